Background: an optimization exercise with open tools, aiming at small area, a short achievable clock period and few clock cycles per item. Do not read the settings as production practice.
Where RTL was checked, it was by simulation tests only, not by an equivalence proof against the original.
Order is by start time. A run may have started before the one above it ended, and the first run may already hold edits.
Not every run is shown, and edits may drop behaviour that the tests do not exercise.
No functional check of the RTL was part of runs 2 to 10, 12, 15, 16 and 20.
Power and IR drop assume default switching activity.

$ cat flow/design.v
package fetch_types_pkg;
    typedef logic [32-1:0]  addr_t;   
    typedef logic [32-1:0] instr_t;  
    localparam int TARGET_LSB = 0;
    localparam int PRED_BIT   = TARGET_LSB + 32;    
    localparam int BR_BIT     = PRED_BIT + 1;                
    localparam int PC_LSB     = BR_BIT + 1;
    localparam int INSTR_LSB  = PC_LSB + 32;
    localparam int ENTRY_W    = INSTR_LSB + 32;    
    typedef logic [ENTRY_W-1:0] fifo_entry_t;
    localparam int JUMP_OFF_W = 26;
    localparam int BR_OFF_W   = 16;
endpackage
package mem_types_pkg;
    localparam int BYTE_BITS   = $clog2(32 / 8);   
    localparam int WORD_BITS   = $clog2(4);        
    localparam int OFFSET_BITS = BYTE_BITS + WORD_BITS;      
    localparam int INDEX_BITS  = $clog2(16);
    localparam int TAG_BITS    = 32 - INDEX_BITS - OFFSET_BITS;
    typedef logic [4*32-1:0] line_t;    
    typedef logic [TAG_BITS-1:0]                  tag_t;
    typedef logic [INDEX_BITS-1:0]                index_t;
    typedef enum logic [1:0] {
        IDLE,     
        REQ,      
        RELEASE   
    } refill_state_t;
endpackage
`timescale 1ns/1ps
module fetch_pc (
    input  logic                    clk,
    input  logic                    rst_n,
    input  logic                    recovery_valid,
    input  fetch_types_pkg::addr_t  recovery_pc,
    input  logic                    hit,
    input  fetch_types_pkg::instr_t instr,
    output fetch_types_pkg::addr_t  pc,
    output logic                         fetch_valid,
    output fetch_types_pkg::fifo_entry_t fetch_entry,
    input  logic                         fetch_ready
);
    logic [5:0] opcode;
    logic       is_jump;
    logic       is_cond;
    logic       is_branch;
    logic       pred_taken;
    fetch_types_pkg::addr_t      pc_plus4;
    fetch_types_pkg::addr_t      jump_off;    
    fetch_types_pkg::addr_t      br_off;
    fetch_types_pkg::addr_t      target;
    logic       advance;     
    fetch_types_pkg::addr_t      next_pc;
    assign opcode  = instr[32-1 -: 6];
    assign is_jump = (opcode == 6'b000010);
    assign is_cond = (opcode == 6'b000100);
    assign pc_plus4 = pc + fetch_types_pkg::addr_t'(4);
    assign jump_off = {{(32-fetch_types_pkg::JUMP_OFF_W-2){instr[fetch_types_pkg::JUMP_OFF_W-1]}},
                       instr[fetch_types_pkg::JUMP_OFF_W-1:0], 2'b00};
    assign br_off   = {{(32-fetch_types_pkg::BR_OFF_W-2){instr[fetch_types_pkg::BR_OFF_W-1]}},
                       instr[fetch_types_pkg::BR_OFF_W-1:0], 2'b00};
    always_comb begin
        is_branch  = 1'b0;
        pred_taken = 1'b0;
        target     = '0;             
        if (is_jump) begin
            is_branch  = 1'b1;
            pred_taken = 1'b1;       
            target     = pc_plus4 + jump_off;
        end else if (is_cond) begin
            is_branch  = 1'b1;
            pred_taken = instr[fetch_types_pkg::BR_OFF_W-1];  
            target     = pc_plus4 + br_off;
        end
    end
    assign advance = hit && fetch_ready;
    always_comb begin
        if (recovery_valid)
            next_pc = recovery_pc;                   
        else if (!advance)
            next_pc = pc;                            
        else if (pred_taken)
            next_pc = target;
        else
            next_pc = pc_plus4;
    end
    always_ff @(posedge clk or negedge rst_n) begin
        if (!rst_n)
            pc <= fetch_types_pkg::addr_t'(32'h0000_0000);
        else
            pc <= next_pc;
    end
    assign fetch_valid = hit;
    always_comb begin
        fetch_entry = '0;
        fetch_entry[fetch_types_pkg::INSTR_LSB +: 32] = instr;
        fetch_entry[fetch_types_pkg::PC_LSB +: 32]     = pc;
        fetch_entry[fetch_types_pkg::BR_BIT]                    = is_branch;
        fetch_entry[fetch_types_pkg::PRED_BIT]                  = pred_taken;
        fetch_entry[fetch_types_pkg::TARGET_LSB +: 32] = target;
    end
endmodule
`timescale 1ns/1ps
module icache (
    input  logic                    clk,
    input  logic                    rst_n,
    input  fetch_types_pkg::addr_t  pc,
    output logic                    hit,
    output fetch_types_pkg::instr_t instr,
    output logic                    mem_req,
    output fetch_types_pkg::addr_t  mem_addr,
    input  logic                    mem_ack,
    input  mem_types_pkg::line_t    mem_data
);
    mem_types_pkg::tag_t                  tag_arr  [16];
    mem_types_pkg::line_t                 data_arr [16];
    logic [16-1:0]  valid_arr;            
    mem_types_pkg::index_t                idx;
    mem_types_pkg::tag_t                  pc_tag;
    logic [mem_types_pkg::WORD_BITS-1:0]  word_sel;
    mem_types_pkg::line_t                 rd_line;
    mem_types_pkg::refill_state_t         state;
    mem_types_pkg::refill_state_t         state_nxt;
    fetch_types_pkg::addr_t                 miss_addr;            
    mem_types_pkg::index_t                fill_idx;
    mem_types_pkg::tag_t                  fill_tag;
    logic                  fill_we;
    assign idx      = pc[mem_types_pkg::OFFSET_BITS +: mem_types_pkg::INDEX_BITS];     
    assign word_sel = pc[mem_types_pkg::BYTE_BITS +: mem_types_pkg::WORD_BITS];        
    assign pc_tag   = pc[32-1 -: mem_types_pkg::TAG_BITS];
    assign rd_line = data_arr[idx];
    assign hit     = valid_arr[idx] && (tag_arr[idx] == pc_tag);
    assign instr   = rd_line[word_sel*32 +: 32];
    assign fill_idx = miss_addr[mem_types_pkg::OFFSET_BITS +: mem_types_pkg::INDEX_BITS];
    assign fill_tag = miss_addr[32-1 -: mem_types_pkg::TAG_BITS];
    assign fill_we  = (state == mem_types_pkg::REQ) && mem_ack;         
    always_comb begin
        state_nxt = state;
        case (state)
            mem_types_pkg::IDLE:    if (!hit) state_nxt = mem_types_pkg::REQ;          
            mem_types_pkg::REQ:     if (mem_ack) state_nxt = mem_types_pkg::RELEASE;   
            mem_types_pkg::RELEASE: if (!mem_ack) state_nxt = mem_types_pkg::IDLE;     
            default: state_nxt = mem_types_pkg::IDLE;
        endcase
    end
    always_ff @(posedge clk or negedge rst_n) begin
        if (!rst_n) begin
            state     <= mem_types_pkg::IDLE;
            valid_arr <= '0;
        end else begin
            state <= state_nxt;
            if (fill_we)
                valid_arr[fill_idx] <= 1'b1;
        end
    end
    always_ff @(posedge clk) begin
        if (state == mem_types_pkg::IDLE && !hit)
            miss_addr <= {pc[32-1:mem_types_pkg::OFFSET_BITS], {mem_types_pkg::OFFSET_BITS{1'b0}}};
    end
    always_ff @(posedge clk) begin
        if (fill_we) begin
            data_arr[fill_idx] <= mem_data;
            tag_arr[fill_idx]  <= fill_tag;
        end
    end
    assign mem_req  = (state == mem_types_pkg::REQ);
    assign mem_addr = miss_addr;
endmodule
`timescale 1ns/1ps
module instr_fifo (
    input  logic                         clk,
    input  logic                         rst_n,
    input  logic                         flush,
    input  logic                         enq_valid,
    input  fetch_types_pkg::fifo_entry_t enq_entry,
    output logic                         enq_ready,
    input  logic                         dispatch_ready,
    output logic                         deq_valid,
    output fetch_types_pkg::fifo_entry_t deq_entry
);
    localparam int PTR_W = $clog2(8);
    fetch_types_pkg::fifo_entry_t        buf_mem [8];  
    logic [PTR_W-1:0]   wr_ptr;
    logic [PTR_W-1:0]   rd_ptr;
    logic [PTR_W:0]     count;                  
    logic               full;
    logic               push;
    logic               pop;
    assign full      = (count == (PTR_W+1)'(8));
    assign enq_ready = !full;
    assign deq_valid = (count != '0);
    assign deq_entry = buf_mem[rd_ptr];        
    assign push = enq_valid && enq_ready && !flush;
    assign pop  = deq_valid && dispatch_ready && !flush;
    always_ff @(posedge clk or negedge rst_n) begin
        if (!rst_n) begin
            wr_ptr <= '0;
            rd_ptr <= '0;
            count  <= '0;
        end else if (flush) begin
            wr_ptr <= '0;                      
            rd_ptr <= '0;
            count  <= '0;
        end else begin
            if (push)
                wr_ptr <= wr_ptr + 1'b1;       
            if (pop)
                rd_ptr <= rd_ptr + 1'b1;
            case ({push, pop})
                2'b10:   count <= count + 1'b1;
                2'b01:   count <= count - 1'b1;
                default: count <= count;       
            endcase
        end
    end
    always_ff @(posedge clk) begin
        if (push)
            buf_mem[wr_ptr] <= enq_entry;
    end
endmodule
`timescale 1ns/1ps
module ifu (
    input  logic                    clk,
    input  logic                    rst_n,
    input  logic                    recovery_valid,
    input  fetch_types_pkg::addr_t  recovery_pc,
    output logic                    mem_req,
    output fetch_types_pkg::addr_t  mem_addr,
    input  logic                    mem_ack,
    input  mem_types_pkg::line_t    mem_data,
    input  logic                    dispatch_ready,
    output logic                    instr_valid,
    output fetch_types_pkg::instr_t instr_data,
    output fetch_types_pkg::addr_t  instr_pc,
    output logic                    instr_is_branch,
    output logic                    instr_pred_taken,
    output fetch_types_pkg::addr_t  instr_target
);
    fetch_types_pkg::addr_t       pc;
    logic        hit;
    fetch_types_pkg::instr_t      instr;
    fetch_types_pkg::fifo_entry_t deq_entry;
    logic        fetch_valid;
    logic        fetch_ready;
    fetch_types_pkg::fifo_entry_t fetch_entry;
    fetch_pc pc_stage (
        .clk            (clk),
        .rst_n          (rst_n),
        .recovery_valid (recovery_valid),
        .recovery_pc    (recovery_pc),
        .hit            (hit),
        .instr          (instr),
        .pc             (pc),
        .fetch_valid    (fetch_valid),
        .fetch_entry    (fetch_entry),
        .fetch_ready    (fetch_ready)
    );
    icache icache_unit (
        .clk      (clk),
        .rst_n    (rst_n),
        .pc       (pc),
        .hit      (hit),
        .instr    (instr),
        .mem_req  (mem_req),
        .mem_addr (mem_addr),
        .mem_ack  (mem_ack),
        .mem_data (mem_data)
    );
    instr_fifo ififo (
        .clk            (clk),
        .rst_n          (rst_n),
        .flush          (recovery_valid),    
        .enq_valid      (fetch_valid),
        .enq_entry      (fetch_entry),
        .enq_ready      (fetch_ready),
        .dispatch_ready (dispatch_ready),
        .deq_valid      (instr_valid),
        .deq_entry      (deq_entry)
    );
    assign instr_data       = deq_entry[fetch_types_pkg::INSTR_LSB +: 32];
    assign instr_pc         = deq_entry[fetch_types_pkg::PC_LSB +: 32];
    assign instr_is_branch  = deq_entry[fetch_types_pkg::BR_BIT];
    assign instr_pred_taken = deq_entry[fetch_types_pkg::PRED_BIT];
    assign instr_target     = deq_entry[fetch_types_pkg::TARGET_LSB +: 32];
endmodule
$ cat flow/run.sh
#!/bin/bash
# synth_recipe.tcl (not shown) runs the flow's synth.tcl, then flattens the netlist and writes it again
# the make line also repeats each setting of config.mk as NAME=value (left out here)
make -C /OpenROAD-flow-scripts/flow DESIGN_CONFIG=/design/flow/config.mk WORK_HOME=/design/flow/orfs CLKGATE_MAP_FILE= SYNTH_SCRIPT=/design/flow/synth_recipe.tcl finish
$ cat flow/constraint.sdc
create_clock -name core_clock -period 8.0 [get_ports {clk}]
set_input_delay 1.6000 -clock core_clock [delete_from_list [all_inputs] [get_ports {clk}]]
set_output_delay 1.6000 -clock core_clock [all_outputs]
set_load 0.01 [all_outputs]
$ cat flow/config.mk
export PLATFORM = sky130hd
export DESIGN_NAME = ifu
export DESIGN_NICKNAME = ifu
export VERILOG_FILES = /design/flow/design.v
export SDC_FILE = /design/flow/constraint.sdc
export NUM_CORES = 4
export LEC_CHECK = 0
export CAP_MARGIN = 20
export CORE_MARGIN = 2
export CORE_UTILIZATION = 40
export SLEW_MARGIN = 20
==> results by group, run 1 <==
Global routing
  • Antenna violations before repair: 58
  • Total congestion overflow after global routing: 0
  • Via count of the first global-routing pass: 63,853
  • Maximum number of pins on one net before global-route repair: 138
  • Wire length of the first global-routing pass: 485,100 um
  • GRT Total Usage: 20.49%

Floorplanning
  • # IOs: 297
  • Number of rows in the core area: 209
  • Floorplan die area: 329,000 sq um
  • Floorplan die width: approximately 570 um
  • Die Span Y: around 570 um
  • Floorplan Core Area: 323,500 sq um
  • Starting Density: approximately two fifths

Worst hold path
  • Worst hold path class: flip-flop to flip-flop

Route
  • Via count normalized by instance count: 5.765
  • Pre-antenna DRT Iters: 6
  • Final wirelength: 341,800 um
  • Detailed-route DRC error count: 0
  • Met2 routed wirelength: approximately 160,000 um
  • Count of routing violations after the opening detailed-route iteration: 7,553
  • Antenna viol nets, final: 0
  • Top layer reached by signal wires: met5
  • Routed len/inst: 31.19 um
  • Detailed route wirelength on metal3: about 26,000 um
  • Length of routed wiring on met1: 142,600 um
  • Via count: ~63,000

Clock tree
  • Total clock sinks: 3,304
  • Clock buffers created by TritonCTS: approximately 340
  • CTS H-tree lvls: 5
  • Clk buf depth: 4
  • CTS hold repair buffers: 0
  • Clock transition at the registers of the reported paths: approximately 0.070 ns
  • Root Driver: sky130_fd_sc_hd__clkbuf_16
  • Clock Latency Late Sink: 0.93 ns
  • Number of gates resized after CTS: 0
  • Clock tree from TritonCTS: built
  • Post-CTS setup repair buffer count: 0

Worst setup path
  • Maximum fanout encountered on the critical timing path: between 50 and 60
  • Category of the critical setup timing path: flip-flop to flip-flop
  • Arrival time worst endpoint: ~7.6 ns
  • Category of the worst setup path capture point: flip-flop
  • CP Data Required Time: 8.83 ns
  • CP Launch Type: flip-flop

Yosys
  • Syn. warnings: 3
  • Most instantiated flip-flop cell in the synthesis netlist: sky130_fd_sc_hd__edfxtp_1
  • Mapped Area: 129,800 sq um
  • Synthesized netlist cell count: 5,800
  • Seq cells post-synth: 3,304
  • FFs w/ async S/R, synth: 1.816%
  • Fraction of the yosys area taken by sequential cells: 76.22%
  • Average size of a mapped cell: 22.37 sq um
  • Count of distinct cell types in the synthesized netlist: 90
  • Number of enable-type register cells in the synthesized netlist: 3,244

Timing
  • Unrepaired setup endpoints after global routing: no
  • Slew Limit Headroom: roughly a fifth
  • Fin. Hold Viols: 0
  • Number of setup violations in the final report: 0
  • Worst clock skew on the final layout: 0.07744 ns
  • Worst-Margin Slew: 1.185 ns
  • Minimum clock period: roughly 6.8 ns
  • Summed negative setup slack over all endpoints: 0 ns
  • Final cycle utilization of the critical path: 84.71%
  • Count of final max-slew check failures: 0
  • Highest attainable clock frequency: 147.6 MHz

Layout
  • Final net count: about 6,600
  • Final instance area: 150,400 sq um
  • Non-Filler Instances: about 11,000
  • Area growth from synthesis to layout: 15.92%
  • Most used cells in the layout excluding fill and tap cells: sky130_fd_sc_hd__edfxtp_1, sky130_fd_sc_hd__mux4_2, sky130_fd_sc_hd__clkbuf_16
  • Fill cell instance count of the final layout: 26,537
  • Leading cell type in the layout, fill and taps excluded: sky130_fd_sc_hd__edfxtp_1
  • Fraction of final layout cells sized beyond drive strength 1: between 20% and 30%

Power and ir drop
  • P_int: 32.30 mW
  • VDD IR-drop max: 0.1847 mV
  • Areal power density over the cells: 289.0 nW/um^2
  • NetSw: around 11 mW
  • Leakage power: 47.23 nW
  • Part of the total power dissipated in combinational logic: between 15 and 20%
  • Switch share: 25.69%
  • Seq pwr share: a little under half
  • Clock network fraction of design power: a little under two fifths

Run
  • Maxcap violations: 0

Placed design
  • Instance area after placement: about 140,000 sq um
  • Post-placement cell count: 10,316
  • Half-perimeter wire length of the detailed placement result: 194,600 um
  • Number of port buffers: 292
  • Global placer's final weighted congestion: around 0.9

Status
  • Status: timing/DRC/antenna clean
## per-stage QoR
step	utilization [%]	power, mW	hold slack, ns	worst slack [ns]
after global routing	46.49	44.92	0.4647	0.7983
after floorplan	-	24.96	0.4226	-2.419
final	46.50	43.47	0.4596	1.223
after global placement	43.00	27.88	0.4338	1.491
after detailed placement	43.00	27.97	0.4392	1.267
after CTS	46.49	43.87	0.4563	1.243
## logic make-up (layout without fill, tap and decap cells)
family | after synthesis | count (layout) | share of synthesized area, %
mux | 1141 | 1141 | 17.36
xor+xnor | 90 | 90 | 0.6074
compound gates | 402 | 402 | 2.161
fa+ha+maj | 54 | 54 | 0.5322
simple gates | 469 | 469 | 1.861
buf+inv | 339 | 1148 | 1.256
flops | 3304 | 3304 | 76.22
other cells | 1 | 28 | 0.002890
## power by group through the flow
stage,Combinational [mW],Clock (mW),Sequential [mW]
2_1_floorplan,4.24,0,20.7
3_3_place_gp,7.01,0,20.9
3_5_place_dp,7.04,0,20.9
4_1_cts,7.07,16.2,20.6
5_1_grt,7.38,16.9,20.6
6_report,6.95,16.0,20.6
## worst max-delay path, stage by stage (launching register included)
cell                        delay [ns]
sky130_fd_sc_hd__dfrtp_4          0.72
sky130_fd_sc_hd__buf_12           0.29
sky130_fd_sc_hd__buf_12           0.31
sky130_fd_sc_hd__buf_12           0.41
sky130_fd_sc_hd__nand4_1          0.19
sky130_fd_sc_hd__nor4_1           0.94
sky130_fd_sc_hd__and4_1           0.42
sky130_fd_sc_hd__nand3_1          0.12
sky130_fd_sc_hd__xnor2_1          0.48
sky130_fd_sc_hd__ha_1             0.36
sky130_fd_sc_hd__inv_1            0.19
sky130_fd_sc_hd__nor2_1           0.08
sky130_fd_sc_hd__nor2_1           0.19
sky130_fd_sc_hd__o2111ai_1        0.28
sky130_fd_sc_hd__a41oi_1          0.32
sky130_fd_sc_hd__xnor2_1          0.10
sky130_fd_sc_hd__o22ai_1          0.68
sky130_fd_sc_hd__o21ai_0          0.24
sky130_fd_sc_hd__a21oi_1          0.19
## final cells by class
cell class | count | area (sq um) | area share, %
clock buffers | 427 | 9025 | 5.999
diodes | 24 | 60.06 | 0.03992
inverters | 44 | 173.9 | 0.1156
repair buffers | 483 | 5072 | 3.372
flip-flops and latches | 3304 | 98940 | 65.77
clock inverters | 194 | 2240 | 1.489
multi-input cells | 2160 | 29500 | 19.61
well taps | 4325 | 5411 | 3.597
## state kept, by name (all words and copies together), names as in the netlist
signal and cells:
icache_unit.miss_addr 28, icache_unit.data_arr 2048, ififo.wr_ptr 3, icache_unit.valid_arr 16, ififo.rd_ptr 3, ififo.buf_mem 784
ififo.count 4, pc_stage.pc 32, icache_unit.state 2, icache_unit.tag_arr 384
## Yosys cell counts (8+ instances only)
master	number	area share [%]
sky130_fd_sc_hd__nor2_1	107	0.31
sky130_fd_sc_hd__mux4_2	875	15
sky130_fd_sc_hd__xor2_1	31	0.21
sky130_fd_sc_hd__nor2b_1	19	0.092
sky130_fd_sc_hd__a31oi_1	18	0.087
sky130_fd_sc_hd__o21ai_0	44	0.17
sky130_fd_sc_hd__o22ai_1	28	0.13
sky130_fd_sc_hd__clkbuf_1	148	0.43
sky130_fd_sc_hd__and3_1	15	0.072
sky130_fd_sc_hd__xnor2_1	59	0.40
sky130_fd_sc_hd__buf_6	27	0.23
sky130_fd_sc_hd__mux2_2	117	1.0
sky130_fd_sc_hd__buf_4	19	0.11
sky130_fd_sc_hd__a21oi_1	71	0.27
sky130_fd_sc_hd__mux2i_1	148	1.1
sky130_fd_sc_hd__a22o_1	11	0.074
sky130_fd_sc_hd__nor3_1	41	0.16
sky130_fd_sc_hd__inv_1	42	0.12
sky130_fd_sc_hd__and2_1	16	0.077
sky130_fd_sc_hd__o21a_1	9	0.052
sky130_fd_sc_hd__o211ai_1	10	0.058
sky130_fd_sc_hd__a221oi_1	12	0.081
sky130_fd_sc_hd__nand3_1	51	0.20
sky130_fd_sc_hd__a22oi_1	56	0.32
sky130_fd_sc_hd__buf_2	58	0.22
sky130_fd_sc_hd__edfxtp_1	3244	75
sky130_fd_sc_hd__buf_1	42	0.12
sky130_fd_sc_hd__nand4_1	17	0.082
sky130_fd_sc_hd__o21bai_1	9	0.052
sky130_fd_sc_hd__a21o_1	38	0.22
sky130_fd_sc_hd__nor4_1	26	0.13
sky130_fd_sc_hd__nand2_1	98	0.28
sky130_fd_sc_hd__ha_1	52	0.50
sky130_fd_sc_hd__a211oi_1	17	0.098
sky130_fd_sc_hd__dfrtp_1	60	1.2
sky130_fd_sc_hd__or3_1	8	0.039
sky130_fd_sc_hd__and4_1	10	0.067
sky130_fd_sc_hd__nand2b_1	21	0.10
## layer usage
metal  up-vias  global-route usage [%]
li1      25803                       -
met1     34184                   29.08
met2      2616                   33.17
met3       553                   3.501
met4        30                   4.823
met5         -                       0
## worst paths after layout
check / depth (start not counted) / end / from / slack, ns
min in group asynchronous: 2 / icache_unit.valid_arr[11]$_DFFE_PN0P_ / rst_n / 0.97
min: 1 / icache_unit.valid_arr[4]$_DFFE_PN0P_ / icache_unit.valid_arr[4]$_DFFE_PN0P_ / 0.46
max reg2reg: 18 / pc_stage.pc[31]$_DFFE_PN0P_ / pc_stage.pc[4]$_DFFE_PN0P_ / 1.22
max: 18 / pc_stage.pc[31]$_DFFE_PN0P_ / pc_stage.pc[4]$_DFFE_PN0P_ / 1.22
min reg2reg: 1 / icache_unit.valid_arr[4]$_DFFE_PN0P_ / icache_unit.valid_arr[4]$_DFFE_PN0P_ / 0.46
max in group asynchronous: 2 / pc_stage.pc[4]$_DFFE_PN0P_ / rst_n / 6.19
Testbench counts, summed over its fixed seeds: cycles 131,130, items 64,895.
==> run 2, diff against run 1 <==
==> flow/design.v (replaced) <==
`timescale 1ns/1ps
module ifu (
    input  logic         clk,
    input  logic         rst_n,
    input  logic         recovery_valid,
    input  logic [31:0]  recovery_pc,
    output logic         mem_req,
    output logic [31:0]  mem_addr,
    input  logic         mem_ack,
    input  logic [127:0] mem_data,
    input  logic         dispatch_ready,
    output logic         instr_valid,
    output logic [31:0]  instr_data,
    output logic [31:0]  instr_pc,
    output logic         instr_is_branch,
    output logic         instr_pred_taken,
    output logic [31:0]  instr_target
);
    logic        v;
    logic [31:0] d;
    logic [29:0] p;          
    logic        en;         
    logic        armed;      
    logic [27:0] ma;
    logic        is_j, is_b, br, tk;
    logic [29:0] off, tgt, p1, nx;
    assign is_j = (d[31:26] == 6'b000010);
    assign is_b = (d[31:26] == 6'b000100);
    assign br   = is_j || is_b;
    assign tk   = is_j || (is_b && d[15]);
    assign off  = is_j ? {{4{d[25]}}, d[25:0]} : {{14{d[15]}}, d[15:0]};
    assign tgt  = p + off + 30'd1;
    assign p1   = p + 30'd1;
    assign nx   = !v ? p : tk ? tgt : p1;
    logic        have;
    logic [31:0] w;
    logic        wtk;
    assign have = armed && mem_ack && (ma == nx[29:2]);
    assign w    = mem_data[nx[1:0]*32 +: 32];
    assign wtk  = (w[31:26] == 6'b000010) || ((w[31:26] == 6'b000100) && w[15]);
    logic take;
    assign take = !v || dispatch_ready;
    always_ff @(posedge clk or negedge rst_n) begin
        if (!rst_n) begin
            v <= 1'b0;
            p <= 30'd0;
        end else if (recovery_valid) begin
            v <= 1'b0;
            p <= recovery_pc[31:2];
        end else if (take) begin
            v <= have;
            p <= nx;
        end
    end
    always_ff @(posedge clk) begin
        if (take)
            d <= w;
    end
    logic leave;
    assign leave = !recovery_valid && take && have && (nx[1:0] == 2'd3 || wtk);
    always_ff @(posedge clk or negedge rst_n) begin
        if (!rst_n) begin
            en    <= 1'b0;
            armed <= 1'b0;
            ma    <= 28'd0;
        end else begin
            en <= 1'b1;
            if (armed) begin
                if (mem_ack && (leave || ma != nx[29:2]))
                    armed <= 1'b0;
            end else if (mem_ack) begin
                ma <= nx[29:2];
            end else if (en) begin
                armed <= 1'b1;
            end
        end
    end
    assign mem_req  = en && (armed || !mem_ack);
    assign mem_addr = {ma, 4'b0000};
    assign instr_valid      = v;
    assign instr_data       = d;
    assign instr_pc         = {p, 2'b00};
    assign instr_is_branch  = br;
    assign instr_pred_taken = tk;
    assign instr_target     = br ? {tgt, 2'b00} : 32'd0;
endmodule
==> results by group, run 2 <==
Global routing
  • Most Crowded Layer GR: met2
  • Met2 track demand over resource: 53.47%
  • Antenna violations before repair: 0
  • Wire length of the first global-routing pass: between 50,000 and 60,000 um
  • Total congestion overflow after global routing: 0
  • GRT Total Usage: 30.78%
  • Via count of the first global-routing pass: 9,858
  • GR met3 Demand/Resource: under 10%
  • Maximum number of pins on one net before global-route repair: 67
  • Met1 track utilization from global routing: 38.46%

Clock tree
  • CTS hold repair buffers: 0
  • Clock tree from TritonCTS: built
  • Clk buf depth: 2
  • Clock transition at the registers of the reported paths: 0.07 ns
  • Clock buffers created by TritonCTS: 9
  • Total clock sinks: 93
  • Post-CTS setup repair buffer count: 0
  • CTS H-tree lvls: 3
  • Clock Latency Late Sink: approximately 0.37 ns
  • Root Driver: sky130_fd_sc_hd__clkbuf_16
  • Number of gates resized after CTS: 0

Yosys
  • Synthesized netlist cell count: roughly 1,200
  • Most instantiated flip-flop cell in the synthesis netlist: sky130_fd_sc_hd__dfrtp_1
  • Top cell type's share of synthesized area: around 16%
  • Synth top area cells: sky130_fd_sc_hd__dfrtp_1, sky130_fd_sc_hd__edfxtp_1, sky130_fd_sc_hd__nand2_1
  • Library cell with the largest summed area after synthesis: sky130_fd_sc_hd__dfrtp_1
  • Average size of a mapped cell: about 7.7 sq um
  • Syn. warnings: 1
  • FFs w/ async S/R, synth: 65.59%
  • Fraction of the yosys area taken by sequential cells: 26.64%
  • Leading cell type by number of instances after synthesis: sky130_fd_sc_hd__nand2_1
  • Count of distinct cell types in the synthesized netlist: 108
  • Leading cell types by count after synthesis: sky130_fd_sc_hd__nand2_1, sky130_fd_sc_hd__o21ai_0, sky130_fd_sc_hd__nor2_1
  • Mapped Area: 9338 sq um
  • Seq cells post-synth: between 90 and 100
  • Number of enable-type register cells in the synthesized netlist: 32

Worst setup path
  • Number of cells traversed by the worst register-to-register path: 14
  • CP Launch Type: flip-flop
  • Worst Path Buf+Inv: 1
  • Arrival time worst endpoint: ~5.2 ns
  • Kind of cell with the highest combined delay on the critical path: compound AO/OA/AOI/OAI gates
  • CP Data Required Time: 6.40 ns
  • Worst-path cell chain: or4_4 -> o21ai_1 -> nand2_1 -> ha_1 -> a21oi_1 -> nand2_1 -> a211oi_1 -> nand2_1 -> xor2_1 -> and2_1 -> clkdlybuf4s50_1
  • Count of cell instances traversed by the critical path: 11
  • Maximum fanout encountered on the critical timing path: 10
  • Cell seen most often among critical-path stages: sky130_fd_sc_hd__nand2_1
  • Delay contributed by the slowest stage of the critical path: 0.66 ns
  • Critical path's slowest cell: sky130_fd_sc_hd__o21ai_1
  • Category of the critical setup timing path: flip-flop to output pin
  • Category of the worst setup path capture point: output pin

Layout
  • Most used cells in the layout excluding fill and tap cells: sky130_fd_sc_hd__clkdlybuf4s50_1, sky130_fd_sc_hd__nand2_1, sky130_fd_sc_hd__o21ai_0
  • Leading cell type in the layout, fill and taps excluded: sky130_fd_sc_hd__clkdlybuf4s50_1
  • N_diodes: 0
  • Fraction of the core area covered by cells at the end of the flow: 55.30%
  • Final instance area: 12,600 sq um
  • Fraction of final layout cells sized beyond drive strength 1: 7.069%
  • Fill cell instance count of the final layout: 2,209
  • Number of flip-flops in the largest register: 32
  • Area growth from synthesis to layout: 34.91%
  • Largest Register: d
  • Largest registers: d: 32 flops, p: 30 flops, ma: 28 flops
  • Final net count: approximately 1,600

Timing
  • Slew Limit Headroom: 38.46%
  • Fin. Hold Viols: 0
  • Number of setup violations in the final report: 0
  • Minimum clock period: 6.760 ns
  • Unrepaired setup endpoints after global routing: no
  • Worst clock skew on the final layout: 0.01705 ns
  • Highest attainable clock frequency: approximately 150 MHz
  • Worst-Margin Slew: 0.9202 ns
  • Summed negative setup slack over all endpoints: 0 ns
  • Minimum setup slack in the final design: roughly 1.2 ns
  • Final cycle utilization of the critical path: around 84%
  • Smallest hold slack: 0.4998 ns
  • Count of final max-slew check failures: 0

Placed design
  • Half-perimeter wire length of the detailed placement result: 29,730 um
  • Post-placement worst setup slack: 1.662 ns
  • Instance area after placement: between 10,000 and 15,000 sq um
  • Global placer's final weighted congestion: 0.9505
  • Number of port buffers: approximately 290

Worst hold path
  • Worst hold path class: flip-flop to flip-flop
  • WHS Path Cells: 2

Route
  • Routed len/inst: 21.77 um
  • Detailed-route DRC error count: 0
  • Via count: 10,279
  • Pre-antenna DRT Iters: 6
  • Count of routing violations after the opening detailed-route iteration: between 1,000 and 1,500
  • Final wirelength: 38,240 um
  • Antenna viol nets, final: 0
  • Via count normalized by instance count: 5.854

Floorplanning
  • Starting Density: 40.99%
  • Floorplan die area: 24,580 sq um
  • # IOs: 297
  • Number of rows in the core area: between 50 and 60
  • Die Span Y: 156.8 um
  • Floorplan die width: 156.8 um
  • Floorplan Core Area: 22,780 sq um

Power and ir drop
  • Seq pwr share: 30.7%
  • P_int: 1.270 mW
  • Areal power density over the cells: 173.4 nW/um^2
  • Leakage power: between 4 and 5 nW
  • VDD IR-drop max: roughly 0.09 mV
  • Part of the total power dissipated in combinational logic: 47.6%
  • NetSw: 0.9145 mW
  • Switch share: 41.86%
  • Clock network fraction of design power: between 20% and 30%

Run
  • Maxcap violations: 0

Status
  • Status: timing/DRC/antenna clean
run 2: layout make-up:
| type | count | area [sq um] | area share [%] |
|---|---|---|---|
| Timing Repair Buffer | 300 | 2958 | 23.48 |
| Multi-Input combinational cell | 1015 | 6376 | 50.62 |
| Inverter | 19 | 73.82 | 0.5860 |
| Sequential cell | 93 | 2489 | 19.76 |
| Tap cell | 313 | 391.6 | 3.109 |
| Clock inverter | 6 | 70.07 | 0.5562 |
| Clock buffer | 10 | 239.0 | 1.897 |
run 2: cells by family (layout without fill, tap and decap cells):
| logic type | Yosys count | count (layout) | share of synthesized area (%) |
|---|---|---|---|
| AND/OR/NAND/NOR | 526 | 526 | 28.23 |
| AO/OA/AOI/OAI | 384 | 384 | 28.57 |
| buffers and inverters | 114 | 335 | 5.695 |
| flip-flops | 93 | 93 | 26.64 |
| XOR/XNOR | 46 | 46 | 4.395 |
| adder cells (fa/ha/maj) | 32 | 32 | 4.368 |
| multiplexers | 18 | 18 | 2.023 |
| other | 2 | 9 | 0.08043 |
run 2: power groups by stage:
stage          combinational (mW)  clock, mW  sequential [mW]
6_report                     1.04      0.473            0.670
5_1_grt                      1.13      0.492            0.678
4_1_cts                      1.04      0.477            0.670
3_5_place_dp                 1.03          0            0.679
3_3_place_gp                 1.03          0            0.678
2_1_floorplan               0.608          0            0.659
run 2: final timing paths:
path,from,end,slack (ns)
setup / recovery,d[26]$_DFFE_PN_,instr_target[22],1.24
hold / removal,en$_DFF_PN0_,armed$_DFF_PN0_,0.50
setup reg to reg,d[26]$_DFFE_PN_,v$_DFFE_PN0P_,2.50
hold reg to reg,en$_DFF_PN0_,armed$_DFF_PN0_,0.50
max in group asynchronous,rst_n,v$_DFFE_PN0P_,5.99
min in group asynchronous,rst_n,p[23]$_DFFE_PN0P_,1.40
run 2: stage by stage:
stage          total power, mW  instances
2_1_floorplan            1.266       1222
3_5_place_dp             1.710       1740
5_1_grt                  2.304       1756
3_3_place_gp             1.708       1740
6_report                 2.185       1756
4_1_cts                  2.183       1756
run 2: routing by layer:
metal / vias up / wire, um
met2: 427 / 18560
met1: 4878 / 15800
met5: - / 0
met4: 0 / 1049
met3: 72 / 2831
li1: 4902 / -
run 2: worst register-to-register path, delay by kind of cell, from the launching register on:
| kind | cells | cell delay, ns |
|---|---|---|
| compound gates | 5 | 2.42 |
| simple gates | 7 | 1.88 |
| flops | 1 | 0.47 |
| fa+ha+maj | 1 | 0.42 |
| xor+xnor | 1 | 0.24 |
==> run 3, diff against run 2 <==
--- a/flow/config.mk
+++ b/flow/config.mk
@@ -9,3 +9,5 @@
 export CORE_MARGIN = 2
 export CORE_UTILIZATION = 40
+export SETUP_SLACK_MARGIN = 5
 export SLEW_MARGIN = 20
+export TNS_END_PERCENT = 100
==> results by group, run 3 <==
Status
  • Status: timing/DRC/antenna clean

Worst setup path
  • Critical path's slowest cell: sky130_fd_sc_hd__or4_4
  • Delay contributed by the slowest stage of the critical path: 0.57 ns
  • Worst-path cell chain: or4_4 -> o21ai_4 -> buf_12 -> buf_8 -> nand2_4 -> ha_4 -> nand2_4 -> o21a_1 -> nor3b_4 -> a2111oi_4 -> nor3_2 -> or2_4 -> xnor2_2 -> nor2_1 -> buf_2
  • Category of the critical setup timing path: flip-flop to output pin
  • Count of cell instances traversed by the critical path: 15
  • Setup slack of the most critical reg-to-reg path: between 3 and 4 ns
  • Arrival time worst endpoint: 3.71 ns
  • Launching instance or port of the critical path: d[31]$_DFFE_PN_
  • Number of cells traversed by the worst register-to-register path: 20
  • Category of the worst setup path capture point: output pin
  • Cell seen most often among critical-path stages: sky130_fd_sc_hd__nand2_4
  • Endpoint of the worst setup timing path: instr_target[31]
  • Maximum fanout encountered on the critical timing path: 6
  • Kind of cell with the highest combined delay on the critical path: simple AND/OR/NAND/NOR gates
  • CP Launch Type: flip-flop
  • CP Data Required Time: 6.40 ns
  • Worst Path Buf+Inv: 3
  • RR Endpoint: v$_DFFE_PN0P_
  • Worst r2r src: d[31]$_DFFE_PN_

Route
  • Count of routing violations after the opening detailed-route iteration: 1,305
  • Final wirelength: ~47,000 um
  • Via count: 11,798
  • Detailed-route DRC error count: 0
  • Routed len/inst: around 24 um
  • Antenna viol nets, final: 0
  • Pre-antenna DRT Iters: 7
  • Via count normalized by instance count: roughly 6

Clock tree
  • Clock tree from TritonCTS: built
  • Total clock sinks: 93
  • CTS H-tree lvls: 3
  • Clock Latency Late Sink: 0.38 ns
  • CTS hold repair buffers: 0
  • Root Driver: sky130_fd_sc_hd__clkbuf_16
  • Clock transition at the registers of the reported paths: 0.08 ns
  • Clock buffers created by TritonCTS: 9
  • Clk buf depth: 2

Global routing
  • Via count of the first global-routing pass: 11,226
  • Antenna violations before repair: 0
  • Maximum number of pins on one net before global-route repair: 67
  • Total congestion overflow after global routing: 0
  • GRT Total Usage: 36.67%
  • Wire length of the first global-routing pass: 67,700 um

Timing
  • Summed negative setup slack over all endpoints: 0 ns
  • Unrepaired setup endpoints after global routing: yes
  • Count of final max-slew check failures: 0
  • Worst-Margin Slew: 0.9748 ns
  • Final cycle utilization of the critical path: 66.32%
  • Minimum setup slack in the final design: 2.694 ns
  • Fin. Hold Viols: 0
  • Slew Limit Headroom: 34.81%
  • Worst clock skew on the final layout: 0.009920 ns
  • Highest attainable clock frequency: around 190 MHz
  • Minimum clock period: 5.306 ns
  • Number of setup violations in the final report: 0

Yosys
  • FFs w/ async S/R, synth: 65.59%
  • Synth top area cells: sky130_fd_sc_hd__dfrtp_1, sky130_fd_sc_hd__edfxtp_1, sky130_fd_sc_hd__nand2_1
  • Number of enable-type register cells in the synthesized netlist: 32
  • Most instantiated flip-flop cell in the synthesis netlist: sky130_fd_sc_hd__dfrtp_1
  • Library cell with the largest summed area after synthesis: sky130_fd_sc_hd__dfrtp_1
  • Seq cells post-synth: between 90 and 100
  • Mapped Area: roughly 9300 sq um
  • Average size of a mapped cell: slightly below 8 sq um
  • Top cell type's share of synthesized area: 16.35%
  • Fraction of the yosys area taken by sequential cells: 26.64%
  • Leading cell type by number of instances after synthesis: sky130_fd_sc_hd__nand2_1
  • Leading cell types by count after synthesis: sky130_fd_sc_hd__nand2_1, sky130_fd_sc_hd__o21ai_0, sky130_fd_sc_hd__nor2_1
  • Syn. warnings: 1
  • Count of distinct cell types in the synthesized netlist: 108
  • Synthesized netlist cell count: roughly 1,200

Floorplanning
  • Floorplan die width: 156.8 um
  • Floorplan Core Area: 22,780 sq um
  • Number of rows in the core area: 55
  • Floorplan die area: ~25,000 sq um
  • Starting Density: 40.99%
  • Die Span Y: approximately 160 um
  • # IOs: roughly 300

Layout
  • Largest registers: d: 32 flops, p: 30 flops, ma: 28 flops
  • Fill cell instance count of the final layout: 1,817
  • Non-Filler Instances: 1,977
  • Number of flip-flops in the largest register: 32
  • Most used cells in the layout excluding fill and tap cells: sky130_fd_sc_hd__clkdlybuf4s50_1, sky130_fd_sc_hd__nand2_1, sky130_fd_sc_hd__buf_4
  • Area taken by multi-input logic gates: 7904 sq um
  • Final net count: between 1,500 and 2,000
  • Area growth from synthesis to layout: 71.14%
  • Total area of sequential cells: roughly 2500 sq um
  • Largest Register: d
  • Fraction of final layout cells sized beyond drive strength 1: 34.62%
  • Leading cell type in the layout, fill and taps excluded: sky130_fd_sc_hd__clkdlybuf4s50_1
  • N_diodes: 0

Placed design
  • Post-placement cell count: between 1,500 and 2,000
  • Post-placement worst setup slack: 2.254 ns
  • Half-perimeter wire length of the detailed placement result: around 29,000 um
  • Number of port buffers: 286
  • Global placer's final weighted congestion: 0.9130

Power and ir drop
  • Leakage power: 6.355 nW
  • Switch share: roughly 42%
  • VDD IR-drop max: 0.1107 mV
  • P_int: about 1.7 mW
  • Part of the total power dissipated in combinational logic: 62.0%
  • Seq pwr share: 22.3%
  • Clock network fraction of design power: 15.8%
  • Areal power density over the cells: roughly 180 nW/um^2
  • NetSw: 1.226 mW

Run
  • Maxcap violations: 0

Worst hold path
  • Worst hold path class: flip-flop to flip-flop
[run 3: cell types whose count changed in the layout (fill, tap and decap cells not counted), moves of 32 or more]
cell	delta
sky130_fd_sc_hd__buf_4	+158
sky130_fd_sc_hd__buf_6	+53
sky130_fd_sc_hd__clkdlybuf4s50_1	-82
sky130_fd_sc_hd__dfrtp_1	-40
sky130_fd_sc_hd__dfrtp_2	+40
sky130_fd_sc_hd__dlygate4sd2_1	+32
sky130_fd_sc_hd__o21ai_0	-44
[run 3: layer usage]
metal	share of wire [%]	up-vias	global-route usage, %	routed length, um
met4	5.7	0	18.74	2723
met3	7.6	175	5.649	3616
met1	39	5590	45.15	18450
met5	0	-	0	0
met2	48	672	62.03	22630
li1	-	5361	-	-
[run 3: cells by family (layout without fill, tap and decap cells)]
| logic type | Yosys count | in the layout | share of synthesized area, % |
|---|---|---|---|
| compound gates | 384 | 388 | 28.57 |
| xor+xnor | 46 | 46 | 4.395 |
| fa+ha+maj | 32 | 32 | 4.368 |
| buf+inv | 114 | 550 | 5.695 |
| flops | 93 | 93 | 26.64 |
| mux | 18 | 18 | 2.023 |
| other cells | 2 | 9 | 0.08043 |
| simple gates | 526 | 528 | 28.23 |
[run 3: power groups by stage]
stage          sequential, mW  clock, mW  combinational [mW]
2_1_floorplan           0.662          0               0.717
3_3_place_gp            0.681          0                1.11
3_5_place_dp            0.683          0                1.11
4_1_cts                 0.647      0.460                1.53
5_1_grt                 0.650      0.473                1.88
6_report                0.645      0.457                1.79
[run 3: worst min-delay path: cells and delay by family, from the launching register on]
family | cells | cell delay, ns
DFF | 1 | 0.35
AOI/OAI and AO/OA | 2 | 0.14
[run 3: through the flow]
| stage | power (mW) | cell area (sq um) | utilization, % | hold WS, ns |
|---|---|---|---|---|
| finish | 2.895 | 15980 | 70.16 | 0.5266 |
| global route | 3.006 | 15980 | 70.16 | 0.5472 |
| CTS | 2.634 | 15040 | 66.02 | 0.5328 |
| detailed placement | 1.798 | 12720 | 55.85 | 0.5172 |
| global placement | 1.794 | 12720 | 55.85 | 0.4815 |
| floorplan | 1.379 | 9967 | - | 0.4624 |
[run 3: worst min-delay path by stage]
stage / from / endpoint / slack, ns / cells past startpoint
4_1_cts: en$_DFF_PN0_ / armed$_DFF_PN0_ / 0.53 / 2
3_5_place_dp: en$_DFF_PN0_ / armed$_DFF_PN0_ / 0.52 / 2
5_1_grt: en$_DFF_PN0_ / armed$_DFF_PN0_ / 0.55 / 2
2_1_floorplan: en$_DFF_PN0_ / armed$_DFF_PN0_ / 0.46 / 2
3_3_place_gp: en$_DFF_PN0_ / armed$_DFF_PN0_ / 0.48 / 2
6_report: en$_DFF_PN0_ / armed$_DFF_PN0_ / 0.53 / 2
[run 3: what timing repair did]
action / 4_1_cts / 5_1_grt
cloned: 7 / 2
gates resized for setup: 372 / 142
pin swaps: 59 / 90
setup buffers: 159 / 56
setup endpoints to repair: 161 / 118
[run 3: layout make-up]
cell class	instances	area share [%]
multi-input cells	1021	49.46
repair inverters	1	0.05481
clock inverters	7	0.4150
clock buffers	9	1.409
repair buffers	514	29.74
well taps	313	2.451
inverters	19	0.5872
flip-flops and latches	93	15.89
==> run 4, diff against run 3 <==
--- a/flow/design.v
+++ b/flow/design.v
@@ -20,23 +20,25 @@
     logic [31:0] d;
     logic [29:0] p;          
+    logic [29:0] t;          
+    logic        o_br, o_tk;
     logic        en;         
     logic        armed;      
     logic [27:0] ma;
-    logic        is_j, is_b, br, tk;
-    logic [29:0] off, tgt, p1, nx;
-    assign is_j = (d[31:26] == 6'b000010);
-    assign is_b = (d[31:26] == 6'b000100);
-    assign br   = is_j || is_b;
-    assign tk   = is_j || (is_b && d[15]);
-    assign off  = is_j ? {{4{d[25]}}, d[25:0]} : {{14{d[15]}}, d[15:0]};
-    assign tgt  = p + off + 30'd1;
-    assign p1   = p + 30'd1;
-    assign nx   = !v ? p : tk ? tgt : p1;
+    logic [29:0] p1, nx;
+    assign p1 = p + 30'd1;
+    assign nx = !v ? p : o_tk ? t : p1;
     logic        have;
     logic [31:0] w;
-    logic        wtk;
+    logic        wj, wb, wtk;
+    logic [29:0] woff, wtgt;
+    logic [30:0] wsum;
     assign have = armed && mem_ack && (ma == nx[29:2]);
     assign w    = mem_data[nx[1:0]*32 +: 32];
-    assign wtk  = (w[31:26] == 6'b000010) || ((w[31:26] == 6'b000100) && w[15]);
+    assign wj   = (w[31:26] == 6'b000010);
+    assign wb   = (w[31:26] == 6'b000100);
+    assign wtk  = wj || (wb && w[15]);
+    assign woff = wj ? {{4{w[25]}}, w[25:0]} : {{14{w[15]}}, w[15:0]};
+    assign wsum = {nx, 1'b1} + {woff, 1'b1};       
+    assign wtgt = wsum[30:1];
     logic take;
     assign take = !v || dispatch_ready;
@@ -54,6 +56,10 @@
     end
     always_ff @(posedge clk) begin
-        if (take)
-            d <= w;
+        if (take) begin
+            d    <= w;
+            t    <= wtgt;
+            o_br <= wj || wb;
+            o_tk <= wtk;
+        end
     end
     logic leave;
@@ -81,6 +87,6 @@
     assign instr_data       = d;
     assign instr_pc         = {p, 2'b00};
-    assign instr_is_branch  = br;
-    assign instr_pred_taken = tk;
-    assign instr_target     = br ? {tgt, 2'b00} : 32'd0;
+    assign instr_is_branch  = o_br;
+    assign instr_pred_taken = o_tk;
+    assign instr_target     = o_br ? {t, 2'b00} : 32'd0;
 endmodule
==> results by group, run 4 <==
Floorplanning
  • Number of rows in the core area: 56
  • Floorplan die area: 25,110 sq um
  • Floorplan Core Area: 23,470 sq um
  • Starting Density: between 40 and 50%
  • # IOs: 297
  • Die Span Y: around 160 um
  • Floorplan die width: 158.5 um

Route
  • Final wirelength: just over 40,000 um
  • Pre-antenna DRT Iters: 6
  • Routed len/inst: about 23 um
  • Antenna viol nets, final: 0
  • Count of routing violations after the opening detailed-route iteration: slightly above 900
  • Via count normalized by instance count: 5.703
  • Via count: 10,185
  • Detailed-route DRC error count: 0

Timing
  • Worst clock skew on the final layout: 0.01017 ns
  • Slew Limit Headroom: 32.95%
  • Summed negative setup slack over all endpoints: 0 ns
  • Highest attainable clock frequency: 233.7 MHz
  • Fin. Hold Viols: 0
  • Unrepaired setup endpoints after global routing: yes
  • Worst-Margin Slew: between 1 and 1.5 ns
  • Minimum clock period: 4.279 ns
  • Final cycle utilization of the critical path: 53.48%
  • Count of final max-slew check failures: 0
  • Number of setup violations in the final report: 0

Power and ir drop
  • Switch share: approximately 34%
  • Areal power density over the cells: 184.1 nW/um^2
  • P_int: 1.894 mW
  • Part of the total power dissipated in combinational logic: between 30 and 40%
  • Seq pwr share: 33.5%
  • NetSw: 0.9810 mW
  • VDD IR-drop max: 0.1069 mV
  • Clock network fraction of design power: 27.6%
  • Leakage power: 6.650 nW

Worst setup path
  • CP Data Required Time: 8.17 ns
  • Category of the worst setup path capture point: flip-flop
  • Arrival time worst endpoint: 4.45 ns
  • Worst Path Buf+Inv: 2
  • Critical path's slowest cell: sky130_fd_sc_hd__mux4_2
  • CP Launch Type: input pin
  • Maximum fanout encountered on the critical timing path: 5
  • Worst-path cell chain: clkdlybuf4s50_1 -> mux4_2 -> ha_4 -> buf_4 -> and3_4 -> nand3_2 -> o211a_4 -> nor3_4 -> a21oi_2 -> o311ai_1 -> a21oi_1 -> xor2_1
  • Category of the critical setup timing path: input pin to flip-flop
  • Kind of cell with the highest combined delay on the critical path: compound AO/OA/AOI/OAI gates
  • Delay contributed by the slowest stage of the critical path: 0.54 ns

Clock tree
  • Clock transition at the registers of the reported paths: ~0.050 ns
  • Clock buffers created by TritonCTS: 17
  • Total clock sinks: around 130
  • Clock Latency Late Sink: around 0.43 ns
  • CTS hold repair buffers: 0
  • CTS H-tree lvls: 4
  • Root Driver: sky130_fd_sc_hd__clkbuf_16
  • Clk buf depth: 2
  • Clock tree from TritonCTS: built

Status
  • Status: timing/DRC/antenna clean

Global routing
  • GRT Total Usage: approximately a third
  • Total congestion overflow after global routing: 0
  • Wire length of the first global-routing pass: 58,420 um
  • Maximum number of pins on one net before global-route repair: 71
  • Antenna violations before repair: 0
  • Via count of the first global-routing pass: 9,772

Layout
  • Final net count: 1,650
  • N_diodes: 0
  • Area growth from synthesis to layout: 63.62%
  • Fraction of final layout cells sized beyond drive strength 1: about a third
  • Leading cell type in the layout, fill and taps excluded: sky130_fd_sc_hd__clkdlybuf4s50_1
  • Number of flip-flops in the largest register: 32
  • Largest registers: d: 32 flops, p: 30 flops, t: 30 flops
  • Fill cell instance count of the final layout: slightly below 2,000
  • Non-Filler Instances: 1,786
  • Largest Register: d
  • Most used cells in the layout excluding fill and tap cells: sky130_fd_sc_hd__clkdlybuf4s50_1, sky130_fd_sc_hd__buf_4, sky130_fd_sc_hd__nand2_1

Yosys
  • Top cell type's share of synthesized area: 20.14%
  • Leading cell type by number of instances after synthesis: sky130_fd_sc_hd__nand2_1
  • Synthesized netlist cell count: a little over 1,000
  • FFs w/ async S/R, synth: slightly below 50%
  • Syn. warnings: 1
  • Number of enable-type register cells in the synthesized netlist: 64
  • Library cell with the largest summed area after synthesis: sky130_fd_sc_hd__edfxtp_1
  • Leading cell types by count after synthesis: sky130_fd_sc_hd__nand2_1, sky130_fd_sc_hd__o21ai_0, sky130_fd_sc_hd__nor2_1
  • Fraction of the yosys area taken by sequential cells: 36.13%
  • Count of distinct cell types in the synthesized netlist: a little under 80
  • Synth top area cells: sky130_fd_sc_hd__edfxtp_1, sky130_fd_sc_hd__dfrtp_1, sky130_fd_sc_hd__mux4_2
  • Mapped Area: 9543 sq um
  • Seq cells post-synth: 125
  • Most instantiated flip-flop cell in the synthesis netlist: sky130_fd_sc_hd__edfxtp_1
  • Average size of a mapped cell: 9.194 sq um

Placed design
  • Half-perimeter wire length of the detailed placement result: approximately 27,000 um
  • Number of port buffers: 286
  • Post-placement cell count: ~1,600
  • Global placer's final weighted congestion: slightly above 0.9

Worst hold path
  • Worst hold path class: flip-flop to flip-flop

Run
  • Maxcap violations: 0
run 4: timing repair:
| action | in CTS | in global routing |
|---|---|---|
| gates cloned | 10 | 3 |
| resized for setup | 444 | 137 |
| pin swaps | 68 | 41 |
| setup endpoints to repair | 188 | 75 |
| setup buffers | 127 | 31 |
run 4: cells by family after synthesis:
| logic type | share of synthesized area, % |
|---|---|
| AOI/OAI and AO/OA | 19.16 |
| and+or+nand+nor | 18.54 |
| buffers and inverters | 5.310 |
| other | 0.07870 |
| muxes | 11.87 |
| DFF | 36.13 |
| xor gates and xnor gates | 4.772 |
| adders and majority gates | 4.143 |
run 4: tightest hold or removal path, delay by kind of cell (launching register included):
| kind | cells | cell delay [ns] |
|---|---|---|
| AO/OA/AOI/OAI | 1 | 0.06 |
| flip-flops | 1 | 0.37 |
| AND/OR/NAND/NOR | 1 | 0.05 |
run 4: metal layers:
metal  up-vias  wire length, um  GRT usage [%]  part of all wire (%)
met2       523            19230          52.61                    47
met4         0             1214          9.438                   3.0
li1       4691                -              -                     -
met1      4904            16970          41.81                    42
met3        67             3252          5.525                   8.0
met5         -                0              0                     0
run 4: area by class of cell:
cell class                      instances  area (sq um)  area share [%]
Clock buffer                           19         432.9           2.773
Clock inverter                         13         147.6          0.9456
Inverter                               42         183.9           1.178
Multi-Input combinational cell        804          6540           41.89
Sequential cell                       125          3497           22.40
Tap cell                              319         399.1           2.556
Timing Repair Buffer                  460          4375           28.02
Timing Repair inverter                  4         37.54          0.2404
run 4: path summary, 6_finish.rpt:
check | startpoint | to | slack [ns] | cells past startpoint
setup / recovery | mem_data[40] | t[29]$_DFFE_PN_ | 3.72 | 12
hold / removal | ma[25]$_DFFE_PN0P_ | ma[25]$_DFFE_PN0P_ | 0.53 | 2
setup reg to reg | p[0]$_DFFE_PN0P_ | t[23]$_DFFE_PN_ | 3.79 | 17
hold reg to reg | ma[25]$_DFFE_PN0P_ | ma[25]$_DFFE_PN0P_ | 0.53 | 2
max in group asynchronous | rst_n | ma[27]$_DFFE_PN0P_ | 6.03 | 2
min in group asynchronous | rst_n | p[6]$_DFFE_PN0P_ | 1.35 | 2
run 4: power by group through the flow:
stage	combinational, mW	sequential, mW	clock (mW)
2_1_floorplan	0.490	0.926	0
3_3_place_gp	0.808	0.989	0
3_5_place_dp	0.811	0.989	0
4_1_cts	1.01	0.955	0.803
5_1_grt	1.19	0.974	0.828
6_report	1.12	0.964	0.794
run 4: through the flow:
stage / instance area, sq um / utilization, % / setup WS (ns) / total power, mW / hold slack (ns)
after global placement: 12690 / 54.06 / 2.574 / 1.796 / 0.5054
final: 15610 / 66.52 / 3.721 / 2.875 / 0.5278
after CTS: 14850 / 63.28 / 3.765 / 2.765 / 0.5273
after global routing: 15610 / 66.52 / 3.600 / 2.996 / 0.5512
after floorplan: 9789 / - / 3.545 / 1.415 / 0.5033
after detailed placement: 12690 / 54.06 / 2.503 / 1.800 / 0.5147
==> run 5, diff against run 4 <==
--- a/flow/config.mk
+++ b/flow/config.mk
@@ -6,8 +6,9 @@
 export NUM_CORES = 4
 export LEC_CHECK = 0
+export ABC_CLOCK_PERIOD_IN_PS = 3500
 export CAP_MARGIN = 20
 export CORE_MARGIN = 2
 export CORE_UTILIZATION = 40
-export SETUP_SLACK_MARGIN = 5
+export SETUP_SLACK_MARGIN = 4.4
 export SLEW_MARGIN = 20
 export TNS_END_PERCENT = 100
==> results by group, run 5 <==
Status
  • Status: timing/DRC/antenna clean

Worst setup path
  • CP Data Required Time: roughly 8.2 ns
  • Category of the critical setup timing path: flip-flop to flip-flop
  • Maximum fanout encountered on the critical timing path: 25
  • CP Launch Type: flip-flop
  • Arrival time worst endpoint: 4.52 ns
  • Number of cells traversed by the worst register-to-register path: 19
  • Setup slack of the most critical reg-to-reg path: 3.66 ns
  • RR Endpoint: t[29]$_DFFE_PN_
  • Category of the worst setup path capture point: flip-flop
  • Worst r2r src: v$_DFFE_PN0P_

Yosys
  • Top cell type's share of synthesized area: 20.14%
  • Average size of a mapped cell: 9.194 sq um
  • Most instantiated flip-flop cell in the synthesis netlist: sky130_fd_sc_hd__edfxtp_1
  • Count of distinct cell types in the synthesized netlist: 77
  • Synth top area cells: sky130_fd_sc_hd__edfxtp_1, sky130_fd_sc_hd__dfrtp_1, sky130_fd_sc_hd__mux4_2
  • Library cell with the largest summed area after synthesis: sky130_fd_sc_hd__edfxtp_1
  • FFs w/ async S/R, synth: 48.80%
  • Mapped Area: 9543 sq um
  • Leading cell types by count after synthesis: sky130_fd_sc_hd__nand2_1, sky130_fd_sc_hd__o21ai_0, sky130_fd_sc_hd__nor2_1
  • Fraction of the yosys area taken by sequential cells: 36.13%
  • Leading cell type by number of instances after synthesis: sky130_fd_sc_hd__nand2_1
  • Syn. warnings: 1
  • Number of enable-type register cells in the synthesized netlist: 64
  • Seq cells post-synth: roughly 130
  • Synthesized netlist cell count: 1,038

Route
  • Via count: 9,668
  • Pre-antenna DRT Iters: 5
  • Antenna viol nets, final: 0
  • Routed len/inst: 22.28 um
  • Via count normalized by instance count: 5.634
  • Detailed-route DRC error count: 0
  • Final wirelength: about 38,000 um
  • Count of routing violations after the opening detailed-route iteration: 750

Floorplanning
  • Number of rows in the core area: 56
  • Starting Density: 40.66%
  • Floorplan die area: 25,110 sq um
  • # IOs: 297
  • Die Span Y: 158.5 um
  • Floorplan Core Area: approximately 23,000 sq um
  • Floorplan die width: 158.5 um

Timing
  • Slew Limit Headroom: 35.72%
  • Number of setup violations in the final report: 0
  • Count of final max-slew check failures: 0
  • Unrepaired setup endpoints after global routing: yes
  • Minimum clock period: 4.342 ns
  • Worst clock skew on the final layout: roughly 0.011 ns
  • Worst-Margin Slew: 0.9642 ns
  • Final cycle utilization of the critical path: 54.28%
  • Fin. Hold Viols: 0
  • Summed negative setup slack over all endpoints: 0 ns
  • Highest attainable clock frequency: 230.3 MHz

Global routing
  • Maximum number of pins on one net before global-route repair: 63
  • Total congestion overflow after global routing: 0
  • Wire length of the first global-routing pass: around 55,000 um
  • GRT Total Usage: approximately 30%
  • Antenna violations before repair: 1
  • Via count of the first global-routing pass: 9,339

Placed design
  • Global placer's final weighted congestion: 0.9123
  • Instance area after placement: 12,680 sq um
  • Half-perimeter wire length of the detailed placement result: 27,270 um
  • Number of port buffers: between 200 and 300
  • Post-placement cell count: 1,584

Layout
  • Fraction of final layout cells sized beyond drive strength 1: 22.71%
  • Most used cells in the layout excluding fill and tap cells: sky130_fd_sc_hd__clkdlybuf4s50_1, sky130_fd_sc_hd__nand2_1, sky130_fd_sc_hd__nor2_1
  • Non-Filler Instances: 1,716
  • Largest registers: d: 32 flops, p: 30 flops, t: 30 flops
  • Leading cell type in the layout, fill and taps excluded: sky130_fd_sc_hd__clkdlybuf4s50_1
  • Fraction of the core area covered by cells at the end of the flow: 62.68%
  • Number of flip-flops in the largest register: 32
  • Fill cell instance count of the final layout: 2,027
  • Area growth from synthesis to layout: 54.18%
  • Final net count: ~1,600
  • Final instance area: 14,710 sq um
  • Largest Register: d

Clock tree
  • Total clock sinks: 125
  • Clk buf depth: 2
  • CTS H-tree lvls: 4
  • CTS hold repair buffers: 0
  • Root Driver: sky130_fd_sc_hd__clkbuf_16
  • Clock buffers created by TritonCTS: 17
  • Clock transition at the registers of the reported paths: 0.06 ns
  • Clock tree from TritonCTS: built
  • Clock Latency Late Sink: 0.43 ns

Power and ir drop
  • Leakage power: just over 6 nW
  • Areal power density over the cells: approximately 190 nW/um^2
  • Final total power: ~2.8 mW
  • VDD IR-drop max: ~0.13 mV

Worst hold path
  • Worst hold path class: flip-flop to flip-flop
  • WHS Path Cells: 2
  • WHS Endpoint: ma[11]$_DFFE_PN0P_
  • Start point of the worst min-delay path: ma[11]$_DFFE_PN0P_

Run
  • Maxcap violations: 0
-- run 5: what timing repair did --
action                                  in CTS  in global routing
gates cloned                                 4                  0
resized for setup                          226                 70
pin swaps                                   53                 38
endpoints found under the setup margin      60                 27
setup buffers                               76                 19
-- run 5: final cells by class --
type	count	area [sq um]	share of cell area [%]
timing repair inverter	3	18.77	0.1276
multi-input combinational	802	6245	42.44
clock inverter	12	135.1	0.9184
timing repair buffer	392	3805	25.86
clock buffer	20	466.7	3.172
antenna	1	2.502	0.01701
inverter	42	182.7	1.242
sequential	125	3458	23.51
tap	319	399.1	2.713
-- run 5: report_power, final --
| part | switching [mW] | internal (mW) |
|---|---|---|
| clock | 0.311 | 0.485 |
| combinational | 0.485 | 0.558 |
| sequential | 0.162 | 0.826 |
-- run 5: worst max-delay path, stage by stage (launching register included) --
cell and delay, ns:
sky130_fd_sc_hd__dfrtp_2 0.63, sky130_fd_sc_hd__o211ai_1 0.22, sky130_fd_sc_hd__o21ai_4 0.25, sky130_fd_sc_hd__buf_8 0.31, sky130_fd_sc_hd__mux2i_2 0.27, sky130_fd_sc_hd__buf_4 0.15
sky130_fd_sc_hd__nor4_4 0.04, sky130_fd_sc_hd__buf_4 0.17, sky130_fd_sc_hd__and2_4 0.18, sky130_fd_sc_hd__a21o_1 0.21, sky130_fd_sc_hd__ha_4 0.30, sky130_fd_sc_hd__nand2_4 0.06
sky130_fd_sc_hd__o21ai_4 0.19, sky130_fd_sc_hd__nor2_2 0.06, sky130_fd_sc_hd__o211a_1 0.15, sky130_fd_sc_hd__nor3_4 0.28, sky130_fd_sc_hd__a21oi_2 0.12, sky130_fd_sc_hd__o311ai_2 0.24
sky130_fd_sc_hd__a21oi_2 0.09, sky130_fd_sc_hd__xor2_1 0.14
-- run 5: worst max-delay path by stage --
stage | cells past startpoint | slack, ns | start | end
2_1_floorplan | 17 | 3.55 | mem_data[29] | t[28]$_DFFE_PN_
3_3_place_gp | 16 | 2.60 | mem_data[61] | t[28]$_DFFE_PN_
3_5_place_dp | 16 | 2.54 | mem_data[61] | t[28]$_DFFE_PN_
4_1_cts | 21 | 3.75 | p[1]$_DFFE_PN0P_ | t[28]$_DFFE_PN_
5_1_grt | 19 | 3.52 | v$_DFFE_PN0P_ | t[29]$_DFFE_PN_
6_report | 19 | 3.66 | v$_DFFE_PN0P_ | t[29]$_DFFE_PN_
-- run 5: logic make-up (layout without fill, tap and decap cells) --
group,after synthesis,count (layout),synth area share [%]
AO/OA/AOI/OAI,286,286,19.16
multiplexers,80,80,11.87
flip-flops,125,125,36.13
adder cells (fa/ha/maj),31,31,4.143
buffers and inverters,118,469,5.310
other,2,10,0.07870
XOR/XNOR,52,52,4.772
AND/OR/NAND/NOR,344,344,18.54
-- run 5: metal layers --
| metal | share of wire [%] | up-vias | global-route usage (%) |
|---|---|---|---|
| met5 | 0 | - | 0 |
| met4 | 2.9 | 0 | 9.524 |
| met3 | 7.0 | 59 | 5.553 |
| met2 | 48 | 404 | 50.68 |
| met1 | 42 | 4656 | 39.20 |
| li1 | - | 4549 | - |
-- run 5: metrics by stage --
| step | setup slack, ns | hold WS, ns |
|---|---|---|
| 2_1_floorplan | 3.545 | 0.5018 |
| 3_3_place_gp | 2.602 | 0.5068 |
| 3_5_place_dp | 2.544 | 0.5146 |
| 4_1_cts | 3.747 | 0.5276 |
| 5_1_grt | 3.516 | 0.5561 |
| 6_report | 3.658 | 0.5250 |
==> run 6, diff against run 5 <==
--- a/flow/design.v
+++ b/flow/design.v
@@ -25,7 +25,13 @@
     logic        armed;      
     logic [27:0] ma;
-    logic [29:0] p1, nx;
-    assign p1 = p + 30'd1;
-    assign nx = !v ? p : o_tk ? t : p1;
+    logic [29:0] nx, nx1;
+    assign nx1 = nx + 30'd1;
+    logic [3:0]  lj, lb;
+    always_comb begin
+        for (int i = 0; i < 4; i++) begin
+            lj[i] = (mem_data[32*i+26 +: 6] == 6'b000010);
+            lb[i] = (mem_data[32*i+26 +: 6] == 6'b000100);
+        end
+    end
     logic        have;
     logic [31:0] w;
@@ -35,6 +41,6 @@
     assign have = armed && mem_ack && (ma == nx[29:2]);
     assign w    = mem_data[nx[1:0]*32 +: 32];
-    assign wj   = (w[31:26] == 6'b000010);
-    assign wb   = (w[31:26] == 6'b000100);
+    assign wj   = lj[nx[1:0]];
+    assign wb   = lb[nx[1:0]];
     assign wtk  = wj || (wb && w[15]);
     assign woff = wj ? {{4{w[25]}}, w[25:0]} : {{14{w[15]}}, w[15:0]};
@@ -45,12 +51,16 @@
     always_ff @(posedge clk or negedge rst_n) begin
         if (!rst_n) begin
-            v <= 1'b0;
-            p <= 30'd0;
+            v  <= 1'b0;
+            p  <= 30'd0;
+            nx <= 30'd0;
         end else if (recovery_valid) begin
-            v <= 1'b0;
-            p <= recovery_pc[31:2];
+            v  <= 1'b0;
+            p  <= recovery_pc[31:2];
+            nx <= recovery_pc[31:2];
         end else if (take) begin
             v <= have;
             p <= nx;
+            if (have)
+                nx <= wtk ? wtgt : nx1;
         end
     end
==> results by group, run 6 <==
Worst hold path
  • WHS Path Cells: 2
  • Start point of the worst min-delay path: en$_DFF_PN0_
  • Worst hold path class: flip-flop to flip-flop
  • WHS Endpoint: armed$_DFF_PN0_

Floorplanning
  • # IOs: 297
  • Floorplan die area: 25,700 sq um
  • Floorplan Core Area: 24,180 sq um
  • Number of rows in the core area: 57
  • Floorplan die width: 160.3 um
  • Die Span Y: ~160 um
  • Starting Density: 40.42%

Layout
  • Number of flip-flops in the largest register: 32
  • Final instance area: 15,320 sq um
  • Area growth from synthesis to layout: 56.78%
  • Final net count: 1,529
  • Most used cells in the layout excluding fill and tap cells: sky130_fd_sc_hd__clkdlybuf4s50_1, sky130_fd_sc_hd__nand2_1, sky130_fd_sc_hd__dfrtp_1
  • Fraction of final layout cells sized beyond drive strength 1: 27.49%
  • N_diodes: 0
  • Leading cell type in the layout, fill and taps excluded: sky130_fd_sc_hd__clkdlybuf4s50_1
  • Non-Filler Instances: 1,670
  • Largest Register: d

Timing
  • Unrepaired setup endpoints after global routing: yes
  • Minimum clock period: 4.913 ns
  • Fin. Hold Viols: 0
  • Slew Limit Headroom: 46.08%
  • Highest attainable clock frequency: 203.6 MHz
  • Worst clock skew on the final layout: 0.01220 ns
  • Minimum setup slack in the final design: 3.087 ns
  • Final cycle utilization of the critical path: 61.41%
  • Worst-Margin Slew: roughly 0.81 ns
  • Summed negative setup slack over all endpoints: 0 ns
  • Count of final max-slew check failures: 0
  • Number of setup violations in the final report: 0

Worst setup path
  • Category of the worst setup path capture point: flip-flop
  • CP Data Required Time: between 8 and 9 ns
  • Cell seen most often among critical-path stages: sky130_fd_sc_hd__buf_6
  • Worst Path Buf+Inv: 3
  • Arrival time worst endpoint: 5.27 ns
  • Setup slack of the most critical reg-to-reg path: 3.84 ns
  • Category of the critical setup timing path: input pin to flip-flop
  • Kind of cell with the highest combined delay on the critical path: simple AND/OR/NAND/NOR gates
  • Worst-path cell chain: buf_6 -> or4_4 -> or4b_4 -> a32oi_4 -> nand2b_4 -> nand2_4 -> ha_4 -> a211oi_2 -> o211ai_1 -> a221o_1 -> buf_4 -> buf_6 -> nand3_2 -> o211a_1 -> xnor2_2 -> nand2_1 -> a31oi_1
  • Number of cells traversed by the worst register-to-register path: 15
  • Delay contributed by the slowest stage of the critical path: 0.54 ns
  • RR Endpoint: nx[18]$_DFFE_PN0P_
  • Maximum fanout encountered on the critical timing path: 5
  • Critical path's slowest cell: sky130_fd_sc_hd__or4_4
  • CP Launch Type: input pin
  • Worst r2r src: nx[0]$_DFFE_PN0P_

Yosys
  • Leading cell types by count after synthesis: sky130_fd_sc_hd__nand2_1, sky130_fd_sc_hd__dfrtp_1, sky130_fd_sc_hd__o21ai_0
  • Seq cells post-synth: 155
  • Synth top area cells: sky130_fd_sc_hd__dfrtp_1, sky130_fd_sc_hd__edfxtp_1, sky130_fd_sc_hd__mux4_2
  • Average size of a mapped cell: 9.822 sq um
  • Number of enable-type register cells in the synthesized netlist: 64
  • Most instantiated flip-flop cell in the synthesis netlist: sky130_fd_sc_hd__dfrtp_1
  • Synthesized netlist cell count: 995
  • Fraction of the yosys area taken by sequential cells: approximately 43%
  • Syn. warnings: 1
  • Top cell type's share of synthesized area: between 20% and 30%
  • FFs w/ async S/R, synth: 58.71%
  • Leading cell type by number of instances after synthesis: sky130_fd_sc_hd__nand2_1
  • Library cell with the largest summed area after synthesis: sky130_fd_sc_hd__dfrtp_1
  • Mapped Area: around 9800 sq um
  • Count of distinct cell types in the synthesized netlist: 68

Global routing
  • Wire length of the first global-routing pass: 54,490 um
  • Antenna violations before repair: 0
  • GRT Total Usage: 27.42%
  • Via count of the first global-routing pass: approximately 9,300
  • Maximum number of pins on one net before global-route repair: ~60
  • Total congestion overflow after global routing: 0

Route
  • Detailed-route DRC error count: 0
  • Pre-antenna DRT Iters: 5
  • Routed len/inst: 22.03 um
  • Count of routing violations after the opening detailed-route iteration: approximately 920
  • Final wirelength: approximately 37,000 um
  • Via count: 9,443
  • Antenna viol nets, final: 0
  • Via count normalized by instance count: 5.654

Clock tree
  • Clock buffers created by TritonCTS: 17
  • Clock transition at the registers of the reported paths: ~0.07 ns
  • Clk buf depth: 2
  • Clock tree from TritonCTS: built
  • Clock Latency Late Sink: 0.44 ns
  • Total clock sinks: 155
  • CTS H-tree lvls: 4
  • Root Driver: sky130_fd_sc_hd__clkbuf_16
  • CTS hold repair buffers: 0

Run
  • Maxcap violations: 0

Power and ir drop
  • Leakage power: about 6.0 nW
  • VDD IR-drop max: 0.1277 mV
  • Final total power: about 3.4 mW
  • Areal power density over the cells: 222.1 nW/um^2

Placed design
  • Instance area after placement: 12,970 sq um
  • Post-placement cell count: ~1,600
  • Number of port buffers: 286
  • Post-placement worst setup slack: around 1.6 ns
  • Global placer's final weighted congestion: 0.8628
  • Half-perimeter wire length of the detailed placement result: 25,260 um

Status
  • Status: timing/DRC/antenna clean
-- run 6: metrics by stage --
stage | utilization, % | hold slack (ns)
floorplan | - | 0.4907
CTS | 60.09 | 0.5454
global placement | 53.64 | 0.5152
finish | 63.38 | 0.5464
global route | 63.38 | 0.5721
detailed placement | 53.64 | 0.5265
-- run 6: what timing repair did --
action / in CTS / in global routing
pin swaps: 48 / 63
gates cloned: 1 / 2
setup endpoints to repair: 144 / 59
gates resized for setup: 196 / 121
setup buffers: 50 / 34
-- run 6: per-layer routing --
layer	global-route usage [%]	share of wire (%)	routed length, um	vias up
li1	-	-	-	4300
met1	39.02	45	16530	4620
met2	43.49	46	16760	464
met3	4.726	7.2	2648	59
met4	7.576	2.3	847	0
met5	0	0	0	-
-- run 6: how the worst max path moves through the flow --
stage / to / start / depth (start not counted)
finish: nx[21]$_DFFE_PN0P_ / mem_data[31] / 17
global route: nx[27]$_DFFE_PN0P_ / mem_data[31] / 16
CTS: nx[25]$_DFFE_PN0P_ / mem_data[31] / 15
detailed placement: nx[27]$_DFFE_PN0P_ / mem_data[26] / 14
global placement: nx[27]$_DFFE_PN0P_ / mem_data[26] / 14
floorplan: nx[25]$_DFFE_PN0P_ / mem_data[26] / 16
-- run 6: cells by family after synthesis --
family | synth area share [%]
AO/OA/AOI/OAI | 15.22
XOR/XNOR | 5.198
adder cells (fa/ha/maj) | 4.046
buffers and inverters | 4.750
flip-flops | 42.96
multiplexers | 11.32
other | 0.07684
AND/OR/NAND/NOR | 16.43
-- run 6: worst register-to-register path: cells and delay by family (launching register included) --
kind | cells | cell delay, ns
AOI/OAI and AO/OA | 7 | 1.45
buffers and inverters | 4 | 0.68
DFF | 1 | 0.64
muxes | 1 | 0.61
adders and majority gates | 2 | 0.53
xor gates and xnor gates | 1 | 0.17
-- run 6: report_power, final --
group | internal (mW) | switching, mW
sequential | 1.01 | 0.117
clock | 0.420 | 0.386
combinational | 0.771 | 0.700
total | 2.20 | 1.20
-- run 6: final cells by class --
| class | instances | area [sq um] |
|---|---|---|
| Inverter | 33 | 146.4 |
| Sequential cell | 155 | 4204 |
| Clock inverter | 14 | 123.9 |
| Multi-Input combinational cell | 742 | 6297 |
| Clock buffer | 18 | 439.2 |
| Fill cell | 1962 | 8855 |
| Timing Repair Buffer | 384 | 3706 |
| Tap cell | 324 | 405.4 |
==> run 7, diff against run 6 <==
==> flow/flow/run.sh (new file) <==
#!/bin/bash
# Standard layout, with the port buffers made of the smallest plain buffer
# instead of the resizer's default choice.
set -euo pipefail
export BUFFER_PORTS_ARGS="-buffer_cell sky130_fd_sc_hd__buf_1"
bash standard.sh > flow_standard.log 2>&1
==> flow/standard.sh (new file) <==
#!/bin/bash
# synth_recipe.tcl (not shown) runs the flow's synth.tcl, then flattens the netlist and writes it again
# the make line also repeats each setting of config.mk as NAME=value (left out here)
make -C /OpenROAD-flow-scripts/flow DESIGN_CONFIG=/design/flow/config.mk WORK_HOME=/design/flow/orfs CLKGATE_MAP_FILE= SYNTH_SCRIPT=/design/flow/synth_recipe.tcl "${@:-finish}"
removed: flow/run.sh
==> results by group, run 7 <==
Route
  • Final wirelength: ~34,000 um
  • Count of routing violations after the opening detailed-route iteration: 933
  • Detailed-route DRC error count: 0
  • Via count: a little over 9,000
  • Routed len/inst: 20.79 um
  • Via count normalized by instance count: 5.590
  • Pre-antenna DRT Iters: 7
  • Antenna viol nets, final: 0

Timing
  • Worst-Margin Slew: 1.050 ns
  • Unrepaired setup endpoints after global routing: yes
  • Fin. Hold Viols: 0
  • Slew Limit Headroom: 29.98%
  • Minimum clock period: 4.931 ns
  • Final cycle utilization of the critical path: 61.64%
  • Worst clock skew on the final layout: 0.007689 ns
  • Summed negative setup slack over all endpoints: 0 ns
  • Highest attainable clock frequency: 202.8 MHz
  • Number of setup violations in the final report: 0
  • Count of final max-slew check failures: 0

Global routing
  • Wire length of the first global-routing pass: 50,820 um
  • Total congestion overflow after global routing: 0
  • Maximum number of pins on one net before global-route repair: 67
  • Via count of the first global-routing pass: 8,854
  • Antenna violations before repair: 0
  • GRT Total Usage: 25.68%

Power and ir drop
  • VDD IR-drop max: between 0.1 and 0.15 mV
  • Clock network fraction of design power: between 20% and 30%
  • Leakage power: ~5 nW
  • Part of the total power dissipated in combinational logic: a little under two fifths
  • P_int: 2.028 mW
  • Seq pwr share: 36.1%
  • NetSw: 1.109 mW
  • Switch share: 35.36%
  • Areal power density over the cells: 242.6 nW/um^2

Worst hold path
  • Start point of the worst min-delay path: en$_DFF_PN0_
  • WHS Endpoint: armed$_DFF_PN0_
  • Worst hold path class: flip-flop to flip-flop
  • WHS Path Cells: 2

Layout
  • Number of flip-flops in the largest register: 32
  • Fraction of final layout cells sized beyond drive strength 1: 20.72%
  • Non-Filler Instances: 1,627
  • Most used cells in the layout excluding fill and tap cells: sky130_fd_sc_hd__buf_1, sky130_fd_sc_hd__nand2_1, sky130_fd_sc_hd__dfrtp_1
  • N_diodes: 0
  • Area growth from synthesis to layout: 32.33%
  • Leading cell type in the layout, fill and taps excluded: sky130_fd_sc_hd__buf_1
  • Largest Register: d
  • Final net count: 1,487
  • Fill cell instance count of the final layout: 2,274

Placed design
  • Post-placement cell count: between 1,500 and 2,000
  • Number of port buffers: 286
  • Global placer's final weighted congestion: 0.8879
  • Half-perimeter wire length of the detailed placement result: approximately 25,000 um

Yosys
  • Synth top area cells: sky130_fd_sc_hd__dfrtp_1, sky130_fd_sc_hd__edfxtp_1, sky130_fd_sc_hd__mux4_2
  • Most instantiated flip-flop cell in the synthesis netlist: sky130_fd_sc_hd__dfrtp_1
  • Leading cell type by number of instances after synthesis: sky130_fd_sc_hd__nand2_1
  • Count of distinct cell types in the synthesized netlist: 68
  • Seq cells post-synth: about 160
  • Leading cell types by count after synthesis: sky130_fd_sc_hd__nand2_1, sky130_fd_sc_hd__dfrtp_1, sky130_fd_sc_hd__o21ai_0
  • FFs w/ async S/R, synth: 58.71%
  • Mapped Area: ~9800 sq um
  • Average size of a mapped cell: 9.822 sq um
  • Top cell type's share of synthesized area: 23.30%
  • Number of enable-type register cells in the synthesized netlist: between 60 and 70
  • Synthesized netlist cell count: approximately 1,000
  • Fraction of the yosys area taken by sequential cells: between 40% and 50%
  • Syn. warnings: 1
  • Library cell with the largest summed area after synthesis: sky130_fd_sc_hd__dfrtp_1

Worst setup path
  • Maximum fanout encountered on the critical timing path: 7
  • Category of the critical setup timing path: input pin to flip-flop
  • Number of cells traversed by the worst register-to-register path: 11
  • CP Launch Type: input pin
  • RR Endpoint: nx[18]$_DFFE_PN0P_
  • CP Data Required Time: roughly 8.4 ns
  • Worst r2r src: nx[0]$_DFFE_PN0P_
  • Category of the worst setup path capture point: flip-flop
  • Setup slack of the most critical reg-to-reg path: 3.94 ns
  • Arrival time worst endpoint: 5.28 ns

Clock tree
  • Clock transition at the registers of the reported paths: around 0.070 ns
  • Clock buffers created by TritonCTS: 17
  • Clock tree from TritonCTS: built
  • Clk buf depth: 2
  • Clock Latency Late Sink: 0.43 ns
  • CTS H-tree lvls: 4
  • Total clock sinks: 155
  • Root Driver: sky130_fd_sc_hd__clkbuf_16

Floorplanning
  • Floorplan die width: 160.3 um
  • Floorplan Core Area: 24,180 sq um
  • Starting Density: 40.42%
  • Floorplan die area: 25,700 sq um
  • Die Span Y: 160.3 um
  • Number of rows in the core area: 57
  • # IOs: 297

Status
  • Status: timing/DRC/antenna clean

Run
  • Maxcap violations: 0
## run 7: cell counts after synthesis
Identical to the previous run, type by type.
## run 7: worst max-delay path by stage
stage,start,to,cells after the start
6_report,mem_data[29],nx[27]$_DFFE_PN0P_,15
4_1_cts,mem_data[29],nx[25]$_DFFE_PN0P_,15
5_1_grt,mem_data[29],nx[25]$_DFFE_PN0P_,17
2_1_floorplan,mem_data[26],nx[25]$_DFFE_PN0P_,16
3_3_place_gp,mem_data[26],nx[27]$_DFFE_PN0P_,14
3_5_place_dp,mem_data[26],nx[27]$_DFFE_PN0P_,14
## run 7: area by class of cell
| type | count | area, sq um | area share [%] |
|---|---|---|---|
| Clock inverter | 9 | 96.34 | 0.7450 |
| Timing Repair Buffer | 342 | 1637 | 12.65 |
| Tap cell | 324 | 405.4 | 3.135 |
| Clock buffer | 22 | 506.7 | 3.918 |
| Multi-Input combinational cell | 742 | 5929 | 45.85 |
| Inverter | 33 | 153.9 | 1.190 |
| Sequential cell | 155 | 4204 | 32.51 |
## run 7: timing repair
action	4_1_cts	5_1_grt
hold buffers	0	0
setup buffers	26	18
pin swaps	45	47
setup endpoints to repair	53	52
endpoints found under the hold margin	0	0
cloned	2	0
resized for setup	81	67
## run 7: routing by layer
layer / wire length, um / up-vias / part of all wire [%] / track usage [%]
met1: 15330 / 4461 / 45 / 36.73
met2: 15400 / 397 / 46 / 40.40
li1: - / 4211 / - / -
met4: 465 / 0 / 1.4 / 6.102
met5: 0 / - / 0 / 0
met3: 2635 / 26 / 7.8 / 5.165
## run 7: power by group through the flow
stage / clock network, mW / logic, mW / registers, mW
final: 0.843 / 1.16 / 1.13
after global routing: 0.895 / 1.25 / 1.15
after floorplan: 0 / 0.572 / 1.12
after global placement: 0 / 0.846 / 1.14
after detailed placement: 0 / 0.850 / 1.14
after CTS: 0.858 / 1.01 / 1.13
## run 7: cell families (layout without fill, tap and decap cells)
group	Yosys count	in the layout	synth area share, %
xor gates and xnor gates	58	58	5.198
muxes	68	68	11.32
DFF	155	155	42.96
and+or+nand+nor	339	340	16.43
other	2	9	0.07684
adders and majority gates	31	31	4.046
AOI/OAI and AO/OA	236	236	15.22
buffers and inverters	106	406	4.750
## run 7: worst max-delay path, stage by stage
cell and delay [ns]:
sky130_fd_sc_hd__buf_1 0.08, sky130_fd_sc_hd__or4_4 0.54, sky130_fd_sc_hd__or4b_4 0.52, sky130_fd_sc_hd__a32oi_4 0.22, sky130_fd_sc_hd__nand2b_4 0.23, sky130_fd_sc_hd__nand2_1 0.11
sky130_fd_sc_hd__ha_4 0.34, sky130_fd_sc_hd__a21oi_2 0.09, sky130_fd_sc_hd__a21boi_0 0.15, sky130_fd_sc_hd__o21ai_2 0.21, sky130_fd_sc_hd__nand3_1 0.13, sky130_fd_sc_hd__o211ai_1 0.37
sky130_fd_sc_hd__a211oi_2 0.13, sky130_fd_sc_hd__or3_1 0.41, sky130_fd_sc_hd__a31oi_1 0.14
## run 7: metrics by stage
step / total power, mW / setup slack, ns / hold WS, ns / area (sq um) / utilization [%]
floorplan: 1.688 / 2.842 / 0.4907 / 10000 / -
global placement: 1.981 / 2.056 / 0.5064 / 11180 / 46.24
detailed placement: 1.991 / 1.946 / 0.5129 / 11180 / 46.24
CTS: 2.998 / 3.036 / 0.5303 / 12440 / 51.46
global route: 3.292 / 2.882 / 0.5732 / 12930 / 53.49
finish: 3.138 / 3.069 / 0.5314 / 12930 / 53.49
==> run 8, diff against run 7 <==
==> flow/design.v (replaced) <==
`timescale 1ns/1ps
module ifu #(
    parameter int REGREQ = 0     
) (
    input  logic         clk,
    input  logic         rst_n,
    input  logic         recovery_valid,
    input  logic [31:0]  recovery_pc,
    output logic         mem_req,
    output logic [31:0]  mem_addr,
    input  logic         mem_ack,
    input  logic [127:0] mem_data,
    input  logic         dispatch_ready,
    output logic         instr_valid,
    output logic [31:0]  instr_data,
    output logic [31:0]  instr_pc,
    output logic         instr_is_branch,
    output logic         instr_pred_taken,
    output logic [31:0]  instr_target
);
    logic        v;          
    logic        pb;         
    logic [31:0] d;
    logic [29:0] p;          
    logic [29:0] t;          
    logic        o_br, o_tk, o_j;
    logic [29:0] nx;
    logic        pr;         
    logic        en;         
    logic        armed;      
    logic [3:0]  lj, lb;
    always_comb begin
        for (int i = 0; i < 4; i++) begin
            lj[i] = (mem_data[32*i+26 +: 6] == 6'b000010);
            lb[i] = (mem_data[32*i+26 +: 6] == 6'b000100);
        end
    end
    logic        have;
    logic [31:0] w;
    logic        wj, wb, wbr, wtk;
    assign have = armed && mem_ack && !pr;
    assign w    = mem_data[nx[1:0]*32 +: 32];
    assign wj   = lj[nx[1:0]];
    assign wb   = lb[nx[1:0]];
    assign wbr  = wj || wb;
    assign wtk  = wj || (wb && w[15]);
    logic [29:0] off, tgt, nx1;
    logic [30:0] sum;
    assign off = o_j ? {{4{d[25]}}, d[25:0]} : {{14{d[15]}}, d[15:0]};
    assign sum = {p, 1'b1} + {off, 1'b1};           
    assign tgt = sum[30:1];
    assign nx1 = nx + 30'd1;
    logic take, load, busy;
    assign take = !v || dispatch_ready;
    assign load = take && have && !pb;
    assign busy = REGREQ ? (armed && !mem_ack) : (en && !mem_ack);
    always_ff @(posedge clk or negedge rst_n) begin
        if (!rst_n) begin
            v  <= 1'b0;
            pb <= 1'b0;
            p  <= 30'd0;
            nx <= 30'd0;
            pr <= 1'b0;
        end else if (recovery_valid) begin
            v  <= 1'b0;
            pb <= 1'b0;
            p  <= recovery_pc[31:2];
            if (busy) begin
                pr <= 1'b1;
            end else begin
                nx <= recovery_pc[31:2];
                pr <= 1'b0;
            end
        end else if (pr) begin
            if (mem_ack) begin
                nx <= p;
                pr <= 1'b0;
            end
        end else if (pb) begin
            v  <= 1'b1;
            pb <= 1'b0;
            if (o_tk)
                nx <= tgt;
        end else if (take) begin
            v  <= have && !wbr;
            pb <= have && wbr;
            if (have) begin
                p  <= nx;
                nx <= nx1;
            end
        end
    end
    always_ff @(posedge clk) begin
        if (load) begin
            d    <= w;
            o_j  <= wj;
            o_br <= wbr;
            o_tk <= wtk;
        end
        if (pb)
            t <= tgt;
    end
    logic leave;
    assign leave = recovery_valid || pr || (load && (nx[1:0] == 2'd3 || wtk));
    always_ff @(posedge clk or negedge rst_n) begin
        if (!rst_n) begin
            en    <= 1'b0;
            armed <= 1'b0;
        end else begin
            en <= 1'b1;
            if (armed) begin
                if (mem_ack && leave)
                    armed <= 1'b0;
            end else if (en && !mem_ack) begin
                armed <= 1'b1;
            end
        end
    end
    assign mem_req  = REGREQ ? armed : (en && (armed || !mem_ack));
    assign mem_addr = {nx[29:2], 4'b0000};
    assign instr_valid      = v;
    assign instr_data       = d;
    assign instr_pc         = {p, 2'b00};
    assign instr_is_branch  = o_br;
    assign instr_pred_taken = o_tk;
    assign instr_target     = o_br ? {t, 2'b00} : 32'd0;
endmodule
--- a/flow/config.mk
+++ b/flow/config.mk
@@ -6,9 +6,8 @@
 export NUM_CORES = 4
 export LEC_CHECK = 0
-export ABC_CLOCK_PERIOD_IN_PS = 3500
 export CAP_MARGIN = 20
 export CORE_MARGIN = 2
 export CORE_UTILIZATION = 40
-export SETUP_SLACK_MARGIN = 4.4
+export SETUP_SLACK_MARGIN = 4.6
 export SLEW_MARGIN = 20
 export TNS_END_PERCENT = 100
==> results by group, run 8 <==
Status
  • Status: timing/DRC/antenna clean

Clock tree
  • Clock transition at the registers of the reported paths: roughly 0.060 ns
  • CTS H-tree lvls: 4
  • CTS hold repair buffers: 0
  • Clk buf depth: 2
  • Clock buffers created by TritonCTS: 17
  • Root Driver: sky130_fd_sc_hd__clkbuf_16
  • Clock Latency Late Sink: 0.43 ns
  • Total clock sinks: 130
  • Clock tree from TritonCTS: built

Worst setup path
  • Category of the critical setup timing path: input pin to output pin
  • Number of cells traversed by the worst register-to-register path: 11
  • Setup slack of the most critical reg-to-reg path: slightly below 5 ns
  • CP Launch Type: input pin
  • Worst Path Buf+Inv: 2
  • Category of the worst setup path capture point: output pin
  • Launching instance or port of the critical path: mem_ack
  • Critical path's slowest cell: sky130_fd_sc_hd__a21boi_4
  • Endpoint of the worst setup timing path: mem_req
  • Maximum fanout encountered on the critical timing path: 2
  • RR Endpoint: nx[28]$_DFFE_PN0P_
  • Worst r2r src: p[0]$_DFFE_PN0P_
  • Worst-path cell chain: buf_8 -> a21boi_4 -> buf_6
  • CP Data Required Time: 6.40 ns
  • Delay contributed by the slowest stage of the critical path: 0.15 ns
  • Arrival time worst endpoint: 1.98 ns
  • Kind of cell with the highest combined delay on the critical path: buffers and inverters
  • Count of cell instances traversed by the critical path: 3

Floorplanning
  • Floorplan die area: 24,010 sq um
  • Starting Density: around two fifths
  • Floorplan die width: 155.0 um
  • Die Span Y: 155.0 um
  • Number of rows in the core area: 55
  • # IOs: 297
  • Floorplan Core Area: 22,500 sq um

Yosys
  • FFs w/ async S/R, synth: 50.00%
  • Fraction of the yosys area taken by sequential cells: 39.25%
  • Synth top area cells: sky130_fd_sc_hd__edfxtp_1, sky130_fd_sc_hd__dfrtp_1, sky130_fd_sc_hd__mux4_2
  • Synthesized netlist cell count: ~930
  • Seq cells post-synth: 130
  • Syn. warnings: 1
  • Mapped Area: just over 9000 sq um
  • Count of distinct cell types in the synthesized netlist: 74
  • Top cell type's share of synthesized area: between 20% and 30%
  • Leading cell type by number of instances after synthesis: sky130_fd_sc_hd__nand2_1
  • Number of enable-type register cells in the synthesized netlist: 65
  • Leading cell types by count after synthesis: sky130_fd_sc_hd__nand2_1, sky130_fd_sc_hd__dfrtp_1, sky130_fd_sc_hd__edfxtp_1
  • Most instantiated flip-flop cell in the synthesis netlist: sky130_fd_sc_hd__edfxtp_1
  • Average size of a mapped cell: 9.760 sq um
  • Library cell with the largest summed area after synthesis: sky130_fd_sc_hd__edfxtp_1

Global routing
  • Maximum number of pins on one net before global-route repair: 66
  • GRT Total Usage: 25.83%
  • Antenna violations before repair: 0
  • Total congestion overflow after global routing: 0
  • Via count of the first global-routing pass: around 8,000
  • Wire length of the first global-routing pass: 46,980 um

Timing
  • Count of final max-slew check failures: 0
  • Worst-Margin Slew: ~1.1 ns
  • Worst clock skew on the final layout: 0.01051 ns
  • Highest attainable clock frequency: 279.4 MHz
  • Minimum clock period: 3.579 ns
  • Number of setup violations in the final report: 0
  • Unrepaired setup endpoints after global routing: yes
  • Fin. Hold Viols: 0
  • Slew Limit Headroom: 24.78%
  • Final cycle utilization of the critical path: between 40% and 50%
  • Summed negative setup slack over all endpoints: 0 ns

Placed design
  • Half-perimeter wire length of the detailed placement result: roughly 23,000 um
  • Number of port buffers: 286
  • Global placer's final weighted congestion: 0.9160

Layout
  • N_diodes: 0
  • Final net count: about 1,400
  • Largest Register: d
  • Most used cells in the layout excluding fill and tap cells: sky130_fd_sc_hd__buf_1, sky130_fd_sc_hd__nand2_1, sky130_fd_sc_hd__edfxtp_1
  • Area growth from synthesis to layout: 19.20%
  • Leading cell type in the layout, fill and taps excluded: sky130_fd_sc_hd__buf_1
  • Fraction of final layout cells sized beyond drive strength 1: 9.291%
  • Number of flip-flops in the largest register: 32

Power and ir drop
  • Final total power: 2.688 mW
  • Leakage power: between 4 and 5 nW
  • VDD IR-drop max: 0.1248 mV
  • Areal power density over the cells: between 200 and 250 nW/um^2

Route
  • Via count: between 8,000 and 9,000
  • Antenna viol nets, final: 0
  • Final wirelength: 30,880 um
  • Length of routed wiring on met1: 13,030 um
  • Top layer reached by signal wires: met4
  • Via count normalized by instance count: 5.615
  • Detailed-route DRC error count: 0
  • Routed len/inst: around 21 um
  • Met2 routed wirelength: between 15,000 and 20,000 um
  • Detailed route wirelength on metal3: 2200 um
  • Pre-antenna DRT Iters: 7
  • Count of routing violations after the opening detailed-route iteration: between 700 and 800

Worst hold path
  • Worst hold path class: flip-flop to flip-flop

Run
  • Maxcap violations: 0
[run 8: report_power, final]
| part | internal, mW | total (mW) | switching (mW) | leakage (nW) |
|---|---|---|---|---|
| clock | 0.461 | 0.783 | 0.322 | 0.266 |
| combinational | 0.386 | 0.951 | 0.565 | 2.44 |
| sequential | 0.830 | 0.955 | 0.125 | 1.38 |
| total | 1.68 | 2.69 | 1.01 | 4.08 |
[run 8: stage by stage]
stage	hold slack (ns)	cells	utilization, %	setup slack (ns)	area (sq um)
4_1_cts	0.5709	1468	48.07	4.380	10820
6_report	0.5852	1469	48.29	4.421	10870
5_1_grt	0.6513	1469	48.29	4.416	10870
2_1_floorplan	0.5110	941	-	4.604	9144
3_5_place_dp	0.5651	1433	45.26	3.777	10180
3_3_place_gp	0.5366	1433	45.26	3.803	10180
[run 8: how the worst min path moves through the flow]
stage	start	to	slack, ns	depth (start not counted)
after CTS	en$_DFF_PN0_	armed$_DFF_PN0_	0.57	2
after floorplan	en$_DFF_PN0_	armed$_DFF_PN0_	0.51	2
after global routing	en$_DFF_PN0_	armed$_DFF_PN0_	0.65	2
final	en$_DFF_PN0_	armed$_DFF_PN0_	0.59	2
after detailed placement	en$_DFF_PN0_	armed$_DFF_PN0_	0.57	2
after global placement	en$_DFF_PN0_	armed$_DFF_PN0_	0.54	2
[run 8: what timing repair did]
action                                  CTS  global route
setup buffers                             3             1
cloned                                    0             0
gates resized for setup                   8             9
endpoints found under the setup margin   41             7
pin swaps                                 1             1
[run 8: tightest hold or removal path, stage by stage (launching register included)]
cell and delay, ns:
sky130_fd_sc_hd__dfrtp_1 0.37, sky130_fd_sc_hd__nor2_1 0.06, sky130_fd_sc_hd__a21oi_1 0.11
[run 8: area by class of cell]
cell class | count | area (sq um)
Clock inverter | 15 | 157.7
Clock buffer | 17 | 425.4
Timing Repair Buffer | 301 | 1217
Sequential cell | 130 | 3581
Inverter | 17 | 63.81
Fill cell | 2167 | 11640
Multi-Input combinational cell | 704 | 5065
Tap cell | 285 | 356.6
[run 8: cells by family (layout without fill, tap and decap cells)]
group                    after synthesis  after routing  synth area share, %
AO/OA/AOI/OAI                        232            232                16.74
XOR/XNOR                              40             40                3.843
adder cells (fa/ha/maj)               31             31                4.337
buffers and inverters                107            350                6.012
flip-flops                           130            130                39.25
multiplexers                          62             62                11.24
other                                  2              9              0.08238
AND/OR/NAND/NOR                      330            330                18.49
[run 8: per-layer routing]
layer | track usage [%] | vias to the layer above
met2 | 43.26 | 329
met1 | 33.68 | 4007
li1 | - | 3879
met3 | 6.100 | 34
met4 | 7.011 | 0
met5 | 0 | -
==> run 9, diff against run 8 <==
--- a/flow/design.v
+++ b/flow/design.v
@@ -1,5 +1,5 @@
 `timescale 1ns/1ps
 module ifu #(
-    parameter int REGREQ = 0     
+    parameter int REGREQ = 1     
 ) (
     input  logic         clk,
==> results by group, run 9 <==
Route
  • Via count normalized by instance count: 5.593
  • Antenna viol nets, final: 0
  • Top layer reached by signal wires: met4
  • Length of routed wiring on met1: between 10,000 and 15,000 um
  • Met2 routed wirelength: about 14,000 um
  • Routed len/inst: 20.47 um
  • Detailed route wirelength on metal3: 1951 um
  • Final wirelength: 29,150 um
  • Pre-antenna DRT Iters: 7
  • Via count: approximately 8,000
  • Detailed-route DRC error count: 0
  • Count of routing violations after the opening detailed-route iteration: 639

Worst setup path
  • Category of the critical setup timing path: flip-flop to flip-flop
  • Worst Path Buf+Inv: 1
  • Kind of cell with the highest combined delay on the critical path: compound AO/OA/AOI/OAI gates
  • Delay contributed by the slowest stage of the critical path: 0.40 ns
  • RR Endpoint: t[29]$_DFFE_PP_
  • Worst-path cell chain: buf_4 -> nand2_1 -> nand2_1 -> ha_1 -> a21oi_2 -> o21ai_1 -> nand2b_1 -> a31o_1 -> and3_1 -> a221o_1 -> a211oi_2 -> mux2i_1 -> nand2_1
  • CP Launch Type: flip-flop
  • Number of cells traversed by the worst register-to-register path: 13
  • Maximum fanout encountered on the critical timing path: 10
  • Arrival time worst endpoint: 3.43 ns
  • CP Data Required Time: between 8 and 9 ns
  • Critical path's slowest cell: sky130_fd_sc_hd__ha_1
  • Worst r2r src: o_j$_DFFE_PP_
  • Category of the worst setup path capture point: flip-flop
  • Cell seen most often among critical-path stages: sky130_fd_sc_hd__nand2_1
  • Setup slack of the most critical reg-to-reg path: approximately 4.7 ns

Layout
  • Fraction of the core area covered by cells at the end of the flow: 48.85%
  • Area growth from synthesis to layout: 20.37%
  • Most used cells in the layout excluding fill and tap cells: sky130_fd_sc_hd__buf_1, sky130_fd_sc_hd__nand2_1, sky130_fd_sc_hd__nor2_1
  • Area taken by multi-input logic gates: 4776 sq um
  • Fill cell instance count of the final layout: 2,125
  • Final net count: 1,326
  • Leading cell type in the layout, fill and taps excluded: sky130_fd_sc_hd__buf_1
  • Fraction of final layout cells sized beyond drive strength 1: 8.924%
  • Number of flip-flops in the largest register: 32
  • Total area of sequential cells: ~3600 sq um
  • Largest Register: d
  • Non-Filler Instances: ~1,400

Placed design
  • Global placer's final weighted congestion: between 0.8 and 0.9
  • Number of port buffers: 286
  • Half-perimeter wire length of the detailed placement result: between 20,000 and 25,000 um
  • Post-placement cell count: between 1,000 and 1,500

Status
  • Status: timing/DRC/antenna clean

Power and ir drop
  • Final total power: around 2.9 mW
  • Leakage power: ~4.0 nW
  • VDD IR-drop max: 0.1420 mV
  • Areal power density over the cells: ~270 nW/um^2

Timing
  • Fin. Hold Viols: 0
  • Summed negative setup slack over all endpoints: 0 ns
  • Worst-Margin Slew: 0.9203 ns
  • Minimum clock period: approximately 3.3 ns
  • Number of setup violations in the final report: 0
  • Highest attainable clock frequency: 307.3 MHz
  • Unrepaired setup endpoints after global routing: yes
  • Worst clock skew on the final layout: 0.01064 ns
  • Slew Limit Headroom: 38.65%
  • Final cycle utilization of the critical path: 40.68%
  • Count of final max-slew check failures: 0
  • Smallest hold slack: 0.5007 ns

Floorplanning
  • Number of rows in the core area: 54
  • Starting Density: 40.58%
  • Floorplan die area: 23,210 sq um
  • Die Span Y: 152.3 um
  • Floorplan Core Area: between 20,000 and 25,000 sq um
  • Floorplan die width: between 150 and 200 um
  • # IOs: about 300

Yosys
  • Library cell with the largest summed area after synthesis: sky130_fd_sc_hd__edfxtp_1
  • Syn. warnings: 1
  • Top cell type's share of synthesized area: ~22%
  • XOR/XNOR share of the synthesized area: approximately 4.3%
  • Fraction of the yosys area taken by sequential cells: 40.65%
  • Count of distinct cell types in the synthesized netlist: 66
  • Fraction of the mapped netlist area in compound gates: around 16%
  • Most instantiated flip-flop cell in the synthesis netlist: sky130_fd_sc_hd__edfxtp_1
  • Number of enable-type register cells in the synthesized netlist: 65
  • Synth top area cells: sky130_fd_sc_hd__edfxtp_1, sky130_fd_sc_hd__dfrtp_1, sky130_fd_sc_hd__mux4_2
  • Leading cell types by count after synthesis: sky130_fd_sc_hd__nand2_1, sky130_fd_sc_hd__nor2_1, sky130_fd_sc_hd__dfrtp_1, sky130_fd_sc_hd__edfxtp_1, sky130_fd_sc_hd__o21ai_0
  • Mapped Area: 8802 sq um
  • Leading cell type by number of instances after synthesis: sky130_fd_sc_hd__nand2_1
  • Synthesized netlist cell count: approximately 900
  • Seq cells post-synth: 130
  • Synthesized-area fraction occupied by adder cells: 4.492%
  • Simple-gate area share of the yosys netlist: 16.45%
  • Dominant combinational cell family by area after synthesis: simple AND/OR/NAND/NOR gates
  • Average size of a mapped cell: 9.924 sq um
  • Multiplexer area fraction after synthesis: between 10% and 20%
  • FFs w/ async S/R, synth: 50.00%

Clock tree
  • Clock transition at the registers of the reported paths: 0.06 ns
  • CTS H-tree lvls: 4
  • Clk buf depth: 2
  • Total clock sinks: 130
  • Clock Latency Late Sink: 0.43 ns
  • Root Driver: sky130_fd_sc_hd__clkbuf_16
  • CTS hold repair buffers: 0
  • Clock buffers created by TritonCTS: 17
  • Clock tree from TritonCTS: built

Worst hold path
  • Start point of the worst min-delay path: en$_DFF_PN0_
  • WHS Path Cells: 2
  • Worst hold path class: flip-flop to flip-flop
  • WHS Endpoint: armed$_DFF_PN0_

Run
  • Maxcap violations: 0

Global routing
  • Wire length of the first global-routing pass: 44,950 um
  • Via count of the first global-routing pass: between 7,000 and 8,000
  • Antenna violations before repair: 1
  • GRT Total Usage: 25.00%
  • Maximum number of pins on one net before global-route repair: 75
  • Total congestion overflow after global routing: 0
run 9: cell count changes after synthesis, moves of 7 or more:
cell	delta
sky130_fd_sc_hd__a21o_1	-7
sky130_fd_sc_hd__nor3_1	-10
sky130_fd_sc_hd__a21oi_1	-9
sky130_fd_sc_hd__a222oi_1	+8
run 9: metrics by stage:
step | area, sq um | setup WS (ns)
finish | 10600 | 4.745
global route | 10600 | 4.546
CTS | 10550 | 4.620
detailed placement | 9883 | 3.646
global placement | 9883 | 3.724
floorplan | 8832 | 4.719
run 9: routing by layer:
metal,GRT usage (%),up-vias
met4,8.990,0
met1,33.09,3832
met5,0,-
li1,-,3734
met2,41.44,360
met3,4.408,39
run 9: timing repair:
item / 4_1_cts / 5_1_grt
gates resized for setup: 7 / 11
endpoints found under the setup margin: 56 / 10
setup buffers: 6 / 0
run 9: report_power, final:
part           switching [mW]  internal [mW]  total (mW)  leakage, nW
combinational           0.631          0.451        1.08         2.32
sequential              0.140          0.858       0.998         1.37
clock                   0.330          0.468       0.798        0.284
total                    1.10           1.78        2.88         3.98
run 9: tightest hold or removal path: stages, from the launching register on:
cell and delay [ns]:
sky130_fd_sc_hd__dfrtp_1 0.32, sky130_fd_sc_hd__a21oi_1 0.06, sky130_fd_sc_hd__nor2_1 0.08
run 9: cell type report:
type,instances,share of cell area (%)
diodes,1,0.02362
inverters,16,0.5668
clock inverters,15,1.630
clock buffers,17,4.015
flip-flops and latches,130,33.80
repair buffers,302,11.58
well taps,280,3.307
multi-input cells,663,45.08
run 9: how the worst max path moves through the flow:
stage | from | endpoint | slack (ns) | depth (start not counted)
after floorplan | mem_ack | armed$_DFF_PN0_ | 4.72 | 7
after global placement | recovery_valid | nx[27]$_DFFE_PN0P_ | 3.72 | 7
after detailed placement | recovery_valid | nx[27]$_DFFE_PN0P_ | 3.65 | 7
after CTS | mem_ack | p[3]$_DFFE_PN0P_ | 4.62 | 6
after global routing | o_j$_DFFE_PP_ | t[29]$_DFFE_PP_ | 4.55 | 13
final | o_j$_DFFE_PP_ | t[29]$_DFFE_PP_ | 4.75 | 13
run 9: kinds of logic after synthesis:
logic type               count (synthesis)
AO/OA/AOI/OAI                          216
XOR/XNOR                                43
adder cells (fa/ha/maj)                 31
buffers and inverters                  101
flip-flops                             130
multiplexers                            65
other                                    2
AND/OR/NAND/NOR                        299
==> run 10, diff against run 9 <==
--- a/flow/design.v
+++ b/flow/design.v
@@ -45,10 +45,7 @@
     assign wbr  = wj || wb;
     assign wtk  = wj || (wb && w[15]);
-    logic [29:0] off, tgt, nx1;
-    logic [30:0] sum;
-    assign off = o_j ? {{4{d[25]}}, d[25:0]} : {{14{d[15]}}, d[15:0]};
-    assign sum = {p, 1'b1} + {off, 1'b1};           
-    assign tgt = sum[30:1];
-    assign nx1 = nx + 30'd1;
+    logic [29:0] off, sum;
+    assign off = !pb ? 30'd1 : o_j ? {{4{d[25]}}, d[25:0]} : {{14{d[15]}}, d[15:0]};
+    assign sum = nx + off;
     logic take, load, busy;
     assign take = !v || dispatch_ready;
@@ -59,5 +56,4 @@
             v  <= 1'b0;
             pb <= 1'b0;
-            p  <= 30'd0;
             nx <= 30'd0;
             pr <= 1'b0;
@@ -65,5 +61,4 @@
             v  <= 1'b0;
             pb <= 1'b0;
-            p  <= recovery_pc[31:2];
             if (busy) begin
                 pr <= 1'b1;
@@ -81,13 +76,17 @@
             pb <= 1'b0;
             if (o_tk)
-                nx <= tgt;
+                nx <= sum;
         end else if (take) begin
             v  <= have && !wbr;
             pb <= have && wbr;
-            if (have) begin
-                p  <= nx;
-                nx <= nx1;
-            end
+            if (have)
+                nx <= sum;
         end
+    end
+    always_ff @(posedge clk) begin
+        if (recovery_valid)
+            p <= recovery_pc[31:2];
+        else if (load)
+            p <= nx;
     end
     always_ff @(posedge clk) begin
@@ -99,5 +98,5 @@
         end
         if (pb)
-            t <= tgt;
+            t <= sum;
     end
     logic leave;
--- a/flow/config.mk
+++ b/flow/config.mk
@@ -9,5 +9,5 @@
 export CORE_MARGIN = 2
 export CORE_UTILIZATION = 40
-export SETUP_SLACK_MARGIN = 4.6
+export SETUP_SLACK_MARGIN = 5
 export SLEW_MARGIN = 20
 export TNS_END_PERCENT = 100
==> results by group, run 10 <==
Status
  • Status: timing/DRC/antenna clean

Yosys
  • Synthesized netlist cell count: about 800
  • Most instantiated flip-flop cell in the synthesis netlist: sky130_fd_sc_hd__edfxtp_1
  • FFs w/ async S/R, synth: 26.92%
  • Top cell type's share of synthesized area: between 30% and 40%
  • Number of enable-type register cells in the synthesized netlist: between 90 and 100
  • Synth top area cells: sky130_fd_sc_hd__edfxtp_1, sky130_fd_sc_hd__dfrtp_1, sky130_fd_sc_hd__mux4_2
  • Mapped Area: 8491 sq um
  • Average size of a mapped cell: 10.67 sq um
  • Count of distinct cell types in the synthesized netlist: 67
  • Library cell with the largest summed area after synthesis: sky130_fd_sc_hd__edfxtp_1
  • Leading cell type by number of instances after synthesis: sky130_fd_sc_hd__edfxtp_1
  • Seq cells post-synth: 130
  • Syn. warnings: 1
  • Leading cell types by count after synthesis: sky130_fd_sc_hd__edfxtp_1, sky130_fd_sc_hd__nand2_1, sky130_fd_sc_hd__a21oi_1
  • Fraction of the yosys area taken by sequential cells: between 40% and 50%

Route
  • Antenna viol nets, final: 0
  • Pre-antenna DRT Iters: 7
  • Count of routing violations after the opening detailed-route iteration: ~450
  • Via count normalized by instance count: 5.444
  • Detailed-route DRC error count: 0
  • Final wirelength: between 20,000 and 30,000 um
  • Via count: 7,355
  • Routed len/inst: 21.02 um

Timing
  • Count of final max-slew check failures: 0
  • Minimum clock period: between 3 and 4 ns
  • Highest attainable clock frequency: roughly 320 MHz
  • Worst clock skew on the final layout: 0.007885 ns
  • Final cycle utilization of the critical path: between 30% and 40%
  • Number of setup violations in the final report: 0
  • Summed negative setup slack over all endpoints: 0 ns
  • Unrepaired setup endpoints after global routing: yes
  • Worst-Margin Slew: 0.9493 ns
  • Fin. Hold Viols: 0
  • Slew Limit Headroom: between 30% and 40%

Clock tree
  • Clk buf depth: 2
  • CTS H-tree lvls: 4
  • CTS hold repair buffers: 0
  • Total clock sinks: 130
  • Clock buffers created by TritonCTS: 17
  • Clock tree from TritonCTS: built
  • Clock Latency Late Sink: 0.42 ns
  • Root Driver: sky130_fd_sc_hd__clkbuf_16
  • Clock transition at the registers of the reported paths: 0.06 ns

Floorplanning
  • Floorplan Core Area: between 20,000 and 25,000 sq um
  • Die Span Y: 149.7 um
  • Number of rows in the core area: 53
  • Starting Density: a little over 40%
  • # IOs: a little under 300
  • Floorplan die area: roughly 22,000 sq um
  • Floorplan die width: 149.7 um

Layout
  • Fraction of the core area covered by cells at the end of the flow: 51.89%
  • Area growth from synthesis to layout: 28.06%
  • Most used cells in the layout excluding fill and tap cells: sky130_fd_sc_hd__buf_1, sky130_fd_sc_hd__edfxtp_1, sky130_fd_sc_hd__nand2_1
  • Leading cell type in the layout, fill and taps excluded: sky130_fd_sc_hd__buf_1
  • Final net count: ~1,300
  • Largest Register: d
  • Fraction of final layout cells sized beyond drive strength 1: 19.63%
  • Number of flip-flops in the largest register: 32

Global routing
  • GRT Total Usage: 24.75%
  • Antenna violations before repair: 1
  • Maximum number of pins on one net before global-route repair: 37
  • Via count of the first global-routing pass: approximately 7,000
  • Wire length of the first global-routing pass: around 41,000 um
  • Total congestion overflow after global routing: 0

Worst setup path
  • CP Data Required Time: 8.31 ns
  • Launching instance or port of the critical path: mem_ack
  • Arrival time worst endpoint: 3.43 ns
  • Worst-path cell chain: buf_1 -> nand2_1 -> a211o_2 -> a31oi_4 -> buf_8 -> nand2_1 -> or3_1 -> mux2i_1 -> nor2_1
  • Critical path's slowest cell: sky130_fd_sc_hd__a211o_2
  • Category of the critical setup timing path: input pin to flip-flop
  • CP Launch Type: input pin
  • Delay contributed by the slowest stage of the critical path: about 0.45 ns
  • Cell seen most often among critical-path stages: sky130_fd_sc_hd__nand2_1
  • Category of the worst setup path capture point: flip-flop
  • Maximum fanout encountered on the critical timing path: 25
  • Worst r2r src: pb$_DFFE_PN0P_

Run
  • Maxcap violations: 0

Placed design
  • Number of port buffers: between 200 and 300
  • Global placer's final weighted congestion: 0.8915
  • Half-perimeter wire length of the detailed placement result: 19,680 um

Worst hold path
  • Worst hold path class: flip-flop to flip-flop
  • Start point of the worst min-delay path: en$_DFF_PN0_

Power and ir drop
  • Areal power density over the cells: 251.4 nW/um^2
  • Leakage power: approximately 4.1 nW
  • VDD IR-drop max: 0.1522 mV
-- run 10: cell count changes in the layout (fill, tap and decap cells not counted), moves of 11 or more --
cell,change
sky130_fd_sc_hd__o21ai_0,-15
sky130_fd_sc_hd__mux2_2,+25
sky130_fd_sc_hd__a222oi_1,-11
sky130_fd_sc_hd__buf_4,+15
sky130_fd_sc_hd__ha_2,+11
sky130_fd_sc_hd__nor2_1,-37
sky130_fd_sc_hd__edfxtp_1,+30
sky130_fd_sc_hd__mux2i_1,-17
sky130_fd_sc_hd__nor2b_1,-16
sky130_fd_sc_hd__a211oi_1,-11
sky130_fd_sc_hd__dfrtp_1,-30
sky130_fd_sc_hd__nand2_1,-19
sky130_fd_sc_hd__ha_1,-15
-- run 10: worst max-delay path, delay by kind of cell --
family | cells | cell delay, ns
buffers and inverters | 2 | 0.39
AO/OA/AOI/OAI | 2 | 0.63
multiplexers | 1 | 0.14
AND/OR/NAND/NOR | 4 | 0.64
-- run 10: cells by family after synthesis --
| logic type | after synthesis | synth area share, % |
|---|---|---|
| simple gates | 234 | 13.45 |
| xor+xnor | 29 | 2.991 |
| buf+inv | 108 | 6.705 |
| mux | 72 | 13.45 |
| flops | 130 | 43.91 |
| other cells | 2 | 0.08845 |
| fa+ha+maj | 30 | 4.509 |
| compound gates | 191 | 14.88 |
-- run 10: per-stage QoR --
stage	hold WS [ns]	cell area, sq um	instances	setup slack, ns	total power [mW]
2_1_floorplan	0.4813	8601	803	4.968	1.630
4_1_cts	0.5364	10480	1334	4.817	2.675
3_3_place_gp	0.4871	9574	1286	3.737	1.835
6_report	0.5257	10870	1351	4.881	2.734
3_5_place_dp	0.5066	9574	1286	3.677	1.847
5_1_grt	0.5754	10870	1351	4.743	2.871
-- run 10: power by group --
group          total (mW)  internal (mW)  switching [mW]
sequential          0.983          0.884          0.0995
clock               0.770          0.464           0.306
combinational       0.980          0.430           0.550
total                2.73           1.78           0.956
-- run 10: routing by layer --
layer	share of wire [%]	routed length, um	global-route usage [%]
met5	0	0	0
met3	7.1	2021	5.854
met2	49	14020	42.29
met4	1.8	520	7.453
met1	42	11830	31.23
-- run 10: what timing repair did --
| item | CTS | global route |
|---|---|---|
| setup endpoints to repair | 138 | 97 |
| gates resized for setup | 39 | 65 |
| cloned | 2 | 3 |
| pin swaps | 9 | 26 |
| setup buffers | 14 | 13 |
-- run 10: final timing paths --
kind / slack, ns / cells past startpoint / to
worst min-delay path: 0.53 / 2 / armed$_DFF_PN0_
min in group asynchronous: 1.24 / 2 / nx[19]$_DFFE_PN0P_
worst max register to register: 5.07 / 11 / nx[29]$_DFFE_PN0P_
max in group asynchronous: 6.33 / 2 / pb$_DFFE_PN0P_
worst max-delay path: 4.88 / 9 / nx[8]$_DFFE_PN0P_
worst min register to register: 0.53 / 2 / armed$_DFF_PN0_
-- run 10: layout make-up --
type / count / area (sq um)
Clock inverter: 14 / 140.1
Clock buffer: 18 / 439.2
Multi-Input combinational cell: 567 / 4613
Sequential cell: 130 / 3734
Tap cell: 275 / 344.1
Antenna cell: 1 / 2.502
Fill cell: 2037 / 10080
Inverter: 20 / 80.08
Timing Repair Buffer: 326 / 1520
==> run 11, diff against run 10 <==
--- a/flow/design.v
+++ b/flow/design.v
@@ -1,5 +1,5 @@
 `timescale 1ns/1ps
 module ifu #(
-    parameter int REGREQ = 1     
+    parameter int REGREQ = 0     
 ) (
     input  logic         clk,
--- a/flow/config.mk
+++ b/flow/config.mk
@@ -9,5 +9,5 @@
 export CORE_MARGIN = 2
 export CORE_UTILIZATION = 40
-export SETUP_SLACK_MARGIN = 5
+export SETUP_SLACK_MARGIN = 4.35
 export SLEW_MARGIN = 20
 export TNS_END_PERCENT = 100
==> results by group, run 11 <==
Clock tree
  • Clock tree from TritonCTS: built
  • CTS H-tree lvls: 4
  • Total clock sinks: 130
  • Clock buffers created by TritonCTS: 17
  • Root Driver: sky130_fd_sc_hd__clkbuf_16
  • CTS hold repair buffers: 0
  • Clk buf depth: 2
  • Clock transition at the registers of the reported paths: 0.06 ns
  • Clock Latency Late Sink: 0.43 ns

Timing
  • Minimum setup slack in the final design: 4.379 ns
  • Fin. Hold Viols: 0
  • Final cycle utilization of the critical path: 45.26%
  • Worst-Margin Slew: 1.042 ns
  • Summed negative setup slack over all endpoints: 0 ns
  • Count of final max-slew check failures: 0
  • Slew Limit Headroom: 30.40%
  • Minimum clock period: around 3.6 ns
  • Worst clock skew on the final layout: ~0.0078 ns
  • Unrepaired setup endpoints after global routing: no
  • Number of setup violations in the final report: 0
  • Highest attainable clock frequency: roughly 280 MHz

Yosys
  • Leading cell types by count after synthesis: sky130_fd_sc_hd__edfxtp_1, sky130_fd_sc_hd__nand2_1, sky130_fd_sc_hd__a21oi_1
  • Top cell type's share of synthesized area: 34.21%
  • XOR/XNOR share of the synthesized area: 3.151%
  • Fraction of the yosys area taken by sequential cells: 44.71%
  • Syn. warnings: 1
  • Fraction of the mapped netlist area in compound gates: 15.83%
  • FFs w/ async S/R, synth: 26.92%
  • Most instantiated flip-flop cell in the synthesis netlist: sky130_fd_sc_hd__edfxtp_1
  • Dominant combinational cell family by area after synthesis: compound AO/OA/AOI/OAI gates
  • Simple-gate area share of the yosys netlist: 12.83%
  • Leading cell type by number of instances after synthesis: sky130_fd_sc_hd__edfxtp_1
  • Number of enable-type register cells in the synthesized netlist: between 90 and 100
  • Count of distinct cell types in the synthesized netlist: 63
  • Seq cells post-synth: 130
  • Synthesized-area fraction occupied by adder cells: 4.591%
  • Average size of a mapped cell: 10.82 sq um
  • Library cell with the largest summed area after synthesis: sky130_fd_sc_hd__edfxtp_1
  • Synth top area cells: sky130_fd_sc_hd__edfxtp_1, sky130_fd_sc_hd__dfrtp_1, sky130_fd_sc_hd__mux4_2
  • Synthesized netlist cell count: 771
  • Multiplexer area fraction after synthesis: between 10% and 20%
  • Mapped Area: 8339 sq um

Power and ir drop
  • Leakage power: 3.686 nW
  • VDD IR-drop max: 0.1444 mV
  • Final total power: 2.359 mW
  • Areal power density over the cells: 233.7 nW/um^2

Layout
  • Area growth from synthesis to layout: 21.05%
  • Fraction of final layout cells sized beyond drive strength 1: 12.34%
  • Most used cells in the layout excluding fill and tap cells: sky130_fd_sc_hd__buf_1, sky130_fd_sc_hd__edfxtp_1, sky130_fd_sc_hd__nand2_1
  • Total area of sequential cells: roughly 3700 sq um
  • Fill cell instance count of the final layout: 1,930
  • N_diodes: 0
  • Area taken by multi-input logic gates: 4178 sq um
  • Final net count: 1,211
  • Leading cell type in the layout, fill and taps excluded: sky130_fd_sc_hd__buf_1
  • Number of flip-flops in the largest register: 32
  • Largest Register: d

Worst setup path
  • CP Data Required Time: 6.40 ns
  • Arrival time worst endpoint: 2.02 ns
  • Maximum fanout encountered on the critical timing path: 4
  • Delay contributed by the slowest stage of the critical path: 0.17 ns
  • Category of the critical setup timing path: input pin to output pin
  • Critical path's slowest cell: sky130_fd_sc_hd__o21a_1
  • Worst-path cell chain: buf_6 -> inv_2 -> o21a_1 -> buf_2
  • Category of the worst setup path capture point: output pin
  • CP Launch Type: input pin

Floorplanning
  • Starting Density: 40.95%
  • Floorplan Core Area: slightly above 20,000 sq um
  • # IOs: 297
  • Die Span Y: ~150 um
  • Floorplan die width: 148.4 um
  • Floorplan die area: roughly 22,000 sq um
  • Number of rows in the core area: 52

Route
  • Pre-antenna DRT Iters: 5
  • Via count: 6,940
  • Detailed-route DRC error count: 0
  • Antenna viol nets, final: 0
  • Via count normalized by instance count: 5.343
  • Count of routing violations after the opening detailed-route iteration: a little under 400
  • Routed len/inst: about 19 um
  • Final wirelength: 24,770 um

Global routing
  • Via count of the first global-routing pass: just under 7,000
  • Antenna violations before repair: 0
  • Wire length of the first global-routing pass: 37,810 um
  • Maximum number of pins on one net before global-route repair: 57
  • GRT Total Usage: 22.77%
  • Total congestion overflow after global routing: 0

Run
  • Maxcap violations: 0

Placed design
  • Number of port buffers: 286
  • Half-perimeter wire length of the detailed placement result: 18,910 um
  • Post-placement worst setup slack: 3.364 ns
  • Global placer's final weighted congestion: between 0.9 and 1

Worst hold path
  • Worst hold path class: flip-flop to flip-flop

Status
  • Status: timing/DRC/antenna clean
==> run 11: cell types whose count changed in the layout (fill, tap and decap cells not counted), moves of 7 or more <==
cell / delta
sky130_fd_sc_hd__a21oi_1: +9
sky130_fd_sc_hd__ha_1: +14
sky130_fd_sc_hd__mux2i_1: -7
sky130_fd_sc_hd__nand2b_1: +7
sky130_fd_sc_hd__buf_4: -18
sky130_fd_sc_hd__nor2_1: +8
sky130_fd_sc_hd__ha_2: -11
sky130_fd_sc_hd__a21boi_0: +7
sky130_fd_sc_hd__nand2_1: -15
==> run 11: cell families (layout without fill, tap and decap cells) <==
kind of cell,Yosys count,after routing
DFF,130,130
xor gates and xnor gates,30,30
buffers and inverters,97,348
AOI/OAI and AO/OA,204,204
other,2,9
adders and majority gates,30,30
muxes,63,63
and+or+nand+nor,215,215
==> run 11: final timing paths <==
kind | end | slack (ns) | depth (start not counted) | startpoint
max in group asynchronous | pb$_DFFE_PN0P_ | 6.35 | 2 | rst_n
worst min-delay path | nx[6]$_DFFE_PN0P_ | 0.54 | 2 | nx[6]$_DFFE_PN0P_
worst max register to register | t[27]$_DFFE_PP_ | 4.52 | 11 | pb$_DFFE_PN0P_
worst min register to register | nx[6]$_DFFE_PN0P_ | 0.54 | 2 | nx[6]$_DFFE_PN0P_
min in group asynchronous | nx[5]$_DFFE_PN0P_ | 1.24 | 2 | rst_n
worst max-delay path | mem_req | 4.38 | 4 | mem_ack
==> run 11: worst max-delay path: cells and delay by family <==
kind	cells	cell delay [ns]
buf+inv	3	0.25
compound gates	1	0.17
==> run 11: area by class of cell <==
| class | count | area share, % |
|---|---|---|
| Multi-Input combinational cell | 551 | 41.39 |
| Sequential cell | 130 | 36.99 |
| Timing Repair Buffer | 297 | 11.74 |
| Clock buffer | 17 | 4.214 |
| Tap cell | 270 | 3.347 |
| Clock inverter | 15 | 1.587 |
| Inverter | 19 | 0.7437 |
==> run 11: per-layer routing <==
layer	share of wire [%]	up-vias	GRT usage, %
li1	-	3318	-
met1	43	3309	29.91
met2	48	278	37.38
met3	6.5	35	4.571
met4	2.2	0	8.571
met5	0	-	0
==> run 11: repair_timing <==
action | CTS | global route
setup buffers | 1 | 1
resized for setup | 9 | 4
pin swaps | 1 | 2
endpoints found under the setup margin | 29 | 9
==> run 11: power by group <==
group / switching [mW] / internal [mW]
logic: 0.377 / 0.276
registers: 0.0781 / 0.848
clock network: 0.319 / 0.461
==> run 11: through the flow <==
stage	instances	area, sq um	utilization (%)	hold slack, ns
2_1_floorplan	778	8372	-	0.4962
3_3_place_gp	1264	9432	46.31	0.5293
3_5_place_dp	1264	9432	46.31	0.5367
4_1_cts	1297	10050	49.37	0.5518
5_1_grt	1299	10090	49.57	0.5892
6_report	1299	10090	49.57	0.5420
Testbench counts for the RTL of run 11, summed over its fixed seeds: cycles 221,350, items 64,895.
==> run 12, diff against run 11 <==
--- a/flow/design.v
+++ b/flow/design.v
@@ -21,7 +21,7 @@
     logic        v;          
     logic        pb;         
+    logic        nt;         
     logic [31:0] d;
     logic [29:0] p;          
-    logic [29:0] t;          
     logic        o_br, o_tk, o_j;
     logic [29:0] nx;
@@ -45,15 +45,18 @@
     assign wbr  = wj || wb;
     assign wtk  = wj || (wb && w[15]);
-    logic [29:0] off, sum;
+    logic [29:0] a, off, sum;
+    assign a   = nt ? p : nx;
     assign off = !pb ? 30'd1 : o_j ? {{4{d[25]}}, d[25:0]} : {{14{d[15]}}, d[15:0]};
-    assign sum = nx + off;
-    logic take, load, busy;
+    assign sum = a + off;
+    logic take, load, busy, ok;
     assign take = !v || dispatch_ready;
-    assign load = take && have && !pb;
-    assign busy = REGREQ ? (armed && !mem_ack) : (en && !mem_ack);
+    assign load = take && have && !pb && !nt;
+    assign ok   = en && !pb && !nt;
+    assign busy = !mem_ack && (armed || (REGREQ == 0 && ok));
     always_ff @(posedge clk or negedge rst_n) begin
         if (!rst_n) begin
             v  <= 1'b0;
             pb <= 1'b0;
+            nt <= 1'b0;
             nx <= 30'd0;
             pr <= 1'b0;
@@ -61,4 +64,5 @@
             v  <= 1'b0;
             pb <= 1'b0;
+            nt <= 1'b0;
             if (busy) begin
                 pr <= 1'b1;
@@ -75,6 +79,12 @@
             v  <= 1'b1;
             pb <= 1'b0;
-            if (o_tk)
+            nt <= !o_tk;
+            nx <= sum;
+        end else if (nt) begin
+            if (dispatch_ready) begin
+                v  <= 1'b0;
+                nt <= 1'b0;
                 nx <= sum;
+            end
         end else if (take) begin
             v  <= have && !wbr;
@@ -97,6 +107,4 @@
             o_tk <= wtk;
         end
-        if (pb)
-            t <= sum;
     end
     logic leave;
@@ -111,10 +119,10 @@
                 if (mem_ack && leave)
                     armed <= 1'b0;
-            end else if (en && !mem_ack) begin
+            end else if (ok && !mem_ack) begin
                 armed <= 1'b1;
             end
         end
     end
-    assign mem_req  = REGREQ ? armed : (en && (armed || !mem_ack));
+    assign mem_req  = REGREQ ? armed : (armed || (ok && !mem_ack));
     assign mem_addr = {nx[29:2], 4'b0000};
     assign instr_valid      = v;
@@ -123,4 +131,4 @@
     assign instr_is_branch  = o_br;
     assign instr_pred_taken = o_tk;
-    assign instr_target     = o_br ? {t, 2'b00} : 32'd0;
+    assign instr_target     = o_br ? {nx, 2'b00} : 32'd0;
 endmodule
==> results by group, run 12 <==
Status
  • Status: timing/DRC/antenna clean

Layout
  • Most used cells in the layout excluding fill and tap cells: sky130_fd_sc_hd__buf_1, sky130_fd_sc_hd__nand2_1, sky130_fd_sc_hd__edfxtp_1
  • Final instance area: 9329 sq um
  • Fraction of the core area covered by cells at the end of the flow: between 40% and 50%
  • Fraction of final layout cells sized beyond drive strength 1: approximately 14%
  • Area growth from synthesis to layout: 19.18%
  • Final net count: approximately 1,200
  • Number of flip-flops in the largest register: 32
  • Largest Register: d
  • Leading cell type in the layout, fill and taps excluded: sky130_fd_sc_hd__buf_1
  • Largest registers: d: 32 flops, nx: 30 flops, p: 30 flops

Worst setup path
  • Kind of cell with the highest combined delay on the critical path: buffers and inverters
  • Worst-path cell chain: buf_2 -> o21ai_2 -> buf_6
  • Count of cell instances traversed by the critical path: 3
  • Category of the worst setup path capture point: output pin
  • Worst Path Buf+Inv: 2
  • CP Data Required Time: ~6.4 ns
  • Number of cells traversed by the worst register-to-register path: 12
  • Delay contributed by the slowest stage of the critical path: 0.15 ns
  • Category of the critical setup timing path: input pin to output pin
  • CP Launch Type: input pin
  • Maximum fanout encountered on the critical timing path: 4
  • Critical path's slowest cell: sky130_fd_sc_hd__o21ai_2
  • Arrival time worst endpoint: 2.03 ns

Global routing
  • Antenna violations before repair: 1
  • Wire length of the first global-routing pass: between 30,000 and 40,000 um
  • Via count of the first global-routing pass: 6,702
  • Maximum number of pins on one net before global-route repair: 46
  • Total congestion overflow after global routing: 0
  • GRT Total Usage: between 20% and 30%

Timing
  • Unrepaired setup endpoints after global routing: yes
  • Highest attainable clock frequency: 275.8 MHz
  • Smallest hold slack: 0.5577 ns
  • Worst clock skew on the final layout: about 0.010 ns
  • Slew Limit Headroom: 35.39%
  • Count of final max-slew check failures: 0
  • Final cycle utilization of the critical path: between 40% and 50%
  • Minimum clock period: 3.626 ns
  • Minimum setup slack in the final design: 4.374 ns
  • Worst-Margin Slew: 0.9691 ns
  • Fin. Hold Viols: 0
  • Summed negative setup slack over all endpoints: 0 ns
  • Number of setup violations in the final report: 0

Yosys
  • Syn. warnings: 1
  • FFs w/ async S/R, synth: 35.64%
  • Synth top area cells: sky130_fd_sc_hd__edfxtp_1, sky130_fd_sc_hd__dfrtp_1, sky130_fd_sc_hd__mux4_2
  • Average size of a mapped cell: just over 10 sq um
  • Fraction of the yosys area taken by sequential cells: between 30 and 40%
  • Synthesized netlist cell count: 772
  • Seq cells post-synth: between 100 and 150
  • Most instantiated flip-flop cell in the synthesis netlist: sky130_fd_sc_hd__edfxtp_1
  • Top cell type's share of synthesized area: about a quarter
  • Mapped Area: 7828 sq um
  • Number of enable-type register cells in the synthesized netlist: 65
  • Leading cell type by number of instances after synthesis: sky130_fd_sc_hd__nand2_1
  • Library cell with the largest summed area after synthesis: sky130_fd_sc_hd__edfxtp_1
  • Count of distinct cell types in the synthesized netlist: 67
  • Leading cell types by count after synthesis: sky130_fd_sc_hd__nand2_1, sky130_fd_sc_hd__edfxtp_1, sky130_fd_sc_hd__mux2_2

Floorplanning
  • # IOs: between 200 and 300
  • Number of rows in the core area: 51
  • Floorplan Core Area: ~19,000 sq um
  • Die Span Y: 143.9 um
  • Floorplan die width: 143.9 um
  • Floorplan die area: 20,700 sq um
  • Starting Density: 40.48%

Power and ir drop
  • Seq pwr share: approximately 37%
  • VDD IR-drop max: around 0.12 mV
  • Switch share: 35.36%
  • Part of the total power dissipated in combinational logic: between 30% and 40%
  • NetSw: 0.7264 mW
  • Clock network fraction of design power: 25.3%
  • P_int: 1.328 mW
  • Leakage power: 3.351 nW
  • Areal power density over the cells: 220.2 nW/um^2

Route
  • Final wirelength: approximately 24,000 um
  • Via count: 6,933
  • Via count normalized by instance count: 5.421
  • Pre-antenna DRT Iters: 4
  • Detailed-route DRC error count: 0
  • Count of routing violations after the opening detailed-route iteration: 396
  • Antenna viol nets, final: 0
  • Routed len/inst: 18.75 um

Placed design
  • Instance area after placement: 8887 sq um
  • Number of port buffers: 286
  • Half-perimeter wire length of the detailed placement result: 18,150 um
  • Global placer's final weighted congestion: between 0.9 and 1
  • Post-placement worst setup slack: around 3.5 ns

Worst hold path
  • WHS Path Cells: 2
  • Worst hold path class: flip-flop to flip-flop

Clock tree
  • Total clock sinks: roughly 100
  • CTS hold repair buffers: 0
  • Clock tree from TritonCTS: built
  • Clock buffers created by TritonCTS: 9
  • Clock transition at the registers of the reported paths: 0.07 ns
  • Root Driver: sky130_fd_sc_hd__clkbuf_16
  • Clock Latency Late Sink: 0.36 ns
  • Clk buf depth: 2
  • CTS H-tree lvls: 3

Run
  • Maxcap violations: 0
==> run 12: cell count changes in the layout (fill, tap and decap cells not counted), sizes merged, moves of 8 or more <==
cell,change
a21oi,-20
a31oi,+9
clkbuf,-8
edfxtp,-30
mux2,+34
nor2,+8
o21a,-8
o21bai,+9
o221ai,-8
xnor2,-9
==> run 12: path summary, 6_finish.rpt <==
check                                   from  slack [ns]                  to
setup / recovery                     mem_ack        4.37             mem_req
hold / removal             nx[4]$_DFFE_PN0P_        0.56   nx[4]$_DFFE_PN0P_
setup reg to reg           nx[0]$_DFFE_PN0P_        4.52  nx[26]$_DFFE_PN0P_
hold reg to reg            nx[4]$_DFFE_PN0P_        0.56   nx[4]$_DFFE_PN0P_
max in group asynchronous              rst_n        6.28      nt$_DFFE_PN0P_
min in group asynchronous              rst_n        1.31   nx[3]$_DFFE_PN0P_
==> run 12: cell families (layout without fill, tap and decap cells) <==
family	count (synthesis)	after routing	synth area share (%)
buffers and inverters	100	333	6.794
AOI/OAI and AO/OA	196	196	16.99
adders and majority gates	30	30	4.891
xor gates and xnor gates	19	19	2.126
muxes	98	98	18.57
DFF	101	101	36.44
and+or+nand+nor	226	227	14.08
other	2	10	0.09594
==> run 12: power by group through the flow <==
stage	Clock (mW)	Combinational, mW	Sequential (mW)
5_1_grt	0.551	0.867	0.767
3_3_place_gp	0	0.764	0.763
6_report	0.520	0.781	0.753
2_1_floorplan	0	0.599	0.751
3_5_place_dp	0	0.775	0.765
4_1_cts	0.528	0.784	0.754
==> run 12: area by class of cell <==
cell class,count,area [sq um]
Clock buffer,9,225.2
Antenna cell,1,2.502
Inverter,17,66.31
Clock inverter,7,121.4
Tap cell,265,331.6
Fill cell,1907,10010
Timing Repair Buffer,300,1215
Sequential cell,101,2855
Multi-Input combinational cell,579,4512
==> run 12: per-stage QoR <==
step           instances  power (mW)
2_1_floorplan        779       1.350
3_3_place_gp        1257       1.527
3_5_place_dp        1257       1.540
4_1_cts             1274       2.066
5_1_grt             1279       2.185
6_report            1279       2.054
==> run 12: worst reg2reg max path, cell delays in order, from the launching register on <==
cell                       delay, ns
sky130_fd_sc_hd__dfrtp_2        0.42
sky130_fd_sc_hd__buf_12         0.18
sky130_fd_sc_hd__mux2_2         0.30
sky130_fd_sc_hd__ha_1           0.24
sky130_fd_sc_hd__fa_2           0.38
sky130_fd_sc_hd__a211o_1        0.33
sky130_fd_sc_hd__a211oi_4       0.29
sky130_fd_sc_hd__nor3_1         0.11
sky130_fd_sc_hd__o21ai_1        0.22
sky130_fd_sc_hd__a31oi_1        0.16
sky130_fd_sc_hd__o21ai_1        0.25
sky130_fd_sc_hd__mux2_2         0.35
sky130_fd_sc_hd__o21ai_0        0.16
==> run 12: what timing repair did <==
item                                    CTS  global route
cloned                                    1             0
setup buffers                             0             4
endpoints found under the setup margin   30            15
resized for setup                        14             9
pin swaps                                 2             6
==> run 12: routing by layer <==
layer	global-route usage, %	part of all wire [%]
met1	29.81	43
met2	39.02	48
met3	4.332	6.4
met4	7.998	2.3
met5	0	0
==> run 13, diff against run 12 <==
--- a/flow/design.v
+++ b/flow/design.v
@@ -1,5 +1,5 @@
 `timescale 1ns/1ps
 module ifu #(
-    parameter int REGREQ = 0     
+    parameter int REGREQ = 1     
 ) (
     input  logic         clk,
--- a/flow/config.mk
+++ b/flow/config.mk
@@ -8,6 +8,6 @@
 export CAP_MARGIN = 20
 export CORE_MARGIN = 2
-export CORE_UTILIZATION = 40
-export SETUP_SLACK_MARGIN = 4.35
+export CORE_UTILIZATION = 65
+export SETUP_SLACK_MARGIN = 4.9
 export SLEW_MARGIN = 20
 export TNS_END_PERCENT = 100
==> results by group, run 13 <==
Layout
  • Leading cell type in the layout, fill and taps excluded: sky130_fd_sc_hd__buf_1
  • Final net count: 1,227
  • Area growth from synthesis to layout: 22.96%
  • Number of flip-flops in the largest register: 32
  • Fraction of final layout cells sized beyond drive strength 1: 18.71%
  • Most used cells in the layout excluding fill and tap cells: sky130_fd_sc_hd__buf_1, sky130_fd_sc_hd__edfxtp_1, sky130_fd_sc_hd__mux2_2, sky130_fd_sc_hd__nand2_1, sky130_fd_sc_hd__a21oi_1
  • Fraction of the core area covered by cells at the end of the flow: around four fifths
  • Largest Register: d
  • Largest registers: d: 32 flops, nx: 30 flops, p: 30 flops

Placed design
  • Half-perimeter wire length of the detailed placement result: 18,150 um
  • Number of port buffers: 286
  • Global placer's final weighted congestion: 0.8823
  • Post-placement worst setup slack: approximately 3.5 ns

Worst hold path
  • Worst hold path class: flip-flop to flip-flop

Timing
  • Worst-Margin Slew: approximately 1.1 ns
  • Number of setup violations in the final report: 0
  • Final cycle utilization of the critical path: about 38%
  • Highest attainable clock frequency: 324.9 MHz
  • Fin. Hold Viols: 0
  • Minimum setup slack in the final design: 4.922 ns
  • Worst clock skew on the final layout: 0.009305 ns
  • Minimum clock period: 3.078 ns
  • Summed negative setup slack over all endpoints: 0 ns
  • Count of final max-slew check failures: 0
  • Unrepaired setup endpoints after global routing: yes
  • Smallest hold slack: between 0.5 and 0.6 ns
  • Slew Limit Headroom: between 20% and 30%

Yosys
  • Most instantiated flip-flop cell in the synthesis netlist: sky130_fd_sc_hd__edfxtp_1
  • FFs w/ async S/R, synth: 35.64%
  • Count of distinct cell types in the synthesized netlist: 68
  • Number of enable-type register cells in the synthesized netlist: 65
  • Syn. warnings: 1
  • Seq cells post-synth: 101
  • Synthesized-area fraction occupied by adder cells: 4.886%
  • Leading cell type by number of instances after synthesis: sky130_fd_sc_hd__edfxtp_1
  • Fraction of the yosys area taken by sequential cells: 36.40%
  • Average size of a mapped cell: 10.05 sq um
  • Dominant combinational cell family by area after synthesis: multiplexers
  • Simple-gate area share of the yosys netlist: 14.03%
  • Library cell with the largest summed area after synthesis: sky130_fd_sc_hd__edfxtp_1
  • Synthesized netlist cell count: between 700 and 800
  • XOR/XNOR share of the synthesized area: 3.018%
  • Leading cell types by count after synthesis: sky130_fd_sc_hd__edfxtp_1, sky130_fd_sc_hd__a21oi_1, sky130_fd_sc_hd__o21ai_0
  • Fraction of the mapped netlist area in compound gates: between 10% and 20%
  • Top cell type's share of synthesized area: about 25%
  • Synth top area cells: sky130_fd_sc_hd__edfxtp_1, sky130_fd_sc_hd__dfrtp_1, sky130_fd_sc_hd__mux4_2
  • Mapped Area: a little under 8000 sq um
  • Multiplexer area fraction after synthesis: 18.09%

Floorplanning
  • Die Span Y: ~110 um
  • # IOs: 297
  • Starting Density: approximately 66%
  • Floorplan die area: 12,950 sq um
  • Floorplan Core Area: 11,910 sq um
  • Floorplan die width: 113.8 um
  • Number of rows in the core area: 40

Clock tree
  • Clock Latency Late Sink: 0.35 ns
  • CTS H-tree lvls: 3
  • CTS hold repair buffers: 0
  • Clk buf depth: 2
  • Clock transition at the registers of the reported paths: 0.07 ns
  • Total clock sinks: between 100 and 150
  • Clock buffers created by TritonCTS: 9
  • Clock tree from TritonCTS: built
  • Root Driver: sky130_fd_sc_hd__clkbuf_16

Worst setup path
  • Setup slack of the most critical reg-to-reg path: a little under 5 ns
  • Category of the worst setup path capture point: flip-flop
  • CP Data Required Time: ~8 ns
  • Arrival time worst endpoint: 3.32 ns
  • Worst r2r src: nx[0]$_DFFE_PN0P_
  • Delay contributed by the slowest stage of the critical path: 0.44 ns
  • Number of cells traversed by the worst register-to-register path: 13
  • CP Launch Type: flip-flop
  • Worst-path cell chain: buf_12 -> mux2_2 -> ha_4 -> fa_2 -> a21o_1 -> nand4_1 -> nand3_2 -> buf_4 -> a21oi_1 -> o21ai_2 -> a21bo_2 -> a211o_1 -> o311ai_0
  • Critical path's slowest cell: sky130_fd_sc_hd__dfrtp_2
  • Endpoint of the worst setup timing path: nx[28]$_DFFE_PN0P_
  • Launching instance or port of the critical path: nx[0]$_DFFE_PN0P_
  • Category of the critical setup timing path: flip-flop to flip-flop
  • RR Endpoint: nx[28]$_DFFE_PN0P_
  • Maximum fanout encountered on the critical timing path: 11

Power and ir drop
  • Final total power: 2.389 mW
  • VDD IR-drop max: 0.1371 mV
  • Leakage power: 3.548 nW
  • Areal power density over the cells: 247.9 nW/um^2

Route
  • Final wirelength: 25,300 um
  • Detailed-route DRC error count: 0
  • Pre-antenna DRT Iters: 5
  • Routed len/inst: 21.35 um
  • Via count normalized by instance count: 6.439
  • Count of routing violations after the opening detailed-route iteration: just over 1,000
  • Antenna viol nets, final: 0
  • Via count: 7,630

Global routing
  • Antenna violations before repair: 1
  • Total congestion overflow after global routing: 0
  • Wire length of the first global-routing pass: 37,230 um
  • Via count of the first global-routing pass: between 6,000 and 7,000
  • GRT Total Usage: 37.41%
  • Maximum number of pins on one net before global-route repair: 42

Status
  • Status: timing/DRC/antenna clean

Run
  • Maxcap violations: 0
## run 13: cell families (layout without fill, tap and decap cells)
logic type               count (synthesis)  in the layout
buffers and inverters                   99            348
AND/OR/NAND/NOR                        218            219
adder cells (fa/ha/maj)                 30             30
other                                    2             10
AO/OA/AOI/OAI                          208            208
flip-flops                             101            101
multiplexers                            95             95
XOR/XNOR                                27             27
## run 13: stage by stage
stage / area (sq um) / std cells
floorplan: 7895 / 787
global placement: 8753 / 1145
detailed placement: 8753 / 1145
CTS: 9348 / 1175
global route: 9635 / 1185
finish: 9635 / 1185
## run 13: where the power goes
part | total (mW) | switching [mW] | internal, mW
Sequential | 0.815 | 0.109 | 0.706
Combinational | 1.13 | 0.628 | 0.498
Clock | 0.448 | 0.195 | 0.253
## run 13: metal layers
layer  share of wire [%]  wire [um]  GRT usage (%)
met2                  47      11990          60.24
met1                  39       9897          52.37
met3                  11       2797          6.908
met4                 2.4        613          10.89
met5                   0          0              0
## run 13: layout make-up
class | count | area (sq um)
repair buffers | 316 | 1441
well taps | 147 | 183.9
multi-input cells | 588 | 4787
fillers | 780 | 2276
inverters | 16 | 62.56
diodes | 1 | 2.502
clock buffers | 13 | 250.2
flip-flops and latches | 101 | 2861
clock inverters | 3 | 46.29
## run 13: worst min-delay path by stage
stage	start	endpoint	slack [ns]	depth (start not counted)
final	en$_DFF_PN0_	armed$_DFF_PN0_	0.54	2
after global routing	nx[6]$_DFFE_PN0P_	nx[6]$_DFFE_PN0P_	0.58	2
after CTS	en$_DFF_PN0_	armed$_DFF_PN0_	0.54	2
after detailed placement	en$_DFF_PN0_	armed$_DFF_PN0_	0.53	2
after global placement	nx[3]$_DFFE_PN0P_	nx[3]$_DFFE_PN0P_	0.51	2
after floorplan	nx[11]$_DFFE_PN0P_	nx[11]$_DFFE_PN0P_	0.50	2
## run 13: critical path, delay by kind of cell, from the launching register on
| kind | cells | cell delay, ns |
|---|---|---|
| muxes | 1 | 0.29 |
| buffers and inverters | 2 | 0.32 |
| adders and majority gates | 2 | 0.57 |
| DFF | 1 | 0.44 |
| and+or+nand+nor | 2 | 0.25 |
| AOI/OAI and AO/OA | 6 | 1.09 |
## run 13: repair_timing
item,CTS,global route
setup buffers,11,8
setup endpoints to repair,92,53
pin swaps,5,16
gates resized for setup,38,54
gates cloned,3,1
Testbench counts for the RTL of run 13, summed over its fixed seeds: cycles 245,260, items 64,895.
==> run 14, diff against run 13 <==
--- a/flow/config.mk
+++ b/flow/config.mk
@@ -9,4 +9,6 @@
 export CORE_MARGIN = 2
 export CORE_UTILIZATION = 65
+export CTS_BUF_LIST = sky130_fd_sc_hd__clkbuf_8
+export CTS_CLUSTER_SIZE = 20
 export SETUP_SLACK_MARGIN = 4.9
 export SLEW_MARGIN = 20
==> results by group, run 14 <==
Timing
  • Worst clock skew on the final layout: about 0.014 ns
  • Worst-Margin Slew: around 0.57 ns
  • Final cycle utilization of the critical path: a little under 40%
  • Unrepaired setup endpoints after global routing: yes
  • Summed negative setup slack over all endpoints: 0 ns
  • Fin. Hold Viols: 0
  • Slew Limit Headroom: about three fifths
  • Highest attainable clock frequency: 321.5 MHz
  • Count of final max-slew check failures: 0
  • Minimum setup slack in the final design: 4.889 ns
  • Smallest hold slack: 0.5515 ns
  • Number of setup violations in the final report: 0
  • Minimum clock period: 3.111 ns

Worst setup path
  • Worst-path cell chain: clkbuf_2 -> nand3b_1 -> buf_4 -> nand2b_1 -> a21oi_4 -> a21oi_2 -> buf_6 -> nand2_2 -> nor4_2 -> a311oi_1 -> o311a_1
  • Setup slack of the most critical reg-to-reg path: around 4.9 ns
  • Worst r2r src: nx[0]$_DFFE_PN0P_
  • Worst Path Buf+Inv: 3
  • Category of the critical setup timing path: input pin to flip-flop
  • Arrival time worst endpoint: 3.38 ns
  • Critical path's slowest cell: sky130_fd_sc_hd__nor4_2
  • Category of the worst setup path capture point: flip-flop
  • Launching instance or port of the critical path: mem_ack
  • CP Launch Type: input pin
  • Kind of cell with the highest combined delay on the critical path: simple AND/OR/NAND/NOR gates
  • CP Data Required Time: ~8.3 ns
  • Delay contributed by the slowest stage of the critical path: approximately 0.23 ns
  • Maximum fanout encountered on the critical timing path: 13

Global routing
  • GRT Total Usage: 37.65%
  • Maximum number of pins on one net before global-route repair: 42
  • Via count of the first global-routing pass: 6,859
  • Wire length of the first global-routing pass: 37,370 um
  • Total congestion overflow after global routing: 0
  • Antenna violations before repair: 1

Yosys
  • Number of enable-type register cells in the synthesized netlist: 65
  • Average size of a mapped cell: 10.05 sq um
  • Seq cells post-synth: 101
  • Fraction of the yosys area taken by sequential cells: 36.40%
  • Syn. warnings: 1
  • Leading cell type by number of instances after synthesis: sky130_fd_sc_hd__edfxtp_1
  • Count of distinct cell types in the synthesized netlist: 68
  • Leading cell types by count after synthesis: sky130_fd_sc_hd__edfxtp_1, sky130_fd_sc_hd__a21oi_1, sky130_fd_sc_hd__o21ai_0
  • Synth top area cells: sky130_fd_sc_hd__edfxtp_1, sky130_fd_sc_hd__dfrtp_1, sky130_fd_sc_hd__mux4_2
  • Most instantiated flip-flop cell in the synthesis netlist: sky130_fd_sc_hd__edfxtp_1
  • Synthesized netlist cell count: between 700 and 800
  • Top cell type's share of synthesized area: between 20% and 30%
  • Library cell with the largest summed area after synthesis: sky130_fd_sc_hd__edfxtp_1
  • FFs w/ async S/R, synth: 35.64%
  • Mapped Area: 7836 sq um

Placed design
  • Number of port buffers: about 290
  • Global placer's final weighted congestion: around 0.88
  • Post-placement cell count: 1,145
  • Post-placement worst setup slack: about 3.5 ns
  • Half-perimeter wire length of the detailed placement result: 18,150 um

Clock tree
  • Root Driver: sky130_fd_sc_hd__clkbuf_8
  • Clock buffers created by TritonCTS: 9
  • Clock tree from TritonCTS: built
  • Total clock sinks: around 100
  • Clk buf depth: 2
  • Clock transition at the registers of the reported paths: 0.10 ns
  • Clock Latency Late Sink: 0.38 ns
  • CTS H-tree lvls: 3

Floorplanning
  • Floorplan die area: ~13,000 sq um
  • # IOs: 297
  • Floorplan Core Area: 11,910 sq um
  • Die Span Y: 113.8 um
  • Floorplan die width: 113.8 um
  • Starting Density: 65.79%
  • Number of rows in the core area: 40

Route
  • Final wirelength: around 26,000 um
  • Via count: 7,681
  • Top layer reached by signal wires: met4
  • Detailed-route DRC error count: 0
  • Pre-antenna DRT Iters: 6
  • Routed len/inst: 21.81 um
  • Met2 routed wirelength: 12,230 um
  • Detailed route wirelength on metal3: approximately 3100 um
  • Via count normalized by instance count: 6.460
  • Count of routing violations after the opening detailed-route iteration: 955
  • Length of routed wiring on met1: 9787 um
  • Antenna viol nets, final: 0

Layout
  • Fraction of final layout cells sized beyond drive strength 1: 19.02%
  • Largest Register: d
  • Leading cell type in the layout, fill and taps excluded: sky130_fd_sc_hd__buf_1
  • Most used cells in the layout excluding fill and tap cells: sky130_fd_sc_hd__buf_1, sky130_fd_sc_hd__edfxtp_1, sky130_fd_sc_hd__mux2_2, sky130_fd_sc_hd__nand2_1, sky130_fd_sc_hd__a21oi_1
  • Fill cell instance count of the final layout: 763
  • Non-Filler Instances: 1,189
  • Area growth from synthesis to layout: 23.20%
  • Largest registers: d: 32 flops, nx: 30 flops, p: 30 flops
  • Number of flip-flops in the largest register: 32
  • Final net count: approximately 1,200

Power and ir drop
  • VDD IR-drop max: 0.1175 mV
  • Areal power density over the cells: 238.6 nW/um^2
  • Final total power: 2.304 mW
  • Leakage power: 3.544 nW

Status
  • Status: timing/DRC/antenna clean

Worst hold path
  • Worst hold path class: flip-flop to flip-flop
  • Start point of the worst min-delay path: en$_DFF_PN0_

Run
  • Maxcap violations: 0
## run 14: cell counts after synthesis
No cell type changed its count.
## run 14: repair_timing
action                     4_1_cts  5_1_grt
gates cloned                     3        2
pin swaps                        7       26
setup buffers                    8       13
hold buffers                     0        0
resized for setup               41       57
setup endpoints to repair       92       54
## run 14: layer usage
metal | vias up | global-route usage (%)
met3 | 79 | 7.758
met5 | - | 0
met4 | 0 | 10.65
met2 | 630 | 61.64
met1 | 3579 | 51.41
li1 | 3393 | -
## run 14: final timing paths
kind	endpoint	cells past startpoint
min in group asynchronous	nx[4]$_DFFE_PN0P_	1
worst min-delay path	armed$_DFF_PN0_	2
max in group asynchronous	nx[25]$_DFFE_PN0P_	2
worst min register to register	armed$_DFF_PN0_	2
worst max register to register	nx[26]$_DFFE_PN0P_	12
worst max-delay path	nx[27]$_DFFE_PN0P_	11
## run 14: metrics by stage
stage,util [%],cell area (sq um)
final,81.05,9654
after CTS,77.54,9236
after floorplan,-,7895
after global placement,73.49,8753
after detailed placement,73.49,8753
after global routing,81.05,9654
## run 14: cell type report
cell class | count | area [sq um] | share of cell area, %
Clock inverter | 6 | 57.56 | 0.5962
Antenna cell | 1 | 2.502 | 0.02592
Clock buffer | 10 | 137.6 | 1.426
Tap cell | 147 | 183.9 | 1.905
Multi-Input combinational cell | 589 | 4892 | 50.67
Sequential cell | 101 | 2861 | 29.64
Inverter | 16 | 62.56 | 0.6480
Timing Repair Buffer | 319 | 1456 | 15.09
## run 14: logic make-up after synthesis
group / count (synthesis) / share of synthesized area [%]
other cells: 2 / 0.09584
simple gates: 218 / 14.03
fa+ha+maj: 30 / 4.886
mux: 95 / 18.09
buf+inv: 99 / 6.562
xor+xnor: 27 / 3.018
compound gates: 208 / 16.91
flops: 101 / 36.40
## run 14: worst reg2reg max path: stages, from the launching register on
cell and delay (ns):
sky130_fd_sc_hd__dfrtp_2 0.45, sky130_fd_sc_hd__buf_12 0.14, sky130_fd_sc_hd__mux2_2 0.29, sky130_fd_sc_hd__ha_4 0.19, sky130_fd_sc_hd__fa_2 0.39, sky130_fd_sc_hd__a21o_1 0.20
sky130_fd_sc_hd__nand4_1 0.11, sky130_fd_sc_hd__nand3_2 0.14, sky130_fd_sc_hd__a21bo_4 0.27, sky130_fd_sc_hd__a22oi_2 0.25, sky130_fd_sc_hd__a31oi_4 0.15, sky130_fd_sc_hd__xnor2_2 0.27
sky130_fd_sc_hd__o22ai_1 0.13
## run 14: where the power goes
part | internal [mW] | switching (mW) | leakage [nW]
logic | 0.514 | 0.644 | 2.38
clock network | 0.151 | 0.179 | 0.107
registers | 0.705 | 0.110 | 1.05
==> run 15, diff against run 14 <==
--- a/flow/design.v
+++ b/flow/design.v
@@ -49,9 +49,8 @@
     assign off = !pb ? 30'd1 : o_j ? {{4{d[25]}}, d[25:0]} : {{14{d[15]}}, d[15:0]};
     assign sum = a + off;
-    logic take, load, busy, ok;
+    logic take, load, ok;
     assign take = !v || dispatch_ready;
     assign load = take && have && !pb && !nt;
-    assign ok   = en && !pb && !nt;
-    assign busy = !mem_ack && (armed || (REGREQ == 0 && ok));
+    assign ok   = en && !pb && !nt && !pr;
     always_ff @(posedge clk or negedge rst_n) begin
         if (!rst_n) begin
@@ -65,12 +64,7 @@
             pb <= 1'b0;
             nt <= 1'b0;
-            if (busy) begin
-                pr <= 1'b1;
-            end else begin
-                nx <= recovery_pc[31:2];
-                pr <= 1'b0;
-            end
+            pr <= 1'b1;
         end else if (pr) begin
-            if (mem_ack) begin
+            if (!armed || mem_ack) begin
                 nx <= p;
                 pr <= 1'b0;
@@ -119,5 +113,5 @@
                 if (mem_ack && leave)
                     armed <= 1'b0;
-            end else if (ok && !mem_ack) begin
+            end else if (REGREQ ? (en && !pb && !nt && !recovery_valid && !mem_ack) : (ok && !mem_ack)) begin
                 armed <= 1'b1;
             end
--- a/flow/config.mk
+++ b/flow/config.mk
@@ -8,8 +8,6 @@
 export CAP_MARGIN = 20
 export CORE_MARGIN = 2
-export CORE_UTILIZATION = 65
-export CTS_BUF_LIST = sky130_fd_sc_hd__clkbuf_8
-export CTS_CLUSTER_SIZE = 20
-export SETUP_SLACK_MARGIN = 4.9
+export CORE_UTILIZATION = 40
+export SETUP_SLACK_MARGIN = 4.6
 export SLEW_MARGIN = 20
 export TNS_END_PERCENT = 100
==> results by group, run 15 <==
Placed design
  • Global placer's final weighted congestion: around 0.88
  • Number of port buffers: 286
  • Half-perimeter wire length of the detailed placement result: 16,820 um
  • Instance area after placement: between 8000 and 9000 sq um
  • Post-placement cell count: roughly 1,200
  • Post-placement worst setup slack: 3.853 ns

Layout
  • Non-Filler Instances: ~1,200
  • Final net count: 1,164
  • Fraction of the core area covered by cells at the end of the flow: 50.24%
  • Area taken by multi-input logic gates: 4443 sq um
  • Fill cell instance count of the final layout: 1,786
  • Largest registers: d: 32 flops, nx: 30 flops, p: 30 flops
  • Number of flip-flops in the largest register: 32
  • Fraction of final layout cells sized beyond drive strength 1: 18.89%
  • Final instance area: slightly above 9000 sq um
  • Leading cell type in the layout, fill and taps excluded: sky130_fd_sc_hd__buf_1
  • N_diodes: 0
  • Largest Register: d
  • Most used cells in the layout excluding fill and tap cells: sky130_fd_sc_hd__buf_1, sky130_fd_sc_hd__edfxtp_1, sky130_fd_sc_hd__nand2_1
  • Area growth from synthesis to layout: 24.43%
  • Total area of sequential cells: 2864 sq um

Global routing
  • Wire length of the first global-routing pass: 34,400 um
  • Total congestion overflow after global routing: 0
  • GR met3 Demand/Resource: 3.125%
  • Antenna violations before repair: 0
  • Maximum number of pins on one net before global-route repair: 68
  • Met2 track demand over resource: approximately two fifths
  • Via count of the first global-routing pass: 6,196
  • Most Crowded Layer GR: met2
  • Met1 track utilization from global routing: 29.79%
  • GRT Total Usage: 22.46%

Route
  • Routed len/inst: a little under 20 um
  • Pre-antenna DRT Iters: 4
  • Count of routing violations after the opening detailed-route iteration: 348
  • Antenna viol nets, final: 0
  • Final wirelength: 23,400 um
  • Detailed-route DRC error count: 0
  • Via count normalized by instance count: roughly 5.5
  • Via count: 6,586

Yosys
  • Seq cells post-synth: 101
  • FFs w/ async S/R, synth: 35.64%
  • Average size of a mapped cell: slightly above 10 sq um
  • Synthesized netlist cell count: 721
  • Fraction of the yosys area taken by sequential cells: 38.15%
  • Mapped Area: 7477 sq um
  • Number of enable-type register cells in the synthesized netlist: 65
  • Syn. warnings: 1
  • Top cell type's share of synthesized area: 26.10%
  • Count of distinct cell types in the synthesized netlist: 57
  • Leading cell type by number of instances after synthesis: sky130_fd_sc_hd__edfxtp_1
  • Most instantiated flip-flop cell in the synthesis netlist: sky130_fd_sc_hd__edfxtp_1
  • Synth top area cells: sky130_fd_sc_hd__edfxtp_1, sky130_fd_sc_hd__dfrtp_1, sky130_fd_sc_hd__mux4_2
  • Library cell with the largest summed area after synthesis: sky130_fd_sc_hd__edfxtp_1
  • Leading cell types by count after synthesis: sky130_fd_sc_hd__edfxtp_1, sky130_fd_sc_hd__mux2_2, sky130_fd_sc_hd__nand2_1

Clock tree
  • CTS H-tree lvls: 3
  • Clock transition at the registers of the reported paths: 0.07 ns
  • Root Driver: sky130_fd_sc_hd__clkbuf_16
  • Total clock sinks: slightly above 100
  • Clock tree from TritonCTS: built
  • Clock buffers created by TritonCTS: 9
  • CTS hold repair buffers: 0
  • Clock Latency Late Sink: 0.36 ns
  • Clk buf depth: 2

Floorplanning
  • Floorplan die area: between 15,000 and 20,000 sq um
  • Starting Density: 40.38%
  • Floorplan Core Area: ~19,000 sq um
  • Number of rows in the core area: 50
  • # IOs: 297
  • Floorplan die width: around 140 um
  • Die Span Y: 140.7 um

Worst setup path
  • Category of the critical setup timing path: flip-flop to flip-flop
  • Maximum fanout encountered on the critical timing path: 8
  • Worst-path cell chain: buf_12 -> mux2_4 -> ha_4 -> fa_2 -> a211oi_4 -> o21a_1 -> o21ai_2 -> or4b_4 -> a21boi_2 -> o21a_1 -> a31o_1 -> xnor2_1 -> o311ai_2
  • CP Data Required Time: 8.26 ns
  • Category of the worst setup path capture point: flip-flop
  • Critical path's slowest cell: sky130_fd_sc_hd__dfrtp_2
  • Cell seen most often among critical-path stages: sky130_fd_sc_hd__o21a_1
  • CP Launch Type: flip-flop
  • Arrival time worst endpoint: between 3 and 4 ns
  • Delay contributed by the slowest stage of the critical path: ~0.46 ns

Timing
  • Final cycle utilization of the critical path: 41.19%
  • Highest attainable clock frequency: slightly above 300 MHz
  • Number of setup violations in the final report: 0
  • Minimum clock period: 3.295 ns
  • Unrepaired setup endpoints after global routing: yes
  • Smallest hold slack: 0.5524 ns
  • Minimum setup slack in the final design: 4.705 ns
  • Worst clock skew on the final layout: ~0.013 ns
  • Fin. Hold Viols: 0
  • Worst-Margin Slew: 0.9035 ns
  • Summed negative setup slack over all endpoints: 0 ns
  • Count of final max-slew check failures: 0
  • Slew Limit Headroom: 39.76%

Power and ir drop
  • Switch share: 34.74%
  • Seq pwr share: 39.3%
  • Areal power density over the cells: 199.2 nW/um^2
  • NetSw: between 0.6 and 0.7 mW
  • P_int: 1.210 mW
  • VDD IR-drop max: 0.1020 mV
  • Part of the total power dissipated in combinational logic: 37.7%
  • Final total power: about 1.9 mW
  • Clock network fraction of design power: 23.0%
  • Leakage power: approximately 3.3 nW

Worst hold path
  • Worst hold path class: flip-flop to flip-flop

Status
  • Status: timing/DRC/antenna clean

Run
  • Maxcap violations: 0
-- run 15: cell types whose count changed in the layout (fill, tap and decap cells not counted), sizes merged, moves of 5 or more --
cell / delta
buf: -7
a221oi: -6
o21ai: -13
inv: -5
nor2: -13
mux2: +6
o21a: +5
a21o: -9
-- run 15: worst max-delay path: cells and delay by family, from the launching register on --
kind / cells / cell delay (ns)
XOR/XNOR: 1 / 0.14
AO/OA/AOI/OAI: 7 / 1.26
multiplexers: 1 / 0.31
buffers and inverters: 1 / 0.17
flip-flops: 1 / 0.46
AND/OR/NAND/NOR: 1 / 0.22
adder cells (fa/ha/maj): 2 / 0.61
-- run 15: timing repair --
item | in CTS | in global routing
gates cloned | 1 | 2
resized for setup | 18 | 42
pin swaps | 3 | 12
setup buffers | 8 | 9
hold endpoints to repair | 0 | 0
setup endpoints to repair | 60 | 10
-- run 15: cell families after synthesis --
logic type	after synthesis	share of synthesized area, %
and+or+nand+nor	207	14.12
AOI/OAI and AO/OA	165	13.52
DFF	101	38.15
muxes	97	19.33
buffers and inverters	92	6.493
adders and majority gates	30	5.121
xor gates and xnor gates	27	3.163
other	2	0.1004
-- run 15: final cells by class --
cell class | instances | area share (%)
clock buffer | 9 | 2.421
tap | 234 | 3.147
multi-input combinational | 535 | 47.75
sequential | 101 | 30.78
clock inverter | 7 | 0.5917
timing repair buffer | 311 | 14.86
inverter | 11 | 0.4438
-- run 15: power by group through the flow --
stage	clock network (mW)	logic (mW)	registers [mW]
floorplan	0	0.503	0.718
CTS	0.437	0.642	0.734
global route	0.455	0.764	0.741
finish	0.426	0.699	0.728
detailed placement	0	0.608	0.755
global placement	0	0.598	0.752
-- run 15: path summary, 6_finish.rpt --
path	startpoint	to	slack [ns]	cells after the start
setup / recovery	nt$_DFFE_PN0P_	nx[26]$_DFFE_PN0P_	4.70	13
hold / removal	nx[16]$_DFFE_PN0P_	nx[16]$_DFFE_PN0P_	0.55	2
setup reg to reg	nt$_DFFE_PN0P_	nx[26]$_DFFE_PN0P_	4.70	13
hold reg to reg	nx[16]$_DFFE_PN0P_	nx[16]$_DFFE_PN0P_	0.55	2
max in group asynchronous	rst_n	nx[1]$_DFFE_PN0P_	5.97	1
min in group asynchronous	rst_n	nx[24]$_DFFE_PN0P_	1.37	1
-- run 15: layer usage --
layer | part of all wire [%] | vias up
met5 | 0 | -
met4 | 2.4 | 0
met3 | 5.2 | 34
met2 | 49 | 272
met1 | 44 | 3153
li1 | - | 3127
==> run 16, diff against run 15 <==
--- a/flow/config.mk
+++ b/flow/config.mk
@@ -9,5 +9,5 @@
 export CORE_MARGIN = 2
 export CORE_UTILIZATION = 40
-export SETUP_SLACK_MARGIN = 4.6
+export SETUP_SLACK_MARGIN = 4.9
 export SLEW_MARGIN = 20
 export TNS_END_PERCENT = 100
==> results by group, run 16 <==
Status
  • Status: timing/DRC/antenna clean

Global routing
  • GR met3 Demand/Resource: 4.110%
  • Met2 track demand over resource: 37.43%
  • GRT Total Usage: a little under a quarter
  • Antenna violations before repair: 0
  • Met1 track utilization from global routing: between 30 and 40%
  • Most Crowded Layer GR: met2
  • Maximum number of pins on one net before global-route repair: 68
  • Via count of the first global-routing pass: slightly above 6,000
  • Wire length of the first global-routing pass: 34,770 um
  • Total congestion overflow after global routing: 0

Layout
  • Area growth from synthesis to layout: 25.45%
  • Fraction of final layout cells sized beyond drive strength 1: 20.84%
  • Most used cells in the layout excluding fill and tap cells: sky130_fd_sc_hd__buf_1, sky130_fd_sc_hd__edfxtp_1, sky130_fd_sc_hd__mux2_2
  • Final net count: 1,169
  • Number of flip-flops in the largest register: 32
  • Largest Register: d
  • Area taken by multi-input logic gates: 4506 sq um
  • Leading cell type in the layout, fill and taps excluded: sky130_fd_sc_hd__buf_1
  • Fill cell instance count of the final layout: 1,745
  • N_diodes: 0
  • Largest registers: d: 32 flops, nx: 30 flops, p: 30 flops
  • Total area of sequential cells: approximately 2900 sq um
  • Non-Filler Instances: 1,213

Placed design
  • Number of port buffers: 286
  • Post-placement worst setup slack: around 3.9 ns
  • Global placer's final weighted congestion: approximately 0.86
  • Half-perimeter wire length of the detailed placement result: about 16,000 um
  • Post-placement cell count: 1,173

Yosys
  • Library cell with the largest summed area after synthesis: sky130_fd_sc_hd__edfxtp_1
  • Top cell type's share of synthesized area: 26.10%
  • Average size of a mapped cell: 10.37 sq um
  • Leading cell types by count after synthesis: sky130_fd_sc_hd__edfxtp_1, sky130_fd_sc_hd__mux2_2, sky130_fd_sc_hd__nand2_1
  • Count of distinct cell types in the synthesized netlist: between 50 and 60
  • Synthesized netlist cell count: roughly 720
  • Number of enable-type register cells in the synthesized netlist: 65
  • Synth top area cells: sky130_fd_sc_hd__edfxtp_1, sky130_fd_sc_hd__dfrtp_1, sky130_fd_sc_hd__mux4_2
  • Most instantiated flip-flop cell in the synthesis netlist: sky130_fd_sc_hd__edfxtp_1
  • Fraction of the yosys area taken by sequential cells: 38.15%
  • Mapped Area: between 7000 and 8000 sq um
  • Leading cell type by number of instances after synthesis: sky130_fd_sc_hd__edfxtp_1
  • FFs w/ async S/R, synth: 35.64%
  • Seq cells post-synth: between 100 and 150
  • Syn. warnings: 1

Floorplanning
  • Number of rows in the core area: 50
  • Floorplan die area: 19,800 sq um
  • Floorplan die width: 140.7 um
  • Floorplan Core Area: 18,520 sq um
  • # IOs: a little under 300
  • Die Span Y: 140.7 um
  • Starting Density: 40.38%

Power and ir drop
  • Areal power density over the cells: 201.3 nW/um^2
  • Leakage power: 3.343 nW
  • VDD IR-drop max: 0.09378 mV

Route
  • Via count normalized by instance count: 5.434
  • Count of routing violations after the opening detailed-route iteration: 438
  • Final wirelength: roughly 23,000 um
  • Pre-antenna DRT Iters: 5
  • Antenna viol nets, final: 0
  • Routed len/inst: 18.96 um
  • Via count: approximately 6,600
  • Detailed-route DRC error count: 0

Timing
  • Number of setup violations in the final report: 0
  • Minimum clock period: 3.259 ns
  • Slew Limit Headroom: 40.17%
  • Minimum setup slack in the final design: about 4.7 ns
  • Worst-Margin Slew: around 0.9 ns
  • Count of final max-slew check failures: 0
  • Final cycle utilization of the critical path: 40.73%
  • Smallest hold slack: 0.5336 ns
  • Summed negative setup slack over all endpoints: 0 ns
  • Highest attainable clock frequency: 306.9 MHz
  • Fin. Hold Viols: 0
  • Unrepaired setup endpoints after global routing: yes
  • Worst clock skew on the final layout: around 0.014 ns

Worst hold path
  • Worst hold path class: flip-flop to flip-flop
  • WHS Path Cells: 2
  • WHS Endpoint: armed$_DFF_PN0_
  • Start point of the worst min-delay path: en$_DFF_PN0_

Clock tree
  • Clock buffers created by TritonCTS: 9
  • Clk buf depth: 2
  • Clock tree from TritonCTS: built
  • CTS H-tree lvls: 3
  • CTS hold repair buffers: 0
  • Total clock sinks: just over 100
  • Clock transition at the registers of the reported paths: around 0.08 ns
  • Clock Latency Late Sink: around 0.36 ns
  • Root Driver: sky130_fd_sc_hd__clkbuf_16

Worst setup path
  • Setup slack of the most critical reg-to-reg path: 4.74 ns
  • Category of the worst setup path capture point: flip-flop
  • Category of the critical setup timing path: flip-flop to flip-flop
  • Maximum fanout encountered on the critical timing path: 11
  • CP Launch Type: flip-flop
  • Worst r2r src: nt$_DFFE_PN0P_
  • Arrival time worst endpoint: approximately 3.5 ns
  • RR Endpoint: nx[26]$_DFFE_PN0P_
  • CP Data Required Time: 8.26 ns
  • Number of cells traversed by the worst register-to-register path: 13

Run
  • Maxcap violations: 0
## run 16: timing repair
| item | 4_1_cts | 5_1_grt |
|---|---|---|
| resized for setup | 43 | 29 |
| pin swaps | 11 | 7 |
| setup endpoints to repair | 92 | 18 |
| setup buffers | 15 | 6 |
| gates cloned | 3 | 0 |
## run 16: kinds of logic after synthesis
kind of cell / after synthesis / share of synthesized area [%]
xor+xnor: 27 / 3.163
buf+inv: 92 / 6.493
simple gates: 207 / 14.12
flops: 101 / 38.15
fa+ha+maj: 30 / 5.121
other cells: 2 / 0.1004
compound gates: 165 / 13.52
mux: 97 / 19.33
## run 16: how the worst max path moves through the flow
stage / startpoint / to / slack, ns / depth (start not counted)
after detailed placement: recovery_valid / nx[27]$_DFFE_PN0P_ / 3.91 / 7
after global routing: nt$_DFFE_PN0P_ / nx[26]$_DFFE_PN0P_ / 4.61 / 11
after CTS: nt$_DFFE_PN0P_ / nx[26]$_DFFE_PN0P_ / 4.73 / 13
after floorplan: mem_ack / p[0]$_DFFE_PP_ / 4.59 / 3
after global placement: recovery_valid / nx[27]$_DFFE_PN0P_ / 3.92 / 7
final: nt$_DFFE_PN0P_ / nx[26]$_DFFE_PN0P_ / 4.74 / 13
## run 16: layer usage
metal  share of wire [%]  vias to the layer above
met3                 5.4                       28
met4                 2.0                        0
li1                    -                     3137
met5                   0                        -
met1                  45                     3169
met2                  48                      257
## run 16: metrics by stage
stage / util [%] / power (mW) / area, sq um
5_1_grt: 50.66 / 1.998 / 9380
3_3_place_gp: 46.09 / 1.352 / 8534
2_1_floorplan: - / 1.228 / 7612
4_1_cts: 49.69 / 1.880 / 9201
6_report: 50.66 / 1.888 / 9380
3_5_place_dp: 46.09 / 1.367 / 8534
## run 16: worst max-delay path, stage by stage (launching register included)
cell and delay, ns:
sky130_fd_sc_hd__dfrtp_2 0.40, sky130_fd_sc_hd__buf_8 0.15, sky130_fd_sc_hd__mux2_2 0.35, sky130_fd_sc_hd__ha_2 0.22, sky130_fd_sc_hd__fa_2 0.39, sky130_fd_sc_hd__a211oi_4 0.29
sky130_fd_sc_hd__o21a_1 0.21, sky130_fd_sc_hd__o21ai_2 0.07, sky130_fd_sc_hd__or4b_4 0.24, sky130_fd_sc_hd__a21boi_2 0.05, sky130_fd_sc_hd__o21a_1 0.20, sky130_fd_sc_hd__a31o_1 0.24
sky130_fd_sc_hd__xnor2_1 0.14, sky130_fd_sc_hd__o311ai_2 0.21
## run 16: final cells by class
cell class              instances  area share, %
clock buffers                   9          2.401
clock inverters                 7         0.9337
inverters                      11         0.4402
multi-input cells             537          48.03
flip-flops and latches        101          30.51
well taps                     234          3.121
repair buffers                314          14.57
## run 16: report_power, final
part | switching (mW) | leakage, nW | internal (mW)
Clock | 0.218 | 0.154 | 0.251
Sequential | 0.0676 | 1.06 | 0.648
Combinational | 0.362 | 2.13 | 0.341
Total | 0.648 | 3.34 | 1.24
==> run 17, diff against run 16 <==
--- a/flow/design.v
+++ b/flow/design.v
@@ -49,8 +49,9 @@
     assign off = !pb ? 30'd1 : o_j ? {{4{d[25]}}, d[25:0]} : {{14{d[15]}}, d[15:0]};
     assign sum = a + off;
-    logic take, load, ok;
+    logic take, load, busy, ok;
     assign take = !v || dispatch_ready;
     assign load = take && have && !pb && !nt;
-    assign ok   = en && !pb && !nt && !pr;
+    assign ok   = en && !pb && !nt;
+    assign busy = !mem_ack && (armed || (REGREQ == 0 && ok));
     always_ff @(posedge clk or negedge rst_n) begin
         if (!rst_n) begin
@@ -64,7 +65,12 @@
             pb <= 1'b0;
             nt <= 1'b0;
-            pr <= 1'b1;
+            if (busy) begin
+                pr <= 1'b1;
+            end else begin
+                nx <= recovery_pc[31:2];
+                pr <= 1'b0;
+            end
         end else if (pr) begin
-            if (!armed || mem_ack) begin
+            if (mem_ack) begin
                 nx <= p;
                 pr <= 1'b0;
@@ -113,5 +119,5 @@
                 if (mem_ack && leave)
                     armed <= 1'b0;
-            end else if (REGREQ ? (en && !pb && !nt && !recovery_valid && !mem_ack) : (ok && !mem_ack)) begin
+            end else if (ok && !mem_ack) begin
                 armed <= 1'b1;
             end
==> results by group, run 17 <==
Worst setup path
  • Maximum fanout encountered on the critical timing path: 26
  • CP Data Required Time: 8.24 ns
  • Arrival time worst endpoint: 3.31 ns
  • Category of the worst setup path capture point: flip-flop
  • CP Launch Type: input pin
  • Number of cells traversed by the worst register-to-register path: 12
  • Category of the critical setup timing path: input pin to flip-flop

Global routing
  • Total congestion overflow after global routing: 0
  • Via count of the first global-routing pass: roughly 6,600
  • GRT Total Usage: between 20 and 25%
  • Wire length of the first global-routing pass: about 38,000 um
  • Maximum number of pins on one net before global-route repair: 42
  • Antenna violations before repair: 2

Floorplanning
  • # IOs: slightly below 300
  • Floorplan Core Area: 19,330 sq um
  • Die Span Y: 144.0 um
  • Floorplan die width: approximately 140 um
  • Number of rows in the core area: slightly above 50
  • Floorplan die area: 20,730 sq um
  • Starting Density: 40.53%

Clock tree
  • CTS H-tree lvls: 3
  • Clk buf depth: 2
  • Total clock sinks: just over 100
  • Clock buffers created by TritonCTS: 9
  • Root Driver: sky130_fd_sc_hd__clkbuf_16
  • Clock transition at the registers of the reported paths: around 0.080 ns
  • Clock tree from TritonCTS: built
  • Clock Latency Late Sink: 0.36 ns

Timing
  • Slew Limit Headroom: 36.91%
  • Highest attainable clock frequency: 326.0 MHz
  • Worst-Margin Slew: 0.9464 ns
  • Worst clock skew on the final layout: 0.01126 ns
  • Number of setup violations in the final report: 0
  • Summed negative setup slack over all endpoints: 0 ns
  • Unrepaired setup endpoints after global routing: yes
  • Fin. Hold Viols: 0
  • Count of final max-slew check failures: 0
  • Minimum clock period: 3.068 ns
  • Smallest hold slack: 0.5466 ns
  • Final cycle utilization of the critical path: 38.35%

Layout
  • Total area of sequential cells: approximately 2900 sq um
  • Area growth from synthesis to layout: 24.80%
  • Fraction of final layout cells sized beyond drive strength 1: roughly 18%
  • Leading cell type in the layout, fill and taps excluded: sky130_fd_sc_hd__buf_1
  • Fill cell instance count of the final layout: roughly 1,800
  • Area taken by multi-input logic gates: 4713 sq um
  • Final instance area: 9779 sq um
  • Largest registers: d: 32 flops, nx: 30 flops, p: 30 flops
  • Final net count: 1,229
  • Most used cells in the layout excluding fill and tap cells: sky130_fd_sc_hd__buf_1, sky130_fd_sc_hd__edfxtp_1, sky130_fd_sc_hd__mux2_2, sky130_fd_sc_hd__nand2_1, sky130_fd_sc_hd__a21oi_1
  • Number of flip-flops in the largest register: 32
  • Largest Register: d

Route
  • Via count: 7,166
  • Detailed-route DRC error count: 0
  • Routed len/inst: approximately 20 um
  • Pre-antenna DRT Iters: 5
  • Antenna viol nets, final: 0
  • Via count normalized by instance count: approximately 5.5
  • Count of routing violations after the opening detailed-route iteration: 351
  • Final wirelength: 26,030 um

Placed design
  • Half-perimeter wire length of the detailed placement result: 18,470 um
  • Instance area after placement: a little under 9000 sq um
  • Global placer's final weighted congestion: 0.9005
  • Number of port buffers: 286

Yosys
  • Most instantiated flip-flop cell in the synthesis netlist: sky130_fd_sc_hd__edfxtp_1
  • Synthesized netlist cell count: 780
  • Syn. warnings: 1
  • Seq cells post-synth: 101
  • Library cell with the largest summed area after synthesis: sky130_fd_sc_hd__edfxtp_1
  • FFs w/ async S/R, synth: 35.64%
  • Mapped Area: between 7000 and 8000 sq um
  • Leading cell type by number of instances after synthesis: sky130_fd_sc_hd__edfxtp_1
  • Number of enable-type register cells in the synthesized netlist: between 60 and 70
  • Top cell type's share of synthesized area: 24.91%
  • Fraction of the yosys area taken by sequential cells: 36.40%
  • Average size of a mapped cell: roughly 10 sq um
  • Synth top area cells: sky130_fd_sc_hd__edfxtp_1, sky130_fd_sc_hd__dfrtp_1, sky130_fd_sc_hd__mux4_2
  • Leading cell types by count after synthesis: sky130_fd_sc_hd__edfxtp_1, sky130_fd_sc_hd__a21oi_1, sky130_fd_sc_hd__o21ai_0
  • Count of distinct cell types in the synthesized netlist: 68

Power and ir drop
  • Leakage power: 3.590 nW
  • VDD IR-drop max: 0.1230 mV
  • Final total power: between 2 and 2.5 mW
  • Areal power density over the cells: 241.2 nW/um^2

Worst hold path
  • Worst hold path class: flip-flop to flip-flop
  • WHS Path Cells: 2

Run
  • Maxcap violations: 0

Status
  • Status: timing/DRC/antenna clean
-- run 17: cell count changes after synthesis, moves of 5 or more --
| cell | change |
|---|---|
| sky130_fd_sc_hd__clkbuf_1 | +5 |
| sky130_fd_sc_hd__o21a_1 | -5 |
| sky130_fd_sc_hd__a221oi_1 | +6 |
| sky130_fd_sc_hd__a21o_1 | +9 |
| sky130_fd_sc_hd__o21ai_0 | +17 |
| sky130_fd_sc_hd__buf_2 | +5 |
| sky130_fd_sc_hd__nor2_1 | +13 |
| sky130_fd_sc_hd__buf_1 | -7 |
| sky130_fd_sc_hd__mux2_2 | -6 |
-- run 17: final timing paths --
check	slack, ns	endpoint	from
worst max-delay path	4.93	nx[27]$_DFFE_PN0P_	recovery_valid
worst min-delay path	0.55	armed$_DFF_PN0_	en$_DFF_PN0_
worst max register to register	4.98	nx[17]$_DFFE_PN0P_	nt$_DFFE_PN0P_
worst min register to register	0.55	armed$_DFF_PN0_	en$_DFF_PN0_
max in group asynchronous	5.94	pb$_DFFE_PN0P_	rst_n
min in group asynchronous	1.38	nx[2]$_DFFE_PN0P_	rst_n
-- run 17: metal layers --
| layer | up-vias | wire length (um) | GRT usage [%] |
|---|---|---|---|
| li1 | 3381 | - | - |
| met1 | 3451 | 11760 | 34.69 |
| met2 | 310 | 12050 | 37.92 |
| met3 | 24 | 1781 | 3.632 |
| met4 | 0 | 435 | 7.895 |
| met5 | - | 0 | 0 |
-- run 17: cell families (layout without fill, tap and decap cells) --
kind of cell               count (synthesis)  in the layout  synth area share (%)
buffers and inverters                     99            350                 6.562
other                                      2             11               0.09584
AOI/OAI and AO/OA                        208            208                 16.91
adders and majority gates                 30             30                 4.886
muxes                                     95             95                 18.09
xor gates and xnor gates                  27             27                 3.018
DFF                                      101            101                 36.40
and+or+nand+nor                          218            219                 14.03
-- run 17: worst max-delay path: stages --
cell and delay, ns:
sky130_fd_sc_hd__clkbuf_2 0.19, sky130_fd_sc_hd__buf_12 0.22, sky130_fd_sc_hd__a21oi_1 0.24, sky130_fd_sc_hd__nor2_4 0.09
sky130_fd_sc_hd__a21oi_2 0.12, sky130_fd_sc_hd__buf_6 0.24, sky130_fd_sc_hd__nand2_2 0.20, sky130_fd_sc_hd__o311a_1 0.39
-- run 17: repair_timing --
action	CTS	global route
cloned	4	2
pin swaps	4	9
gates resized for setup	42	27
setup buffers	10	9
hold buffers	0	0
setup endpoints to repair	92	38
-- run 17: power by group --
part	total, mW	internal, mW	switching (mW)
clock network	0.460	0.246	0.215
logic	1.09	0.486	0.599
registers	0.814	0.705	0.108
-- run 17: through the flow --
stage                     utilization [%]  instances  worst slack, ns
final                               50.58       1306            4.932
after global routing                50.58       1306            4.828
after CTS                           49.28       1293            4.906
after detailed placement            46.06       1263            3.597
after global placement              46.06       1263            3.628
after floorplan                         -        787            3.849
-- run 17: area by class of cell --
cell class | count | share of cell area [%]
Antenna cell | 2 | 0.05118
Clock buffer | 10 | 2.341
Clock inverter | 6 | 0.7037
Inverter | 16 | 0.6525
Multi-Input combinational cell | 588 | 48.20
Sequential cell | 101 | 29.23
Tap cell | 265 | 3.390
Timing Repair Buffer | 318 | 15.43
Testbench counts for the RTL of run 17, summed over its fixed seeds: cycles 245,260, items 64,895.
==> run 18, diff against run 17 <==
--- a/flow/design.v
+++ b/flow/design.v
@@ -22,4 +22,5 @@
     logic        pb;         
     logic        nt;         
+    logic        sk;         
     logic [31:0] d;
     logic [29:0] p;          
@@ -45,13 +46,11 @@
     assign wbr  = wj || wb;
     assign wtk  = wj || (wb && w[15]);
-    logic [29:0] a, off, sum;
-    assign a   = nt ? p : nx;
+    logic [29:0] off, sum;
     assign off = !pb ? 30'd1 : o_j ? {{4{d[25]}}, d[25:0]} : {{14{d[15]}}, d[15:0]};
-    assign sum = a + off;
-    logic take, load, busy, ok;
+    assign sum = nx + off;
+    logic take, load, ok;
     assign take = !v || dispatch_ready;
-    assign load = take && have && !pb && !nt;
-    assign ok   = en && !pb && !nt;
-    assign busy = !mem_ack && (armed || (REGREQ == 0 && ok));
+    assign load = take && have && !pb && !nt && !sk;
+    assign ok   = en && !pb && !nt && !sk && !pr;
     always_ff @(posedge clk or negedge rst_n) begin
         if (!rst_n) begin
@@ -59,4 +58,5 @@
             pb <= 1'b0;
             nt <= 1'b0;
+            sk <= 1'b0;
             nx <= 30'd0;
             pr <= 1'b0;
@@ -65,12 +65,8 @@
             pb <= 1'b0;
             nt <= 1'b0;
-            if (busy) begin
-                pr <= 1'b1;
-            end else begin
-                nx <= recovery_pc[31:2];
-                pr <= 1'b0;
-            end
+            sk <= 1'b0;
+            pr <= 1'b1;
         end else if (pr) begin
-            if (mem_ack) begin
+            if (!armed || mem_ack) begin
                 nx <= p;
                 pr <= 1'b0;
@@ -85,6 +81,10 @@
                 v  <= 1'b0;
                 nt <= 1'b0;
-                nx <= sum;
+                sk <= 1'b1;
+                nx <= p;
             end
+        end else if (sk) begin
+            sk <= 1'b0;
+            nx <= sum;
         end else if (take) begin
             v  <= have && !wbr;
@@ -119,5 +119,5 @@
                 if (mem_ack && leave)
                     armed <= 1'b0;
-            end else if (ok && !mem_ack) begin
+            end else if (REGREQ ? (!pb && !nt && !sk && !recovery_valid && !mem_ack) : (ok && !mem_ack)) begin
                 armed <= 1'b1;
             end
--- a/flow/config.mk
+++ b/flow/config.mk
@@ -9,5 +9,5 @@
 export CORE_MARGIN = 2
 export CORE_UTILIZATION = 40
-export SETUP_SLACK_MARGIN = 4.9
+export SETUP_SLACK_MARGIN = 5
 export SLEW_MARGIN = 20
 export TNS_END_PERCENT = 100
==> results by group, run 18 <==
Status
  • Status: timing/DRC/antenna clean

Yosys
  • XOR/XNOR share of the synthesized area: 1.920%
  • Leading cell type by number of instances after synthesis: sky130_fd_sc_hd__nand2_1
  • Syn. warnings: 1
  • Average size of a mapped cell: 10.31 sq um
  • Synth top area cells: sky130_fd_sc_hd__edfxtp_1, sky130_fd_sc_hd__dfrtp_1, sky130_fd_sc_hd__mux4_2
  • Dominant combinational cell family by area after synthesis: multiplexers
  • Multiplexer area fraction after synthesis: 16.32%
  • Fraction of the yosys area taken by sequential cells: 39.08%
  • Most instantiated flip-flop cell in the synthesis netlist: sky130_fd_sc_hd__edfxtp_1
  • Library cell with the largest summed area after synthesis: sky130_fd_sc_hd__edfxtp_1
  • FFs w/ async S/R, synth: 35.64%
  • Simple-gate area share of the yosys netlist: 15.58%
  • Top cell type's share of synthesized area: 26.74%
  • Synthesized netlist cell count: 708
  • Number of enable-type register cells in the synthesized netlist: 65
  • Seq cells post-synth: 101
  • Fraction of the mapped netlist area in compound gates: 15.20%
  • Count of distinct cell types in the synthesized netlist: 64
  • Mapped Area: between 7000 and 8000 sq um
  • Synthesized-area fraction occupied by adder cells: 5.245%
  • Leading cell types by count after synthesis: sky130_fd_sc_hd__nand2_1, sky130_fd_sc_hd__edfxtp_1, sky130_fd_sc_hd__and2_1

Floorplanning
  • Floorplan die width: about 140 um
  • # IOs: a little under 300
  • Starting Density: approximately 40%
  • Floorplan die area: 19,340 sq um
  • Die Span Y: 139.1 um
  • Floorplan Core Area: 17,960 sq um
  • Number of rows in the core area: 49

Route
  • Met2 routed wirelength: about 12,000 um
  • Count of routing violations after the opening detailed-route iteration: 455
  • Pre-antenna DRT Iters: 5
  • Final wirelength: 24,050 um
  • Routed len/inst: 19.90 um
  • Detailed-route DRC error count: 0
  • Via count normalized by instance count: 5.503
  • Length of routed wiring on met1: 9803 um
  • Detailed route wirelength on metal3: between 1500 and 2000 um
  • Top layer reached by signal wires: met4
  • Antenna viol nets, final: 0
  • Via count: 6,648

Worst setup path
  • Kind of cell with the highest combined delay on the critical path: simple AND/OR/NAND/NOR gates
  • Category of the worst setup path capture point: flip-flop
  • Maximum fanout encountered on the critical timing path: 8
  • Cell seen most often among critical-path stages: sky130_fd_sc_hd__nand4_1
  • Arrival time worst endpoint: 3.34 ns
  • Worst-path cell chain: buf_8 -> and2_1 -> ha_4 -> nand4_1 -> nor3_4 -> o2111ai_4 -> nand4_1 -> a41o_1 -> a311oi_2 -> or4_1 -> nand3_1
  • Category of the critical setup timing path: flip-flop to flip-flop
  • Worst Path Buf+Inv: 1
  • CP Data Required Time: 8.30 ns
  • Delay contributed by the slowest stage of the critical path: between 0.5 and 0.6 ns
  • CP Launch Type: flip-flop
  • Critical path's slowest cell: sky130_fd_sc_hd__dfrtp_4

Clock tree
  • Clk buf depth: 2
  • Total clock sinks: 101
  • Clock transition at the registers of the reported paths: around 0.080 ns
  • Clock Latency Late Sink: 0.37 ns
  • Root Driver: sky130_fd_sc_hd__clkbuf_16
  • Clock buffers created by TritonCTS: 9
  • CTS hold repair buffers: 0
  • CTS H-tree lvls: 3
  • Clock tree from TritonCTS: built

Power and ir drop
  • Seq pwr share: around 37%
  • Clock network fraction of design power: 22.0%
  • NetSw: 0.7902 mW
  • Switch share: 36.63%
  • VDD IR-drop max: 0.1152 mV
  • Areal power density over the cells: approximately 230 nW/um^2
  • Leakage power: 3.604 nW
  • P_int: between 1 and 1.5 mW
  • Part of the total power dissipated in combinational logic: approximately two fifths

Global routing
  • Via count of the first global-routing pass: 6,248
  • Maximum number of pins on one net before global-route repair: 69
  • GRT Total Usage: 22.42%
  • Total congestion overflow after global routing: 0
  • Wire length of the first global-routing pass: 33,970 um
  • Antenna violations before repair: 4

Layout
  • Number of flip-flops in the largest register: 32
  • Final net count: ~1,200
  • Area growth from synthesis to layout: 29.95%
  • Largest Register: d
  • Fill cell instance count of the final layout: 1,681
  • Fraction of final layout cells sized beyond drive strength 1: 20.27%
  • Fraction of the core area covered by cells at the end of the flow: 52.80%
  • Leading cell type in the layout, fill and taps excluded: sky130_fd_sc_hd__buf_1
  • Total area of sequential cells: 2861 sq um
  • Largest registers: d: 32 flops, nx: 30 flops, p: 30 flops
  • Area taken by multi-input logic gates: 4358 sq um
  • Most used cells in the layout excluding fill and tap cells: sky130_fd_sc_hd__buf_1, sky130_fd_sc_hd__nand2_1, sky130_fd_sc_hd__edfxtp_1

Placed design
  • Number of port buffers: ~290
  • Global placer's final weighted congestion: between 0.8 and 0.9
  • Half-perimeter wire length of the detailed placement result: 16,060 um

Timing
  • Worst clock skew on the final layout: between 0.01 and 0.015 ns
  • Worst-Margin Slew: 0.9046 ns
  • Final cycle utilization of the critical path: between 30% and 40%
  • Summed negative setup slack over all endpoints: 0 ns
  • Unrepaired setup endpoints after global routing: yes
  • Fin. Hold Viols: 0
  • Slew Limit Headroom: about two fifths
  • Highest attainable clock frequency: approximately 330 MHz
  • Number of setup violations in the final report: 0
  • Minimum clock period: slightly above 3 ns
  • Count of final max-slew check failures: 0

Run
  • Maxcap violations: 0

Worst hold path
  • Worst hold path class: flip-flop to flip-flop
-- run 18: changes by cell type after synthesis, moves of 6 or more --
| cell | previous run | this run |
|---|---|---|
| sky130_fd_sc_hd__a21oi_1 | 56 | 47 |
| sky130_fd_sc_hd__nor2b_1 | 8 | 2 |
| sky130_fd_sc_hd__and2_1 | 47 | 55 |
| sky130_fd_sc_hd__mux2_2 | 53 | 32 |
| sky130_fd_sc_hd__nor2_1 | 51 | 43 |
| sky130_fd_sc_hd__a21boi_0 | 11 | 3 |
| sky130_fd_sc_hd__nand2_1 | 54 | 68 |
| sky130_fd_sc_hd__xor2_1 | 13 | 7 |
| sky130_fd_sc_hd__o21ai_0 | 56 | 42 |
-- run 18: power groups by stage --
| stage | combinational [mW] | sequential (mW) | clock (mW) |
|---|---|---|---|
| 6_report | 0.882 | 0.801 | 0.475 |
| 5_1_grt | 0.962 | 0.817 | 0.504 |
| 4_1_cts | 0.762 | 0.800 | 0.485 |
| 3_5_place_dp | 0.705 | 0.823 | 0 |
| 3_3_place_gp | 0.695 | 0.820 | 0 |
| 2_1_floorplan | 0.593 | 0.770 | 0 |
-- run 18: cell type report --
class	count	share of cell area [%]
timing repair inverter	1	0.05276
tap	229	3.021
clock buffer	9	2.374
multi-input combinational	524	45.94
inverter	14	0.5936
clock inverter	7	0.9234
timing repair buffer	321	16.87
antenna	2	0.05276
sequential	101	30.17
-- run 18: kinds of logic (layout without fill, tap and decap cells) --
family / Yosys count / after routing
muxes: 75 / 75
DFF: 101 / 101
xor gates and xnor gates: 16 / 16
other: 1 / 10
adders and majority gates: 30 / 30
AOI/OAI and AO/OA: 169 / 169
and+or+nand+nor: 226 / 226
buffers and inverters: 90 / 352
-- run 18: final timing paths --
path,start,to,slack [ns],depth (start not counted)
max,pb$_DFFE_PN0N_,nx[28]$_DFFE_PN0P_,4.96,11
min,o_tk$_DFFE_PP_,nt$_DFFE_PN0N_,0.55,2
max reg2reg,pb$_DFFE_PN0N_,nx[28]$_DFFE_PN0P_,4.96,11
min reg2reg,o_tk$_DFFE_PP_,nt$_DFFE_PN0N_,0.55,2
max in group asynchronous,rst_n,pb$_DFFE_PN0N_,5.97,1
min in group asynchronous,rst_n,nx[7]$_DFFE_PN0P_,1.35,1
-- run 18: timing repair --
| action | 4_1_cts | 5_1_grt |
|---|---|---|
| resized for setup | 21 | 111 |
| pin swaps | 3 | 27 |
| setup endpoints to repair | 51 | 61 |
| setup buffers | 9 | 17 |
| gates cloned | 0 | 4 |
-- run 18: metal layers --
layer	vias to the layer above	GRT usage, %
met2	284	37.93
met3	30	4.731
met5	-	0
met4	0	7.815
met1	3203	28.58
li1	3131	-
-- run 18: worst min-delay path: cells and delay by family, from the launching register on --
family          cells  cell delay [ns]
flops               1             0.35
compound gates      1             0.06
simple gates        1             0.11
-- run 18: through the flow --
step / setup WS, ns / hold WS, ns / total power, mW / cell area, sq um / cells
3_3_place_gp: 4.235 / 0.5288 / 1.515 / 8346 / 1160
4_1_cts: 4.913 / 0.5566 / 2.046 / 8867 / 1185
5_1_grt: 4.868 / 0.5635 / 2.284 / 9485 / 1208
3_5_place_dp: 4.183 / 0.5462 / 1.527 / 8346 / 1160
2_1_floorplan: 3.959 / 0.5087 / 1.363 / 7366 / 715
6_report: 4.956 / 0.5510 / 2.157 / 9485 / 1208
Testbench counts for the RTL of run 18, summed over its fixed seeds: cycles 248,297, items 64,895.
==> run 19, diff against run 18 <==
--- a/flow/config.mk
+++ b/flow/config.mk
@@ -9,5 +9,5 @@
 export CORE_MARGIN = 2
 export CORE_UTILIZATION = 40
-export SETUP_SLACK_MARGIN = 5
+export SETUP_SLACK_MARGIN = 4.9
 export SLEW_MARGIN = 20
 export TNS_END_PERCENT = 100
==> results by group, run 19 <==
Route
  • Detailed route wirelength on metal3: 1460 um
  • Detailed-route DRC error count: 0
  • Top layer reached by signal wires: met4
  • Length of routed wiring on met1: a little under 10,000 um
  • Pre-antenna DRT Iters: 5
  • Met2 routed wirelength: ~11,000 um
  • Via count: 6,496
  • Count of routing violations after the opening detailed-route iteration: 454
  • Routed len/inst: 19.15 um
  • Final wirelength: between 20,000 and 25,000 um
  • Via count normalized by instance count: around 5.4
  • Antenna viol nets, final: 0

Timing
  • Count of final max-slew check failures: 0
  • Worst clock skew on the final layout: 0.01115 ns
  • Highest attainable clock frequency: 333.8 MHz
  • Unrepaired setup endpoints after global routing: yes
  • Summed negative setup slack over all endpoints: 0 ns
  • Number of setup violations in the final report: 0
  • Fin. Hold Viols: 0
  • Worst-Margin Slew: 1.100 ns
  • Final cycle utilization of the critical path: between 30% and 40%
  • Smallest hold slack: approximately 0.54 ns
  • Slew Limit Headroom: 26.66%
  • Minimum clock period: 2.996 ns

Placed design
  • Post-placement cell count: 1,159
  • Half-perimeter wire length of the detailed placement result: 16,120 um
  • Number of port buffers: roughly 290
  • Global placer's final weighted congestion: 0.8497

Global routing
  • Antenna violations before repair: 4
  • GRT Total Usage: 22.57%
  • Wire length of the first global-routing pass: around 34,000 um
  • Via count of the first global-routing pass: 6,248
  • Total congestion overflow after global routing: 0
  • Maximum number of pins on one net before global-route repair: between 40 and 50

Power and ir drop
  • VDD IR-drop max: 0.1027 mV
  • Areal power density over the cells: 222.1 nW/um^2
  • Switch share: roughly 37%
  • P_int: 1.268 mW
  • Seq pwr share: 39.6%
  • NetSw: 0.7508 mW
  • Clock network fraction of design power: 21.3%
  • Leakage power: ~3.4 nW
  • Part of the total power dissipated in combinational logic: 39.1%

Layout
  • Largest Register: d
  • Leading cell type in the layout, fill and taps excluded: sky130_fd_sc_hd__buf_1
  • Non-Filler Instances: about 1,200
  • Number of flip-flops in the largest register: 32
  • Fraction of the core area covered by cells at the end of the flow: 50.61%
  • Largest registers: d: 32 flops, nx: 30 flops, p: 30 flops
  • Fraction of final layout cells sized beyond drive strength 1: around 16%
  • Area growth from synthesis to layout: 24.55%
  • Final net count: 1,154
  • Most used cells in the layout excluding fill and tap cells: sky130_fd_sc_hd__buf_1, sky130_fd_sc_hd__nand2_1, sky130_fd_sc_hd__edfxtp_1

Worst setup path
  • Maximum fanout encountered on the critical timing path: 4
  • Critical path's slowest cell: sky130_fd_sc_hd__or4_1
  • Arrival time worst endpoint: about 3.2 ns
  • CP Launch Type: input pin
  • Kind of cell with the highest combined delay on the critical path: compound AO/OA/AOI/OAI gates
  • Worst Path Buf+Inv: 1
  • Delay contributed by the slowest stage of the critical path: 0.59 ns
  • Category of the critical setup timing path: input pin to flip-flop
  • Category of the worst setup path capture point: flip-flop
  • Worst-path cell chain: buf_1 -> or4_1 -> o41ai_2 -> nor2_1 -> a21oi_2 -> o31ai_1 -> mux2i_1 -> a221oi_1
  • CP Data Required Time: a little over 8 ns

Yosys
  • Synthesized-area fraction occupied by adder cells: 5.245%
  • Count of distinct cell types in the synthesized netlist: 64
  • Fraction of the mapped netlist area in compound gates: 15.20%
  • XOR/XNOR share of the synthesized area: under 10%
  • Mapped Area: 7300 sq um
  • Library cell with the largest summed area after synthesis: sky130_fd_sc_hd__edfxtp_1
  • FFs w/ async S/R, synth: 35.64%
  • Simple-gate area share of the yosys netlist: between 10% and 20%
  • Synthesized netlist cell count: 708
  • Number of enable-type register cells in the synthesized netlist: 65
  • Average size of a mapped cell: 10.31 sq um
  • Leading cell types by count after synthesis: sky130_fd_sc_hd__nand2_1, sky130_fd_sc_hd__edfxtp_1, sky130_fd_sc_hd__and2_1
  • Seq cells post-synth: approximately 100
  • Leading cell type by number of instances after synthesis: sky130_fd_sc_hd__nand2_1
  • Syn. warnings: 1
  • Multiplexer area fraction after synthesis: 16.32%
  • Most instantiated flip-flop cell in the synthesis netlist: sky130_fd_sc_hd__edfxtp_1
  • Fraction of the yosys area taken by sequential cells: 39.08%
  • Top cell type's share of synthesized area: 26.74%
  • Synth top area cells: sky130_fd_sc_hd__edfxtp_1, sky130_fd_sc_hd__dfrtp_1, sky130_fd_sc_hd__mux4_2
  • Dominant combinational cell family by area after synthesis: multiplexers

Clock tree
  • CTS hold repair buffers: 0
  • Clk buf depth: 2
  • Clock Latency Late Sink: 0.36 ns
  • Total clock sinks: slightly above 100
  • Clock tree from TritonCTS: built
  • CTS H-tree lvls: 3
  • Clock buffers created by TritonCTS: 9
  • Root Driver: sky130_fd_sc_hd__clkbuf_16
  • Clock transition at the registers of the reported paths: 0.07 ns

Floorplanning
  • Number of rows in the core area: 49
  • Floorplan die area: a little under 20,000 sq um
  • Starting Density: 40.64%
  • Die Span Y: between 100 and 150 um
  • Floorplan Core Area: 17,960 sq um
  • # IOs: between 200 and 300
  • Floorplan die width: 139.1 um

Status
  • Status: timing/DRC/antenna clean

Run
  • Maxcap violations: 0

Worst hold path
  • Worst hold path class: flip-flop to flip-flop
## run 19: cell count changes in the layout (fill, tap and decap cells not counted), moves of 3 or more
| cell | change |
|---|---|
| sky130_fd_sc_hd__and2_1 | +14 |
| sky130_fd_sc_hd__and2_4 | -14 |
| sky130_fd_sc_hd__buf_1 | +14 |
| sky130_fd_sc_hd__buf_6 | -13 |
| sky130_fd_sc_hd__buf_4 | -9 |
| sky130_fd_sc_hd__ha_1 | +4 |
| sky130_fd_sc_hd__ha_4 | -4 |
| sky130_fd_sc_hd__clkbuf_16 | -3 |
| sky130_fd_sc_hd__diode_2 | +3 |
## run 19: path summary, 6_finish.rpt
| path | startpoint | end | slack, ns | depth (start not counted) |
|---|---|---|---|---|
| min reg2reg | o_tk$_DFFE_PP_ | nt$_DFFE_PN0N_ | 0.54 | 2 |
| max reg2reg | pb$_DFFE_PN0N_ | nx[25]$_DFFE_PN0P_ | 5.02 | 10 |
| min | o_tk$_DFFE_PP_ | nt$_DFFE_PN0N_ | 0.54 | 2 |
| max in group asynchronous | rst_n | pb$_DFFE_PN0N_ | 5.92 | 1 |
| max | mem_data[90] | v$_DFFE_PN0P_ | 5.00 | 8 |
| min in group asynchronous | rst_n | nx[6]$_DFFE_PN0P_ | 1.38 | 1 |
## run 19: cell type report
cell class / instances / area, sq um
flip-flops and latches: 101 / 2861
clock buffers: 9 / 225.2
repair inverters: 1 / 5.005
repair buffers: 306 / 1294
fillers: 1718 / 8872
multi-input cells: 526 / 4292
clock inverters: 7 / 58.81
inverters: 14 / 56.30
well taps: 229 / 286.5
diodes: 5 / 12.51
## run 19: repair_timing
| action | CTS | global route |
|---|---|---|
| cloned | 0 | 3 |
| endpoints found under the setup margin | 60 | 43 |
| resized for setup | 14 | 51 |
| pin swaps | 2 | 12 |
| setup buffers | 8 | 7 |
## run 19: power groups by stage
| stage | logic [mW] | registers (mW) | clock network, mW |
|---|---|---|---|
| global route | 0.873 | 0.815 | 0.458 |
| CTS | 0.757 | 0.797 | 0.439 |
| finish | 0.790 | 0.800 | 0.429 |
| floorplan | 0.592 | 0.770 | 0 |
| global placement | 0.698 | 0.818 | 0 |
| detailed placement | 0.709 | 0.820 | 0 |
## run 19: layer usage
metal | global-route usage [%] | vias up
li1 | - | 3111
met1 | 29.36 | 3072
met2 | 37.39 | 286
met3 | 4.454 | 27
met4 | 8.612 | 0
met5 | 0 | -
## run 19: worst reg2reg max path: cells and delay by family, from the launching register on
kind / cells / cell delay (ns)
simple gates: 3 / 0.70
compound gates: 6 / 1.26
fa+ha+maj: 1 / 0.38
flops: 1 / 0.53
## run 19: logic make-up (layout without fill, tap and decap cells)
family          after synthesis  count (layout)
compound gates              169             171
xor+xnor                     16              16
fa+ha+maj                    30              30
buf+inv                      90             337
flops                       101             101
mux                          75              75
other cells                   1              13
simple gates                226             226
## run 19: metrics by stage
| stage | total power [mW] | instance area (sq um) | setup slack (ns) |
|---|---|---|---|
| after floorplan | 1.362 | 7360 | 3.959 |
| after global placement | 1.516 | 8338 | 4.210 |
| after detailed placement | 1.529 | 8338 | 4.174 |
| after CTS | 1.993 | 8775 | 4.898 |
| after global routing | 2.147 | 9084 | 4.863 |
| final | 2.019 | 9091 | 5.004 |
==> run 20, diff against run 19 <==
--- a/flow/design.v
+++ b/flow/design.v
@@ -108,6 +108,11 @@
         end
     end
+    logic [2:0] lsum;
+    logic       wsame;
+    assign lsum  = {1'b0, w[1:0]} + {1'b0, nx[1:0]};
+    assign wsame = (wj && ((&w[25:2] && lsum >= 3'd3) || (~|w[25:2] && lsum <= 3'd2)))
+                || (wb && &w[15:2] && lsum >= 3'd3);
     logic leave;
-    assign leave = recovery_valid || pr || (load && (nx[1:0] == 2'd3 || wtk));
+    assign leave = recovery_valid || pr || (load && (wtk ? !wsame : nx[1:0] == 2'd3));
     always_ff @(posedge clk or negedge rst_n) begin
         if (!rst_n) begin
==> results by group, run 20 <==
Status
  • Status: timing/DRC/antenna clean

Worst hold path
  • WHS Endpoint: nx[22]$_DFFE_PN0P_
  • Worst hold path class: flip-flop to flip-flop
  • Start point of the worst min-delay path: p[22]$_DFFE_PP_
  • WHS Path Cells: 2

Yosys
  • Fraction of the yosys area taken by sequential cells: 39.16%
  • Syn. warnings: 1
  • Leading cell type by number of instances after synthesis: sky130_fd_sc_hd__edfxtp_1
  • Library cell with the largest summed area after synthesis: sky130_fd_sc_hd__edfxtp_1
  • Mapped Area: 7286 sq um
  • Count of distinct cell types in the synthesized netlist: 69
  • Synth top area cells: sky130_fd_sc_hd__edfxtp_1, sky130_fd_sc_hd__dfrtp_1, sky130_fd_sc_hd__mux4_2
  • Synthesized netlist cell count: ~700
  • Leading cell types by count after synthesis: sky130_fd_sc_hd__edfxtp_1, sky130_fd_sc_hd__nand2_1, sky130_fd_sc_hd__a21oi_1
  • Average size of a mapped cell: 10.36 sq um
  • FFs w/ async S/R, synth: 35.64%
  • Number of enable-type register cells in the synthesized netlist: 65
  • Seq cells post-synth: 101
  • Top cell type's share of synthesized area: a little over a quarter
  • Most instantiated flip-flop cell in the synthesis netlist: sky130_fd_sc_hd__edfxtp_1

Timing
  • Slew Limit Headroom: 35.30%
  • Minimum clock period: ~3.5 ns
  • Worst-Margin Slew: roughly 0.97 ns
  • Summed negative setup slack over all endpoints: 0 ns
  • Fin. Hold Viols: 0
  • Minimum setup slack in the final design: 4.489 ns
  • Number of setup violations in the final report: 0
  • Worst clock skew on the final layout: ~0.0090 ns
  • Highest attainable clock frequency: 284.8 MHz
  • Count of final max-slew check failures: 0
  • Final cycle utilization of the critical path: approximately 44%
  • Smallest hold slack: about 0.54 ns
  • Unrepaired setup endpoints after global routing: yes

Power and ir drop
  • VDD IR-drop max: between 0.1 and 0.15 mV
  • Part of the total power dissipated in combinational logic: 44.7%
  • Final total power: 2.327 mW
  • NetSw: 0.9220 mW
  • Switch share: between 30% and 40%
  • P_int: 1.405 mW
  • Leakage power: 3.375 nW
  • Clock network fraction of design power: 20.5%
  • Areal power density over the cells: 256.4 nW/um^2
  • Seq pwr share: a little over a third

Clock tree
  • Clock Latency Late Sink: roughly 0.36 ns
  • Root Driver: sky130_fd_sc_hd__clkbuf_16
  • Clock buffers created by TritonCTS: 9
  • Clk buf depth: 2
  • Clock tree from TritonCTS: built
  • Clock transition at the registers of the reported paths: 0.07 ns
  • Total clock sinks: a little over 100
  • CTS H-tree lvls: 3

Layout
  • Largest Register: d
  • Final net count: 1,162
  • Fill cell instance count of the final layout: 1,720
  • Fraction of the core area covered by cells at the end of the flow: 50.71%
  • Largest registers: d: 32 flops, nx: 30 flops, p: 30 flops
  • Non-Filler Instances: 1,201
  • Fraction of final layout cells sized beyond drive strength 1: between 10% and 20%
  • Area taken by multi-input logic gates: 4204 sq um
  • Final instance area: 9077 sq um
  • Area growth from synthesis to layout: 24.59%
  • Leading cell type in the layout, fill and taps excluded: sky130_fd_sc_hd__buf_1
  • Total area of sequential cells: approximately 2900 sq um
  • Number of flip-flops in the largest register: 32
  • Most used cells in the layout excluding fill and tap cells: sky130_fd_sc_hd__buf_1, sky130_fd_sc_hd__edfxtp_1, sky130_fd_sc_hd__nand2_1

Run
  • Maxcap violations: 0

Worst setup path
  • Setup slack of the most critical reg-to-reg path: 4.95 ns
  • Category of the critical setup timing path: input pin to flip-flop
  • Number of cells traversed by the worst register-to-register path: 11
  • CP Launch Type: input pin
  • Arrival time worst endpoint: 3.79 ns
  • RR Endpoint: nx[29]$_DFFE_PN0P_
  • Category of the worst setup path capture point: flip-flop
  • Launching instance or port of the critical path: mem_data[96]
  • Maximum fanout encountered on the critical timing path: 2
  • CP Data Required Time: 8.28 ns
  • Worst r2r src: pb$_DFFE_PN0N_

Global routing
  • Wire length of the first global-routing pass: between 30,000 and 40,000 um
  • Via count of the first global-routing pass: 6,156
  • GRT Total Usage: 24.27%
  • Antenna violations before repair: 0
  • Total congestion overflow after global routing: 0
  • Maximum number of pins on one net before global-route repair: 43

Route
  • Via count normalized by instance count: between 5 and 6
  • Antenna viol nets, final: 0
  • Via count: 6,471
  • Detailed-route DRC error count: 0
  • Pre-antenna DRT Iters: 5
  • Routed len/inst: 20.19 um
  • Count of routing violations after the opening detailed-route iteration: 419
  • Final wirelength: 24,250 um

Floorplanning
  • # IOs: slightly below 300
  • Floorplan die width: 139.0 um
  • Die Span Y: approximately 140 um
  • Floorplan die area: 19,310 sq um
  • Floorplan Core Area: 17,900 sq um
  • Number of rows in the core area: between 40 and 50
  • Starting Density: around two fifths

Placed design
  • Number of port buffers: 286
  • Global placer's final weighted congestion: 0.8757
  • Instance area after placement: 8337 sq um
  • Half-perimeter wire length of the detailed placement result: 18,100 um
  • Post-placement worst setup slack: 4.090 ns
  • Post-placement cell count: 1,161
[run 20: cell count changes after synthesis, sizes merged, moves of 5 or more]
cell / previous run / this run
a21oi: 47 / 53
nor4: 3 / 12
mux2i: 11 / 4
nand2: 68 / 60
o21ai: 48 / 34
clkbuf: 29 / 23
nor2b: 2 / 7
a31oi: 5 / 16
xor2: 7 / 12
nand3: 8 / 18
o211ai: 6 / 11
and2: 56 / 51
[run 20: worst max-delay path, cell delays in order]
cell	delay, ns
sky130_fd_sc_hd__buf_1	0.09
sky130_fd_sc_hd__mux4_2	0.50
sky130_fd_sc_hd__ha_2	0.19
sky130_fd_sc_hd__inv_1	0.06
sky130_fd_sc_hd__fa_1	0.43
sky130_fd_sc_hd__o21ai_2	0.17
sky130_fd_sc_hd__nand4_1	0.16
sky130_fd_sc_hd__nor4_4	0.20
sky130_fd_sc_hd__nand2_1	0.08
sky130_fd_sc_hd__o21ai_1	0.07
sky130_fd_sc_hd__nand2_1	0.08
sky130_fd_sc_hd__a41oi_2	0.17
[run 20: logic make-up (layout without fill, tap and decap cells)]
logic type | Yosys count | count (layout) | share of synthesized area [%]
AND/OR/NAND/NOR | 237 | 238 | 16.73
AO/OA/AOI/OAI | 163 | 163 | 14.43
flip-flops | 101 | 101 | 39.15
buffers and inverters | 86 | 345 | 6.766
multiplexers | 66 | 66 | 15.13
adder cells (fa/ha/maj) | 32 | 32 | 5.702
XOR/XNOR | 17 | 17 | 2.044
other | 1 | 10 | 0.05147
[run 20: repair_timing]
item | 4_1_cts | 5_1_grt
cloned | 1 | 2
hold buffers | 0 | 0
setup buffers | 10 | 9
pin swaps | 2 | 8
endpoints found under the setup margin | 77 | 11
gates resized for setup | 21 | 32
[run 20: power by group through the flow]
stage          clock network, mW  registers (mW)  logic [mW]
2_1_floorplan                  0           0.802       0.754
3_3_place_gp                   0           0.821       0.939
3_5_place_dp                   0           0.825       0.953
4_1_cts                    0.485           0.809       0.996
5_1_grt                    0.504           0.830        1.14
6_report                   0.476           0.811        1.04
[run 20: final cells by class]
class | instances | area share (%)
diodes | 2 | 0.05513
clock buffers | 9 | 2.481
clock inverters | 7 | 0.9649
inverters | 14 | 0.6203
multi-input cells | 524 | 46.31
flip-flops and latches | 101 | 31.50
well taps | 229 | 3.156
repair buffers | 314 | 14.83
repair inverters | 1 | 0.08270
[run 20: worst max-delay path by stage]
stage                 endpoint  slack [ns]  cells after the start
2_1_floorplan   p[0]$_DFFE_PP_        3.92                      4
6_report       armed$_DFF_PN0_        4.49                     12
3_5_place_dp   armed$_DFF_PN0_        4.09                     12
4_1_cts        armed$_DFF_PN0_        4.51                     12
5_1_grt        armed$_DFF_PN0_        4.35                     12
3_3_place_gp   armed$_DFF_PN0_        4.12                     12
[run 20: per-layer routing]
metal / routed length [um] / global-route usage (%) / vias up
met4: 410 / 7.283 / 0
met3: 1247 / 3.211 / 21
met1: 10340 / 31.49 / 3070
met5: 0 / 0 / -
met2: 12250 / 42.44 / 252
li1: - / - / 3128
==> run 21, diff against run 20 <==
--- a/flow/design.v
+++ b/flow/design.v
@@ -108,9 +108,9 @@
         end
     end
-    logic [2:0] lsum;
+    logic [3:0] back_ok;
     logic       wsame;
-    assign lsum  = {1'b0, w[1:0]} + {1'b0, nx[1:0]};
-    assign wsame = (wj && ((&w[25:2] && lsum >= 3'd3) || (~|w[25:2] && lsum <= 3'd2)))
-                || (wb && &w[15:2] && lsum >= 3'd3);
+    assign back_ok = {1'b1, nx[1:0] != 2'd0, nx[1:0] == 2'd3 || nx[1:0] == 2'd2, nx[1:0] == 2'd3};
+    assign wsame = (wj && ((&w[25:2] && back_ok[w[1:0]]) || (~|w[25:2] && !back_ok[w[1:0]])))
+                || (wb && &w[15:2] && back_ok[w[1:0]]);
     logic leave;
     assign leave = recovery_valid || pr || (load && (wtk ? !wsame : nx[1:0] == 2'd3));
==> results by group, run 21 <==
Status
  • Status: timing/DRC/antenna clean

Floorplanning
  • # IOs: approximately 300
  • Die Span Y: 140.1 um
  • Floorplan Core Area: 18,090 sq um
  • Floorplan die area: 19,620 sq um
  • Floorplan die width: 140.1 um
  • Starting Density: 40.94%
  • Number of rows in the core area: 49

Route
  • Detailed-route DRC error count: 0
  • Pre-antenna DRT Iters: 26
  • Antenna viol nets, final: 0
  • Count of routing violations after the opening detailed-route iteration: 423
  • Routed len/inst: just under 20 um
  • Via count normalized by instance count: between 5 and 6
  • Via count: approximately 6,800
  • Final wirelength: 24,030 um

Placed design
  • Number of port buffers: 286
  • Global placer's final weighted congestion: 0.8728
  • Post-placement cell count: approximately 1,200
  • Half-perimeter wire length of the detailed placement result: 17,850 um

Timing
  • Final cycle utilization of the critical path: 37.51%
  • Unrepaired setup endpoints after global routing: yes
  • Count of final max-slew check failures: 0
  • Number of setup violations in the final report: 0
  • Worst-Margin Slew: 0.9408 ns
  • Fin. Hold Viols: 0
  • Summed negative setup slack over all endpoints: 0 ns
  • Highest attainable clock frequency: 333.2 MHz
  • Worst clock skew on the final layout: ~0.011 ns
  • Smallest hold slack: 0.5772 ns
  • Slew Limit Headroom: 37.28%
  • Minimum clock period: 3.001 ns

Yosys
  • Synthesized netlist cell count: 741
  • Synth top area cells: sky130_fd_sc_hd__edfxtp_1, sky130_fd_sc_hd__dfrtp_1, sky130_fd_sc_hd__mux4_2
  • FFs w/ async S/R, synth: 35.64%
  • Seq cells post-synth: a little over 100
  • Leading cell types by count after synthesis: sky130_fd_sc_hd__a21oi_1, sky130_fd_sc_hd__nand2_1, sky130_fd_sc_hd__edfxtp_1
  • Top cell type's share of synthesized area: 26.36%
  • Syn. warnings: 1
  • Fraction of the yosys area taken by sequential cells: 38.53%
  • Count of distinct cell types in the synthesized netlist: 64
  • Mapped Area: 7405 sq um
  • Leading cell type by number of instances after synthesis: sky130_fd_sc_hd__a21oi_1
  • Average size of a mapped cell: 9.993 sq um
  • Library cell with the largest summed area after synthesis: sky130_fd_sc_hd__edfxtp_1
  • Number of enable-type register cells in the synthesized netlist: 65
  • Most instantiated flip-flop cell in the synthesis netlist: sky130_fd_sc_hd__edfxtp_1

Worst setup path
  • Kind of cell with the highest combined delay on the critical path: flip-flops
  • Delay contributed by the slowest stage of the critical path: 0.68 ns
  • Worst-path cell chain: and2_1 -> buf_1
  • Critical path's slowest cell: sky130_fd_sc_hd__dfrtp_4
  • Category of the critical setup timing path: flip-flop to output pin
  • Maximum fanout encountered on the critical timing path: 24
  • Arrival time worst endpoint: roughly 1.4 ns
  • Worst Path Buf+Inv: 1
  • Number of cells traversed by the worst register-to-register path: 12
  • CP Data Required Time: between 6 and 7 ns
  • Category of the worst setup path capture point: output pin
  • Count of cell instances traversed by the critical path: 2
  • CP Launch Type: flip-flop

Layout
  • Largest Register: d
  • Total area of sequential cells: 2861 sq um
  • Area taken by multi-input logic gates: 4369 sq um
  • Number of flip-flops in the largest register: 32
  • Leading cell type in the layout, fill and taps excluded: sky130_fd_sc_hd__buf_1
  • Fill cell instance count of the final layout: 1,740
  • Final net count: 1,180
  • Fraction of final layout cells sized beyond drive strength 1: approximately 15%
  • Area growth from synthesis to layout: 23.01%
  • Most used cells in the layout excluding fill and tap cells: sky130_fd_sc_hd__buf_1, sky130_fd_sc_hd__nand2_1, sky130_fd_sc_hd__edfxtp_1
  • Largest registers: d: 32 flops, nx: 30 flops, p: 30 flops
  • Non-Filler Instances: around 1,200

Clock tree
  • Total clock sinks: 101
  • Clock Latency Late Sink: 0.36 ns
  • Clock tree from TritonCTS: built
  • Clock transition at the registers of the reported paths: 0.07 ns
  • CTS H-tree lvls: 3
  • Clk buf depth: 2
  • Clock buffers created by TritonCTS: 9
  • Root Driver: sky130_fd_sc_hd__clkbuf_16

Power and ir drop
  • Areal power density over the cells: 248.9 nW/um^2
  • Leakage power: 3.325 nW
  • VDD IR-drop max: 0.09485 mV

Run
  • Maxcap violations: 0

Worst hold path
  • WHS Path Cells: 2
  • Worst hold path class: flip-flop to flip-flop

Global routing
  • Total congestion overflow after global routing: 0
  • GRT Total Usage: 24.25%
  • Antenna violations before repair: 2
  • Wire length of the first global-routing pass: 36,580 um
  • Maximum number of pins on one net before global-route repair: 45
  • Via count of the first global-routing pass: 6,401
run 21: cell count changes after synthesis, sizes merged, moves of 7 or more:
cell,change
a21oi,+17
clkbuf,+14
nor2,+12
nand2,+10
and3,+7
o211ai,-7
run 21: power by group:
part / switching, mW / leakage (nW) / internal (mW)
Clock: 0.202 / 0.126 / 0.212
Sequential: 0.140 / 1.04 / 0.693
Combinational: 0.564 / 2.16 / 0.457
Total: 0.906 / 3.32 / 1.36
run 21: logic make-up after synthesis:
family | count (synthesis) | synth area share (%)
other | 1 | 0.05064
buffers and inverters | 93 | 6.624
flip-flops | 101 | 38.53
XOR/XNOR | 20 | 2.366
AND/OR/NAND/NOR | 251 | 17.17
multiplexers | 66 | 14.84
AO/OA/AOI/OAI | 179 | 15.26
adder cells (fa/ha/maj) | 30 | 5.171
run 21: final timing paths:
kind | startpoint | to | slack (ns)
min in group asynchronous | rst_n | nx[11]$_DFFE_PN0P_ | 1.39
setup / recovery | nx[1]$_DFFE_PN0P_ | instr_target[3] | 5.00
hold / removal | nx[4]$_DFFE_PN0P_ | nx[4]$_DFFE_PN0P_ | 0.58
max in group asynchronous | rst_n | nx[1]$_DFFE_PN0P_ | 5.92
setup reg to reg | pb$_DFFE_PN0N_ | nx[28]$_DFFE_PN0P_ | 5.01
hold reg to reg | nx[4]$_DFFE_PN0P_ | nx[4]$_DFFE_PN0P_ | 0.58
run 21: through the flow:
stage / utilization [%] / instance area [sq um] / setup WS, ns / total power [mW]
2_1_floorplan: - / 7431 / 4.923 / 1.550
3_3_place_gp: 46.48 / 8407 / 3.820 / 1.763
3_5_place_dp: 46.48 / 8407 / 3.797 / 1.778
4_1_cts: 48.92 / 8847 / 4.855 / 2.229
5_1_grt: 50.36 / 9109 / 4.859 / 2.411
6_report: 50.36 / 9109 / 4.999 / 2.267
run 21: metal layers:
layer  vias to the layer above  part of all wire (%)  global-route usage, %  wire [um]
met4                         0                   2.6                  9.197        635
met3                        33                   5.5                  3.624       1313
met2                       277                    48                  40.71      11640
met5                         -                     0                      0          0
li1                       3218                     -                      -          -
met1                      3225                    43                  31.92      10440
run 21: worst reg2reg max path: stages, from the launching register on:
cell                       delay, ns
sky130_fd_sc_hd__dfrtp_4        0.53
sky130_fd_sc_hd__buf_2          0.18
sky130_fd_sc_hd__and2_1         0.16
sky130_fd_sc_hd__ha_1           0.31
sky130_fd_sc_hd__a211oi_1       0.21
sky130_fd_sc_hd__nor2_1         0.12
sky130_fd_sc_hd__o41ai_4        0.35
sky130_fd_sc_hd__o32ai_4        0.16
sky130_fd_sc_hd__buf_4          0.17
sky130_fd_sc_hd__nor4_2         0.24
sky130_fd_sc_hd__nor2_1         0.10
sky130_fd_sc_hd__mux2i_1        0.12
sky130_fd_sc_hd__a211o_1        0.22
run 21: layout make-up:
cell class | instances | share of cell area [%]
clock buffers | 9 | 2.473
multi-input cells | 556 | 47.97
diodes | 2 | 0.05495
inverters | 13 | 0.5769
clock inverters | 7 | 0.5357
flip-flops and latches | 101 | 31.41
repair buffers | 304 | 13.83
well taps | 229 | 3.146
run 21: repair_timing:
item / CTS / global route
cloned: 2 / 0
hold buffers: 0 / 0
endpoints found under the setup margin: 61 / 17
hold endpoints to repair: 0 / 0
resized for setup: 18 / 41
pin swaps: 0 / 8
setup buffers: 7 / 6
Testbench counts for the RTL of run 21, summed over its fixed seeds: cycles 242,898, items 64,895.
==> run 22, diff against run 21 <==
--- a/flow/config.mk
+++ b/flow/config.mk
@@ -8,6 +8,6 @@
 export CAP_MARGIN = 20
 export CORE_MARGIN = 2
-export CORE_UTILIZATION = 40
-export SETUP_SLACK_MARGIN = 4.9
+export CORE_UTILIZATION = 50
+export SETUP_SLACK_MARGIN = 4.8
 export SLEW_MARGIN = 20
 export TNS_END_PERCENT = 100
==> results by group, run 22 <==
Status
  • Status: timing/DRC/antenna clean

Route
  • Via count: 6,872
  • Count of routing violations after the opening detailed-route iteration: 465
  • Via count normalized by instance count: 5.834
  • Detailed-route DRC error count: 0
  • Antenna viol nets, final: 0
  • Pre-antenna DRT Iters: 5
  • Routed len/inst: ~20 um
  • Final wirelength: between 20,000 and 25,000 um

Worst hold path
  • WHS Endpoint: nx[28]$_DFFE_PN0P_
  • Start point of the worst min-delay path: nx[28]$_DFFE_PN0P_
  • WHS Path Cells: 1
  • Worst hold path class: flip-flop to flip-flop

Worst setup path
  • Launching instance or port of the critical path: pb$_DFFE_PN0N_
  • RR Endpoint: nx[29]$_DFFE_PN0P_
  • Delay contributed by the slowest stage of the critical path: 0.49 ns
  • Kind of cell with the highest combined delay on the critical path: compound AO/OA/AOI/OAI gates
  • CP Data Required Time: 8.30 ns
  • Number of cells traversed by the worst register-to-register path: 12
  • Worst-path cell chain: clkinvlp_4 -> buf_4 -> a21oi_1 -> ha_1 -> a21o_1 -> a31oi_1 -> o21ai_0 -> a31oi_1 -> o31ai_4 -> a21oi_2 -> mux2i_1 -> and3_1
  • Critical path's slowest cell: sky130_fd_sc_hd__dfrtp_2
  • Category of the critical setup timing path: flip-flop to flip-flop
  • Setup slack of the most critical reg-to-reg path: 4.93 ns
  • Cell seen most often among critical-path stages: sky130_fd_sc_hd__a31oi_1
  • Count of cell instances traversed by the critical path: 12
  • Worst r2r src: pb$_DFFE_PN0N_
  • Category of the worst setup path capture point: flip-flop
  • Arrival time worst endpoint: 3.36 ns
  • Worst Path Buf+Inv: 2
  • CP Launch Type: flip-flop
  • Maximum fanout encountered on the critical timing path: 9

Yosys
  • XOR/XNOR share of the synthesized area: 2.366%
  • FFs w/ async S/R, synth: roughly 36%
  • Leading cell types by count after synthesis: sky130_fd_sc_hd__a21oi_1, sky130_fd_sc_hd__nand2_1, sky130_fd_sc_hd__edfxtp_1
  • Average size of a mapped cell: 9.993 sq um
  • Seq cells post-synth: 101
  • Number of enable-type register cells in the synthesized netlist: 65
  • Count of distinct cell types in the synthesized netlist: between 60 and 70
  • Multiplexer area fraction after synthesis: 14.84%
  • Leading cell type by number of instances after synthesis: sky130_fd_sc_hd__a21oi_1
  • Syn. warnings: 1
  • Library cell with the largest summed area after synthesis: sky130_fd_sc_hd__edfxtp_1
  • Simple-gate area share of the yosys netlist: 17.17%
  • Fraction of the mapped netlist area in compound gates: 15.26%
  • Dominant combinational cell family by area after synthesis: simple AND/OR/NAND/NOR gates
  • Mapped Area: 7405 sq um
  • Synthesized-area fraction occupied by adder cells: 5.171%
  • Fraction of the yosys area taken by sequential cells: 38.53%
  • Top cell type's share of synthesized area: 26.36%
  • Synthesized netlist cell count: 741
  • Most instantiated flip-flop cell in the synthesis netlist: sky130_fd_sc_hd__edfxtp_1
  • Synth top area cells: sky130_fd_sc_hd__edfxtp_1, sky130_fd_sc_hd__dfrtp_1, sky130_fd_sc_hd__mux4_2

Global routing
  • Maximum number of pins on one net before global-route repair: 46
  • Wire length of the first global-routing pass: 35,500 um
  • Via count of the first global-routing pass: 6,578
  • Total congestion overflow after global routing: 0
  • Antenna violations before repair: 2
  • GRT Total Usage: 28.53%

Clock tree
  • Clock tree from TritonCTS: built
  • Clock buffers created by TritonCTS: 9
  • CTS H-tree lvls: 3
  • Root Driver: sky130_fd_sc_hd__clkbuf_16
  • Clock transition at the registers of the reported paths: around 0.080 ns
  • Clock Latency Late Sink: 0.36 ns
  • CTS hold repair buffers: 0
  • Clk buf depth: 2
  • Total clock sinks: roughly 100

Placed design
  • Number of port buffers: between 200 and 300
  • Global placer's final weighted congestion: 0.9492
  • Instance area after placement: between 8000 and 9000 sq um
  • Post-placement cell count: 1,144
  • Half-perimeter wire length of the detailed placement result: approximately 18,000 um
  • Post-placement worst setup slack: 3.742 ns

Timing
  • Highest attainable clock frequency: 326.2 MHz
  • Summed negative setup slack over all endpoints: 0 ns
  • Number of setup violations in the final report: 0
  • Slew Limit Headroom: 37.93%
  • Final cycle utilization of the critical path: 38.32%
  • Fin. Hold Viols: 0
  • Worst-Margin Slew: 0.9310 ns
  • Count of final max-slew check failures: 0
  • Worst clock skew on the final layout: 0.01602 ns
  • Unrepaired setup endpoints after global routing: yes
  • Minimum setup slack in the final design: 4.934 ns
  • Minimum clock period: 3.066 ns

Layout
  • Non-Filler Instances: 1,178
  • Fraction of the core area covered by cells at the end of the flow: 61.72%
  • Area growth from synthesis to layout: 20.68%
  • Final net count: 1,182
  • Fraction of final layout cells sized beyond drive strength 1: 13.71%
  • Final instance area: 8936 sq um
  • Most used cells in the layout excluding fill and tap cells: sky130_fd_sc_hd__buf_1, sky130_fd_sc_hd__nand2_1, sky130_fd_sc_hd__edfxtp_1
  • Leading cell type in the layout, fill and taps excluded: sky130_fd_sc_hd__buf_1
  • Largest registers: d: 32 flops, nx: 30 flops, p: 30 flops
  • Largest Register: d
  • Number of flip-flops in the largest register: 32

Floorplanning
  • Floorplan die width: 125.7 um
  • Floorplan die area: 15,800 sq um
  • # IOs: 297
  • Floorplan Core Area: around 14,000 sq um
  • Die Span Y: 125.7 um
  • Number of rows in the core area: between 40 and 50
  • Starting Density: 51.14%

Run
  • Maxcap violations: 0

Power and ir drop
  • Areal power density over the cells: 252.9 nW/um^2
  • VDD IR-drop max: 0.1428 mV
  • Leakage power: 3.348 nW
-- run 22: how the worst max path moves through the flow --
stage,endpoint,slack [ns]
after floorplan,instr_target[3],4.92
after global placement,nx[28]$_DFFE_PN0P_,3.83
after detailed placement,nx[28]$_DFFE_PN0P_,3.74
after CTS,nx[28]$_DFFE_PN0P_,4.77
after global routing,nx[29]$_DFFE_PN0P_,4.78
final,nx[29]$_DFFE_PN0P_,4.93
-- run 22: logic make-up after synthesis --
| kind of cell | after synthesis |
|---|---|
| AO/OA/AOI/OAI | 179 |
| XOR/XNOR | 20 |
| adder cells (fa/ha/maj) | 30 |
| buffers and inverters | 93 |
| flip-flops | 101 |
| multiplexers | 66 |
| other | 1 |
| AND/OR/NAND/NOR | 251 |
-- run 22: cell type report --
cell class / instances / area (sq um)
multi-input cells: 554 / 4223
clock buffers: 9 / 225.2
flip-flops and latches: 101 / 2859
repair inverters: 1 / 5.005
well taps: 184 / 230.2
inverters: 13 / 52.55
repair buffers: 307 / 1270
diodes: 2 / 5.005
clock inverters: 7 / 66.31
fillers: 1295 / 5543
-- run 22: what timing repair did --
action,in CTS,in global routing
pin swaps,0,3
cloned,0,1
gates resized for setup,10,23
setup buffers,8,7
endpoints found under the setup margin,87,13
-- run 22: stage by stage --
step           hold slack, ns  power (mW)
2_1_floorplan          0.5087       1.550
3_3_place_gp           0.5433       1.749
3_5_place_dp           0.5579       1.775
4_1_cts                0.5685       2.219
5_1_grt                0.5996       2.396
6_report               0.5787       2.260
-- run 22: power by group --
group	leakage [nW]	total [mW]	internal (mW)	switching, mW
Sequential	1.04	0.824	0.692	0.131
Combinational	2.17	0.999	0.438	0.562
Clock	0.138	0.437	0.219	0.218
-- run 22: layer usage --
| metal | routed length (um) | vias up | track usage, % | part of all wire [%] |
|---|---|---|---|---|
| met3 | 1347 | 46 | 3.229 | 5.7 |
| met1 | 9614 | 3293 | 36.81 | 41 |
| met2 | 11890 | 314 | 49.89 | 51 |
| met5 | 0 | - | 0 | 0 |
| met4 | 619 | 0 | 10.20 | 2.6 |
| li1 | - | 3219 | - | - |
-- run 22: worst register-to-register path, cell delays in order, from the launching register on --
cell and delay, ns:
sky130_fd_sc_hd__dfrtp_2 0.49, sky130_fd_sc_hd__clkinvlp_4 0.18, sky130_fd_sc_hd__buf_4 0.15, sky130_fd_sc_hd__a21oi_1 0.13
sky130_fd_sc_hd__ha_1 0.35, sky130_fd_sc_hd__a21o_1 0.23, sky130_fd_sc_hd__a31oi_1 0.20, sky130_fd_sc_hd__o21ai_0 0.14
sky130_fd_sc_hd__a31oi_1 0.27, sky130_fd_sc_hd__o31ai_4 0.16, sky130_fd_sc_hd__a21oi_2 0.26, sky130_fd_sc_hd__mux2i_1 0.26
sky130_fd_sc_hd__and3_1 0.18
==> run 23, diff against run 22 <==
--- a/flow/config.mk
+++ b/flow/config.mk
@@ -6,8 +6,9 @@
 export NUM_CORES = 4
 export LEC_CHECK = 0
+export ABC_AREA = 1
 export CAP_MARGIN = 20
 export CORE_MARGIN = 2
-export CORE_UTILIZATION = 50
-export SETUP_SLACK_MARGIN = 4.8
+export CORE_UTILIZATION = 40
+export SETUP_SLACK_MARGIN = 4.9
 export SLEW_MARGIN = 20
 export TNS_END_PERCENT = 100
==> results by group, run 23 <==
Placed design
  • Global placer's final weighted congestion: 0.8794
  • Post-placement worst setup slack: roughly 3.9 ns
  • Number of port buffers: 286
  • Half-perimeter wire length of the detailed placement result: 21,270 um
  • Post-placement cell count: between 1,500 and 2,000

Clock tree
  • Clock transition at the registers of the reported paths: 0.08 ns
  • Root Driver: sky130_fd_sc_hd__clkbuf_16
  • Clock tree from TritonCTS: built
  • Clock Latency Late Sink: 0.36 ns
  • Total clock sinks: 101
  • CTS H-tree lvls: 3
  • Clk buf depth: 2
  • CTS hold repair buffers: 0
  • Clock buffers created by TritonCTS: 9

Global routing
  • Via count of the first global-routing pass: 7,963
  • Maximum number of pins on one net before global-route repair: 61
  • Wire length of the first global-routing pass: 41,880 um
  • Antenna violations before repair: 0
  • GRT Total Usage: ~25%
  • Total congestion overflow after global routing: 0

Floorplanning
  • Number of rows in the core area: 52
  • # IOs: 297
  • Floorplan die area: around 22,000 sq um
  • Floorplan die width: approximately 150 um
  • Starting Density: between 40% and 50%
  • Die Span Y: 146.9 um
  • Floorplan Core Area: 20,170 sq um

Layout
  • N_diodes: 0
  • Most used cells in the layout excluding fill and tap cells: sky130_fd_sc_hd__nand2_1, sky130_fd_sc_hd__buf_1, sky130_fd_sc_hd__inv_1
  • Largest registers: d: 32 flops, nx: 30 flops, p: 30 flops
  • Non-Filler Instances: 1,756
  • Area growth from synthesis to layout: 17.68%
  • Leading cell type in the layout, fill and taps excluded: sky130_fd_sc_hd__nand2_1
  • Largest Register: d
  • Final net count: between 1,500 and 2,000
  • Fraction of final layout cells sized beyond drive strength 1: 3.634%
  • Number of flip-flops in the largest register: 32

Worst hold path
  • Start point of the worst min-delay path: p[2]$_DFFE_PP_
  • Worst hold path class: flip-flop to flip-flop

Yosys
  • Fraction of the yosys area taken by sequential cells: 34.91%
  • Seq cells post-synth: between 100 and 150
  • Most instantiated flip-flop cell in the synthesis netlist: sky130_fd_sc_hd__edfxtp_1
  • FFs w/ async S/R, synth: 35.64%
  • Count of distinct cell types in the synthesized netlist: 42
  • Library cell with the largest summed area after synthesis: sky130_fd_sc_hd__edfxtp_1
  • Top cell type's share of synthesized area: 23.88%
  • Average size of a mapped cell: 6.596 sq um
  • Synthesized netlist cell count: 1,239
  • Leading cell type by number of instances after synthesis: sky130_fd_sc_hd__nand2_1
  • Syn. warnings: 1
  • Synth top area cells: sky130_fd_sc_hd__edfxtp_1, sky130_fd_sc_hd__nand2_1, sky130_fd_sc_hd__dfrtp_1
  • Number of enable-type register cells in the synthesized netlist: 65
  • Leading cell types by count after synthesis: sky130_fd_sc_hd__nand2_1, sky130_fd_sc_hd__inv_1, sky130_fd_sc_hd__nor2_1
  • Mapped Area: 8173 sq um

Worst setup path
  • Arrival time worst endpoint: around 1.4 ns
  • CP Data Required Time: around 6.4 ns
  • Category of the critical setup timing path: flip-flop to output pin
  • Maximum fanout encountered on the critical timing path: 36
  • Setup slack of the most critical reg-to-reg path: 5.17 ns
  • Worst r2r src: pb$_DFFE_PN0N_
  • Launching instance or port of the critical path: nx[1]$_DFFE_PN0P_
  • Category of the worst setup path capture point: output pin
  • CP Launch Type: flip-flop

Timing
  • Minimum setup slack in the final design: 5.042 ns
  • Highest attainable clock frequency: roughly 340 MHz
  • Count of final max-slew check failures: 0
  • Number of setup violations in the final report: 0
  • Minimum clock period: 2.958 ns
  • Final cycle utilization of the critical path: 36.97%
  • Unrepaired setup endpoints after global routing: no
  • Fin. Hold Viols: 0
  • Worst-Margin Slew: 0.9081 ns
  • Summed negative setup slack over all endpoints: 0 ns
  • Worst clock skew on the final layout: between 0.009 and 0.01 ns
  • Slew Limit Headroom: 39.46%

Route
  • Antenna viol nets, final: 0
  • Count of routing violations after the opening detailed-route iteration: 524
  • Detailed-route DRC error count: 0
  • Pre-antenna DRT Iters: 5
  • Routed len/inst: between 15 and 20 um
  • Final wirelength: 27,090 um
  • Via count: roughly 8,600
  • Via count normalized by instance count: 4.908

Power and ir drop
  • Leakage power: 4.687 nW
  • VDD IR-drop max: 0.08974 mV
  • Final total power: 2.153 mW
  • Areal power density over the cells: between 200 and 250 nW/um^2

Run
  • Maxcap violations: 0

Status
  • Status: timing/DRC/antenna clean
[run 23: cell types whose count changed in the layout (fill, tap and decap cells not counted), moves of 30 or more]
cell,previous run,this run
sky130_fd_sc_hd__and2_1,48,0
sky130_fd_sc_hd__mux4_2,32,0
sky130_fd_sc_hd__nand3_1,13,64
sky130_fd_sc_hd__nor2_1,52,127
sky130_fd_sc_hd__o21ai_0,30,69
sky130_fd_sc_hd__nand2_1,67,418
sky130_fd_sc_hd__inv_1,12,162
sky130_fd_sc_hd__mux2_2,30,0
[run 23: what timing repair did]
action / 4_1_cts / 5_1_grt
gates cloned: 0 / 1
setup buffers: 5 / 2
gates resized for setup: 11 / 4
setup endpoints to repair: 61 / 12
[run 23: cell type report]
cell class                      instances  area [sq um]
Tap cell                              270         337.8
Timing Repair Buffer                  303          1250
Sequential cell                       101          2855
Clock inverter                          7         60.06
Clock buffer                            9         225.2
Multi-Input combinational cell        898          4248
Inverter                              168         641.9
Fill cell                            2253         10550
[run 23: power breakdown]
group          internal (mW)  switching (mW)  total [mW]
Sequential             0.671          0.0921       0.763
Clock                  0.216           0.217       0.433
Combinational          0.309           0.647       0.957
[run 23: worst paths after layout]
path                                      end  depth (start not counted)
setup / recovery              instr_target[3]                          4
hold / removal              nx[2]$_DFFE_PN0P_                          2
setup reg to reg           nx[14]$_DFFE_PN0P_                         15
hold reg to reg             nx[2]$_DFFE_PN0P_                          2
max in group asynchronous      pb$_DFFE_PN0N_                          1
min in group asynchronous   nx[2]$_DFFE_PN0P_                          1
[run 23: critical path, stage by stage, from the launching register on]
cell	delay [ns]
sky130_fd_sc_hd__dfrtp_1	0.33
sky130_fd_sc_hd__buf_4	0.37
sky130_fd_sc_hd__nand2_1	0.09
sky130_fd_sc_hd__inv_1	0.06
sky130_fd_sc_hd__buf_1	0.14
[run 23: per-stage QoR]
step	util (%)	hold slack (ns)	area [sq um]
CTS	47.41	0.5607	9562
finish	47.69	0.5613	9618
detailed placement	45.61	0.5409	9199
floorplan	-	0.5182	8199
global placement	45.61	0.5296	9199
global route	47.69	0.6023	9618
[run 23: cell families (layout without fill, tap and decap cells)]
group	count (synthesis)	count (layout)	synth area share, %
and+or+nand+nor	658	658	32.59
DFF	101	101	34.91
xor gates and xnor gates	7	7	0.7502
buffers and inverters	247	487	13.66
adders and majority gates	30	30	4.685
other	1	8	0.04588
AOI/OAI and AO/OA	195	195	13.37
[run 23: layer usage]
metal / vias up / GRT usage (%) / routed length (um)
met4: 0 / 6.587 / 551
li1: 4428 / - / -
met1: 3860 / 32.04 / 11860
met3: 32 / 2.640 / 1274
met5: - / 0 / 0
met2: 298 / 43.97 / 13400

==> port drivers added, routing unchanged <==
Ports are ideal in the flow. The routed layouts listed here were re-timed in OpenROAD.
Step 1 assumes that a clkbuf_16 drives the clock port and a buf_2 every other input.
Step 2 adds t to the input delays and takes it off the output delays; t is the mean of the earliest and latest rising clock arrival at the registers after step 1. Input paths then give back, and output paths get back, about the clock's delay inside the block.
a / b / c = ideal ports / drivers / drivers and shift; a / b = the first two.
| run | t (ns) | setup WS [ns] | hold WS [ns] | worst register clock-pin slew, ns | cell pins on the clock port's net |
|---|---|---|---|---|---|
| run 1 | 0.997 | 1.223 / 1.223 / 1.223 | 0.460 / 0.460 / 0.460 | 0.07 / 0.07 | 1 |
| run 2 | 0.414 | 1.240 / 1.192 / 1.606 | 0.500 / 0.500 / 0.500 | 0.08 / 0.08 | 1 |
| run 3 | 0.419 | 2.694 / 2.645 / 3.065 | 0.527 / 0.527 / 0.527 | 0.08 / 0.08 | 1 |
| run 4 | 0.467 | 3.721 / 3.742 / 3.276 | 0.528 / 0.528 / 0.528 | 0.06 / 0.06 | 1 |
| run 5 | 0.467 | 3.658 / 3.658 / 3.259 | 0.525 / 0.525 / 0.525 | 0.06 / 0.06 | 1 |
| run 6 | 0.479 | 3.087 / 3.094 / 2.615 | 0.546 / 0.546 / 0.546 | 0.07 / 0.07 | 1 |
| run 7 | 0.477 | 3.069 / 3.094 / 2.617 | 0.531 / 0.531 / 0.531 | 0.07 / 0.07 | 1 |
| run 8 | 0.470 | 4.421 / 4.366 / 4.262 | 0.585 / 0.585 / 0.585 | 0.06 / 0.06 | 1 |
| run 9 | 0.474 | 4.745 / 4.745 / 4.312 | 0.501 / 0.501 / 0.501 | 0.07 / 0.07 | 1 |
| run 10 | 0.467 | 4.881 / 4.861 / 4.394 | 0.526 / 0.526 / 0.526 | 0.06 / 0.06 | 1 |
| run 11 | 0.468 | 4.379 / 4.293 / 4.070 | 0.542 / 0.542 / 0.542 | 0.06 / 0.06 | 1 |
| run 12 | 0.397 | 4.374 / 4.335 / 4.123 | 0.558 / 0.558 / 0.558 | 0.08 / 0.08 | 1 |
| run 13 | 0.389 | 4.922 / 4.922 / 4.582 | 0.544 / 0.544 / 0.544 | 0.07 / 0.07 | 1 |
| run 14 | 0.406 | 4.889 / 4.896 / 4.490 | 0.552 / 0.552 / 0.552 | 0.10 / 0.10 | 1 |
| run 15 | 0.397 | 4.705 / 4.705 / 4.420 | 0.552 / 0.552 / 0.552 | 0.08 / 0.08 | 1 |
| run 16 | 0.398 | 4.741 / 4.741 / 4.503 | 0.534 / 0.534 / 0.534 | 0.08 / 0.08 | 1 |
| run 17 | 0.388 | 4.932 / 4.947 / 4.559 | 0.547 / 0.547 / 0.547 | 0.08 / 0.08 | 1 |
| run 18 | 0.401 | 4.956 / 4.933 / 4.659 | 0.551 / 0.551 / 0.551 | 0.08 / 0.08 | 1 |
| run 19 | 0.389 | 5.004 / 5.000 / 4.633 | 0.537 / 0.537 / 0.537 | 0.08 / 0.08 | 1 |
| run 20 | 0.401 | 4.489 / 4.508 / 4.108 | 0.538 / 0.538 / 0.538 | 0.08 / 0.08 | 1 |
| run 21 | 0.396 | 4.999 / 4.956 / 4.637 | 0.577 / 0.577 / 0.577 | 0.07 / 0.07 | 1 |
| run 22 | 0.386 | 4.934 / 4.934 / 4.564 | 0.579 / 0.579 / 0.579 | 0.08 / 0.08 | 1 |
| run 23 | 0.395 | 5.042 / 5.002 / 4.682 | 0.561 / 0.561 / 0.561 | 0.08 / 0.08 | 1 |
After both steps setup and hold are still met in every run listed. For run 10, which loses most, drivers alone change the setup slack by -0.020 ns; drivers and shift together by -0.487 ns.
